This design comes from an exercise in tuning for small area and a short achievable clock period on the open sky130 flow, not from production work.
Where RTL was checked, it was by simulation tests only, not by an equivalence proof against the original.
Runs are listed by start time; runs that overlapped did not see each other's results, and the first one shown may already differ from the original design.
Some runs may be left out. An edit can pass the tests and still lose a function that they never use.
For run 12, only the layout was checked, not whether the RTL still works.

==> design.v <==
`default_nettype none
package dct_pkg;
  localparam int SAMPLE_W  = 16;   
  localparam int LANE_W    = 24;   
  localparam int COEF_W    = 16;   
  localparam int COEF_FRAC = 14;   
  localparam logic signed [COEF_W-1:0] C_PI_4     = 16'sd11585;   
  localparam logic signed [COEF_W-1:0] C_PI_4_H   = 16'sd5793;    
  localparam logic signed [COEF_W-1:0] S_PI_8_H   = 16'sd3135;    
  localparam logic signed [COEF_W-1:0] C_PI_8_H   = 16'sd7568;    
  localparam logic signed [COEF_W-1:0] S_PI_16_H  = 16'sd1598;    
  localparam logic signed [COEF_W-1:0] C_PI_16_H  = 16'sd8035;    
  localparam logic signed [COEF_W-1:0] S_3PI_16_H = 16'sd4551;    
  localparam logic signed [COEF_W-1:0] C_3PI_16_H = 16'sd6811;    
  typedef struct packed {
    logic signed [SAMPLE_W-1:0] x0;   
    logic signed [SAMPLE_W-1:0] x1;
    logic signed [SAMPLE_W-1:0] x2;
    logic signed [SAMPLE_W-1:0] x3;
    logic signed [SAMPLE_W-1:0] x4;
    logic signed [SAMPLE_W-1:0] x5;
    logic signed [SAMPLE_W-1:0] x6;
    logic signed [SAMPLE_W-1:0] x7;   
  } sample_vec_t;
  typedef struct packed {
    logic signed [LANE_W-1:0] x0;
    logic signed [LANE_W-1:0] x1;
    logic signed [LANE_W-1:0] x2;
    logic signed [LANE_W-1:0] x3;
    logic signed [LANE_W-1:0] x4;
    logic signed [LANE_W-1:0] x5;
    logic signed [LANE_W-1:0] x6;
    logic signed [LANE_W-1:0] x7;
  } lane_vec_t;
  function automatic logic signed [LANE_W-1:0] mul_coef(
    input logic signed [LANE_W-1:0] a,
    input logic signed [COEF_W-1:0] k
  );
    logic signed [LANE_W+COEF_W-1:0] prod;
    logic signed [LANE_W+COEF_W-1:0] shifted;
    prod    = a * k;                 
    shifted = prod >>> COEF_FRAC;    
    mul_coef = shifted[LANE_W-1:0];  
  endfunction
endpackage
`default_nettype wire
`timescale 1ns/1ps
`default_nettype none
module dct_rotator #(
  parameter logic signed [dct_pkg::COEF_W-1:0] K0 = dct_pkg::S_PI_8_H,   
  parameter logic signed [dct_pkg::COEF_W-1:0] K1 = dct_pkg::C_PI_8_H    
) (
  input  logic signed [dct_pkg::LANE_W-1:0] a,
  input  logic signed [dct_pkg::LANE_W-1:0] b,
  output logic signed [dct_pkg::LANE_W-1:0] y_sum,
  output logic signed [dct_pkg::LANE_W-1:0] y_diff
);
  logic signed [dct_pkg::LANE_W-1:0] a_k0;   
  logic signed [dct_pkg::LANE_W-1:0] a_k1;   
  logic signed [dct_pkg::LANE_W-1:0] b_k0;   
  logic signed [dct_pkg::LANE_W-1:0] b_k1;   
  assign a_k0 = dct_pkg::mul_coef(a, K0);
  assign a_k1 = dct_pkg::mul_coef(a, K1);
  assign b_k0 = dct_pkg::mul_coef(b, K0);
  assign b_k1 = dct_pkg::mul_coef(b, K1);
  assign y_sum  = a_k0 + b_k1;   
  assign y_diff = b_k0 - a_k1;   
endmodule
`default_nettype wire
`timescale 1ns/1ps
`default_nettype none
module dct_butterfly_stage (
  input  logic                aclk,
  input  logic                rst_n,
  input  logic                in_valid,
  input  dct_pkg::lane_vec_t  in_block,
  output logic                out_valid,
  output dct_pkg::lane_vec_t  out_block
);
  always_ff @(posedge aclk or negedge rst_n) begin
    if (!rst_n) begin
      out_valid <= 1'b0;
    end else begin
      out_valid <= in_valid;   
    end
  end
  always_ff @(posedge aclk) begin
    if (in_valid) begin
      out_block.x0 <= in_block.x0 + in_block.x7;   
      out_block.x1 <= in_block.x1 + in_block.x6;
      out_block.x2 <= in_block.x2 + in_block.x5;
      out_block.x3 <= in_block.x3 + in_block.x4;
      out_block.x4 <= in_block.x3 - in_block.x4;   
      out_block.x5 <= in_block.x2 - in_block.x5;
      out_block.x6 <= in_block.x1 - in_block.x6;
      out_block.x7 <= in_block.x0 - in_block.x7;
    end
  end
endmodule
`default_nettype wire
`timescale 1ns/1ps
`default_nettype none
module dct_even_odd_stage (
  input  logic                aclk,
  input  logic                rst_n,
  input  logic                in_valid,
  input  dct_pkg::lane_vec_t  in_block,
  output logic                out_valid,
  output dct_pkg::lane_vec_t  out_block
);
  logic signed [dct_pkg::LANE_W-1:0] mid_diff;   
  logic signed [dct_pkg::LANE_W-1:0] mid_sum;    
  logic signed [dct_pkg::LANE_W-1:0] mid5;       
  logic signed [dct_pkg::LANE_W-1:0] mid6;       
  assign mid_diff = in_block.x6 - in_block.x5;
  assign mid_sum  = in_block.x6 + in_block.x5;
  assign mid5     = dct_pkg::mul_coef(mid_diff, dct_pkg::C_PI_4);
  assign mid6     = dct_pkg::mul_coef(mid_sum, dct_pkg::C_PI_4);
  always_ff @(posedge aclk or negedge rst_n) begin
    if (!rst_n) begin
      out_valid <= 1'b0;
    end else begin
      out_valid <= in_valid;
    end
  end
  always_ff @(posedge aclk) begin
    if (in_valid) begin
      out_block.x0 <= in_block.x0 + in_block.x3;   
      out_block.x1 <= in_block.x1 + in_block.x2;
      out_block.x2 <= in_block.x1 - in_block.x2;   
      out_block.x3 <= in_block.x0 - in_block.x3;
      out_block.x4 <= in_block.x4;                 
      out_block.x5 <= mid5;
      out_block.x6 <= mid6;
      out_block.x7 <= in_block.x7;
    end
  end
endmodule
`default_nettype wire
`timescale 1ns/1ps
`default_nettype none
module dct_rotate_stage (
  input  logic                aclk,
  input  logic                rst_n,
  input  logic                in_valid,
  input  dct_pkg::lane_vec_t  in_block,
  output logic                out_valid,
  output dct_pkg::lane_vec_t  out_block
);
  logic signed [dct_pkg::LANE_W-1:0] dc_sum;     
  logic signed [dct_pkg::LANE_W-1:0] dc_diff;    
  logic signed [dct_pkg::LANE_W-1:0] dc0;        
  logic signed [dct_pkg::LANE_W-1:0] dc1;        
  logic signed [dct_pkg::LANE_W-1:0] rot_sum;    
  logic signed [dct_pkg::LANE_W-1:0] rot_diff;   
  assign dc_sum  = in_block.x0 + in_block.x1;
  assign dc_diff = in_block.x0 - in_block.x1;
  assign dc0     = dct_pkg::mul_coef(dc_sum, dct_pkg::C_PI_4_H);
  assign dc1     = dct_pkg::mul_coef(dc_diff, dct_pkg::C_PI_4_H);
  dct_rotator #(
    .K0 (dct_pkg::S_PI_8_H),
    .K1 (dct_pkg::C_PI_8_H)
  ) u_rot_pi_8 (
    .a      (in_block.x2),
    .b      (in_block.x3),
    .y_sum  (rot_sum),
    .y_diff (rot_diff)
  );
  always_ff @(posedge aclk or negedge rst_n) begin
    if (!rst_n) begin
      out_valid <= 1'b0;
    end else begin
      out_valid <= in_valid;
    end
  end
  always_ff @(posedge aclk) begin
    if (in_valid) begin
      out_block.x0 <= dc0;
      out_block.x1 <= dc1;
      out_block.x2 <= rot_sum;
      out_block.x3 <= rot_diff;
      out_block.x4 <= in_block.x4 + in_block.x5;   
      out_block.x5 <= in_block.x4 - in_block.x5;
      out_block.x6 <= in_block.x7 - in_block.x6;
      out_block.x7 <= in_block.x7 + in_block.x6;
    end
  end
endmodule
`default_nettype wire
`timescale 1ns/1ps
`default_nettype none
module dct_output_stage (
  input  logic                aclk,
  input  logic                rst_n,
  input  logic                in_valid,
  input  dct_pkg::lane_vec_t  in_block,
  output logic                out_valid,
  output dct_pkg::lane_vec_t  out_block
);
  logic signed [dct_pkg::LANE_W-1:0] r1_sum;    
  logic signed [dct_pkg::LANE_W-1:0] r1_diff;   
  logic signed [dct_pkg::LANE_W-1:0] r3_sum;    
  logic signed [dct_pkg::LANE_W-1:0] r3_diff;   
  dct_rotator #(
    .K0 (dct_pkg::S_PI_16_H),
    .K1 (dct_pkg::C_PI_16_H)
  ) u_rot_pi_16 (
    .a      (in_block.x4),
    .b      (in_block.x7),
    .y_sum  (r1_sum),
    .y_diff (r1_diff)
  );
  dct_rotator #(
    .K0 (dct_pkg::C_3PI_16_H),   
    .K1 (dct_pkg::S_3PI_16_H)
  ) u_rot_3pi_16 (
    .a      (in_block.x5),
    .b      (in_block.x6),
    .y_sum  (r3_sum),
    .y_diff (r3_diff)
  );
  always_ff @(posedge aclk or negedge rst_n) begin
    if (!rst_n) begin
      out_valid <= 1'b0;
    end else begin
      out_valid <= in_valid;
    end
  end
  always_ff @(posedge aclk) begin
    if (in_valid) begin
      out_block.x0 <= in_block.x0;   
      out_block.x1 <= in_block.x1;
      out_block.x2 <= in_block.x2;
      out_block.x3 <= in_block.x3;
      out_block.x4 <= r1_sum;
      out_block.x5 <= r3_sum;
      out_block.x6 <= r3_diff;
      out_block.x7 <= r1_diff;
    end
  end
endmodule
`default_nettype wire
`timescale 1ns/1ps
`default_nettype none
module dct_1d (
  input  logic                  aclk,
  input  logic                  rst_n,
  input  logic                  in_valid,
  input  dct_pkg::sample_vec_t  in_block,
  output logic                  out_valid,
  output dct_pkg::lane_vec_t    out_block
);
  localparam int EXT_W = dct_pkg::LANE_W - dct_pkg::SAMPLE_W;   
  dct_pkg::lane_vec_t in_lanes;   
  dct_pkg::lane_vec_t s1_block;
  dct_pkg::lane_vec_t s2_block;
  dct_pkg::lane_vec_t s3_block;
  logic               s1_valid;
  logic               s2_valid;
  logic               s3_valid;
  assign in_lanes.x0 = {{EXT_W{in_block.x0[dct_pkg::SAMPLE_W-1]}}, in_block.x0};
  assign in_lanes.x1 = {{EXT_W{in_block.x1[dct_pkg::SAMPLE_W-1]}}, in_block.x1};
  assign in_lanes.x2 = {{EXT_W{in_block.x2[dct_pkg::SAMPLE_W-1]}}, in_block.x2};
  assign in_lanes.x3 = {{EXT_W{in_block.x3[dct_pkg::SAMPLE_W-1]}}, in_block.x3};
  assign in_lanes.x4 = {{EXT_W{in_block.x4[dct_pkg::SAMPLE_W-1]}}, in_block.x4};
  assign in_lanes.x5 = {{EXT_W{in_block.x5[dct_pkg::SAMPLE_W-1]}}, in_block.x5};
  assign in_lanes.x6 = {{EXT_W{in_block.x6[dct_pkg::SAMPLE_W-1]}}, in_block.x6};
  assign in_lanes.x7 = {{EXT_W{in_block.x7[dct_pkg::SAMPLE_W-1]}}, in_block.x7};
  dct_butterfly_stage u_stage1 (
    .aclk      (aclk),
    .rst_n     (rst_n),
    .in_valid  (in_valid),
    .in_block  (in_lanes),
    .out_valid (s1_valid),
    .out_block (s1_block)
  );
  dct_even_odd_stage u_stage2 (
    .aclk      (aclk),
    .rst_n     (rst_n),
    .in_valid  (s1_valid),
    .in_block  (s1_block),
    .out_valid (s2_valid),
    .out_block (s2_block)
  );
  dct_rotate_stage u_stage3 (
    .aclk      (aclk),
    .rst_n     (rst_n),
    .in_valid  (s2_valid),
    .in_block  (s2_block),
    .out_valid (s3_valid),
    .out_block (s3_block)
  );
  dct_output_stage u_stage4 (
    .aclk      (aclk),
    .rst_n     (rst_n),
    .in_valid  (s3_valid),
    .in_block  (s3_block),
    .out_valid (out_valid),
    .out_block (out_block)
  );
endmodule
`default_nettype wire
==> run.sh <==
#!/bin/bash
# synth_recipe.tcl (not shown) runs the flow's synth.tcl, then flattens the netlist and writes it again
# the make line also repeats each setting of config.mk as NAME=value (left out here)
make -C /OpenROAD-flow-scripts/flow DESIGN_CONFIG=/design/flow/config.mk WORK_HOME=/design/flow/orfs CLKGATE_MAP_FILE= SYNTH_SCRIPT=/design/flow/synth_recipe.tcl finish
==> config.mk <==
export PLATFORM = sky130hd
export DESIGN_NAME = dct_1d
export DESIGN_NICKNAME = dct_1d
export VERILOG_FILES = /design/flow/design.v
export SDC_FILE = /design/flow/constraint.sdc
export NUM_CORES = 4
export LEC_CHECK = 0
export CAP_MARGIN = 20
export CORE_MARGIN = 2
export CORE_UTILIZATION = 40
export SLEW_MARGIN = 20
==> constraint.sdc <==
create_clock -name core_clock -period 9.0 [get_ports {aclk}]
set_input_delay 1.8000 -clock core_clock [delete_from_list [all_inputs] [get_ports {aclk}]]
set_output_delay 1.8000 -clock core_clock [all_outputs]
set_load 0.01 [all_outputs]
==> results of run 1 <==
flip-flops by register name (all words and copies together) (netlist names):
name,cells
u_stage4.out_block,192
u_stage1.out_valid,1
u_stage2.out_block,176
u_stage3.out_valid,1
u_stage2.out_valid,1
u_stage1.out_block,132
u_stage3.out_block,190
u_stage4.out_valid,1
cell usage in the layout, fill, tap and decap left out, types with 41 or more instances in the layout:
master,instances
nand4_1,43
and2_1,49
clkbuf_16,93
nor3_1,142
a21oi_1,556
ha_1,2313
o21a_1,111
a21o_1,227
o21ai_0,338
nor2b_1,135
fa_1,1771
nor2_1,547
buf_4,155
nand3_1,103
or2_2,41
and3_1,74
clkdlybuf4s50_1,322
o21bai_1,111
xnor2_1,573
xor2_1,243
a31oi_1,65
inv_1,3436
nand2_1,278
edfxtp_1,690
a211oi_1,51
nand2b_1,90
logic make-up (layout without fill, tap and decap cells):
family          count (synthesis)  count (layout)  share of synthesized area [%]
mux                            21              21                         0.1687
flops                         694             694                          16.51
buf+inv                      3524            4079                          10.50
compound gates               1846            1846                          9.551
other cells                     0              10                              0
xor+xnor                      836             836                          5.886
simple gates                 1621            1621                          6.271
fa+ha+maj                    4086            4086                          51.11
layout make-up:
| cell class | count | area, um2 | area share [%] |
|---|---|---|---|
| diodes | 10 | 25.02 | 0.01808 |
| flip-flops and latches | 694 | 20830 | 15.05 |
| repair buffers | 481 | 4458 | 3.221 |
| multi-input cells | 8410 | 92170 | 66.59 |
| inverters | 3438 | 12900 | 9.323 |
| clock inverters | 52 | 431.7 | 0.3118 |
| clock buffers | 108 | 2394 | 1.729 |
| well taps | 4160 | 5205 | 3.760 |
layer usage:
metal  GRT usage (%)  part of all wire, %  up-vias  wire length [um]
li1                -                    -    41516                 -
met1           27.55                   47    41680            146100
met2           32.87                   47     1369            146300
met3           2.413                  4.1      262             12760
met4           4.024                  2.0        0              6282
met5               0                    0        -                 0
worst max-delay path by stage:
stage	startpoint	end	slack (ns)	depth (start not counted)
after global routing	u_stage3.out_block[24]	u_stage4.out_block[71]	0.003	32
final	u_stage3.out_block[72]	u_stage4.out_block[47]	0.44	32
after CTS	u_stage3.out_block[74]	u_stage4.out_block[23]	0.11	31
after global placement	u_stage3.out_block[74]	u_stage4.out_block[23]	0.19	31
after floorplan	u_stage3.out_block[71]	u_stage4.out_block[71]	0.07	29
after detailed placement	u_stage3.out_block[74]	u_stage4.out_block[23]	0.13	31
stage by stage:
| stage | util (%) | std cells | hold slack, ns | setup slack (ns) |
|---|---|---|---|---|
| global placement | 43.06 | 17166 | 0.4008 | 0.1914 |
| CTS | 43.96 | 17326 | 0.4041 | 0.1087 |
| global route | 44.05 | 17350 | 0.4177 | 0.003451 |
| finish | 44.06 | 17353 | 0.4053 | 0.4419 |
| floorplan | - | 12628 | 0.4003 | 0.06695 |
| detailed placement | 43.06 | 17166 | 0.4045 | 0.1320 |
what timing repair did:
item	4_1_cts	5_1_grt
gates resized for setup	0	27
setup buffers	0	17
endpoints found under the hold margin	0	0
setup endpoints to repair	0	23
==> out/results.md, run 1 <==
| Parameter | Reported |
| --- | --- |
| Worst slew pin tran | 1.159 ns |
| Flip-flop and latch count after synthesis | 694 |
| Ys flop type | edfxtp_1 |
| Status | timing/DRC/antenna clean |
| Via count of the first global-routing pass | 86907 |
| Number of setup violations in the final report | 0 |
| Most used standard cell by instance count after synthesis | inv_1 |
| Fill cell total of the finished layout | 29994 |
| Htree depth | 3 |
| Required time worst endpoint | 9.58 ns |
| Starting utilization of the core area | 40.12% |
| Initial antenna violation count | 9 |
| Proportion of synthesized flip-flops having asynchronous set or reset | 0.5764% |
| Distinct cell type count after synthesis | 107 |
| Max Cap Violations | 0 |
| Fraction of final layout cells with drive strength greater than 1 | 3.247% |
| Drt first-iter violations | 4377 |
| Vias | 84827 |
| Area growth syn-to-layout | 9.800% |
| Hold_sp | u_stage1.out_block[82] |
| Number of cells on the worst hold path | 0 |
| Summed negative setup slack over all endpoints | 0 ns |
| Cts bufs inserted | 91 |
| Largest stage delay on the critical path | 0.56 ns |
| Post-Layout Inst Area | 138400 um2 |
| Maximum fanout along the worst path | 6 |
| Die outline area | 319700 um2 |
| CTS max path bufs | 4 |
| RSZ-0062 raised after global routing | no |
| Placer's final routability congestion estimate | 0.9214 |
| Total wire length after detailed routing | 311400 um |
| Synth area leaders | fa_1 (28%), ha_1 (23%), edfxtp_1 (16%), inv_1 (10%), xnor2_1 (4.0%) |
| Worst flop-to-flop path endpoint | u_stage4.out_block[47] |
| Count of input and output buffers | 323 |
| Number of buffers inserted by hold repair at cts | 0 |
| Critical path class | flop to flop |
| Number of DRC violations after detailed routing | 0 |
| Family with the most delay on the worst path | adder cells |
| Clock Root Buffer | clkbuf_16 |
| Mapped cell area | 126100 um2 |
| Clock latency (worst-skew pair) | 0.86 ns |
| Post-DRT Antenna Nets | 0 |
| Slowest library cell on the worst path | fa_1 |
| Total congestion overflow after global routing | 0 |
| First-pass GRT wire length | 490400 um |
| Core Area | 314200 um2 |
| Worst-case hold path end point | u_stage2.out_block[82] |
| Crit path capture type | flop |
| Number of instances in the synthesized netlist | 12628 |
| Clock tree skew after final layout | 0.1099 ns |
| # nets final | 17333 |
| Max-slew headroom | 22.17% |
| Global router's overall resource usage | 19.75% |
| Post-layout min period | 8.558 ns |
| Crit path DAT | 9.14 ns |
| Count of buffering cells on the critical path with inverters included | 4 |
| Height of the chip | 565.4 um |
| Mean number of vias per cell | 4.888 |
| TritonCTS clock tree | done |
| Area leader, netlist | fa_1 |
| Launching point of the worst reg2reg path | u_stage3.out_block[72] |
| Average wire per standard cell | 17.95 um |
| First drt pass iteration count | 6 |
| I/O pins | 324 |
| Placement row count | 206 |
| Path class of the lowest-slack min-delay path | flop to flop |
| Average cell area after synthesis | 9.983 um2 |
| Most frequent cells after synthesis | inv_1 (3437), ha_1 (2313), fa_1 (1773) |
| Startpoint type of the worst setup path | flop |
| Final-report max-slew violation count | 0 |
| Period Utilization, post-route | 95.09% |
| Clock transition at path regs | 0.06 ns |
| Dpl cell area | 135300 um2 |
| Final count of hold timing violations | 0 |
| Slack of the worst reg-to-reg path | 0.44 ns |
| Largest net degree at the start of global routing | 147 |
| Share of the synthesized area in the top cell type | 28.15% |
| Number of enable-type register cells in the synthesized netlist | 690 |
| Maximum achievable frequency | 116.8 MHz |
| Warning count from the yosys run | 7 |
| Sinks on the clock net | 694 |
| Depth of the worst register-to-register path | 32 |
| Horizontal die dimension | 565.4 um |
| Placed wire-length estimate | 272800 um |
| Share of the yosys chip area belonging to registers | 16.51% |
Power of run 1 is not shown: default switching activity piles up to over one toggle a cycle in this logic, so the estimate is an artifact.
## Run 2: large edit since run 1, in outline
design.v: 302 -> 2590 lines; modules unchanged: 0
  dct_fa: new, 10 lines
  dct_ha: new, 9 lines
  dct_1d: edited, 57 -> 2517 lines, shown in part
  removed: dct_rotator, dct_butterfly_stage, dct_even_odd_stage, dct_rotate_stage, dct_output_stage
  code outside the modules changed too, not shown
==> module dct_fa as of run 2 <==
module dct_fa (
  input  wire a,
  input  wire b,
  input  wire c,
  output wire s,
  output wire co
);
  assign s  = a ^ b ^ c;
  assign co = (a & b) | (a & c) | (b & c);
endmodule
==> module dct_ha as of run 2 <==
module dct_ha (
  input  wire a,
  input  wire b,
  output wire s,
  output wire co
);
  assign s  = a ^ b;
  assign co = a & b;
endmodule
==> module dct_1d as of run 2, first 55 of 2517 lines <==
module dct_1d (
  input  logic                  aclk,
  input  logic                  rst_n,
  input  logic                  in_valid,
  input  dct_pkg::sample_vec_t  in_block,
  output logic                  out_valid,
  output dct_pkg::lane_vec_t    out_block
);
  wire signed [15:0] x0 = in_block[127:112];
  wire signed [15:0] x1 = in_block[111:96];
  wire signed [15:0] x2 = in_block[95:80];
  wire signed [15:0] x3 = in_block[79:64];
  wire signed [15:0] x4 = in_block[63:48];
  wire signed [15:0] x5 = in_block[47:32];
  wire signed [15:0] x6 = in_block[31:16];
  wire signed [15:0] x7 = in_block[15:0];
  logic signed [16:0] b0_r1;
  logic signed [16:0] b1_r1;
  logic signed [16:0] b2_r1;
  logic signed [16:0] b3_r1;
  logic signed [16:0] b4_r1;
  logic signed [16:0] b4_r2;
  logic signed [16:0] b5_r1;
  logic signed [16:0] b6_r1;
  logic signed [16:0] b7_r1;
  logic signed [16:0] b7_r2;
  logic signed [17:0] c0_r1;
  logic signed [17:0] c1_r1;
  logic signed [17:0] c2_r1;
  logic signed [17:0] c3_r1;
  logic signed [17:0] d0_r1;
  logic signed [17:0] d1_r1;
  logic signed [17:0] d2_r1;
  logic signed [17:0] d2_r2;
  logic signed [17:0] d3_r1;
  logic signed [17:0] d3_r2;
  logic signed [18:0] d4_r1;
  logic signed [18:0] d5_r1;
  logic signed [18:0] d6_r1;
  logic signed [18:0] d7_r1;
  logic signed [18:0] e0_r1;
  logic signed [18:0] e1_r1;
  logic signed [17:0] s5_r1;
  logic signed [17:0] s6_r1;
  logic signed [17:0] y4_r1;
  logic signed [17:0] y5_r1;
  logic signed [17:0] y6_r1;
  logic signed [17:0] y7_r1;
  wire signed [16:0] b0;
  assign b0 = {{1{x0[15]}}, x0} + {{1{x7[15]}}, x7};
  wire signed [16:0] b7;
  assign b7 = {{1{x0[15]}}, x0} - {{1{x7[15]}}, x7};
  wire signed [16:0] b1;
  assign b1 = {{1{x1[15]}}, x1} + {{1{x6[15]}}, x6};
  wire signed [16:0] b6;
--- a/config.mk
+++ b/config.mk
@@ -9,3 +9,5 @@
 export CORE_MARGIN = 2
 export CORE_UTILIZATION = 40
 export SLEW_MARGIN = 20
+export SYNTH_HIERARCHICAL = 1
+export SYNTH_MINIMUM_KEEP_SIZE = 0
==> out/results.md, run 2 <==
| Parameter | Reported |
| --- | --- |
| Maximum achievable frequency | 162.2 MHz |
| Post-DRT Antenna Nets | 0 |
| Total congestion overflow after global routing | 0 |
| Crit path DAT | 6.75 ns |
| Max-slew headroom | 27.54% |
| Ys flop type | dfxtp_1 |
| I/O pins | 324 |
| Maximum fanout along the worst path | 12 |
| Die outline area | 150800 um2 |
| Number of setup violations in the final report | 0 |
| Number of gates given a new drive strength after cts | 0 |
| Launching instance or port of the critical path | d5_r1[9] |
| First-pass GRT wire length | 234600 um |
| Final count of hold timing violations | 0 |
| Height of the chip | 388.4 um |
| First drt pass iteration count | 6 |
| Final-report max-slew violation count | 0 |
| Worst-case hold path end point | d2_r2[7] |
| Worst flop-to-flop path endpoint | y6_r1[16] |
| Clock tree skew after final layout | 0.02202 ns |
| Core Area | 147100 um2 |
| Initial antenna violation count | 15 |
| Fill cell total of the finished layout | 13787 |
| Proportion of synthesized flip-flops having asynchronous set or reset | 0.7055% |
| Period Utilization, post-route | 68.52% |
| Sinks on the clock net | 567 |
| Clock transition at path regs | 0.06 ns |
| Horizontal die dimension | 388.4 um |
| Status | timing/DRC/antenna clean |
| Number of enable-type register cells in the synthesized netlist | 0 |
| Slack of the worst reg-to-reg path | 2.83 ns |
| Count of input and output buffers | 323 |
| Average wire per standard cell | 18.62 um |
| Area growth syn-to-layout | 13.58% |
| Clock Root Buffer | clkbuf_16 |
| Launching point of the worst reg2reg path | d5_r1[9] |
| Crit path capture type | flop |
| Summed negative setup slack over all endpoints | 0 ns |
| Most common cell after layout, fill and taps aside | fa_1 |
| Depth of the worst register-to-register path | 16 |
| Hold_sp | d2_r1[7] |
| Setup repair bufs after CTS | 0 |
| Critical path class | flop to flop |
| Placer's final routability congestion estimate | 0.9175 |
| Warning count from the yosys run | 7 |
| Number of DRC violations after detailed routing | 0 |
| Mapped cell area | 59100 um2 |
| Fraction of final layout cells with drive strength greater than 1 | 2.860% |
| Via count of the first global-routing pass | 41998 |
| Total wire length after detailed routing | 148000 um |
| Number of buffers inserted by hold repair at cts | 0 |
| RSZ-0062 raised after global routing | no |
| # nets final | 7832 |
| Required time worst endpoint | 9.59 ns |
| Synth area leaders | fa_1 (37%), dfxtp_1 (19%), ha_1 (14%), inv_1 (6.4%), xnor2_1 (4.3%) |
| Startpoint type of the worst setup path | flop |
| Cts bufs inserted | 70 |
| Average cell area after synthesis | 10.64 um2 |
| Path class of the lowest-slack min-delay path | flop to flop |
| Max Cap Violations | 0 |
| Placement row count | 141 |
| Number of instances in the synthesized netlist | 5554 |
| Htree depth | 3 |
| Area leader, netlist | fa_1 |
| Flip-flop and latch count after synthesis | 567 |
| Number of cells on the worst hold path | 0 |
| Most used standard cell by instance count after synthesis | fa_1 |
| Share of the synthesized area in the top cell type | 36.99% |
| Share of the yosys chip area belonging to registers | 19.24% |
| Mean number of vias per cell | 4.930 |
| Drt first-iter violations | 2290 |
| Vias | 39182 |
| CTS max path bufs | 3 |
| Clock latency (worst-skew pair) | 0.67 ns |
| Distinct cell type count after synthesis | 81 |
| Global router's overall resource usage | 20.10% |
| Placed wire-length estimate | 125500 um |
| TritonCTS clock tree | done |
| Starting utilization of the core area | 40.17% |
| Worst slew pin tran | 1.085 ns |
| Post-layout min period | 6.167 ns |
| Largest net degree at the start of global routing | 15 |
| Most frequent cells after synthesis | fa_1 (1092), inv_1 (1000), ha_1 (652) |
| Highest-count cells in the layout ignoring fill and taps | fa_1 (1092), inv_1 (1000), ha_1 (652) |
## run 2: cell types whose count changed in the layout (fill, tap and decap cells not counted), moves of 145 or more
cell / delta
a21oi_1: -247
a21o_1: -145
xnor2_1: -285
fa_1: -679
nor2_1: -281
edfxtp_1: -690
inv_1: -2436
o21ai_0: -211
ha_1: -1661
dfxtp_1: +562
## run 2: worst max path at each step
stage,end,depth (start not counted),slack [ns]
3_5_place_dp,y6_r1[16],21,2.91
4_1_cts,y6_r1[16],16,2.85
5_1_grt,y6_r1[16],21,2.45
6_report,y6_r1[16],16,2.83
2_1_floorplan,d3_r1[16],18,3.37
3_3_place_gp,y6_r1[17],16,3.07
## run 2: cells by family after synthesis
kind of cell    Yosys count  synth area share, %
flops                   567                19.24
other cells               2              0.01271
xor+xnor                399                5.913
mux                       3              0.05081
buf+inv                1131                7.507
fa+ha+maj              1744                50.79
simple gates            772                6.352
compound gates          936                10.13
## run 2: layer usage
metal	wire length (um)	share of wire, %	global-route usage, %
met5	57	0.039	0
met4	4452	3.0	6.403
met3	9028	6.1	3.978
met2	67070	45	31.86
met1	67420	46	27.66
## run 2: through the flow
stage / worst slack, ns / utilization [%] / instances / instance area, um2 / hold WS (ns)
after floorplan: 3.372 / - / 5673 / 59540 / 0.3096
after global placement: 3.074 / 43.94 / 7815 / 64650 / 0.3131
after detailed placement: 2.905 / 43.94 / 7815 / 64650 / 0.3121
after CTS: 2.847 / 45.61 / 7944 / 67110 / 0.3174
after global routing: 2.447 / 45.62 / 7947 / 67120 / 0.3200
final: 2.833 / 45.62 / 7948 / 67120 / 0.3166
## run 2: cell type report
| cell class | instances | area (um2) | share of cell area (%) |
|---|---|---|---|
| tap | 1930 | 2415 | 3.598 |
| sequential | 567 | 11370 | 16.94 |
| clock buffer | 87 | 1938 | 2.887 |
| inverter | 1003 | 3765 | 5.609 |
| timing repair buffer | 340 | 3361 | 5.007 |
| antenna | 4 | 10.01 | 0.01491 |
| clock inverter | 42 | 524.3 | 0.7810 |
| multi-input combinational | 3975 | 43740 | 65.16 |
## run 2: per-module statistics from Yosys (local to each module, per instance)
| module | cell area [um2] | times used |
|---|---|---|
| dct_fa | 20.02 | 1069 |
| dct_ha | 12.51 | 97 |
| dct_1d | 36480 | 1 |
## run 2: worst max-delay path: stages, from the launching register on
cell	delay [ns]
dfxtp_1	0.97
fa_1	0.57
fa_1	0.51
fa_1	0.44
fa_1	0.51
fa_1	0.41
ha_1	0.21
fa_1	0.37
ha_1	0.36
a31oi_1	0.29
o21bai_1	0.14
a21oi_1	0.26
o21ai_1	0.14
o22ai_1	0.26
nor2b_1	0.12
o41ai_1	0.36
xnor2_1	0.16
Power of run 2 is left out for the same reason.
==> inputs of run 3 (changes only) <==
--- a/config.mk
+++ b/config.mk
@@ -8,6 +8,7 @@
 export CAP_MARGIN = 20
 export CORE_MARGIN = 2
 export CORE_UTILIZATION = 40
+export SETUP_SLACK_MARGIN = 5
 export SLEW_MARGIN = 20
 export SYNTH_HIERARCHICAL = 1
 export SYNTH_MINIMUM_KEEP_SIZE = 0
==> out/results.md, run 3 <==
| Parameter | Reported |
| --- | --- |
| Global router's overall resource usage | 21.82% |
| Height of the chip | 388.4 um |
| Initial antenna violation count | 12 |
| Placement row count | 141 |
| Maximum achievable frequency | 198.3 MHz |
| Share of the yosys chip area belonging to registers | 19.24% |
| Final count of hold timing violations | 0 |
| Maximum fanout along the worst path | 8 |
| Average wire per standard cell | 19.63 um |
| Path class of the lowest-slack min-delay path | flop to flop |
| CTS max path bufs | 3 |
| Number of setup violations in the final report | 0 |
| Slack of the worst reg-to-reg path | 3.96 ns |
| Max Cap Violations | 0 |
| Highest-count cells in the layout ignoring fill and taps | inv_1 (940), fa_1 (902), ha_1 (549) |
| Final-report max-slew violation count | 0 |
| Synth area leaders | fa_1 (37%), dfxtp_1 (19%), ha_1 (14%), inv_1 (6.4%), xnor2_1 (4.3%) |
| Cts bufs inserted | 72 |
| Launching point of the worst reg2reg path | d5_r1[11] |
| Horizontal die dimension | 388.4 um |
| Multi-input logic area | 47730 um2 |
| Worst flop-to-flop path endpoint | y6_r1[17] |
| Area growth syn-to-layout | 27.16% |
| Share of the synthesized area in the top cell type | 36.99% |
| Starting utilization of the core area | 40.17% |
| Count of input and output buffers | 323 |
| Most frequent cells after synthesis | fa_1 (1092), inv_1 (1000), ha_1 (652) |
| Worst-case hold path end point | d3_r2[0] |
| Core Area | 147100 um2 |
| Average cell area after synthesis | 10.64 um2 |
| Proportion of synthesized flip-flops having asynchronous set or reset | 0.7055% |
| Ys flop type | dfxtp_1 |
| I/O pins | 324 |
| Clock latency (worst-skew pair) | 0.68 ns |
| Worst slew pin tran | 0.9016 ns |
| Drt first-iter violations | 1862 |
| Summed negative setup slack over all endpoints | 0 ns |
| Crit path capture type | flop |
| Number of enable-type register cells in the synthesized netlist | 0 |
| Max-slew headroom | 39.53% |
| Clock tree skew after final layout | 0.02679 ns |
| Die outline area | 150800 um2 |
| Critical path class | flop to flop |
| Placer's final routability congestion estimate | 0.9102 |
| Area leader, netlist | fa_1 |
| Period Utilization, post-route | 56.02% |
| Placed wire-length estimate | 128900 um |
| Fraction of final layout cells with drive strength greater than 1 | 22.34% |
| Number of cells on the worst hold path | 0 |
| # nets final | 8230 |
| Share of the core filled with cells in the final layout | 51.08% |
| RSZ-0062 raised after global routing | yes |
| Fill cell total of the finished layout | 13039 |
| Distinct cell type count after synthesis | 81 |
| Status | timing/DRC/antenna clean |
| Post-DRT Antenna Nets | 0 |
| First drt pass iteration count | 5 |
| Sinks on the clock net | 567 |
| Clock transition at path regs | 0.06 ns |
| Sequential standard cell area | 11980 um2 |
| First-pass GRT wire length | 254100 um |
| Total wire length after detailed routing | 163800 um |
| Post-layout min period | 5.042 ns |
| Flip-flop and latch count after synthesis | 567 |
| Hold_sp | d3_r1[0] |
| Total congestion overflow after global routing | 0 |
| Required time worst endpoint | 9.59 ns |
| Htree depth | 3 |
| Via count of the first global-routing pass | 44933 |
| Mean number of vias per cell | 4.969 |
| Most common cell after layout, fill and taps aside | inv_1 |
| TritonCTS clock tree | done |
| Depth of the worst register-to-register path | 16 |
| Number of DRC violations after detailed routing | 0 |
| Most used standard cell by instance count after synthesis | fa_1 |
| Number of instances in the synthesized netlist | 5554 |
| Warning count from the yosys run | 7 |
| Number of buffers inserted by hold repair at cts | 0 |
| Startpoint type of the worst setup path | flop |
| Mapped cell area | 59100 um2 |
| Largest net degree at the start of global routing | 16 |
| Crit path DAT | 5.64 ns |
| Vias | 41467 |
| Clock Root Buffer | clkbuf_16 |
==> run 3: routing by layer <==
| metal | vias to the layer above | wire, um | track usage [%] |
|---|---|---|---|
| met5 | - | 74 | 0 |
| met3 | 299 | 7015 | 3.381 |
| met2 | 865 | 81340 | 37.60 |
| met1 | 20978 | 69260 | 27.75 |
| met4 | 12 | 6110 | 7.754 |
| li1 | 19313 | - | - |
==> run 3: repair_timing <==
| item | 4_1_cts | 5_1_grt |
|---|---|---|
| endpoints found under the setup margin | 179 | 184 |
| gates cloned | 0 | 0 |
| gates resized for setup | 533 | 273 |
| setup buffers | 312 | 101 |
| pin swaps | 280 | 212 |
==> run 3: logic make-up after synthesis <==
group           share of synthesized area, %
mux                                  0.05081
xor+xnor                               5.913
flops                                  19.24
other cells                          0.01271
simple gates                           6.352
fa+ha+maj                              50.79
compound gates                         10.13
buf+inv                                7.507
==> run 3: metrics by stage <==
stage                     instances  hold WS, ns  setup slack (ns)  instance area [um2]
after floorplan                5673       0.3096             4.120                61110
after global placement         7798       0.3126             3.555                66080
after detailed placement       7798       0.3121             3.551                66080
after CTS                      8243       0.3196             3.973                73120
after global routing           8345       0.3191             3.763                75150
final                          8345       0.3170             3.958                75150
==> run 3: critical path: stages (launching register included) <==
cell     delay [ns]
dfxtp_4        0.41
fa_1           0.57
fa_1           0.43
fa_1           0.46
fa_1           0.51
fa_1           0.41
ha_2           0.19
fa_2           0.37
ha_4           0.17
a221o_1        0.33
a21oi_2        0.18
o21ai_4        0.11
o31ai_4        0.28
a21oi_2        0.11
a21o_1         0.18
a21oi_2        0.13
xnor2_1        0.12
==> run 3: layout make-up <==
type / count / share of cell area [%]
multi-input combinational: 3975 / 63.52
sequential: 567 / 15.94
clock buffer: 88 / 2.589
clock inverter: 45 / 0.5877
inverter: 1003 / 5.046
timing repair buffer: 736 / 9.104
antenna: 1 / 0.003330
tap: 1930 / 3.213
==> run 3: worst max path at each step <==
stage | start | end | slack (ns) | depth (start not counted)
finish | d5_r1[11] | y6_r1[17] | 3.96 | 16
CTS | d5_r1[9] | y6_r1[17] | 3.97 | 16
floorplan | d5_r1[10] | y6_r1[17] | 4.12 | 16
global route | d5_r1[11] | y6_r1[17] | 3.76 | 16
detailed placement | d5_r1[1] | y6_r1[16] | 3.55 | 21
global placement | d5_r1[1] | y6_r1[16] | 3.56 | 21
==> run 3: modules after synthesis (local to each module, per instance) <==
module,times used,flip-flops and latches
dct_ha,97,0
dct_fa,1069,0
dct_1d,1,567
Power of run 3 is left out for the same reason.
--- run 4: outline of the changes from run 3 ---
design.v: 2590 -> 8320 lines; modules unchanged: 2
  dct_xor: new, 7 lines
  dct_xnor: new, 7 lines
  dct_ao21: new, 8 lines
  dct_aoi21: new, 8 lines
  dct_oai21: new, 8 lines
  dct_1d: edited, 2517 -> 8201 lines, shown in part
  code outside the modules changed too, not shown
==> module dct_xor as of run 4 <==
module dct_xor (
  input  wire a,
  input  wire b,
  output wire y
);
  assign y = a ^ b;
endmodule
==> module dct_xnor as of run 4 <==
module dct_xnor (
  input  wire a,
  input  wire b,
  output wire y
);
  assign y = ~(a ^ b);
endmodule
==> module dct_ao21 as of run 4 <==
module dct_ao21 (
  input  wire a,
  input  wire b,
  input  wire c,
  output wire y
);
  assign y = a | (b & c);
endmodule
==> module dct_aoi21 as of run 4 <==
module dct_aoi21 (
  input  wire a,
  input  wire b,
  input  wire c,
  output wire y
);
  assign y = ~(a | (b & c));
endmodule
==> module dct_oai21 as of run 4 <==
module dct_oai21 (
  input  wire a,
  input  wire b,
  input  wire c,
  output wire y
);
  assign y = ~(a & (b | c));
endmodule
==> module dct_1d, changes in run 4, first 58 of 10452 lines <==
@@ -20,20 +20,38 @@
   logic signed [16:0] b3_r1;
   logic signed [16:0] b4_r1;
   logic signed [16:0] b4_r2;
+  logic signed [16:0] b4_r3;
   logic signed [16:0] b5_r1;
   logic signed [16:0] b6_r1;
   logic signed [16:0] b7_r1;
   logic signed [16:0] b7_r2;
-  logic signed [17:0] c0_r1;
-  logic signed [17:0] c1_r1;
+  logic signed [16:0] b7_r3;
   logic signed [17:0] c2_r1;
   logic signed [17:0] c3_r1;
+  logic signed [18:0] c5h_a_r1;
+  logic signed [18:0] c5h_b_r1;
+  logic signed [18:0] c6h_a_r1;
+  logic signed [18:0] c6h_b_r1;
   logic signed [17:0] d0_r1;
+  logic signed [17:0] d0_r2;
+  logic signed [17:0] d0_r3;
+  logic signed [17:0] d0h_a_r1;
+  logic signed [17:0] d0h_b_r1;
   logic signed [17:0] d1_r1;
+  logic signed [17:0] d1_r2;
+  logic signed [17:0] d1_r3;
+  logic signed [17:0] d1h_a_r1;
+  logic signed [17:0] d1h_b_r1;
   logic signed [17:0] d2_r1;
   logic signed [17:0] d2_r2;
+  logic signed [17:0] d2_r3;
+  logic signed [17:0] d2h_a_r1;
+  logic signed [17:0] d2h_b_r1;
   logic signed [17:0] d3_r1;
   logic signed [17:0] d3_r2;
+  logic signed [17:0] d3_r3;
+  logic signed [17:0] d3h_a_r1;
+  logic signed [17:0] d3h_b_r1;
   logic signed [18:0] d4_r1;
   logic signed [18:0] d5_r1;
   logic signed [18:0] d6_r1;
@@ -43,2429 +61,8067 @@
   logic signed [17:0] s5_r1;
   logic signed [17:0] s6_r1;
   logic signed [17:0] y4_r1;
+  logic signed [17:0] y4h_a_r1;
+  logic signed [17:0] y4h_b_r1;
   logic signed [17:0] y5_r1;
+  logic signed [17:0] y5h_a_r1;
+  logic signed [17:0] y5h_b_r1;
+  logic signed [17:0] y5h_c_r1;
   logic signed [17:0] y6_r1;
+  logic signed [17:0] y6h_a_r1;
+  logic signed [17:0] y6h_b_r1;
+  logic signed [17:0] y6h_c_r1;
   logic signed [17:0] y7_r1;
+  logic signed [17:0] y7h_a_r1;
+  logic signed [17:0] y7h_b_r1;
--- a/config.mk
+++ b/config.mk
@@ -8,6 +8,8 @@
 export CAP_MARGIN = 20
 export CORE_MARGIN = 2
 export CORE_UTILIZATION = 40
+export CTS_BUF_LIST = sky130_fd_sc_hd__clkbuf_8
+export CTS_CLUSTER_SIZE = 30
 export SETUP_SLACK_MARGIN = 5
 export SLEW_MARGIN = 20
 export SYNTH_HIERARCHICAL = 1
==> out/results.md, run 4 <==
| Parameter | Reported |
| --- | --- |
| Summed negative setup slack over all endpoints | 0 ns |
| Required time worst endpoint | 7.20 ns |
| Status | timing/DRC/antenna clean |
| Total wire length after detailed routing | 158100 um |
| Via count of the first global-routing pass | 44692 |
| Critical path class | flop to output port |
| Largest stage delay on the critical path | 0.59 ns |
| # nets final | 7789 |
| Share of the synthesized area in the top cell type | 30.67% |
| Placement row count | 150 |
| Total congestion overflow after global routing | 0 |
| Worst flop-to-flop path endpoint | y5h_b_r1[0] |
| CTS max path bufs | 3 |
| Number of DRC violations after detailed routing | 0 |
| Slack of the worst reg-to-reg path | 5.27 ns |
| First-pass GRT wire length | 249800 um |
| TritonCTS clock tree | done |
| Proportion of synthesized flip-flops having asynchronous set or reset | 0.5786% |
| Clock latency (worst-skew pair) | 0.93 ns |
| Vias | 41213 |
| Htree depth | 4 |
| Worst setup path end | out_block[114] |
| Number of buffers inserted by hold repair at cts | 0 |
| Maximum fanout along the worst path | 7 |
| Path class of the lowest-slack min-delay path | flop to flop |
| Post-layout min period | 3.744 ns |
| Most common cell after layout, fill and taps aside | dfxtp_1 |
| Highest-count cells in the layout ignoring fill and taps | dfxtp_1 (1031), fa_1 (1004), inv_1 (732) |
| Maximum achievable frequency | 267.1 MHz |
| Clock Root Buffer | clkbuf_8 |
| Number of setup violations in the final report | 0 |
| Number of gates given a new drive strength after cts | 0 |
| Placer's final routability congestion estimate | 0.8896 |
| Area leader, netlist | dfxtp_1 |
| Mean number of vias per cell | 4.636 |
| Post-DRT Antenna Nets | 0 |
| Family with the most delay on the worst path | buffers and inverters |
| Clock tree skew after final layout | 0.05612 ns |
| Period Utilization, post-route | 41.60% |
| Average wire per standard cell | 17.79 um |
| Max-slew headroom | 25.25% |
| Height of the chip | 414.2 um |
| Worst slew pin tran | 1.120 ns |
| Crit path capture type | output port |
| Launching point of the worst reg2reg path | d6_r1[1] |
| Clock transition at path regs | 0.06 ns |
| Share of the yosys chip area belonging to registers | 30.90% |
| Initial antenna violation count | 33 |
| Horizontal die dimension | 414.2 um |
| Most used standard cell by instance count after synthesis | dfxtp_1 |
| Average cell area after synthesis | 11.15 um2 |
| Sinks on the clock net | 1037 |
| Core Area | 167000 um2 |
| RSZ-0062 raised after global routing | no |
| Count of input and output buffers | 323 |
| Slowest library cell on the worst path | clkdlybuf4s50_1 |
| Final count of hold timing violations | 0 |
| Number of instances in the synthesized netlist | 6035 |
| Launching instance or port of the critical path | d3_r3[17] |
| Die outline area | 171500 um2 |
| Ys flop type | dfxtp_1 |
| Max Cap Violations | 0 |
| First drt pass iteration count | 7 |
| Depth of the worst register-to-register path | 11 |
| Synth area leaders | dfxtp_1 (31%), fa_1 (30%), xor2_1 (9.4%), a21oi_2 (6.3%), inv_1 (3.8%) |
| Mapped cell area | 67290 um2 |
| I/O pins | 324 |
| Number of enable-type register cells in the synthesized netlist | 0 |
| Levels on crit path | 1 |
| Most frequent cells after synthesis | dfxtp_1 (1031), fa_1 (1004), xor2_1 (719) |
| Global router's overall resource usage | 18.84% |
| Cells along the critical path | clkdlybuf4s50_1 |
| Cts bufs inserted | 183 |
| Drt first-iter violations | 1752 |
| Crit path DAT | 1.94 ns |
| Final-report max-slew violation count | 0 |
| Placed wire-length estimate | 127600 um |
| Startpoint type of the worst setup path | flop |
| Flip-flop and latch count after synthesis | 1037 |
| Setup repair bufs after CTS | 0 |
| Fraction of final layout cells with drive strength greater than 1 | 14.45% |
| Warning count from the yosys run | 7 |
| Count of buffering cells on the critical path with inverters included | 1 |
| Area growth syn-to-layout | 14.64% |
| Starting utilization of the core area | 40.28% |
| Distinct cell type count after synthesis | 52 |
| Largest net degree at the start of global routing | 18 |
run 4: changes by cell type in the layout (fill, tap and decap cells not counted), sizes merged, moves of 132 or more:
cell and delta:
xor2 +608, ha -526, dfxtp +468, buf -390, inv -273, a21oi +217
nor2b +169, or2 +169, and2 +162, nand2 +147, nand2b +140, clkbuf +132
run 4: metrics by stage:
| step | instance area (um2) | util (%) | instances | setup WS, ns | hold WS, ns |
|---|---|---|---|---|---|
| finish | 77140 | 46.18 | 8889 | 5.256 | 0.3069 |
| global placement | 73130 | 43.78 | 8547 | 4.424 | 0.3110 |
| floorplan | 67330 | - | 6045 | 5.676 | 0.3096 |
| global route | 77140 | 46.18 | 8889 | 5.019 | 0.3184 |
| CTS | 77110 | 46.16 | 8875 | 5.125 | 0.3099 |
| detailed placement | 73130 | 43.78 | 8547 | 4.369 | 0.3121 |
run 4: cells by family (layout without fill, tap and decap cells):
family | count (synthesis) | count (layout) | synth area share (%)
adder cells (fa/ha/maj) | 1153 | 1153 | 32.56
buffers and inverters | 728 | 1354 | 4.329
other | 2 | 26 | 0.01116
XOR/XNOR | 942 | 942 | 12.26
flip-flops | 1037 | 1037 | 30.90
AO/OA/AOI/OAI | 872 | 872 | 9.600
AND/OR/NAND/NOR | 1301 | 1301 | 10.34
run 4: per-layer routing:
metal,GRT usage [%],wire (um),up-vias
met5,0,75,-
met4,7.655,6076,12
met3,3.230,5712,350
met2,34.89,83950,771
met1,21.33,62330,20234
li1,-,-,19846
run 4: layout make-up:
| class | count | area [um2] |
|---|---|---|
| multi-input combinational | 4280 | 43620 |
| clock buffer | 220 | 3028 |
| sequential | 1037 | 20790 |
| tap | 2204 | 2758 |
| inverter | 680 | 2552 |
| clock inverter | 108 | 950.9 |
| fill | 15541 | 89890 |
| timing repair buffer | 346 | 3406 |
| antenna | 14 | 35.03 |
run 4: worst min path at each step:
| stage | from | to | cells past startpoint |
|---|---|---|---|
| finish | b4_r1[1] | b4_r2[1] | 0 |
| global route | b4_r1[1] | b4_r2[1] | 0 |
| CTS | d0_r1[2] | d0_r2[2] | 0 |
| floorplan | b4_r1[0] | b4_r2[0] | 0 |
| detailed placement | d0_r2[17] | d0_r3[17] | 0 |
| global placement | d1_r2[3] | d1_r3[3] | 0 |
run 4: modules after synthesis, one instance, submodules excluded:
module | cells | cell area, um2 | copies in the design
dct_aoi21 | 1 | 8.758 | 485
dct_xnor | 1 | 8.758 | 223
dct_fa | 1 | 20.02 | 1004
dct_xor | 1 | 8.758 | 719
dct_ha | 1 | 12.51 | 126
dct_1d | 3246 | 31950 | 1
dct_oai21 | 1 | 5.005 | 232
Power of run 4 is left out for the same reason.
--- run 5: outline of the changes from run 4 ---
design.v: 8320 -> 7710 lines; modules unchanged: 7
  dct_1d: edited, 8201 -> 7591 lines, shown in part
==> module dct_1d, changes in run 5, first 57 of 15083 lines <==
@@ -30,28 +30,34 @@
   logic signed [17:0] c3_r1;
   logic signed [18:0] c5h_a_r1;
   logic signed [18:0] c5h_b_r1;
+  logic signed [0:0] c5h_ci_r1;
   logic signed [18:0] c6h_a_r1;
   logic signed [18:0] c6h_b_r1;
+  logic signed [0:0] c6h_ci_r1;
   logic signed [17:0] d0_r1;
   logic signed [17:0] d0_r2;
   logic signed [17:0] d0_r3;
   logic signed [17:0] d0h_a_r1;
   logic signed [17:0] d0h_b_r1;
+  logic signed [0:0] d0h_ci_r1;
   logic signed [17:0] d1_r1;
   logic signed [17:0] d1_r2;
   logic signed [17:0] d1_r3;
   logic signed [17:0] d1h_a_r1;
   logic signed [17:0] d1h_b_r1;
+  logic signed [0:0] d1h_ci_r1;
   logic signed [17:0] d2_r1;
   logic signed [17:0] d2_r2;
   logic signed [17:0] d2_r3;
   logic signed [17:0] d2h_a_r1;
   logic signed [17:0] d2h_b_r1;
+  logic signed [0:0] d2h_ci_r1;
   logic signed [17:0] d3_r1;
   logic signed [17:0] d3_r2;
   logic signed [17:0] d3_r3;
   logic signed [17:0] d3h_a_r1;
   logic signed [17:0] d3h_b_r1;
+  logic signed [0:0] d3h_ci_r1;
   logic signed [18:0] d4_r1;
   logic signed [18:0] d5_r1;
   logic signed [18:0] d6_r1;
@@ -63,8065 +69,7437 @@
   logic signed [17:0] y4_r1;
   logic signed [17:0] y4h_a_r1;
   logic signed [17:0] y4h_b_r1;
+  logic signed [17:0] y4h_c_r1;
+  logic signed [0:0] y4h_ci_r1;
   logic signed [17:0] y5_r1;
   logic signed [17:0] y5h_a_r1;
   logic signed [17:0] y5h_b_r1;
   logic signed [17:0] y5h_c_r1;
+  logic signed [0:0] y5h_ci_r1;
   logic signed [17:0] y6_r1;
   logic signed [17:0] y6h_a_r1;
   logic signed [17:0] y6h_b_r1;
   logic signed [17:0] y6h_c_r1;
+  logic signed [0:0] y6h_ci_r1;
   logic signed [17:0] y7_r1;
   logic signed [17:0] y7h_a_r1;
   logic signed [17:0] y7h_b_r1;
-  wire n_gg1 = x0[0] & x7[0];
-  wire n_tt2 = x0[0] | x7[0];
-  wire n_x3;
--- a/config.mk
+++ b/config.mk
@@ -7,9 +7,8 @@
 export LEC_CHECK = 0
 export CAP_MARGIN = 20
 export CORE_MARGIN = 2
-export CORE_UTILIZATION = 40
-export CTS_BUF_LIST = sky130_fd_sc_hd__clkbuf_8
-export CTS_CLUSTER_SIZE = 30
+export CORE_UTILIZATION = 60
+export PLACE_DENSITY = 0.75
 export SETUP_SLACK_MARGIN = 5
 export SLEW_MARGIN = 20
 export SYNTH_HIERARCHICAL = 1
==> out/results.md, run 5 <==
| Parameter | Reported |
| --- | --- |
| Height of the chip | 334.0 um |
| Sinks on the clock net | 1057 |
| Placed wire-length estimate | 115900 um |
| Crit path capture type | flop |
| Proportion of synthesized flip-flops having asynchronous set or reset | 0.5676% |
| Via count of the first global-routing pass | 43298 |
| Share of the synthesized area in the top cell type | 32.19% |
| Synth area leaders | dfxtp_1 (32%), fa_1 (31%), a21oi_2 (6.7%), xor2_1 (6.4%), ha_1 (6.1%) |
| Highest-count cells in the layout ignoring fill and taps | dfxtp_1 (1051), fa_1 (1012), inv_1 (560) |
| Crit path DAT | 4.25 ns |
| Initial antenna violation count | 18 |
| Met2 track demand over resource | 47.08% |
| Horizontal die dimension | 334.0 um |
| Status | timing/DRC/antenna clean |
| Clock transition at path regs | 0.06 ns |
| Flip-flop and latch count after synthesis | 1057 |
| Slack of the worst reg-to-reg path | 5.31 ns |
| Fill cell total of the finished layout | 7866 |
| # nets final | 7409 |
| Placement row count | 121 |
| Cell seen most often among critical-path stages | fa_1 |
| Family with the most delay on the worst path | adder cells |
| Critical path class | flop to flop |
| Grt met1 use | 34.49% |
| Summed negative setup slack over all endpoints | 0 ns |
| Worst flop-to-flop path endpoint | y5h_c_r1[0] |
| Mean number of vias per cell | 5.325 |
| Vias | 39746 |
| Final-report max-slew violation count | 0 |
| Clock Root Buffer | clkbuf_16 |
| Share of the core filled with cells in the final layout | 68.53% |
| Depth of the worst register-to-register path | 9 |
| Htree depth | 3 |
| Total congestion overflow after global routing | 0 |
| Die outline area | 111600 um2 |
| Number of enable-type register cells in the synthesized netlist | 0 |
| Placer's final routability congestion estimate | 0.9327 |
| Post-DRT Antenna Nets | 0 |
| Hold_sp | b4_r2[15] |
| Most common cell after layout, fill and taps aside | dfxtp_1 |
| Average wire per standard cell | 19.70 um |
| Most frequent cells after synthesis | dfxtp_1 (1051), fa_1 (1012), inv_1 (560) |
| Slowest library cell on the worst path | dfxtp_1 |
| Area leader, netlist | dfxtp_1 |
| Core Area | 108400 um2 |
| Total wire length after detailed routing | 147000 um |
| Setup repair bufs after CTS | 0 |
| First drt pass iteration count | 6 |
| Worst-case hold path end point | b4_r3[15] |
| TritonCTS clock tree | done |
| Count of buffering cells on the critical path with inverters included | 1 |
| RSZ-0062 raised after global routing | no |
| Max Cap Violations | 0 |
| Starting utilization of the core area | 60.29% |
| Most used standard cell by instance count after synthesis | dfxtp_1 |
| Number of buffers inserted by hold repair at cts | 0 |
| Global router's overall resource usage | 27.32% |
| Maximum achievable frequency | 270.9 MHz |
| Startpoint type of the worst setup path | flop |
| Share of the yosys chip area belonging to registers | 32.42% |
| Period Utilization, post-route | 41.01% |
| Met3 usage in global routing | 3.902% |
| Number of DRC violations after detailed routing | 0 |
| Distinct cell type count after synthesis | 55 |
| Largest net degree at the start of global routing | 17 |
| Clock tree skew after final layout | 0.03619 ns |
| Cts bufs inserted | 111 |
| Ys flop type | dfxtp_1 |
| I/O pins | 324 |
| Path class of the lowest-slack min-delay path | flop to flop |
| Number of setup violations in the final report | 0 |
| Number of gates given a new drive strength after cts | 0 |
| Drt first-iter violations | 2210 |
| Largest stage delay on the critical path | 0.89 ns |
| First-pass GRT wire length | 235100 um |
| Number of instances in the synthesized netlist | 5515 |
| Cells along the critical path | inv_1 > fa_1 > fa_1 > fa_1 > a211oi_1 > o211ai_1 > o22ai_1 > a221oi_1 > a2111oi_0 |
| Number of cells on the worst hold path | 0 |
| Count of input and output buffers | 323 |
| Max-slew headroom | 29.07% |
| Maximum fanout along the worst path | 13 |
| Area growth syn-to-layout | 13.66% |
| Mapped cell area | 65350 um2 |
| CTS max path bufs | 3 |
| Average cell area after synthesis | 11.85 um2 |
| Fraction of final layout cells with drive strength greater than 1 | 12.66% |
| Post-layout min period | 3.691 ns |
| Final count of hold timing violations | 0 |
| Warning count from the yosys run | 7 |
| Worst slew pin tran | 1.057 ns |
| Required time worst endpoint | 9.56 ns |
| Busiest layer in global routing | met2 |
| Clock latency (worst-skew pair) | 0.72 ns |
| Launching point of the worst reg2reg path | d6_r1[2] |
[run 5: changes by cell type after synthesis, sizes merged, moves of 10 or more]
| cell | change |
|---|---|
| nand2b | -28 |
| xor2 | -242 |
| inv | -120 |
| or2 | -142 |
| xnor2 | -10 |
| ha | +194 |
| nor2b | -35 |
| and2 | -143 |
| dfxtp | +20 |
| nor2 | -15 |
[run 5: layer usage]
layer / up-vias / routed length, um / share of wire, %
li1: 18418 / - / -
met1: 19967 / 60630 / 41
met2: 1037 / 73030 / 50
met3: 316 / 6906 / 4.7
met4: 8 / 6423 / 4.4
met5: - / 53 / 0.036
[run 5: worst max-delay path by stage]
stage	start	end	depth (start not counted)
global route	d6_r1[2]	y5h_c_r1[0]	9
finish	d6_r1[2]	y5h_c_r1[0]	9
CTS	d6_r1[2]	y5h_c_r1[0]	9
global placement	in_block[33]	b2_r1[12]	8
detailed placement	in_block[33]	b2_r1[12]	8
floorplan	d5_r1[11]	y6h_b_r1[3]	5
[run 5: stage by stage]
step / worst slack (ns) / hold WS (ns) / cells / area [um2]
finish: 5.309 / 0.3184 / 7464 / 74280
global route: 5.014 / 0.3181 / 7462 / 74280
CTS: 5.309 / 0.3198 / 7457 / 74250
detailed placement: 4.558 / 0.3121 / 7246 / 70250
global placement: 4.574 / 0.3113 / 7246 / 70250
floorplan: 5.758 / 0.3096 / 5532 / 65420
[run 5: cell families after synthesis]
group | count (synthesis) | synth area share, %
DFF | 1057 | 32.42
buffers and inverters | 608 | 3.768
xor gates and xnor gates | 690 | 9.247
other | 2 | 0.01149
and+or+nand+nor | 943 | 7.262
adders and majority gates | 1350 | 37.41
AOI/OAI and AO/OA | 865 | 9.875
[run 5: cell type report]
| class | count | area [um2] | area share (%) |
|---|---|---|---|
| Antenna cell | 6 | 15.01 | 0.02021 |
| Clock buffer | 137 | 3037 | 4.088 |
| Clock inverter | 74 | 967.2 | 1.302 |
| Inverter | 560 | 2102 | 2.830 |
| Multi-Input combinational cell | 3867 | 41770 | 56.23 |
| Sequential cell | 1057 | 21190 | 28.53 |
| Tap cell | 1414 | 1769 | 2.382 |
| Timing Repair Buffer | 349 | 3436 | 4.625 |
[run 5: Yosys stat by module (local to each module, per instance)]
module | copies in the design | flip-flops and latches | area, um2 | cells
dct_oai21 | 242 | 0 | 5.005 | 1
dct_fa | 1012 | 0 | 20.02 | 1
dct_aoi21 | 499 | 0 | 8.758 | 1
dct_xor | 477 | 0 | 8.758 | 1
dct_1d | 1 | 1057 | 29470 | 2752
dct_ha | 320 | 0 | 12.51 | 1
dct_xnor | 213 | 0 | 8.758 | 1
Power of run 5 is left out for the same reason.
==> inputs of run 6 (changes only) <==
--- a/config.mk
+++ b/config.mk
@@ -7,8 +7,7 @@
 export LEC_CHECK = 0
 export CAP_MARGIN = 20
 export CORE_MARGIN = 2
-export CORE_UTILIZATION = 60
-export PLACE_DENSITY = 0.75
+export CORE_UTILIZATION = 40
 export SETUP_SLACK_MARGIN = 5
 export SLEW_MARGIN = 20
 export SYNTH_HIERARCHICAL = 1
==> out/results.md, run 6 <==
| Parameter | Reported |
| --- | --- |
| Required time worst endpoint | 9.61 ns |
| Largest net degree at the start of global routing | 17 |
| Placed wire-length estimate | 123800 um |
| Clock Root Buffer | clkbuf_16 |
| Clock transition at path regs | 0.06 ns |
| Ys flop type | dfxtp_1 |
| Starting utilization of the core area | 40.20% |
| Summed negative setup slack over all endpoints | 0 ns |
| Warning count from the yosys run | 7 |
| Adder-cell share of the synthesized area | 37.41% |
| Number of DRC violations after detailed routing | 0 |
| Die outline area | 166600 um2 |
| Global router's overall resource usage | 18.92% |
| TritonCTS clock tree | done |
| Final count of hold timing violations | 0 |
| Most frequent cells after synthesis | dfxtp_1 (1051), fa_1 (1012), inv_1 (560) |
| Cts bufs inserted | 117 |
| Path class of the lowest-slack min-delay path | flop to flop |
| Total wire length after detailed routing | 153600 um |
| Clock tree skew after final layout | 0.04598 ns |
| Max Cap Violations | 0 |
| Post-synthesis share of cell area spent on and, or, nand and nor gates | 7.262% |
| Height of the chip | 408.2 um |
| Number of buffers inserted by hold repair at cts | 0 |
| Highest-count cells in the layout ignoring fill and taps | dfxtp_1 (1051), fa_1 (1012), inv_1 (560) |
| Number of gates given a new drive strength after cts | 0 |
| Share of the yosys chip area belonging to registers | 32.42% |
| Slowest library cell on the worst path | a21oi_2 |
| DP Worst Slack | 4.461 ns |
| Most common cell after layout, fill and taps aside | dfxtp_1 |
| Setup ws final | 5.274 ns |
| Count of buffering cells on the critical path with inverters included | 2 |
| Area leader, netlist | dfxtp_1 |
| Clock latency (worst-skew pair) | 0.74 ns |
| Area growth syn-to-layout | 15.25% |
| Proportion of synthesized flip-flops having asynchronous set or reset | 0.5676% |
| Vias | 38758 |
| Multiplexer area fraction after synthesis | 0% |
| Sinks on the clock net | 1057 |
| Htree depth | 3 |
| Horizontal die dimension | 408.2 um |
| Dpl cell area | 71200 um2 |
| CTS max path bufs | 3 |
| Setup repair bufs after CTS | 0 |
| # nets final | 7414 |
| Number of instances in the synthesized netlist | 5515 |
| Post-DRT Antenna Nets | 0 |
| Average cell area after synthesis | 11.85 um2 |
| First drt pass iteration count | 8 |
| Mean number of vias per cell | 4.711 |
| Cells along the critical path | clkdlybuf4s50_1 > ha_1 > a21oi_2 > o21ai_1 > a21oi_2 > inv_1 > a21oi_2 > xnor2_1 |
| Count of input and output buffers | 323 |
| Status | timing/DRC/antenna clean |
| Cell seen most often among critical-path stages | a21oi_2 |
| Critical path class | primary input to flop |
| Share of the synthesized area in the top cell type | 32.19% |
| Drt first-iter violations | 1873 |
| Largest stage delay on the critical path | 0.69 ns |
| I/O pins | 324 |
| Total congestion overflow after global routing | 0 |
| Number of enable-type register cells in the synthesized netlist | 0 |
| Fraction of final layout cells with drive strength greater than 1 | 12.79% |
| Post-Layout Inst Area | 75320 um2 |
| Final-report max-slew violation count | 0 |
| Worst slew pin tran | 1.016 ns |
| Maximum achievable frequency | 268.4 MHz |
| Family with the most delay on the worst path | compound AO/OA/AOI/OAI gates |
| Number of setup violations in the final report | 0 |
| Distinct cell type count after synthesis | 55 |
| Compound-Gate Fraction of Synth Area | 9.875% |
| RSZ-0062 raised after global routing | no |
| Mapped cell area | 65350 um2 |
| Max-slew headroom | 32.20% |
| Average wire per standard cell | 18.67 um |
| Placer's final routability congestion estimate | 0.8781 |
| Maximum fanout along the worst path | 6 |
| Period Utilization, post-route | 41.40% |
| Via count of the first global-routing pass | 42344 |
| Post-layout min period | 3.726 ns |
| Post-synthesis share of cell area spent on xor and xnor gates | 9.247% |
| Hold Worst Slack | 0.3055 ns |
| Synth area leaders | dfxtp_1 (32%), fa_1 (31%), a21oi_2 (6.7%), xor2_1 (6.4%), ha_1 (6.1%) |
| Core Area | 162600 um2 |
| Crit path capture type | flop |
| Crit path DAT | 4.34 ns |
| Hold_sp | b4_r2[7] |
| Launching instance or port of the critical path | in_block[48] |
| Initial antenna violation count | 15 |
| Startpoint type of the worst setup path | primary input |
| Dominant combinational cell family by area after synthesis | adder cells |
| Most used standard cell by instance count after synthesis | dfxtp_1 |
| First-pass GRT wire length | 243100 um |
| Flip-flop and latch count after synthesis | 1057 |
| Launching point of the worst reg2reg path | d6_r1[6] |
| Placement row count | 148 |
## run 6: cell types whose count changed in the layout (fill, tap and decap cells not counted), moves of 2 or more
cell	previous run	this run
clkinvlp_4	25	13
clkbuf_1	11	9
inv_6	4	9
clkinv_2	18	26
inv_8	0	2
clkinv_4	4	9
bufinv_16	16	14
diode_2	6	2
clkbuf_16	112	119
## run 6: worst paths after layout
check | to | slack, ns | cells past startpoint
hold / removal | b4_r3[7] | 0.31 | 0
max in group asynchronous | vpipe[5] | 7.47 | 1
min in group asynchronous | vpipe[4] | 1.30 | 1
setup / recovery | b3_r1[14] | 5.27 | 8
hold reg to reg | b4_r3[7] | 0.31 | 0
setup reg to reg | y6h_b_r1[1] | 5.28 | 7
## run 6: area by class of cell
class	count	area, um2
repair buffers	348	3421
inverters	560	2102
fillers	14943	87270
clock inverters	77	910.9
flip-flops and latches	1057	21190
multi-input cells	3867	41770
diodes	2	5.005
clock buffers	142	3204
well taps	2175	2721
## run 6: cell families (layout without fill, tap and decap cells)
| family | Yosys count | in the layout |
|---|---|---|
| xor gates and xnor gates | 690 | 690 |
| AOI/OAI and AO/OA | 865 | 865 |
| buffers and inverters | 608 | 1127 |
| and+or+nand+nor | 943 | 943 |
| adders and majority gates | 1350 | 1350 |
| other | 2 | 21 |
| DFF | 1057 | 1057 |
## run 6: modules after synthesis, one instance, submodules excluded
module	cell area [um2]	times used
dct_1d	29470	1
dct_xnor	8.758	213
dct_fa	20.02	1012
dct_xor	8.758	477
dct_ha	12.51	320
dct_aoi21	8.758	499
dct_oai21	5.005	242
## run 6: stage by stage
| stage | util, % | std cells |
|---|---|---|
| finish | 46.33 | 8228 |
| CTS | 46.32 | 8226 |
| floorplan | - | 5532 |
| global placement | 43.79 | 8007 |
| global route | 46.32 | 8227 |
| detailed placement | 43.79 | 8007 |
## run 6: layer usage
layer / global-route usage, % / vias to the layer above / share of wire, %
met5: 0 / - / 0.067
met4: 5.605 / 18 / 2.7
met3: 4.188 / 218 / 5.7
met2: 32.24 / 730 / 49
met1: 23.99 / 19391 / 43
li1: - / 18401 / -
## run 6: worst reg2reg max path: stages (launching register included)
cell	delay, ns
dfxtp_1	0.99
inv_1	0.30
fa_1	0.48
fa_1	0.52
fa_1	0.38
inv_1	0.09
fa_1	0.43
fa_1	0.42
Power of run 6 is left out for the same reason.
==> inputs of run 7 (changes only) <==
==> flow/run.sh (new file) <==
#!/bin/bash
set -euo pipefail
export BUFFER_PORTS_ARGS="-buffer_cell sky130_fd_sc_hd__buf_2"
bash standard.sh > standard.log 2>&1
==> standard.sh (new file) <==
#!/bin/bash
# synth_recipe.tcl (not shown) runs the flow's synth.tcl, then flattens the netlist and writes it again
# the make line also repeats each setting of config.mk as NAME=value (left out here)
make -C /OpenROAD-flow-scripts/flow DESIGN_CONFIG=/design/flow/config.mk WORK_HOME=/design/flow/orfs CLKGATE_MAP_FILE= SYNTH_SCRIPT=/design/flow/synth_recipe.tcl "${@:-finish}"
removed: run.sh
==> out/results.md, run 7 <==
| Parameter | Reported |
| --- | --- |
| Average wire per standard cell | 18.64 um |
| Clock transition at path regs | 0.06 ns |
| Post-layout min period | 3.638 ns |
| Distinct cell type count after synthesis | 55 |
| Starting utilization of the core area | 40.20% |
| Drt first-iter violations | 1738 |
| Post-DRT Antenna Nets | 0 |
| Clock Root Buffer | clkbuf_16 |
| Area leader, netlist | dfxtp_1 |
| Period Utilization, post-route | 40.42% |
| Placement row count | 148 |
| Proportion of synthesized flip-flops having asynchronous set or reset | 0.5676% |
| Setup repair bufs after CTS | 0 |
| Horizontal die dimension | 408.2 um |
| Largest net degree at the start of global routing | 17 |
| Highest-count cells in the layout ignoring fill and taps | dfxtp_1 (1051), fa_1 (1012), inv_1 (560) |
| Number of enable-type register cells in the synthesized netlist | 0 |
| Ys flop type | dfxtp_1 |
| Launching instance or port of the critical path | d6_r1[2] |
| Worst setup path end | y5h_c_r1[0] |
| Most frequent cells after synthesis | dfxtp_1 (1051), fa_1 (1012), inv_1 (560) |
| Die outline area | 166600 um2 |
| Busiest layer in global routing | met2 |
| Maximum fanout along the worst path | 13 |
| Final count of hold timing violations | 0 |
| First-pass GRT wire length | 241200 um |
| Warning count from the yosys run | 7 |
| Required time worst endpoint | 9.61 ns |
| Number of gates given a new drive strength after cts | 0 |
| Crit path capture type | flop |
| Launching point of the worst reg2reg path | d6_r1[2] |
| Number of DRC violations after detailed routing | 0 |
| Sinks on the clock net | 1057 |
| Most used standard cell by instance count after synthesis | dfxtp_1 |
| Final-report max-slew violation count | 0 |
| Depth of the worst register-to-register path | 9 |
| Vias | 38954 |
| Grt met1 use | 24.30% |
| Fraction of final layout cells with drive strength greater than 1 | 18.12% |
| Total wire length after detailed routing | 153500 um |
| Slack of the worst reg-to-reg path | 5.36 ns |
| Htree depth | 3 |
| Mapped cell area | 65350 um2 |
| Max Cap Violations | 0 |
| Clock tree skew after final layout | 0.04015 ns |
| Via count of the first global-routing pass | 41965 |
| Share of the yosys chip area belonging to registers | 32.42% |
| Clock latency (worst-skew pair) | 0.74 ns |
| Core Area | 162600 um2 |
| Total congestion overflow after global routing | 0 |
| First drt pass iteration count | 5 |
| Placer's final routability congestion estimate | 0.8861 |
| Height of the chip | 408.2 um |
| Worst flop-to-flop path endpoint | y5h_c_r1[0] |
| Max-slew headroom | 31.68% |
| Cts bufs inserted | 116 |
| Status | timing/DRC/antenna clean |
| Summed negative setup slack over all endpoints | 0 ns |
| Worst slew pin tran | 1.017 ns |
| Path class of the lowest-slack min-delay path | flop to flop |
| Critical path class | flop to flop |
| Placed wire-length estimate | 123700 um |
| Average cell area after synthesis | 11.85 um2 |
| Crit path DAT | 4.25 ns |
| Most common cell after layout, fill and taps aside | dfxtp_1 |
| Maximum achievable frequency | 274.9 MHz |
| # nets final | 7413 |
| Met3 usage in global routing | 3.741% |
| Area growth syn-to-layout | 12.82% |
| Count of input and output buffers | 323 |
| TritonCTS clock tree | done |
| I/O pins | 324 |
| CTS max path bufs | 3 |
| Global router's overall resource usage | 18.82% |
| Number of instances in the synthesized netlist | 5515 |
| Synth area leaders | dfxtp_1 (32%), fa_1 (31%), a21oi_2 (6.7%), xor2_1 (6.4%), ha_1 (6.1%) |
| Mean number of vias per cell | 4.729 |
| Initial antenna violation count | 45 |
| Number of buffers inserted by hold repair at cts | 0 |
| Met2 track demand over resource | 31.48% |
| Startpoint type of the worst setup path | flop |
| Flip-flop and latch count after synthesis | 1057 |
| RSZ-0062 raised after global routing | no |
| Share of the synthesized area in the top cell type | 32.19% |
| Number of setup violations in the final report | 0 |
==> run 7: cell counts after synthesis <==
Identical to the previous run, type by type.
==> run 7: cell type report <==
cell class	count	area, um2
Fill cell	14999	88860
Multi-Input combinational cell	3867	41770
Sequential cell	1057	21190
Clock buffer	152	3342
Tap cell	2175	2721
Inverter	560	2102
Timing Repair Buffer	348	1804
Clock inverter	66	774.5
Antenna cell	12	30.03
==> run 7: critical path, stage by stage (launching register included) <==
cell and delay, ns:
dfxtp_1 0.89, inv_1 0.26, fa_1 0.53, fa_1 0.41, fa_1 0.55, a211oi_1 0.20, o211ai_1 0.17, o211ai_1 0.14
nor2_1 0.06, a2111oi_0 0.31
==> run 7: cells by family after synthesis <==
family	after synthesis	synth area share, %
fa+ha+maj	1350	37.41
flops	1057	32.42
simple gates	943	7.262
compound gates	865	9.875
xor+xnor	690	9.247
buf+inv	608	3.768
other cells	2	0.01149
==> run 7: stage by stage <==
step | cells | setup WS, ns | instance area [um2] | hold WS [ns] | util (%)
after floorplan | 5532 | 5.758 | 65420 | 0.3096 | -
after global routing | 8231 | 5.138 | 73710 | 0.3278 | 45.34
final | 8237 | 5.362 | 73730 | 0.3211 | 45.35
after detailed placement | 8007 | 4.843 | 69580 | 0.3121 | 42.80
after CTS | 8225 | 5.360 | 73700 | 0.3196 | 45.33
after global placement | 8007 | 4.867 | 69580 | 0.3123 | 42.80
==> run 7: how the worst min path moves through the flow <==
stage	start	end	slack, ns	depth (start not counted)
detailed placement	b4_r1[15]	b4_r2[15]	0.31	0
global placement	b4_r1[8]	b4_r2[8]	0.31	0
floorplan	b4_r1[10]	b4_r2[10]	0.31	0
CTS	d1_r1[2]	d1_r2[2]	0.32	0
finish	d1_r2[1]	d1_r3[1]	0.32	0
global route	d1_r2[13]	d1_r3[13]	0.33	0
==> run 7: routing by layer <==
metal  wire, um  share of wire [%]  vias up
li1           -                  -    18413
met2      73910                 48      723
met1      65890                 43    19481
met5        182               0.12        -
met3       7840                5.1      309
met4       5670                3.7       28
==> run 7: Yosys stat by module (local to each module, per instance) <==
| module | cells | cell area, um2 | flip-flops and latches |
|---|---|---|---|
| dct_ha | 1 | 12.51 | 0 |
| dct_1d | 2752 | 29470 | 1057 |
| dct_oai21 | 1 | 5.005 | 0 |
| dct_xnor | 1 | 8.758 | 0 |
| dct_fa | 1 | 20.02 | 0 |
| dct_xor | 1 | 8.758 | 0 |
| dct_aoi21 | 1 | 8.758 | 0 |
Power of run 7 is left out for the same reason.
## Run 8: large edit since run 7, in outline
design.v: 7710 -> 7554 lines; modules unchanged: 7
  dct_1d: edited, 7591 -> 7435 lines, shown in part
==> module dct_1d, changes in run 8, first 40 of 8639 lines <==
@@ -27,7 +27,9 @@
   logic signed [16:0] b7_r2;
   logic signed [16:0] b7_r3;
   logic signed [17:0] c2_r1;
+  logic signed [17:0] c2_n_r1;
   logic signed [17:0] c3_r1;
+  logic signed [17:0] c3_n_r1;
   logic signed [18:0] c5h_a_r1;
   logic signed [18:0] c5h_b_r1;
   logic signed [0:0] c5h_ci_r1;
@@ -59,9 +61,13 @@
   logic signed [17:0] d3h_b_r1;
   logic signed [0:0] d3h_ci_r1;
   logic signed [18:0] d4_r1;
+  logic signed [18:0] d4_n_r1;
   logic signed [18:0] d5_r1;
+  logic signed [18:0] d5_n_r1;
   logic signed [18:0] d6_r1;
+  logic signed [18:0] d6_n_r1;
   logic signed [18:0] d7_r1;
+  logic signed [18:0] d7_n_r1;
   logic signed [18:0] e0_r1;
   logic signed [18:0] e1_r1;
   logic signed [17:0] s5_r1;
@@ -2839,4667 +2845,4499 @@
   wire [17:0] d1h_b;
   assign d1h_b = {1'b0, e1_r1[17], n_c1944, n_c1942, n_s1941, n_c1932, n_s1931, n_c1918, n_c1910, 1'b0, n_c1890, 1'b0, n_c1870, 1'b0, n_s1859, n_s1851, n_s1843, n_s1835};
   wire n_s1945, n_c1946;
-  dct_fa u_fa194 (.a(c2_r1[0]), .b(~c2_r1[10]), .c(c2_r1[4]), .s(n_s1945), .co(n_c1946));
+  dct_fa u_fa194 (.a(c2_n_r1[10]), .b(c2_r1[0]), .c(c2_r1[4]), .s(n_s1945), .co(n_c1946));
   wire n_s1947, n_c1948;
-  dct_fa u_fa195 (.a(c2_r1[0]), .b(c2_r1[1]), .c(c2_r1[5]), .s(n_s1947), .co(n_c1948));
+  dct_fa u_fa195 (.a(c2_n_r1[11]), .b(c2_r1[0]), .c(c2_r1[1]), .s(n_s1947), .co(n_c1948));
   wire n_s1949, n_c1950;
-  dct_fa u_fa196 (.a(~c2_r1[11]), .b(n_c1946), .c(n_s1947), .s(n_s1949), .co(n_c1950));
+  dct_fa u_fa196 (.a(c2_r1[5]), .b(n_c1946), .c(n_s1947), .s(n_s1949), .co(n_c1950));
   wire n_s1951, n_c1952;
-  dct_fa u_fa197 (.a(c2_r1[1]), .b(c2_r1[2]), .c(c2_r1[6]), .s(n_s1951), .co(n_c1952));
+  dct_fa u_fa197 (.a(c2_n_r1[12]), .b(c2_r1[1]), .c(c2_r1[2]), .s(n_s1951), .co(n_c1952));
   wire n_s1953, n_c1954;
==> out/results.md, run 8 <==
| Parameter | Reported |
| --- | --- |
| Crit path DAT | 4.20 ns |
| Path class of the lowest-slack min-delay path | flop to flop |
| Number of instances in the synthesized netlist | 5583 |
| Number of setup violations in the final report | 0 |
| # nets final | 7553 |
| Slowest library cell on the worst path | dfxtp_1 |
| Clock transition at path regs | 0.06 ns |
| Mapped cell area | 67850 um2 |
| Crit path capture type | flop |
| Flip-flop and latch count after synthesis | 1169 |
| Count of buffering cells on the critical path with inverters included | 0 |
| Largest net degree at the start of global routing | 17 |
| Cells along the critical path | fa_1 > fa_1 > fa_1 > fa_1 > ha_1 > nand2_1 > nor3_1 > nand2_1 > o211ai_1 |
| Max Cap Violations | 0 |
| Fill cell total of the finished layout | 15522 |
| Total wire length after detailed routing | 159000 um |
| Cell seen most often among critical-path stages | fa_1 |
| Final count of hold timing violations | 0 |
| Number of gates given a new drive strength after cts | 0 |
| Vias | 39374 |
| First drt pass iteration count | 5 |
| Setup repair bufs after CTS | 0 |
| Placement row count | 151 |
| Fraction of final layout cells with drive strength greater than 1 | 18.01% |
| Family with the most delay on the worst path | adder cells |
| Height of the chip | 415.9 um |
| Proportion of synthesized flip-flops having asynchronous set or reset | 0.5133% |
| Max-slew headroom | 41.22% |
| Highest-count cells in the layout ignoring fill and taps | dfxtp_1 (1163), fa_1 (1020), a21oi_2 (499) |
| Post-DRT Antenna Nets | 0 |
| Placed wire-length estimate | 131400 um |
| Drt first-iter violations | 1812 |
| Status | timing/DRC/antenna clean |
| Core Area | 168900 um2 |
| Ys flop type | dfxtp_1 |
| Horizontal die dimension | 415.9 um |
| First-pass GRT wire length | 249500 um |
| Average wire per standard cell | 19.03 um |
| Final-report max-slew violation count | 0 |
| Global router's overall resource usage | 18.93% |
| Most common cell after layout, fill and taps aside | dfxtp_1 |
| Clock Root Buffer | clkbuf_16 |
| Share of the yosys chip area belonging to registers | 34.54% |
| Share of the synthesized area in the top cell type | 34.31% |
| Most frequent cells after synthesis | dfxtp_1 (1163), fa_1 (1020), a21oi_2 (499) |
| Mean number of vias per cell | 4.713 |
| I/O pins | 324 |
| Most used standard cell by instance count after synthesis | dfxtp_1 |
| Summed negative setup slack over all endpoints | 0 ns |
| Maximum fanout along the worst path | 8 |
| Starting utilization of the core area | 40.17% |
| Placer's final routability congestion estimate | 0.9092 |
| Number of enable-type register cells in the synthesized netlist | 0 |
| Clock tree skew after final layout | 0.03679 ns |
| Average cell area after synthesis | 12.15 um2 |
| Distinct cell type count after synthesis | 39 |
| Initial antenna violation count | 8 |
| Maximum achievable frequency | 285.0 MHz |
| Synth area leaders | dfxtp_1 (34%), fa_1 (30%), ha_1 (7.1%), a21oi_2 (6.4%), xor2_1 (6.0%) |
| Total congestion overflow after global routing | 0 |
| Required time worst endpoint | 9.69 ns |
| Startpoint type of the worst setup path | flop |
| Die outline area | 172900 um2 |
| Via count of the first global-routing pass | 43268 |
| TritonCTS clock tree | done |
| Critical path class | flop to flop |
| Worst slew pin tran | 0.8805 ns |
| Cts bufs inserted | 135 |
| Area leader, netlist | dfxtp_1 |
| Number of DRC violations after detailed routing | 0 |
| Warning count from the yosys run | 7 |
| Period Utilization, post-route | 38.99% |
| Sinks on the clock net | 1169 |
| Count of input and output buffers | 323 |
| Area growth syn-to-layout | 12.80% |
| Post-layout min period | 3.509 ns |
| Largest stage delay on the critical path | 0.78 ns |
| Slack of the worst reg-to-reg path | 5.49 ns |
| RSZ-0062 raised after global routing | no |
| Clock latency (worst-skew pair) | 0.79 ns |
| Number of buffers inserted by hold repair at cts | 0 |
| Htree depth | 4 |
| CTS max path bufs | 3 |
[run 8: final timing paths]
check / start / endpoint / depth (start not counted)
worst max-delay path: d5_r1[6] / y5h_ci_r1 / 9
worst max register to register: d5_r1[6] / y5h_ci_r1 / 9
worst min-delay path: b7_r1[11] / b7_r2[11] / 0
max in group asynchronous: rst_n / vpipe[5] / 1
worst min register to register: b7_r1[11] / b7_r2[11] / 0
min in group asynchronous: rst_n / vpipe[3] / 1
[run 8: metal layers]
layer | global-route usage (%) | up-vias | routed length (um)
li1 | - | 18665 | -
met1 | 21.76 | 19773 | 63100
met2 | 34.67 | 667 | 84090
met3 | 2.755 | 269 | 5220
met4 | 8.388 | 0 | 6580
met5 | 0 | - | 0
[run 8: logic make-up after synthesis]
family / Yosys count / share of synthesized area, %
AND/OR/NAND/NOR: 945 / 7.052
AO/OA/AOI/OAI: 837 / 9.100
flip-flops: 1169 / 34.54
XOR/XNOR: 681 / 8.791
adder cells (fa/ha/maj): 1409 / 37.26
buffers and inverters: 540 / 3.253
other: 2 / 0.01107
[run 8: per-module statistics from Yosys (local to each module, per instance)]
module	times used	cells	area, um2
dct_ha	386	1	12.51
dct_xor	464	1	8.758
dct_fa	1020	1	20.02
dct_1d	1	2755	31050
dct_xnor	217	1	8.758
dct_aoi21	499	1	8.758
dct_oai21	242	1	5.005
[run 8: per-stage QoR]
step / cell area (um2) / setup WS, ns / utilization, % / instances / hold slack (ns)
after floorplan: 67930 / 5.769 / - / 5603 / 0.3096
after global placement: 71960 / 4.909 / 42.61 / 8097 / 0.3115
after detailed placement: 71960 / 4.857 / 42.61 / 8097 / 0.3121
after CTS: 76490 / 5.470 / 45.29 / 8338 / 0.3115
after global routing: 76530 / 5.275 / 45.31 / 8354 / 0.3120
final: 76530 / 5.491 / 45.31 / 8354 / 0.3065
[run 8: cell type report]
class | count | area [um2] | area share [%]
antenna | 16 | 40.04 | 0.05231
clock buffer | 175 | 3781 | 4.940
clock inverter | 66 | 749.5 | 0.9793
inverter | 492 | 1847 | 2.413
multi-input combinational | 3894 | 42290 | 55.25
sequential | 1169 | 23430 | 30.62
tap | 2218 | 2775 | 3.626
timing repair buffer | 324 | 1624 | 2.122
Power of run 8 is left out for the same reason.
==> inputs of run 9 (changes only) <==
==> flow/run.sh (replaced) <==
#!/bin/bash
set -euo pipefail
export BUFFER_PORTS_ARGS="-buffer_cell sky130_fd_sc_hd__buf_1"
bash standard.sh > standard.log 2>&1
==> out/results.md, run 9 <==
| Parameter | Reported |
| --- | --- |
| Highest-count cells in the layout ignoring fill and taps | dfxtp_1 (1163), fa_1 (1020), a21oi_2 (499) |
| Family with the most delay on the worst path | adder cells |
| Maximum achievable frequency | 287.8 MHz |
| Max-slew headroom | 42.21% |
| Setup repair bufs after CTS | 0 |
| Summed negative setup slack over all endpoints | 0 ns |
| RSZ-0062 raised after global routing | no |
| Clock transition at path regs | 0.06 ns |
| Fraction of final layout cells with drive strength greater than 1 | 12.80% |
| Placement row count | 151 |
| Count of input and output buffers | 323 |
| Final count of hold timing violations | 0 |
| Via count of the first global-routing pass | 43019 |
| First-pass GRT wire length | 247200 um |
| Setup ws final | 5.525 ns |
| First drt pass iteration count | 8 |
| Largest stage delay on the critical path | 0.77 ns |
| Placer's final routability congestion estimate | 0.9244 |
| Post-layout min period | 3.475 ns |
| Area leader, netlist | dfxtp_1 |
| Levels on crit path | 9 |
| Clock tree skew after final layout | 0.04243 ns |
| Slowest library cell on the worst path | dfxtp_1 |
| DP Worst Slack | 4.910 ns |
| Number of cells on the worst hold path | 0 |
| Horizontal die dimension | 415.9 um |
| Drt first-iter violations | 1695 |
| Average cell area after synthesis | 12.15 um2 |
| Core Area | 168900 um2 |
| Total wire length after detailed routing | 158200 um |
| Startpoint type of the worst setup path | flop |
| CTS max path bufs | 3 |
| Clock latency (worst-skew pair) | 0.80 ns |
| Htree depth | 4 |
| Vias | 39225 |
| Max Cap Violations | 0 |
| Cell seen most often among critical-path stages | fa_1 |
| Sinks on the clock net | 1169 |
| Global router's overall resource usage | 18.77% |
| Cts bufs inserted | 137 |
| Count of buffering cells on the critical path with inverters included | 0 |
| Depth of the worst register-to-register path | 9 |
| Most common cell after layout, fill and taps aside | dfxtp_1 |
| Maximum fanout along the worst path | 8 |
| Number of gates given a new drive strength after cts | 0 |
| Most frequent cells after synthesis | dfxtp_1 (1163), fa_1 (1020), a21oi_2 (499) |
| Hold Worst Slack | 0.3034 ns |
| Share of the synthesized area in the top cell type | 34.31% |
| Area growth syn-to-layout | 12.62% |
| Largest net degree at the start of global routing | 17 |
| Worst slew pin tran | 0.8657 ns |
| I/O pins | 324 |
| Starting utilization of the core area | 40.17% |
| Critical path class | flop to flop |
| Number of DRC violations after detailed routing | 0 |
| # nets final | 7554 |
| Mean number of vias per cell | 4.696 |
| Cells along the critical path | fa_1 > fa_1 > fa_1 > fa_1 > ha_1 > nand2_1 > nor3_1 > nand2_1 > o211ai_1 |
| Number of setup violations in the final report | 0 |
| Number of buffers inserted by hold repair at cts | 0 |
| Final-report max-slew violation count | 0 |
| Required time worst endpoint | 9.71 ns |
| Height of the chip | 415.9 um |
| Ys flop type | dfxtp_1 |
| Number of instances in the synthesized netlist | 5583 |
| Synth area leaders | dfxtp_1 (34%), fa_1 (30%), ha_1 (7.1%), a21oi_2 (6.4%), xor2_1 (6.0%) |
| Number of enable-type register cells in the synthesized netlist | 0 |
| Share of the yosys chip area belonging to registers | 34.54% |
| Mapped cell area | 67850 um2 |
| Flip-flop and latch count after synthesis | 1169 |
| Distinct cell type count after synthesis | 39 |
| Final Non-Filler Cells | 8352 |
| Placed wire-length estimate | 131200 um |
| Warning count from the yosys run | 7 |
| Period Utilization, post-route | 38.61% |
| Fill cell total of the finished layout | 15548 |
| TritonCTS clock tree | done |
| Total congestion overflow after global routing | 0 |
| Crit path DAT | 4.18 ns |
| Average wire per standard cell | 18.94 um |
| Status | timing/DRC/antenna clean |
| Dpl cells | 8096 |
| Clock Root Buffer | clkbuf_16 |
| Crit path capture type | flop |
| Path class of the lowest-slack min-delay path | flop to flop |
| Proportion of synthesized flip-flops having asynchronous set or reset | 0.5133% |
| Initial antenna violation count | 7 |
| Most used standard cell by instance count after synthesis | dfxtp_1 |
| Post-DRT Antenna Nets | 0 |
| Die outline area | 172900 um2 |
[run 9: Yosys stat by module, one instance, submodules excluded]
module	times used	cells inside	cell area, um2
dct_oai21	242	1	5.005
dct_xor	464	1	8.758
dct_aoi21	499	1	8.758
dct_fa	1020	1	20.02
dct_xnor	217	1	8.758
dct_ha	386	1	12.51
dct_1d	1	2755	31050
[run 9: logic make-up after synthesis]
family / count (synthesis) / synth area share, %
AO/OA/AOI/OAI: 837 / 9.100
buffers and inverters: 540 / 3.253
AND/OR/NAND/NOR: 945 / 7.052
other: 2 / 0.01107
XOR/XNOR: 681 / 8.791
flip-flops: 1169 / 34.54
adder cells (fa/ha/maj): 1409 / 37.26
[run 9: final timing paths]
path	from	to	slack (ns)
setup / recovery	d5_r1[6]	y5h_ci_r1	5.53
hold / removal	d2_r1[0]	d2_r2[0]	0.30
setup reg to reg	d5_r1[6]	y5h_ci_r1	5.53
hold reg to reg	d2_r1[0]	d2_r2[0]	0.30
max in group asynchronous	rst_n	vpipe[1]	7.87
min in group asynchronous	rst_n	vpipe[5]	0.89
[run 9: layout make-up]
type                            count  area [um2]  share of cell area [%]
Sequential cell                  1169       23430                   30.66
Clock inverter                     72        1045                   1.367
Antenna cell                        7       17.52                 0.02292
Inverter                          492        1847                   2.417
Multi-Input combinational cell   3894       42290                   55.34
Timing Repair Buffer              323        1212                   1.587
Tap cell                         2218        2775                   3.632
Clock buffer                      177        3800                   4.973
[run 9: stage by stage]
| stage | cell area, um2 | utilization, % |
|---|---|---|
| floorplan | 67930 | - |
| global placement | 71550 | 42.36 |
| detailed placement | 71550 | 42.36 |
| CTS | 76400 | 45.23 |
| global route | 76410 | 45.24 |
| finish | 76410 | 45.24 |
[run 9: worst register-to-register path, delay by kind of cell (launching register included)]
family / cells / cell delay [ns]
DFF: 1 / 0.77
AOI/OAI and AO/OA: 1 / 0.14
and+or+nand+nor: 3 / 0.37
adders and majority gates: 5 / 2.12
[run 9: per-layer routing]
layer	track usage, %	part of all wire, %
met1	21.47	39
met2	34.43	53
met3	2.859	3.4
met4	8.308	4.1
met5	0	0
Power of run 9 is left out for the same reason.
==> inputs of run 10 (changes only) <==
==> flow/run.sh (replaced) <==
#!/bin/bash
set -euo pipefail
export BUFFER_PORTS_ARGS="-buffer_cell sky130_fd_sc_hd__buf_2"
export SETUP_SLACK_MARGIN=7
bash standard.sh > standard.log 2>&1
--- a/config.mk
+++ b/config.mk
@@ -8,7 +8,6 @@
 export CAP_MARGIN = 20
 export CORE_MARGIN = 2
 export CORE_UTILIZATION = 40
-export SETUP_SLACK_MARGIN = 5
 export SLEW_MARGIN = 20
 export SYNTH_HIERARCHICAL = 1
 export SYNTH_MINIMUM_KEEP_SIZE = 0
==> out/results.md, run 10 <==
| Parameter | Reported |
| --- | --- |
| Status | timing/DRC/antenna clean |
| Summed negative setup slack over all endpoints | 0 ns |
| Hold_sp | d1_r2[9] |
| Max-slew headroom | 52.45% |
| # nets final | 8249 |
| Core Area | 168900 um2 |
| CTS max path bufs | 3 |
| Average wire per standard cell | 19.64 um |
| RSZ-0062 raised after global routing | yes |
| Setup ws final | 5.888 ns |
| First drt pass iteration count | 5 |
| Clock transition at path regs | 0.06 ns |
| Placed wire-length estimate | 134800 um |
| Ys flop type | dfxtp_1 |
| Mean number of vias per cell | 4.727 |
| Drt first-iter violations | 1512 |
| Number of instances in the synthesized netlist | 5583 |
| Total wire length after detailed routing | 177700 um |
| TritonCTS clock tree | done |
| Placement row count | 151 |
| Mapped cell area | 67850 um2 |
| Path class of the lowest-slack min-delay path | flop to flop |
| Largest net degree at the start of global routing | 17 |
| Crit path DAT | 1.31 ns |
| Worst slew pin tran | 0.7081 ns |
| Depth of the worst register-to-register path | 9 |
| Placer's final routability congestion estimate | 0.8920 |
| Levels on crit path | 1 |
| Starting utilization of the core area | 40.17% |
| Proportion of synthesized flip-flops having asynchronous set or reset | 0.5133% |
| Global router's overall resource usage | 20.59% |
| Height of the chip | 415.9 um |
| Startpoint type of the worst setup path | flop |
| Post-layout min period | 3.112 ns |
| First-pass GRT wire length | 270300 um |
| Number of setup violations in the final report | 0 |
| Via count of the first global-routing pass | 46697 |
| Horizontal die dimension | 415.9 um |
| DP Worst Slack | 5.223 ns |
| Clock Root Buffer | clkbuf_16 |
| Post-DRT Antenna Nets | 0 |
| Share of the synthesized area in the top cell type | 34.31% |
| Required time worst endpoint | 7.20 ns |
| Die outline area | 172900 um2 |
| Slowest library cell on the worst path | dfxtp_4 |
| Fraction of final layout cells with drive strength greater than 1 | 51.63% |
| Average cell area after synthesis | 12.15 um2 |
| Family with the most delay on the worst path | flip-flops |
| Vias | 42763 |
| Cts bufs inserted | 136 |
| Warning count from the yosys run | 7 |
| Most used standard cell by instance count after synthesis | dfxtp_1 |
| Period Utilization, post-route | 34.58% |
| Htree depth | 4 |
| Crit path capture type | output port |
| Number of buffers inserted by hold repair at cts | 0 |
| Clock tree skew after final layout | 0.02707 ns |
| Final count of hold timing violations | 0 |
| Number of DRC violations after detailed routing | 0 |
| Highest-count cells in the layout ignoring fill and taps | dfxtp_1 (650), fa_1 (625), buf_6 (456) |
| Max Cap Violations | 0 |
| Maximum fanout along the worst path | 7 |
| Critical path class | flop to output port |
| Share of the yosys chip area belonging to registers | 34.54% |
| Number of cells on the worst hold path | 0 |
| Maximum achievable frequency | 321.4 MHz |
| Total congestion overflow after global routing | 0 |
| Initial antenna violation count | 30 |
| Launching point of the worst reg2reg path | d5_n_r1[9] |
| Count of input and output buffers | 323 |
| I/O pins | 324 |
| Distinct cell type count after synthesis | 39 |
| Final-report max-slew violation count | 0 |
| Largest stage delay on the critical path | 0.39 ns |
| Count of buffering cells on the critical path with inverters included | 1 |
| Most frequent cells after synthesis | dfxtp_1 (1163), fa_1 (1020), a21oi_2 (499) |
| Launching instance or port of the critical path | d2_r3[17] |
| Clock latency (worst-skew pair) | 0.78 ns |
| Slack of the worst reg-to-reg path | 5.97 ns |
| Area leader, netlist | dfxtp_1 |
| Most common cell after layout, fill and taps aside | dfxtp_1 |
| Sinks on the clock net | 1169 |
| Cells along the critical path | buf_2 |
| Synth area leaders | dfxtp_1 (34%), fa_1 (30%), ha_1 (7.1%), a21oi_2 (6.4%), xor2_1 (6.0%) |
| Area growth syn-to-layout | 38.33% |
| Flip-flop and latch count after synthesis | 1169 |
| Number of enable-type register cells in the synthesized netlist | 0 |
==> run 10: cell counts after synthesis <==
Identical to the previous run, type by type.
==> run 10: repair_timing <==
action / 4_1_cts / 5_1_grt
endpoints found under the setup margin: 825 / 828
setup buffers: 451 / 245
hold endpoints to repair: 0 / 0
gates resized for setup: 1183 / 551
pin swaps: 535 / 484
==> run 10: area by class of cell <==
class / instances / area [um2]
Clock inverter: 81 / 1018
Sequential cell: 1169 / 24680
Clock buffer: 168 / 3740
Multi-Input combinational cell: 3894 / 50070
Inverter: 492 / 1927
Tap cell: 2218 / 2775
Fill cell: 13640 / 75050
Timing Repair Buffer: 1019 / 9629
Antenna cell: 6 / 15.01
==> run 10: path summary, 6_finish.rpt <==
kind,endpoint
worst min register to register,d1_r3[9]
worst max-delay path,out_block[141]
worst max register to register,y5h_ci_r1
min in group asynchronous,vpipe[1]
worst min-delay path,d1_r3[9]
max in group asynchronous,vpipe[4]
==> run 10: logic make-up after synthesis <==
| group | Yosys count | synth area share [%] |
|---|---|---|
| xor gates and xnor gates | 681 | 8.791 |
| DFF | 1169 | 34.54 |
| and+or+nand+nor | 945 | 7.052 |
| adders and majority gates | 1409 | 37.26 |
| AOI/OAI and AO/OA | 837 | 9.100 |
| other | 2 | 0.01107 |
| buffers and inverters | 540 | 3.253 |
==> run 10: layer usage <==
layer | vias to the layer above | global-route usage (%) | wire length, um
li1 | 20055 | - | -
met1 | 21669 | 23.63 | 68010
met2 | 726 | 38.23 | 96050
met3 | 293 | 3.234 | 6401
met4 | 20 | 7.723 | 7110
met5 | - | 0 | 113
==> run 10: modules after synthesis, one instance, submodules excluded <==
module	times used	area [um2]
dct_1d	1	31050
dct_aoi21	499	8.758
dct_fa	1020	20.02
dct_ha	386	12.51
dct_oai21	242	5.005
dct_xnor	217	8.758
dct_xor	464	8.758
==> run 10: per-stage QoR <==
step / hold WS, ns / instance area, um2 / util (%) / cells
final: 0.3172 / 93850 / 55.57 / 9047
after global routing: 0.3257 / 93850 / 55.56 / 9045
after CTS: 0.3145 / 89520 / 53.00 / 8796
after detailed placement: 0.3120 / 75780 / 44.86 / 8096
after global placement: 0.3105 / 75780 / 44.86 / 8096
after floorplan: 0.3089 / 71920 / - / 5603
Power of run 10 is left out for the same reason.
==> inputs of run 11 (changes only) <==
==> flow/run.sh (replaced) <==
#!/bin/bash
set -euo pipefail
export BUFFER_PORTS_ARGS="-buffer_cell sky130_fd_sc_hd__buf_2"
export SETUP_SLACK_MARGIN=6
bash standard.sh > standard.log 2>&1
==> out/results.md, run 11 <==
| Parameter | Reported |
| --- | --- |
| Status | timing/DRC/antenna clean |
| Vias | 39568 |
| Crit path DAT | 1.30 ns |
| Distinct cell type count after synthesis | 39 |
| Drt first-iter violations | 1424 |
| Highest-count cells in the layout ignoring fill and taps | fa_1 (993), dfxtp_1 (953), a21oi_2 (483) |
| Largest stage delay on the critical path | 0.38 ns |
| Launching point of the worst reg2reg path | d5_r1[2] |
| Worst flop-to-flop path endpoint | y5h_ci_r1 |
| Crit path capture type | output port |
| Via count of the first global-routing pass | 43646 |
| Required time worst endpoint | 7.20 ns |
| Number of instances in the synthesized netlist | 5583 |
| Share of the yosys chip area belonging to registers | 34.54% |
| Share of the synthesized area in the top cell type | 34.31% |
| I/O pins | 324 |
| Placement row count | 151 |
| Starting utilization of the core area | 40.17% |
| Maximum achievable frequency | 322.8 MHz |
| Synth area leaders | dfxtp_1 (34%), fa_1 (30%), ha_1 (7.1%), a21oi_2 (6.4%), xor2_1 (6.0%) |
| Proportion of synthesized flip-flops having asynchronous set or reset | 0.5133% |
| Final Non-Filler Cells | 8417 |
| Largest net degree at the start of global routing | 17 |
| Die outline area | 172900 um2 |
| Cells along the critical path | buf_2 |
| Final count of hold timing violations | 0 |
| Placed wire-length estimate | 130900 um |
| # nets final | 7612 |
| Number of DRC violations after detailed routing | 0 |
| Height of the chip | 415.9 um |
| Slack of the worst reg-to-reg path | 5.94 ns |
| Dpl cells | 8096 |
| Levels on crit path | 1 |
| Average wire per standard cell | 18.97 um |
| Number of enable-type register cells in the synthesized netlist | 0 |
| Clock latency (worst-skew pair) | 0.80 ns |
| Most frequent cells after synthesis | dfxtp_1 (1163), fa_1 (1020), a21oi_2 (499) |
| Count of buffering cells on the critical path with inverters included | 1 |
| Horizontal die dimension | 415.9 um |
| Total congestion overflow after global routing | 0 |
| Family with the most delay on the worst path | flip-flops |
| First-pass GRT wire length | 250100 um |
| Core Area | 168900 um2 |
| Post-DRT Antenna Nets | 0 |
| Slowest library cell on the worst path | dfxtp_4 |
| RSZ-0062 raised after global routing | yes |
| Worst setup path end | out_block[141] |
| Average cell area after synthesis | 12.15 um2 |
| Launching instance or port of the critical path | d2_r3[17] |
| Global router's overall resource usage | 18.92% |
| Period Utilization, post-route | 34.43% |
| Summed negative setup slack over all endpoints | 0 ns |
| Cts bufs inserted | 142 |
| CTS max path bufs | 3 |
| DP Worst Slack | 5.169 ns |
| Sinks on the clock net | 1169 |
| TritonCTS clock tree | done |
| Share of the core filled with cells in the final layout | 46.71% |
| Path class of the lowest-slack min-delay path | flop to flop |
| Maximum fanout along the worst path | 7 |
| Placer's final routability congestion estimate | 0.9168 |
| Ys flop type | dfxtp_1 |
| Final-report max-slew violation count | 0 |
| Mapped cell area | 67850 um2 |
| Most used standard cell by instance count after synthesis | dfxtp_1 |
| Mean number of vias per cell | 4.701 |
| Most common cell after layout, fill and taps aside | fa_1 |
| Clock tree skew after final layout | 0.03243 ns |
| Max Cap Violations | 0 |
| Clock transition at path regs | 0.06 ns |
| Setup ws final | 5.902 ns |
| First drt pass iteration count | 5 |
| Warning count from the yosys run | 7 |
| Initial antenna violation count | 12 |
| Flip-flop and latch count after synthesis | 1169 |
| Total wire length after detailed routing | 159700 um |
| Fraction of final layout cells with drive strength greater than 1 | 23.69% |
| Count of input and output buffers | 323 |
| Area growth syn-to-layout | 16.27% |
| Post-layout min period | 3.098 ns |
| Area leader, netlist | dfxtp_1 |
| Max-slew headroom | 49.75% |
| Htree depth | 4 |
| Depth of the worst register-to-register path | 9 |
| Worst slew pin tran | 0.7527 ns |
| Clock Root Buffer | clkbuf_16 |
| Critical path class | flop to output port |
| Number of setup violations in the final report | 0 |
| Startpoint type of the worst setup path | flop |
-- run 11: cell counts after synthesis --
Identical to the previous run, type by type.
-- run 11: logic make-up (layout without fill, tap and decap cells) --
| logic type | count (synthesis) | count (layout) | share of synthesized area, % |
|---|---|---|---|
| adder cells (fa/ha/maj) | 1409 | 1409 | 37.26 |
| flip-flops | 1169 | 1169 | 34.54 |
| XOR/XNOR | 681 | 681 | 8.791 |
| AND/OR/NAND/NOR | 945 | 945 | 7.052 |
| buffers and inverters | 540 | 1129 | 3.253 |
| other | 2 | 29 | 0.01107 |
| AO/OA/AOI/OAI | 837 | 837 | 9.100 |
-- run 11: per-stage QoR --
step	hold slack (ns)	cell area [um2]
final	0.3089	78890
after global routing	0.3174	78890
after CTS	0.3072	78100
after detailed placement	0.3121	72360
after global placement	0.3129	72360
after floorplan	0.3096	68330
-- run 11: layer usage --
metal | vias up | GRT usage [%] | wire length (um)
met5 | - | 0 | 0
met4 | 0 | 7.901 | 6450
met3 | 282 | 2.929 | 5289
met2 | 646 | 35.26 | 86020
met1 | 19837 | 21.32 | 61910
li1 | 18803 | - | -
-- run 11: worst min path at each step --
stage,startpoint,endpoint,cells past startpoint
after floorplan,b4_r1[10],b4_r2[10],0
after global placement,d2_r2[8],d2_r3[8],0
after detailed placement,d0_r2[14],d0_r3[14],0
after CTS,b4_r2[13],b4_r3[13],0
after global routing,b4_r2[13],b4_r3[13],0
final,b4_r2[13],b4_r3[13],0
-- run 11: what timing repair did --
item	4_1_cts	5_1_grt
endpoints found under the hold margin	0	0
gates resized for setup	233	186
setup endpoints to repair	250	257
hold buffers	0	0
setup buffers	28	25
pin swaps	11	19
-- run 11: final cells by class --
class | count | area, um2
fillers | 15381 | 90010
multi-input cells | 3894 | 42960
flip-flops and latches | 1169 | 23850
clock buffers | 189 | 3910
well taps | 2218 | 2775
repair buffers | 376 | 2580
inverters | 492 | 1847
clock inverters | 72 | 954.7
diodes | 7 | 17.52
-- run 11: modules after synthesis, one instance, submodules excluded --
module / cells / copies in the design / area (um2)
dct_aoi21: 1 / 499 / 8.758
dct_oai21: 1 / 242 / 5.005
dct_1d: 2755 / 1 / 31050
dct_xor: 1 / 464 / 8.758
dct_fa: 1 / 1020 / 20.02
dct_xnor: 1 / 217 / 8.758
dct_ha: 1 / 386 / 12.51
Power of run 11 is left out for the same reason.
==> run 12: too many edits to list; what changed since run 11 <==
design.v: 7554 -> 7600 lines; modules unchanged: 7
  dct_1d: edited, 7435 -> 7481 lines, shown in part
==> module dct_1d as of run 12, first 55 of 7481 lines <==
module dct_1d (
  input  logic                  aclk,
  input  logic                  rst_n,
  input  logic                  in_valid,
  input  dct_pkg::sample_vec_t  in_block,
  output logic                  out_valid,
  output dct_pkg::lane_vec_t    out_block
);
  wire signed [15:0] x0 = in_block[127:112];
  wire signed [15:0] x1 = in_block[111:96];
  wire signed [15:0] x2 = in_block[95:80];
  wire signed [15:0] x3 = in_block[79:64];
  wire signed [15:0] x4 = in_block[63:48];
  wire signed [15:0] x5 = in_block[47:32];
  wire signed [15:0] x6 = in_block[31:16];
  wire signed [15:0] x7 = in_block[15:0];
  logic signed [16:0] b0_r1;
  logic signed [16:0] b1_r1;
  logic signed [16:0] b2_r1;
  logic signed [16:0] b3_r1;
  logic signed [16:0] b4_r1;
  logic signed [16:0] b4_r2;
  logic signed [16:0] b4_r3;
  logic signed [16:0] b5_r1;
  logic signed [16:0] b6_r1;
  logic signed [16:0] b7_r1;
  logic signed [16:0] b7_r2;
  logic signed [16:0] b7_r3;
  logic signed [17:0] c2_r1;
  logic signed [17:0] c3_r1;
  logic signed [18:0] c5h_a_r1;
  logic signed [18:0] c5h_b_r1;
  logic signed [0:0] c5h_ci_r1;
  logic signed [18:0] c6h_a_r1;
  logic signed [18:0] c6h_b_r1;
  logic signed [0:0] c6h_ci_r1;
  logic signed [17:0] d0_r1;
  logic signed [17:0] d0_r2;
  logic signed [17:0] d0_r3;
  logic signed [17:0] d0h_a_r1;
  logic signed [17:0] d0h_b_r1;
  logic signed [0:0] d0h_ci_r1;
  logic signed [17:0] d1_r1;
  logic signed [17:0] d1_r2;
  logic signed [17:0] d1_r3;
  logic signed [17:0] d1h_a_r1;
  logic signed [17:0] d1h_b_r1;
  logic signed [0:0] d1h_ci_r1;
  logic signed [17:0] d2_r1;
  logic signed [17:0] d2_r2;
  logic signed [17:0] d2_r3;
  logic signed [17:0] d2h_a_r1;
  logic signed [17:0] d2h_b_r1;
  logic signed [0:0] d2h_ci_r1;
  logic signed [17:0] d3_r1;
==> out/results.md, run 12 <==
| Parameter | Reported |
| --- | --- |
| Via count of the first global-routing pass | 42236 |
| Initial antenna violation count | 47 |
| Total congestion overflow after global routing | 0 |
| Crit path capture type | flop |
| First-pass GRT wire length | 241800 um |
| Htree depth | 3 |
| Period Utilization, post-route | 38.05% |
| Starting utilization of the core area | 40.35% |
| Area growth syn-to-layout | 18.58% |
| Total wire length after detailed routing | 154900 um |
| Proportion of synthesized flip-flops having asynchronous set or reset | 0.5988% |
| Dpl cell area | 68470 um2 |
| Crit path DAT | 4.02 ns |
| Clock latency (worst-skew pair) | 0.75 ns |
| Vias | 39108 |
| Average cell area after synthesis | 11.80 um2 |
| Hold_sp | b4_r2[0] |
| Clock transition at path regs | 0.07 ns |
| Post-layout min period | 3.425 ns |
| Post-DRT Antenna Nets | 0 |
| Placer's final routability congestion estimate | 0.8807 |
| Count of input and output buffers | 323 |
| Clock tree skew after final layout | 0.05016 ns |
| Warning count from the yosys run | 7 |
| RSZ-0062 raised after global routing | yes |
| Average wire per standard cell | 18.87 um |
| Launching point of the worst reg2reg path | d6_r1[2] |
| Final-report max-slew violation count | 0 |
| Largest net degree at the start of global routing | 17 |
| Most used standard cell by instance count after synthesis | fa_1 |
| Worst slew pin tran | 1.083 ns |
| Most common cell after layout, fill and taps aside | fa_1 |
| Synth area leaders | fa_1 (32%), dfxtp_1 (31%), a21oi_2 (6.7%), xor2_1 (6.4%), ha_1 (5.9%) |
| Cts bufs inserted | 110 |
| Number of buffers inserted by hold repair at cts | 0 |
| # nets final | 7478 |
| Core Area | 158600 um2 |
| Mean number of vias per cell | 4.763 |
| Startpoint type of the worst setup path | flop |
| Fill cell total of the finished layout | 14287 |
| Summed negative setup slack over all endpoints | 0 ns |
| Status | timing/DRC/antenna clean |
| Placement row count | 146 |
| Max-slew headroom | 27.54% |
| Share of the synthesized area in the top cell type | 31.76% |
| Final count of hold timing violations | 0 |
| TritonCTS clock tree | done |
| Number of enable-type register cells in the synthesized netlist | 0 |
| Critical path class | flop to flop |
| Maximum achievable frequency | 292.0 MHz |
| Distinct cell type count after synthesis | 57 |
| Mapped cell area | 63970 um2 |
| Ys flop type | dfxtp_1 |
| Most frequent cells after synthesis | fa_1 (1015), dfxtp_1 (996), inv_1 (567) |
| Number of setup violations in the final report | 0 |
| Required time worst endpoint | 9.59 ns |
| Height of the chip | 403.9 um |
| Max Cap Violations | 0 |
| First drt pass iteration count | 8 |
| Placed wire-length estimate | 121500 um |
| Clock Root Buffer | clkbuf_16 |
| I/O pins | 324 |
| Flip-flop and latch count after synthesis | 1002 |
| Post-Layout Inst Area | 75860 um2 |
| Sinks on the clock net | 1002 |
| Fraction of final layout cells with drive strength greater than 1 | 27.97% |
| Area leader, netlist | fa_1 |
| Share of the yosys chip area belonging to registers | 31.40% |
| Global router's overall resource usage | 19.34% |
| Number of DRC violations after detailed routing | 0 |
| Maximum fanout along the worst path | 4 |
| Launching instance or port of the critical path | d6_r1[2] |
| Drt first-iter violations | 1937 |
| Path class of the lowest-slack min-delay path | flop to flop |
| Die outline area | 163200 um2 |
| CTS max path bufs | 3 |
| Horizontal die dimension | 403.9 um |
| Number of instances in the synthesized netlist | 5423 |
| Highest-count cells in the layout ignoring fill and taps | fa_1 (872), dfxtp_1 (773), inv_1 (537) |
[run 12: cells by family (layout without fill, tap and decap cells)]
kind of cell | count (synthesis) | after routing | share of synthesized area (%)
compound gates | 854 | 854 | 10.00
xor+xnor | 688 | 688 | 9.419
buf+inv | 615 | 1306 | 3.890
fa+ha+maj | 1331 | 1331 | 37.89
simple gates | 932 | 932 | 7.391
flops | 1002 | 1002 | 31.40
other cells | 1 | 26 | 0.005862
[run 12: routing by layer]
metal  global-route usage (%)  vias up  share of wire, %
met5                        0        -              0.13
met4                    5.833       32               3.4
met3                    3.790      325               5.2
met2                    32.84      797                49
met1                    24.94    19479                42
li1                         -    18475                 -
[run 12: per-stage QoR]
stage / hold WS, ns / setup WS [ns] / instances / util [%]
2_1_floorplan: 0.3096 / 5.732 / 5436 / -
3_3_place_gp: 0.3104 / 5.353 / 7784 / 43.18
3_5_place_dp: 0.3121 / 5.301 / 7784 / 43.18
4_1_cts: 0.3108 / 5.656 / 8154 / 47.16
5_1_grt: 0.3197 / 5.407 / 8204 / 47.83
6_report: 0.3189 / 5.575 / 8211 / 47.84
[run 12: area by class of cell]
cell class	instances	area (um2)	area share [%]
Multi-Input combinational cell	3819	42420	55.91
Sequential cell	1002	20620	27.19
Timing Repair Buffer	532	4264	5.621
Clock buffer	135	3050	4.021
Tap cell	2072	2592	3.418
Inverter	567	2140	2.820
Clock inverter	72	742.0	0.9781
Antenna cell	12	30.03	0.03959
[run 12: critical path: stages, from the launching register on]
cell	delay, ns
dfxtp_4	0.36
inv_4	0.04
fa_2	0.34
fa_1	0.55
fa_2	0.48
a211oi_2	0.20
o211ai_1	0.16
a21oi_1	0.22
a221oi_2	0.10
a2111oi_4	0.33
fa_2	0.49
[run 12: worst paths after layout]
kind | endpoint | slack, ns | cells past startpoint
worst max register to register | y5h_a_r1[0] | 5.58 | 10
max in group asynchronous | vpipe[5] | 7.99 | 1
worst max-delay path | y5h_a_r1[0] | 5.58 | 10
worst min-delay path | b4_r3[0] | 0.32 | 0
worst min register to register | b4_r3[0] | 0.32 | 0
min in group asynchronous | vpipe[0] | 0.88 | 1
[run 12: repair_timing]
item | CTS | global route
setup buffers | 163 | 45
gates resized for setup | 367 | 220
pin swaps | 35 | 81
endpoints found under the setup margin | 283 | 273
[run 12: modules after synthesis (local to each module, per instance)]
module	cell area (um2)	cells inside	flip-flops and latches
dct_oai21	5.005	1	0
dct_xnor	8.758	1	0
dct_xor	8.758	1	0
dct_fa	20.02	1	0
dct_aoi21	8.758	1	0
dct_1d	28440	2703	1002
dct_ha	12.51	1	0
Power of run 12 is left out for the same reason.
==> inputs of run 13 (changes only) <==
==> design.v: back to that of run 5 <==
==> out/results.md, run 13 <==
| Parameter | Reported |
| --- | --- |
| Critical path class | flop to output port |
| Height of the chip | 408.2 um |
| RSZ-0062 raised after global routing | yes |
| Number of buffers inserted by hold repair at cts | 0 |
| Post-layout min period | 3.061 ns |
| Clock transition at path regs | 0.06 ns |
| Final-report max-slew violation count | 0 |
| Clock Root Buffer | clkbuf_16 |
| Horizontal die dimension | 408.2 um |
| Area leader, netlist | dfxtp_1 |
| Count of buffering cells on the critical path with inverters included | 1 |
| Startpoint type of the worst setup path | flop |
| Vias | 39388 |
| Core Area | 162600 um2 |
| Largest stage delay on the critical path | 0.40 ns |
| Depth of the worst register-to-register path | 7 |
| Max Cap Violations | 0 |
| Area growth syn-to-layout | 17.76% |
| Crit path DAT | 1.26 ns |
| Final count of hold timing violations | 0 |
| Number of setup violations in the final report | 0 |
| Drt first-iter violations | 1748 |
| Number of DRC violations after detailed routing | 0 |
| Htree depth | 3 |
| Via count of the first global-routing pass | 42516 |
| Worst-case hold path end point | d3_r3[2] |
| Fill cell total of the finished layout | 14769 |
| Most used standard cell by instance count after synthesis | dfxtp_1 |
| Synth area leaders | dfxtp_1 (32%), fa_1 (31%), a21oi_2 (6.7%), xor2_1 (6.4%), ha_1 (6.1%) |
| Maximum achievable frequency | 326.7 MHz |
| Warning count from the yosys run | 7 |
| Starting utilization of the core area | 40.20% |
| Worst flop-to-flop path endpoint | d2h_a_r1[5] |
| Distinct cell type count after synthesis | 55 |
| Mean number of vias per cell | 4.704 |
| Flip-flop and latch count after synthesis | 1057 |
| Highest-count cells in the layout ignoring fill and taps | fa_1 (980), dfxtp_1 (850), inv_1 (545) |
| Number of enable-type register cells in the synthesized netlist | 0 |
| Total congestion overflow after global routing | 0 |
| Worst slew pin tran | 1.005 ns |
| Fraction of final layout cells with drive strength greater than 1 | 24.92% |
| Family with the most delay on the worst path | flip-flops |
| First-pass GRT wire length | 243300 um |
| Placement row count | 148 |
| Average cell area after synthesis | 11.85 um2 |
| Number of instances in the synthesized netlist | 5515 |
| Cts bufs inserted | 118 |
| Number of cells on the worst hold path | 0 |
| Post-DRT Antenna Nets | 0 |
| Mapped cell area | 65350 um2 |
| Clock tree skew after final layout | 0.02930 ns |
| Most common cell after layout, fill and taps aside | fa_1 |
| Share of the yosys chip area belonging to registers | 32.42% |
| Status | timing/DRC/antenna clean |
| Max-slew headroom | 32.75% |
| First drt pass iteration count | 5 |
| Total wire length after detailed routing | 154600 um |
| Slack of the worst reg-to-reg path | 5.98 ns |
| Proportion of synthesized flip-flops having asynchronous set or reset | 0.5676% |
| Largest net degree at the start of global routing | 17 |
| Slowest library cell on the worst path | dfxtp_4 |
| Period Utilization, post-route | 34.01% |
| Placer's final routability congestion estimate | 0.8552 |
| Count of input and output buffers | 323 |
| I/O pins | 324 |
| Crit path capture type | output port |
| Launching point of the worst reg2reg path | c2_r1[8] |
| Share of the synthesized area in the top cell type | 32.19% |
| Most frequent cells after synthesis | dfxtp_1 (1051), fa_1 (1012), inv_1 (560) |
| Cells along the critical path | buf_6 |
| Initial antenna violation count | 20 |
| Hold_sp | d3_r2[2] |
| Ys flop type | dfxtp_1 |
| Maximum fanout along the worst path | 7 |
| Required time worst endpoint | 7.20 ns |
| Clock latency (worst-skew pair) | 0.74 ns |
| # nets final | 7552 |
| Global router's overall resource usage | 18.86% |
| Path class of the lowest-slack min-delay path | flop to flop |
| Placed wire-length estimate | 122100 um |
| Summed negative setup slack over all endpoints | 0 ns |
| Average wire per standard cell | 18.47 um |
| CTS max path bufs | 3 |
| Sinks on the clock net | 1057 |
| TritonCTS clock tree | done |
| Die outline area | 166600 um2 |
run 13: repair_timing:
action / in CTS / in global routing
setup endpoints to repair: 281 / 251
setup buffers: 77 / 79
pin swaps: 9 / 22
gates resized for setup: 297 / 167
run 13: worst max-delay path by stage:
stage	from	endpoint	slack (ns)	cells after the start
global route	d0_r3[17]	out_block[186]	5.86	1
finish	y4_r1[17]	out_block[91]	5.94	1
detailed placement	in_block[80]	b5_r1[9]	4.91	8
floorplan	d6_r1[8]	y6h_b_r1[3]	5.95	7
global placement	in_block[80]	b5_r1[9]	4.93	8
CTS	d6_r1[1]	y5h_c_r1[0]	5.83	9
run 13: per-stage QoR:
step	util (%)	setup slack [ns]	hold WS [ns]	cells	area, um2
2_1_floorplan	-	5.951	0.3096	5532	65860
3_3_place_gp	42.98	4.929	0.3121	7988	69880
3_5_place_dp	42.98	4.908	0.3121	7988	69880
4_1_cts	46.62	5.833	0.3235	8287	75800
5_1_grt	47.33	5.863	0.3262	8369	76950
6_report	47.34	5.939	0.3228	8373	76960
run 13: final cells by class:
type                            count  area, um2  share of cell area, %
Antenna cell                        7      17.52                0.02276
Clock buffer                      149       3241                  4.211
Clock inverter                     73       1018                  1.323
Inverter                          560       2110                  2.741
Multi-Input combinational cell   3867      42460                  55.17
Sequential cell                  1057      21620                  28.09
Tap cell                         2175       2721                  3.536
Timing Repair Buffer              485       3775                  4.905
run 13: metal layers:
metal,vias up,global-route usage (%),share of wire [%]
met3,292,3.695,5.4
met2,780,32.65,50
li1,18699,-,-
met5,-,0,0.063
met1,19601,23.76,42
met4,16,5.688,3.2
run 13: cell families (layout without fill, tap and decap cells):
logic type | count (synthesis) | in the layout | synth area share [%]
compound gates | 865 | 865 | 9.875
xor+xnor | 690 | 690 | 9.247
fa+ha+maj | 1350 | 1350 | 37.41
buf+inv | 608 | 1267 | 3.768
flops | 1057 | 1057 | 32.42
other cells | 2 | 26 | 0.01149
simple gates | 943 | 943 | 7.262
run 13: modules after synthesis (local to each module, per instance):
| module | flops+latches | copies in the design | cell area, um2 | cells |
|---|---|---|---|---|
| dct_aoi21 | 0 | 499 | 8.758 | 1 |
| dct_fa | 0 | 1012 | 20.02 | 1 |
| dct_oai21 | 0 | 242 | 5.005 | 1 |
| dct_1d | 1057 | 1 | 29470 | 2752 |
| dct_ha | 0 | 320 | 12.51 | 1 |
| dct_xnor | 0 | 213 | 8.758 | 1 |
| dct_xor | 0 | 477 | 8.758 | 1 |
Power of run 13 is left out for the same reason.
## Run 14: large edit since run 13, in outline
design.v: 7710 -> 7622 lines; modules unchanged: 7
  dct_1d: edited, 7591 -> 7503 lines, shown in part
==> module dct_1d, changes in run 14, first 42 of 10002 lines <==
@@ -69,7 +69,6 @@
   logic signed [17:0] y4_r1;
   logic signed [17:0] y4h_a_r1;
   logic signed [17:0] y4h_b_r1;
-  logic signed [17:0] y4h_c_r1;
   logic signed [0:0] y4h_ci_r1;
   logic signed [17:0] y5_r1;
   logic signed [17:0] y5h_a_r1;
@@ -84,7 +83,6 @@
   logic signed [17:0] y7_r1;
   logic signed [17:0] y7h_a_r1;
   logic signed [17:0] y7h_b_r1;
-  logic signed [17:0] y7h_c_r1;
   logic signed [0:0] y7h_ci_r1;
   wire n_hs1, n_hc2;
   dct_ha u_ha1 (.a(x0[0]), .b(x7[0]), .s(n_hs1), .co(n_hc2));
@@ -2049,5457 +2047,5373 @@
   dct_aoi21 u_ao376 (.a(n_gg1302), .b(n_tt1303), .c(n_gg1299), .y(n_pg1320));
   wire n_pt1321 = ~(n_tt1303 & n_tt1300);
   wire n_pg1322;
-  dct_aoi21 u_ao377 (.a(n_hc1272), .b(n_hs1271), .c(n_pg1305), .y(n_pg1322));
+  dct_oai21 u_ao377 (.a(n_pg1306), .b(n_pt1307), .c(~n_pg1305), .y(n_pg1322));
   wire n_pg1323;
-  dct_oai21 u_ao378 (.a(n_pg1306), .b(n_pt1307), .c(~n_pg1305), .y(n_pg1323));
-  wire n_pg1324;
-  dct_aoi21 u_ao379 (.a(n_hc1280), .b(n_hs1279), .c(~n_pg1308), .y(n_pg1324));
-  wire n_pt1325 = ~(n_hs1279 & ~n_pt1309);
-  wire n_pg1326;
-  dct_oai21 u_ao380 (.a(n_pg1310), .b(n_pt1311), .c(n_pg1308), .y(n_pg1326));
-  wire n_pt1327 = ~(n_pt1311 | n_pt1309);
-  wire n_pg1328;
-  dct_aoi21 u_ao381 (.a(n_hc1288), .b(n_hs1287), .c(~n_pg1312), .y(n_pg1328));
-  wire n_pt1329 = ~(n_hs1287 & ~n_pt1313);
+  dct_oai21 u_ao378 (.a(n_pg1310), .b(n_pt1311), .c(n_pg1308), .y(n_pg1323));
+  wire n_pt1324 = ~(n_pt1311 | n_pt1309);
+  wire n_pg1325;
+  dct_oai21 u_ao379 (.a(n_pg1314), .b(n_pt1315), .c(n_pg1312), .y(n_pg1325));
+  wire n_pt1326 = ~(n_pt1315 | n_pt1313);
+  wire n_pg1327;
+  dct_oai21 u_ao380 (.a(n_pg1318), .b(n_pt1319), .c(n_pg1316), .y(n_pg1327));
+  wire n_pt1328 = ~(n_pt1319 | n_pt1317);
+  wire n_pg1329;
==> out/results.md, run 14 <==
| Parameter | Reported |
| --- | --- |
| I/O pins | 324 |
| Share of the yosys chip area belonging to registers | 32.03% |
| Number of instances in the synthesized netlist | 5452 |
| Largest net degree at the start of global routing | 17 |
| Worst-case hold path end point | d2_r3[7] |
| Most used standard cell by instance count after synthesis | dfxtp_1 |
| Total wire length after detailed routing | 155400 um |
| Critical path class | flop to output port |
| # nets final | 7515 |
| Crit path DAT | 1.25 ns |
| Slowest library cell on the worst path | dfxtp_4 |
| Vias | 39347 |
| Placement row count | 147 |
| Hold_sp | d2_r2[7] |
| Share of the synthesized area in the top cell type | 31.80% |
| Most common cell after layout, fill and taps aside | fa_1 |
| Period Utilization, post-route | 33.84% |
| Required time worst endpoint | 7.20 ns |
| Clock latency (worst-skew pair) | 0.74 ns |
| Clock transition at path regs | 0.06 ns |
| Max Cap Violations | 0 |
| Launching point of the worst reg2reg path | c2_r1[7] |
| Count of buffering cells on the critical path with inverters included | 1 |
| RSZ-0062 raised after global routing | yes |
| Average cell area after synthesis | 11.85 um2 |
| Horizontal die dimension | 405.8 um |
| Highest-count cells in the layout ignoring fill and taps | fa_1 (956), dfxtp_1 (822), inv_1 (540) |
| Post-DRT Antenna Nets | 0 |
| Largest stage delay on the critical path | 0.38 ns |
| Depth of the worst register-to-register path | 6 |
| Flip-flop and latch count after synthesis | 1032 |
| Most frequent cells after synthesis | dfxtp_1 (1026), fa_1 (1014), inv_1 (561) |
| Height of the chip | 405.8 um |
| Final count of hold timing violations | 0 |
| Drt first-iter violations | 1853 |
| Area growth syn-to-layout | 17.81% |
| Proportion of synthesized flip-flops having asynchronous set or reset | 0.5814% |
| Warning count from the yosys run | 7 |
| Fraction of final layout cells with drive strength greater than 1 | 25.86% |
| Cells along the critical path | buf_2 |
| First drt pass iteration count | 5 |
| Area leader, netlist | dfxtp_1 |
| Clock Root Buffer | clkbuf_16 |
| Distinct cell type count after synthesis | 52 |
| Path class of the lowest-slack min-delay path | flop to flop |
| Sinks on the clock net | 1032 |
| Total congestion overflow after global routing | 0 |
| Number of enable-type register cells in the synthesized netlist | 0 |
| Final-report max-slew violation count | 0 |
| Mean number of vias per cell | 4.718 |
| Global router's overall resource usage | 19.21% |
| Cts bufs inserted | 117 |
| Family with the most delay on the worst path | flip-flops |
| Number of setup violations in the final report | 0 |
| Status | timing/DRC/antenna clean |
| Startpoint type of the worst setup path | flop |
| Maximum fanout along the worst path | 7 |
| Htree depth | 3 |
| Die outline area | 164700 um2 |
| Clock tree skew after final layout | 0.04472 ns |
| Slack of the worst reg-to-reg path | 6.00 ns |
| Crit path capture type | output port |
| TritonCTS clock tree | done |
| Maximum achievable frequency | 328.4 MHz |
| Summed negative setup slack over all endpoints | 0 ns |
| Core Area | 160400 um2 |
| Via count of the first global-routing pass | 42509 |
| Average wire per standard cell | 18.64 um |
| Placer's final routability congestion estimate | 0.8851 |
| CTS max path bufs | 3 |
| Worst slew pin tran | 0.9358 ns |
| Synth area leaders | dfxtp_1 (32%), fa_1 (31%), a21oi_2 (6.7%), xor2_1 (6.4%), ha_1 (6.0%) |
| Mapped cell area | 64590 um2 |
| Post-layout min period | 3.045 ns |
| Placed wire-length estimate | 121700 um |
| Initial antenna violation count | 33 |
| Fill cell total of the finished layout | 14582 |
| Number of DRC violations after detailed routing | 0 |
| First-pass GRT wire length | 241900 um |
| Max-slew headroom | 37.17% |
| Number of cells on the worst hold path | 0 |
| Count of input and output buffers | 323 |
| Starting utilization of the core area | 40.27% |
| Worst flop-to-flop path endpoint | d2h_a_r1[5] |
| Ys flop type | dfxtp_1 |
## run 14: changes by cell type after synthesis, moves of 5 or more
cell,delta
xor2_1,-5
ha_1,-9
nand2_1,-11
a21oi_2,-8
o21ai_1,-11
nand3_1,-8
dfxtp_1,-25
maj3_1,-5
## run 14: worst max path at each step
stage,from,to,cells past startpoint
final,y4_r1[17],out_block[95],1
after global routing,d6_r1[2],y5h_c_r1[0],9
after CTS,d3_r3[17],out_block[119],1
after detailed placement,in_block[96],b6_r1[15],8
after global placement,in_block[96],b6_r1[14],8
after floorplan,d6_r1[8],y6h_b_r1[3],7
## run 14: timing repair
action                                  in CTS  in global routing
pin swaps                                    9                 45
setup buffers                              108                 90
endpoints found under the setup margin     281                253
resized for setup                          251                170
hold buffers                                 0                  0
## run 14: kinds of logic (layout without fill, tap and decap cells)
| logic type | Yosys count | after routing | share of synthesized area [%] |
|---|---|---|---|
| fa+ha+maj | 1338 | 1338 | 37.67 |
| xor+xnor | 686 | 686 | 9.303 |
| buf+inv | 609 | 1303 | 3.818 |
| simple gates | 929 | 929 | 7.271 |
| other cells | 1 | 35 | 0.005806 |
| compound gates | 857 | 857 | 9.899 |
| flops | 1032 | 1032 | 32.03 |
## run 14: cell type report
cell class / count / area [um2] / area share (%)
clock inverters: 55 / 738.2 / 0.9702
flip-flops and latches: 1032 / 21180 / 27.84
diodes: 21 / 52.55 / 0.06907
inverters: 561 / 2121 / 2.787
multi-input cells: 3824 / 42200 / 55.46
well taps: 2160 / 2703 / 3.552
repair buffers: 523 / 3657 / 4.807
clock buffers: 164 / 3438 / 4.519
## run 14: per-module statistics from Yosys, one instance, submodules excluded
module / times used / cells / flops+latches
dct_1d: 1 / 2720 / 1032
dct_aoi21: 491 / 1 / 0
dct_fa: 1014 / 1 / 0
dct_ha: 311 / 1 / 0
dct_oai21: 230 / 1 / 0
dct_xnor: 214 / 1 / 0
dct_xor: 472 / 1 / 0
## run 14: layer usage
metal  track usage [%]  wire [um]
met5                 0        184
met4             5.818       4987
met3             3.914       9021
met2             33.31      77020
met1             24.05      64220
## run 14: per-stage QoR
stage	setup slack, ns	util [%]	instance area (um2)	hold WS, ns	std cells
finish	5.955	47.44	76090	0.3178	8340
global route	5.844	47.42	76050	0.3256	8324
CTS	5.884	46.64	74800	0.3205	8229
detailed placement	5.169	43.07	69080	0.3121	7902
global placement	5.230	43.07	69080	0.3106	7902
floorplan	5.951	-	65100	0.3096	5465
Power of run 14 is left out for the same reason.
==> inputs of run 15 (changes only) <==
==> flow/run.sh (replaced) <==
#!/bin/bash
set -euo pipefail
export BUFFER_PORTS_ARGS="-buffer_cell sky130_fd_sc_hd__buf_1"
export SETUP_SLACK_MARGIN=6
bash standard.sh > standard.log 2>&1
==> out/results.md, run 15 <==
| Parameter | Reported |
| --- | --- |
| Area growth syn-to-layout | 18.56% |
| Max-slew headroom | 34.37% |
| Clock transition at path regs | 0.06 ns |
| Dpl cell area | 68680 um2 |
| Clock latency (worst-skew pair) | 0.75 ns |
| Ys flop type | dfxtp_1 |
| Placed wire-length estimate | 122100 um |
| Warning count from the yosys run | 7 |
| Core Area | 160400 um2 |
| Slack of the worst reg-to-reg path | 5.94 ns |
| Dominant combinational cell family by area after synthesis | adder cells |
| Via count of the first global-routing pass | 42777 |
| Most frequent cells after synthesis | dfxtp_1 (1026), fa_1 (1014), inv_1 (561) |
| Most used standard cell by instance count after synthesis | dfxtp_1 |
| Compound-Gate Fraction of Synth Area | 9.899% |
| Maximum achievable frequency | 326.7 MHz |
| Flip-flop and latch count after synthesis | 1032 |
| First drt pass iteration count | 5 |
| Adder-cell share of the synthesized area | 37.67% |
| Synth area leaders | dfxtp_1 (32%), fa_1 (31%), a21oi_2 (6.7%), xor2_1 (6.4%), ha_1 (6.0%) |
| Share of the core filled with cells in the final layout | 47.74% |
| Average wire per standard cell | 18.62 um |
| Starting utilization of the core area | 40.27% |
| Worst slew pin tran | 0.9774 ns |
| CTS max path bufs | 3 |
| Proportion of synthesized flip-flops having asynchronous set or reset | 0.5814% |
| Drt first-iter violations | 1881 |
| Final-report max-slew violation count | 0 |
| Number of enable-type register cells in the synthesized netlist | 0 |
| Launching instance or port of the critical path | d4_r1[18] |
| Mean number of vias per cell | 4.712 |
| Mapped cell area | 64590 um2 |
| Initial antenna violation count | 20 |
| Global router's overall resource usage | 19.27% |
| Crit path capture type | flop |
| Highest-count cells in the layout ignoring fill and taps | fa_1 (958), dfxtp_1 (811), inv_1 (533) |
| Vias | 39321 |
| Multiplexer area fraction after synthesis | 0% |
| Post-synthesis share of cell area spent on xor and xnor gates | 9.303% |
| First-pass GRT wire length | 243400 um |
| Total congestion overflow after global routing | 0 |
| Number of setup violations in the final report | 0 |
| Path class of the lowest-slack min-delay path | flop to flop |
| Sinks on the clock net | 1032 |
| Post-layout min period | 3.061 ns |
| I/O pins | 324 |
| Post-DRT Antenna Nets | 0 |
| Required time worst endpoint | 9.61 ns |
| Most common cell after layout, fill and taps aside | fa_1 |
| TritonCTS clock tree | done |
| Htree depth | 3 |
| Period Utilization, post-route | 34.01% |
| Depth of the worst register-to-register path | 7 |
| Fraction of final layout cells with drive strength greater than 1 | 24.45% |
| Final count of hold timing violations | 0 |
| Horizontal die dimension | 405.8 um |
| Number of instances in the synthesized netlist | 5452 |
| RSZ-0062 raised after global routing | yes |
| Placer's final routability congestion estimate | 0.8901 |
| Maximum fanout along the worst path | 3 |
| Startpoint type of the worst setup path | flop |
| Clock tree skew after final layout | 0.04091 ns |
| Worst setup path end | y7h_a_r1[8] |
| Average cell area after synthesis | 11.85 um2 |
| # nets final | 7532 |
| Share of the yosys chip area belonging to registers | 32.03% |
| Crit path DAT | 3.67 ns |
| Number of buffers inserted by hold repair at cts | 0 |
| Cts bufs inserted | 116 |
| Post-synthesis share of cell area spent on and, or, nand and nor gates | 7.271% |
| Total wire length after detailed routing | 155400 um |
| Critical path class | flop to flop |
| Post-Layout Inst Area | 76570 um2 |
| Worst flop-to-flop path endpoint | y7h_a_r1[8] |
| Summed negative setup slack over all endpoints | 0 ns |
| Area leader, netlist | dfxtp_1 |
| Max Cap Violations | 0 |
| Largest net degree at the start of global routing | 17 |
| Status | timing/DRC/antenna clean |
| Height of the chip | 405.8 um |
| Distinct cell type count after synthesis | 52 |
| Placement row count | 147 |
| Die outline area | 164700 um2 |
| Launching point of the worst reg2reg path | d4_r1[18] |
| Share of the synthesized area in the top cell type | 31.80% |
| Clock Root Buffer | clkbuf_16 |
| Number of DRC violations after detailed routing | 0 |
| Count of input and output buffers | 323 |
[run 15: cell counts after synthesis]
No cell type changed its count.
[run 15: repair_timing]
action | CTS | global route
cloned | 0 | 1
setup buffers | 109 | 105
resized for setup | 495 | 210
setup endpoints to repair | 294 | 216
pin swaps | 11 | 49
[run 15: critical path, stage by stage, from the launching register on]
cell and delay (ns):
dfxtp_4 0.38, buf_4 0.14, fa_1 0.46, fa_2 0.41
fa_1 0.51, fa_1 0.42, ha_2 0.19, fa_1 0.43
[run 15: layer usage]
metal / vias up / part of all wire (%) / GRT usage, %
li1: 18587 / - / -
met4: 16 / 3.0 / 6.124
met5: - / 0.059 / 0
met2: 842 / 49 / 33.16
met1: 19628 / 42 / 24.49
met3: 248 / 5.7 / 3.537
[run 15: worst min-delay path by stage]
stage,start,end,cells after the start
after floorplan,b4_r1[10],b4_r2[10],0
after global placement,b4_r2[0],b4_r3[0],0
after detailed placement,d0_r2[6],d0_r3[6],0
after CTS,d1_r2[13],d1_r3[13],0
after global routing,d1_r2[13],d1_r3[13],0
final,d1_r2[13],d1_r3[13],0
[run 15: logic make-up after synthesis]
group | after synthesis
simple gates | 929
xor+xnor | 686
buf+inv | 609
flops | 1032
fa+ha+maj | 1338
other cells | 1
compound gates | 857
[run 15: modules after synthesis, one instance, submodules excluded, a selection]
module | copies in the design | flops+latches
dct_xnor | 214 | 0
dct_1d | 1 | 1032
dct_aoi21 | 491 | 0
dct_ha | 311 | 0
dct_xor | 472 | 0
dct_fa | 1014 | 0
[run 15: cell type report]
class | instances | area [um2]
flip-flops and latches | 1032 | 21210
repair buffers | 541 | 4043
fillers | 14571 | 83810
inverters | 561 | 2125
clock buffers | 148 | 3214
clock inverters | 71 | 970.9
well taps | 2160 | 2703
diodes | 8 | 20.02
multi-input cells | 3824 | 42290
[run 15: through the flow]
stage	cells	setup WS, ns	hold WS [ns]
6_report	8345	5.939	0.2980
5_1_grt	8340	5.881	0.3046
4_1_cts	8231	5.863	0.2969
3_5_place_dp	7903	4.956	0.3121
3_3_place_gp	7903	4.975	0.3116
2_1_floorplan	5465	5.951	0.3096
Power of run 15 is left out for the same reason.
==> inputs of run 16 (changes only) <==
==> flow/run.sh (replaced) <==
#!/bin/bash
set -euo pipefail
export BUFFER_PORTS_ARGS="-buffer_cell sky130_fd_sc_hd__buf_2"
export SETUP_SLACK_MARGIN=6
bash standard.sh > standard.log 2>&1
--- a/config.mk
+++ b/config.mk
@@ -7,7 +7,7 @@
 export LEC_CHECK = 0
 export CAP_MARGIN = 20
 export CORE_MARGIN = 2
-export CORE_UTILIZATION = 40
+export CORE_UTILIZATION = 55
 export SLEW_MARGIN = 20
 export SYNTH_HIERARCHICAL = 1
 export SYNTH_MINIMUM_KEEP_SIZE = 0
==> out/results.md, run 16 <==
| Parameter | Reported |
| --- | --- |
| Number of DRC violations after detailed routing | 0 |
| First-pass GRT wire length | 233600 um |
| TritonCTS clock tree | done |
| Placer's final routability congestion estimate | 0.8601 |
| Count of input and output buffers | 323 |
| Synth area leaders | dfxtp_1 (32%), fa_1 (31%), a21oi_2 (6.7%), xor2_1 (6.4%), ha_1 (6.0%) |
| Placed wire-length estimate | 115400 um |
| I/O pins | 324 |
| Summed negative setup slack over all endpoints | 0 ns |
| Number of instances in the synthesized netlist | 5452 |
| Max-slew headroom | 47.05% |
| Post-synthesis share of cell area spent on and, or, nand and nor gates | 7.271% |
| Dominant combinational cell family by area after synthesis | adder cells |
| CTS max path bufs | 3 |
| Drt first-iter violations | 1765 |
| Global router's overall resource usage | 25.22% |
| Number of setup violations in the final report | 0 |
| Launching point of the worst reg2reg path | d6_r1[2] |
| # nets final | 7495 |
| Die outline area | 120200 um2 |
| Total congestion overflow after global routing | 0 |
| Slack of the worst reg-to-reg path | 5.88 ns |
| Horizontal die dimension | 346.7 um |
| Worst-case hold path end point | d2_r2[3] |
| Fill cell total of the finished layout | 9188 |
| Vias | 38926 |
| Number of enable-type register cells in the synthesized netlist | 0 |
| Period Utilization, post-route | 34.62% |
| Warning count from the yosys run | 7 |
| Flip-flop and latch count after synthesis | 1032 |
| Critical path class | flop to flop |
| Max Cap Violations | 0 |
| Clock transition at path regs | 0.06 ns |
| Core Area | 116400 um2 |
| Highest-count cells in the layout ignoring fill and taps | fa_1 (952), dfxtp_1 (830), inv_1 (537) |
| Post-layout min period | 3.116 ns |
| Status | timing/DRC/antenna clean |
| Path class of the lowest-slack min-delay path | flop to flop |
| Mapped cell area | 64590 um2 |
| Clock latency (worst-skew pair) | 0.73 ns |
| Total wire length after detailed routing | 146800 um |
| Cts bufs inserted | 109 |
| Most common cell after layout, fill and taps aside | fa_1 |
| Final count of hold timing violations | 0 |
| Number of cells on the worst hold path | 0 |
| Htree depth | 3 |
| Post-DRT Antenna Nets | 0 |
| Average wire per standard cell | 19.17 um |
| Sinks on the clock net | 1032 |
| Number of buffers inserted by hold repair at cts | 0 |
| Share of the core filled with cells in the final layout | 64.54% |
| Largest net degree at the start of global routing | 17 |
| Share of the synthesized area in the top cell type | 31.80% |
| Post-synthesis share of cell area spent on xor and xnor gates | 9.303% |
| Placement row count | 125 |
| Depth of the worst register-to-register path | 8 |
| Startpoint type of the worst setup path | flop |
| Ys flop type | dfxtp_1 |
| Area growth syn-to-layout | 16.27% |
| Final-report max-slew violation count | 0 |
| Required time worst endpoint | 9.59 ns |
| Most frequent cells after synthesis | dfxtp_1 (1026), fa_1 (1014), inv_1 (561) |
| Clock Root Buffer | clkbuf_16 |
| Area leader, netlist | dfxtp_1 |
| Crit path capture type | flop |
| Dpl cell area | 68290 um2 |
| Adder-cell share of the synthesized area | 37.67% |
| Hold_sp | d2_r1[3] |
| First drt pass iteration count | 5 |
| Crit path DAT | 3.70 ns |
| RSZ-0062 raised after global routing | yes |
| Hold Worst Slack | 0.3052 ns |
| Multiplexer area fraction after synthesis | 0% |
| Average cell area after synthesis | 11.85 um2 |
| Starting utilization of the core area | 55.50% |
| Distinct cell type count after synthesis | 52 |
| Mean number of vias per cell | 5.082 |
| Initial antenna violation count | 12 |
| Height of the chip | 346.7 um |
| Maximum fanout along the worst path | 4 |
| Worst flop-to-flop path endpoint | y6h_b_r1[1] |
| Clock tree skew after final layout | 0.04029 ns |
| Compound-Gate Fraction of Synth Area | 9.899% |
| Most used standard cell by instance count after synthesis | dfxtp_1 |
| Proportion of synthesized flip-flops having asynchronous set or reset | 0.5814% |
| Maximum achievable frequency | 321.0 MHz |
| Share of the yosys chip area belonging to registers | 32.03% |
| Via count of the first global-routing pass | 42022 |
| Post-Layout Inst Area | 75090 um2 |
| Fraction of final layout cells with drive strength greater than 1 | 25.71% |
| Worst slew pin tran | 0.7915 ns |
-- run 16: cell types whose count changed in the layout (fill, tap and decap cells not counted), sizes merged, moves of 2 or more --
cell / previous run / this run
bufinv: 18 / 7
buf: 539 / 511
clkbuf: 150 / 146
inv: 566 / 562
clkinv: 30 / 32
diode: 8 / 5
-- run 16: layer usage --
layer / wire, um / global-route usage, % / share of wire [%] / vias to the layer above
met2: 74090 / 44.18 / 50 / 704
met1: 63030 / 32.81 / 43 / 19476
met3: 5275 / 3.257 / 3.6 / 248
li1: - / - / - / 18492
met4: 4405 / 7.303 / 3.0 / 6
met5: 34 / 0 / 0.023 / -
-- run 16: kinds of logic (layout without fill, tap and decap cells) --
kind of cell / Yosys count / count (layout)
and+or+nand+nor: 929 / 929
other: 1 / 19
DFF: 1032 / 1032
xor gates and xnor gates: 686 / 686
buffers and inverters: 609 / 1275
adders and majority gates: 1338 / 1338
AOI/OAI and AO/OA: 857 / 857
-- run 16: worst max path at each step --
| stage | depth (start not counted) | endpoint | startpoint |
|---|---|---|---|
| 2_1_floorplan | 7 | y6h_b_r1[3] | d6_r1[8] |
| 3_3_place_gp | 8 | b6_r1[15] | in_block[96] |
| 3_5_place_dp | 8 | b6_r1[15] | in_block[96] |
| 4_1_cts | 1 | out_block[163] | d1_r3[17] |
| 5_1_grt | 10 | y5h_c_r1[0] | d6_r1[2] |
| 6_report | 8 | y6h_b_r1[1] | d6_r1[2] |
-- run 16: metrics by stage --
step / instances / setup WS, ns
final: 7660 / 5.884
after detailed placement: 7267 / 5.372
after global routing: 7658 / 5.784
after floorplan: 5465 / 5.951
after global placement: 7267 / 5.450
after CTS: 7593 / 5.899
-- run 16: area by class of cell --
type / instances / area (um2) / share of cell area [%]
Antenna cell: 5 / 12.51 / 0.01666
Clock buffer: 146 / 3147 / 4.190
Clock inverter: 57 / 645.6 / 0.8597
Inverter: 561 / 2125 / 2.829
Multi-Input combinational cell: 3824 / 42210 / 56.20
Sequential cell: 1032 / 21190 / 28.22
Tap cell: 1524 / 1907 / 2.539
Timing Repair Buffer: 511 / 3861 / 5.142
-- run 16: timing repair --
| action | in CTS | in global routing |
|---|---|---|
| setup endpoints to repair | 238 | 214 |
| resized for setup | 240 | 223 |
| pin swaps | 7 | 63 |
| setup buffers | 123 | 62 |
-- run 16: worst max-delay path, cell delays in order, from the launching register on --
cell and delay, ns:
dfxtp_4 0.38, buf_6 0.14, fa_1 0.50, fa_1 0.58, inv_2 0.04, fa_2 0.32
inv_2 0.06, fa_1 0.43, fa_1 0.55
-- run 16: modules after synthesis, one instance, submodules excluded --
module / cells inside / times used / flops+latches
dct_1d: 2720 / 1 / 1032
dct_oai21: 1 / 230 / 0
dct_xor: 1 / 472 / 0
dct_aoi21: 1 / 491 / 0
dct_xnor: 1 / 214 / 0
dct_fa: 1 / 1014 / 0
dct_ha: 1 / 311 / 0
Power of run 16 is left out for the same reason.
==> inputs of run 17 (changes only) <==
--- a/config.mk
+++ b/config.mk
@@ -7,7 +7,9 @@
 export LEC_CHECK = 0
 export CAP_MARGIN = 20
 export CORE_MARGIN = 2
-export CORE_UTILIZATION = 55
+export CORE_UTILIZATION = 40
+export CTS_CLUSTER_DIAMETER = 60
+export CTS_CLUSTER_SIZE = 25
 export SLEW_MARGIN = 20
 export SYNTH_HIERARCHICAL = 1
 export SYNTH_MINIMUM_KEEP_SIZE = 0
==> out/results.md, run 17 <==
| Parameter | Reported |
| --- | --- |
| Post-synthesis share of cell area spent on and, or, nand and nor gates | 7.271% |
| Count of input and output buffers | 323 |
| Post-DRT Antenna Nets | 0 |
| Area leader, netlist | dfxtp_1 |
| Summed negative setup slack over all endpoints | 0 ns |
| Die outline area | 164700 um2 |
| Path class of the lowest-slack min-delay path | flop to flop |
| Number of instances in the synthesized netlist | 5452 |
| Maximum achievable frequency | 327.5 MHz |
| CTS max path bufs | 3 |
| Placer's final routability congestion estimate | 0.8851 |
| Launching instance or port of the critical path | d5_r1[11] |
| Clock transition at path regs | 0.08 ns |
| Placement row count | 147 |
| Area growth syn-to-layout | 17.00% |
| Final-report max-slew violation count | 0 |
| Slack of the worst reg-to-reg path | 5.95 ns |
| Total congestion overflow after global routing | 0 |
| Number of enable-type register cells in the synthesized netlist | 0 |
| Critical path class | flop to flop |
| Post-synthesis share of cell area spent on xor and xnor gates | 9.303% |
| Largest net degree at the start of global routing | 23 |
| Htree depth | 3 |
| Global router's overall resource usage | 19.05% |
| Number of buffers inserted by hold repair at cts | 0 |
| Adder-cell share of the synthesized area | 37.67% |
| Post-layout min period | 3.053 ns |
| Most used standard cell by instance count after synthesis | dfxtp_1 |
| I/O pins | 324 |
| Number of setup violations in the final report | 0 |
| Worst flop-to-flop path endpoint | y6h_b_r1[3] |
| Average cell area after synthesis | 11.85 um2 |
| Hold_sp | b4_r1[11] |
| Vias | 39137 |
| Clock tree skew after final layout | 0.03532 ns |
| Share of the yosys chip area belonging to registers | 32.03% |
| Distinct cell type count after synthesis | 52 |
| Worst slew pin tran | 0.8529 ns |
| Clock latency (worst-skew pair) | 0.74 ns |
| Fraction of final layout cells with drive strength greater than 1 | 25.25% |
| Maximum fanout along the worst path | 3 |
| First drt pass iteration count | 7 |
| Dominant combinational cell family by area after synthesis | adder cells |
| Share of the synthesized area in the top cell type | 31.80% |
| Synth area leaders | dfxtp_1 (32%), fa_1 (31%), a21oi_2 (6.7%), xor2_1 (6.4%), ha_1 (6.0%) |
| Required time worst endpoint | 9.69 ns |
| Clock Root Buffer | clkbuf_16 |
| Total wire length after detailed routing | 153400 um |
| Average wire per standard cell | 18.52 um |
| Warning count from the yosys run | 7 |
| Sinks on the clock net | 1032 |
| Most frequent cells after synthesis | dfxtp_1 (1026), fa_1 (1014), inv_1 (561) |
| Crit path DAT | 3.74 ns |
| Cts bufs inserted | 105 |
| Starting utilization of the core area | 40.27% |
| Status | timing/DRC/antenna clean |
| Proportion of synthesized flip-flops having asynchronous set or reset | 0.5814% |
| Compound-Gate Fraction of Synth Area | 9.899% |
| Max-slew headroom | 42.95% |
| Max Cap Violations | 0 |
| Flip-flop and latch count after synthesis | 1032 |
| Placed wire-length estimate | 121700 um |
| Via count of the first global-routing pass | 42221 |
| RSZ-0062 raised after global routing | yes |
| Number of DRC violations after detailed routing | 0 |
| Core Area | 160400 um2 |
| Launching point of the worst reg2reg path | d5_r1[11] |
| Depth of the worst register-to-register path | 6 |
| Ys flop type | dfxtp_1 |
| Mean number of vias per cell | 4.726 |
| Multiplexer area fraction after synthesis | 0% |
| Startpoint type of the worst setup path | flop |
| Final count of hold timing violations | 0 |
| Worst setup path end | y6h_b_r1[3] |
| TritonCTS clock tree | done |
| Drt first-iter violations | 1976 |
| # nets final | 7478 |
| Crit path capture type | flop |
| Fill cell total of the finished layout | 14631 |
| Height of the chip | 405.8 um |
| Highest-count cells in the layout ignoring fill and taps | fa_1 (968), dfxtp_1 (822), inv_1 (543) |
| Mapped cell area | 64590 um2 |
| Most common cell after layout, fill and taps aside | fa_1 |
| Horizontal die dimension | 405.8 um |
| Period Utilization, post-route | 33.93% |
| First-pass GRT wire length | 239600 um |
| Initial antenna violation count | 32 |
## run 17: cell counts after synthesis
No cell type changed its count.
## run 17: repair_timing
item | in CTS | in global routing
resized for setup | 256 | 155
cloned | 0 | 0
setup buffers | 118 | 55
pin swaps | 5 | 37
endpoints found under the setup margin | 279 | 249
## run 17: metrics by stage
step | utilization (%) | hold slack (ns) | cell area (um2) | worst slack (ns) | instances
floorplan | - | 0.3096 | 65100 | 5.951 | 5465
global placement | 43.07 | 0.3106 | 69080 | 5.230 | 7902
detailed placement | 43.07 | 0.3121 | 69080 | 5.169 | 7902
CTS | 46.53 | 0.3167 | 74630 | 5.884 | 8219
global route | 47.11 | 0.3114 | 75560 | 5.843 | 8278
finish | 47.12 | 0.3182 | 75570 | 5.947 | 8282
## run 17: Yosys stat by module (local to each module, per instance)
module | flops+latches | copies in the design
dct_ha | 0 | 311
dct_fa | 0 | 1014
dct_oai21 | 0 | 230
dct_aoi21 | 0 | 491
dct_xnor | 0 | 214
dct_1d | 1032 | 1
dct_xor | 0 | 472
## run 17: how the worst min path moves through the flow
| stage | to | slack, ns | cells after the start |
|---|---|---|---|
| 4_1_cts | b4_r2[11] | 0.32 | 0 |
| 3_3_place_gp | d2_r3[0] | 0.31 | 0 |
| 5_1_grt | b4_r2[11] | 0.31 | 0 |
| 2_1_floorplan | b4_r2[10] | 0.31 | 0 |
| 6_report | b4_r2[11] | 0.32 | 0 |
| 3_5_place_dp | b4_r2[1] | 0.31 | 0 |
## run 17: worst max-delay path: stages, from the launching register on
cell     delay [ns]
dfxtp_4        0.36
buf_4          0.15
fa_2           0.58
fa_1           0.43
fa_2           0.55
fa_1           0.43
fa_2           0.53
## run 17: area by class of cell
class / count / area, um2 / share of cell area [%]
multi-input cells: 3824 / 42150 / 55.78
inverters: 561 / 2121 / 2.807
diodes: 8 / 20.02 / 0.02649
clock inverters: 84 / 1132 / 1.498
well taps: 2160 / 2703 / 3.577
clock buffers: 115 / 2759 / 3.651
repair buffers: 498 / 3487 / 4.615
flip-flops and latches: 1032 / 21190 / 28.04
## run 17: kinds of logic (layout without fill, tap and decap cells)
| logic type | Yosys count | after routing |
|---|---|---|
| XOR/XNOR | 686 | 686 |
| AO/OA/AOI/OAI | 857 | 857 |
| other | 1 | 22 |
| adder cells (fa/ha/maj) | 1338 | 1338 |
| buffers and inverters | 609 | 1258 |
| flip-flops | 1032 | 1032 |
| AND/OR/NAND/NOR | 929 | 929 |
## run 17: per-layer routing
metal / routed length (um) / GRT usage, % / share of wire (%)
met5: 175 / 0 / 0.11
met2: 75590 / 32.90 / 49
met1: 63980 / 23.95 / 42
met3: 8339 / 3.792 / 5.4
met4: 5290 / 5.928 / 3.4
Power of run 17 is left out for the same reason.
==> inputs of run 18 (changes only) <==
==> flow/run.sh (replaced) <==
#!/bin/bash
set -euo pipefail
export BUFFER_PORTS_ARGS="-buffer_cell sky130_fd_sc_hd__buf_2"
export SETUP_SLACK_MARGIN=6.15
bash standard.sh > standard.log 2>&1
--- a/config.mk
+++ b/config.mk
@@ -8,8 +8,6 @@
 export CAP_MARGIN = 20
 export CORE_MARGIN = 2
 export CORE_UTILIZATION = 40
-export CTS_CLUSTER_DIAMETER = 60
-export CTS_CLUSTER_SIZE = 25
 export SLEW_MARGIN = 20
 export SYNTH_HIERARCHICAL = 1
 export SYNTH_MINIMUM_KEEP_SIZE = 0
==> out/results.md, run 18 <==
| Parameter | Reported |
| --- | --- |
| Placed wire-length estimate | 124700 um |
| First drt pass iteration count | 7 |
| Most common cell after layout, fill and taps aside | fa_1 |
| Largest stage delay on the critical path | 0.41 ns |
| Number of enable-type register cells in the synthesized netlist | 0 |
| Clock Root Buffer | clkbuf_16 |
| Area leader, netlist | dfxtp_1 |
| Crit path DAT | 1.31 ns |
| Max Cap Violations | 0 |
| Average wire per standard cell | 19.07 um |
| Ys flop type | dfxtp_1 |
| Post-layout min period | 3.107 ns |
| Fill cell total of the finished layout | 14403 |
| Height of the chip | 405.8 um |
| Global router's overall resource usage | 19.86% |
| Final count of hold timing violations | 0 |
| Core Area | 160400 um2 |
| Placement row count | 147 |
| Launching point of the worst reg2reg path | d5_r1[3] |
| Highest-count cells in the layout ignoring fill and taps | fa_1 (891), dfxtp_1 (773), inv_1 (517) |
| Share of the synthesized area in the top cell type | 31.80% |
| Distinct cell type count after synthesis | 52 |
| Number of instances in the synthesized netlist | 5452 |
| Sequential standard cell area | 21310 um2 |
| Launching instance or port of the critical path | d1_r3[17] |
| Fraction of final layout cells with drive strength greater than 1 | 29.44% |
| Mapped cell area | 64590 um2 |
| Worst slew pin tran | 1.039 ns |
| Total congestion overflow after global routing | 0 |
| Maximum fanout along the worst path | 7 |
| Final-report max-slew violation count | 0 |
| CTS max path bufs | 3 |
| Clock transition at path regs | 0.06 ns |
| Slowest library cell on the worst path | dfxtp_4 |
| Post-DRT Antenna Nets | 0 |
| Number of setup violations in the final report | 0 |
| Startpoint type of the worst setup path | flop |
| Crit path capture type | output port |
| Cts bufs inserted | 116 |
| Starting utilization of the core area | 40.27% |
| # nets final | 7553 |
| Sinks on the clock net | 1032 |
| Proportion of synthesized flip-flops having asynchronous set or reset | 0.5814% |
| Synth area leaders | dfxtp_1 (32%), fa_1 (31%), a21oi_2 (6.7%), xor2_1 (6.4%), ha_1 (6.0%) |
| I/O pins | 324 |
| Horizontal die dimension | 405.8 um |
| Vias | 39699 |
| Placer's final routability congestion estimate | 0.8902 |
| Max-slew headroom | 30.50% |
| Count of input and output buffers | 323 |
| Family with the most delay on the worst path | flip-flops |
| Initial antenna violation count | 21 |
| Share of the yosys chip area belonging to registers | 32.03% |
| Hold_sp | b7_r2[12] |
| Drt first-iter violations | 2022 |
| Summed negative setup slack over all endpoints | 0 ns |
| Average cell area after synthesis | 11.85 um2 |
| Area growth syn-to-layout | 20.40% |
| Path class of the lowest-slack min-delay path | flop to flop |
| Most used standard cell by instance count after synthesis | dfxtp_1 |
| Most frequent cells after synthesis | dfxtp_1 (1026), fa_1 (1014), inv_1 (561) |
| Number of DRC violations after detailed routing | 0 |
| Count of buffering cells on the critical path with inverters included | 1 |
| Clock latency (worst-skew pair) | 0.78 ns |
| Total wire length after detailed routing | 159600 um |
| Flip-flop and latch count after synthesis | 1032 |
| Largest net degree at the start of global routing | 19 |
| Die outline area | 164700 um2 |
| Clock tree skew after final layout | 0.06521 ns |
| Status | timing/DRC/antenna clean |
| Critical path class | flop to output port |
| Maximum achievable frequency | 321.8 MHz |
| Cells along the critical path | buf_6 |
| Mean number of vias per cell | 4.744 |
| TritonCTS clock tree | done |
| First-pass GRT wire length | 247900 um |
| RSZ-0062 raised after global routing | yes |
| Period Utilization, post-route | 34.52% |
| Required time worst endpoint | 7.20 ns |
| Via count of the first global-routing pass | 42548 |
| Multi-input logic area | 43000 um2 |
| Htree depth | 3 |
| Warning count from the yosys run | 7 |
==> run 18: cells by family after synthesis <==
| logic type | count (synthesis) | share of synthesized area (%) |
|---|---|---|
| DFF | 1032 | 32.03 |
| and+or+nand+nor | 929 | 7.271 |
| adders and majority gates | 1338 | 37.67 |
| buffers and inverters | 609 | 3.818 |
| xor gates and xnor gates | 686 | 9.303 |
| AOI/OAI and AO/OA | 857 | 9.899 |
| other | 1 | 0.005806 |
==> run 18: timing repair <==
action,CTS,global route
resized for setup,401,226
pin swaps,52,113
setup endpoints to repair,321,305
hold buffers,0,0
setup buffers,195,43
==> run 18: cell type report <==
type	instances	area share [%]
antenna	8	0.02575
clock buffer	152	4.116
clock inverter	69	1.279
inverter	561	2.735
multi-input combinational	3824	55.29
sequential	1032	27.41
tap	2160	3.476
timing repair buffer	562	5.662
==> run 18: metal layers <==
layer	wire length, um	global-route usage [%]	vias up
met5	62	0	-
met4	4859	6.307	10
met3	9141	4.044	267
met2	76730	33.22	890
met1	68810	25.78	19900
li1	-	-	18632
==> run 18: modules after synthesis (local to each module, per instance) <==
module | cells inside | flops+latches
dct_xnor | 1 | 0
dct_fa | 1 | 0
dct_1d | 2720 | 1032
dct_xor | 1 | 0
dct_oai21 | 1 | 0
dct_ha | 1 | 0
dct_aoi21 | 1 | 0
==> run 18: final timing paths <==
path                                   to  slack [ns]  depth (start not counted)
setup / recovery           out_block[165]        5.89                          1
hold / removal                  b7_r3[12]        0.30                          0
setup reg to reg                y5h_ci_r1        5.92                          9
hold reg to reg                 b7_r3[12]        0.30                          0
max in group asynchronous        vpipe[4]        7.98                          1
min in group asynchronous        vpipe[0]        0.88                          1
==> run 18: per-stage QoR <==
stage	cells	setup WS (ns)	hold slack (ns)	util, %	cell area, um2
after detailed placement	7901	5.268	0.3121	43.43	69660
final	8368	5.893	0.2987	48.48	77760
after CTS	8317	5.850	0.2815	47.78	76630
after global routing	8364	5.808	0.3025	48.48	77750
after global placement	7901	4.968	0.3112	43.42	69640
after floorplan	5465	6.075	0.3096	-	65680
Power of run 18 is left out for the same reason.

## port drivers added, routing unchanged
Ports are ideal in the flow. The routed layouts listed here were re-timed in OpenROAD.
Step 1: set_driving_cell puts a clkbuf_16 on aclk and a buf_2 on each other input, an assumption about the parent block.
Step 2, shift: input delay + t, output delay - t, t = (earliest + latest rising clock arrival at the registers) / 2. This alone moves slack from input paths to output paths.
a / b / c = no drivers / after step 1 / after step 2; a / b = the first two.
run	shift t [ns]	setup slack, ns	worst setup path after step 2	slew at the worst register clock pin (ns)
run 1	0.917	0.442 / 0.442 / 0.442	register to register	0.07 / 0.07
run 2	0.742	2.833 / 2.833 / 2.833	register to register	0.07 / 0.07
run 3	0.750	3.958 / 3.958 / 3.958	register to register	0.07 / 0.07
run 4	0.976	5.256 / 5.183 / 4.437	input to register	0.07 / 0.07
run 5	0.776	5.309 / 5.309 / 4.590	input to register	0.07 / 0.07
run 6	0.792	5.274 / 5.282 / 4.490	input to register	0.07 / 0.07
run 7	0.793	5.362 / 5.362 / 4.763	input to register	0.07 / 0.07
run 8	0.852	5.491 / 5.491 / 4.986	input to register	0.07 / 0.07
run 9	0.863	5.525 / 5.525 / 4.996	input to register	0.06 / 0.06
run 10	0.860	5.888 / 5.799 / 5.556	input to register	0.06 / 0.06
run 11	0.866	5.902 / 5.817 / 5.345	input to register	0.07 / 0.07
run 12	0.796	5.575 / 5.575 / 5.369	input to register	0.07 / 0.07
run 13	0.802	5.939 / 5.859 / 5.362	input to register	0.07 / 0.07
run 14	0.796	5.955 / 5.880 / 5.310	input to register	0.06 / 0.06
run 15	0.797	5.939 / 5.868 / 5.309	input to register	0.07 / 0.07
run 16	0.790	5.884 / 5.852 / 5.384	input to register	0.07 / 0.07
run 17	0.796	5.947 / 5.874 / 5.303	input to register	0.08 / 0.08
run 18	0.830	5.893 / 5.814 / 5.356	input to register	0.07 / 0.07
After both steps every run listed still meets setup and hold. The setup slack of run 4, which loses most, moves by -0.073 ns with the drivers and by -0.819 ns with both steps.
